Source: an optimization exercise on an open RTL-to-GDS flow (aim: small area, a short achievable clock period and few clock cycles per item). Production flows keep margins and buffers that such runs may drop. Where RTL was checked, it was by simulation tests only, not by an equivalence proof against the original. Runs are listed by start time; runs that overlapped did not see each other's results, and the first one shown may already differ from the original design. The series may have gaps, and a smaller design here may also do less where the tests do not look. For runs 2, 5, 7 and 8, only the layout was checked, not whether the RTL still works. Power is estimated from default activity; no workload was simulated.

### flow/design.v
package iirdf2_pkg;
    localparam int SAMPLE_W  = 16;
    localparam int COEF_W    = 18;
    localparam int STATE_W   = 24;
    localparam int FRAC_W    = 14;
    localparam int PROD_W    = COEF_W + STATE_W;
    localparam int ACC_W     = PROD_W + 3;
    localparam int Q_W       = ACC_W - FRAC_W;
    localparam int MAX_ORDER = 3;
    localparam int ORDER_DEF = 3;
    localparam int PC_W      = 4;
    localparam int TAP_W     = 2;
    localparam int REG_IDX_W = 3;
    localparam logic signed [ACC_W-1:0] HALF_Q    = ACC_W'(1) <<< (FRAC_W - 1);
    localparam logic signed [Q_W-1:0]   STATE_MAX = Q_W'((1 << (STATE_W - 1)) - 1);
    localparam logic signed [Q_W-1:0]   STATE_MIN = -Q_W'(1 << (STATE_W - 1));
    localparam logic signed [Q_W-1:0]   OUT_MAX   = Q_W'((1 << (SAMPLE_W - 1)) - 1);
    localparam logic signed [Q_W-1:0]   OUT_MIN   = -Q_W'(1 << (SAMPLE_W - 1));
    localparam logic [REG_IDX_W-1:0] REG_B0 = 3'd0;
    localparam logic [REG_IDX_W-1:0] REG_B1 = 3'd1;
    localparam logic [REG_IDX_W-1:0] REG_B2 = 3'd2;
    localparam logic [REG_IDX_W-1:0] REG_B3 = 3'd3;
    localparam logic [REG_IDX_W-1:0] REG_A1 = 3'd4;
    localparam logic [REG_IDX_W-1:0] REG_A2 = 3'd5;
    localparam logic [REG_IDX_W-1:0] REG_A3 = 3'd6;
    localparam logic signed [COEF_W-1:0] COEF_ONE = COEF_W'(1 << FRAC_W);
    typedef logic signed [COEF_W-1:0] coef_t;
    typedef struct packed {
        coef_t b0;
        coef_t b1;
        coef_t b2;
        coef_t b3;
        coef_t a1;
        coef_t a2;
        coef_t a3;
    } coef_bank_t;
    typedef enum logic [2:0] {
        CS_B0 = 3'd0,
        CS_B1 = 3'd1,
        CS_B2 = 3'd2,
        CS_B3 = 3'd3,
        CS_A1 = 3'd4,
        CS_A2 = 3'd5,
        CS_A3 = 3'd6
    } coef_sel_t;
    typedef enum logic [2:0] {
        ACC_HOLD   = 3'd0,
        ACC_LOAD_X = 3'd1,
        ACC_SUB    = 3'd2,
        ACC_ADD    = 3'd3,
        ACC_LOAD_P = 3'd4
    } acc_op_t;
    typedef enum logic [1:0] {
        COND_NONE = 2'd0,
        COND_IN   = 2'd1,
        COND_OUT  = 2'd2
    } cond_t;
    typedef struct packed {
        coef_sel_t        coef_sel;
        logic [TAP_W-1:0] tap;        
        acc_op_t          acc_op;
        logic             latch_w;
        logic             emit;
        cond_t            cond;       
        logic             jump;
        logic [PC_W-1:0]  target;
    } ctrl_word_t;
    typedef struct packed {
        ctrl_word_t cw;
        logic       advance;
        logic       in_ready;
    } seq_ctrl_t;
    localparam ctrl_word_t CW_NOP = '0;
    function automatic ctrl_word_t ucode_rom(input logic [PC_W-1:0] addr);
        ctrl_word_t w;
        w = CW_NOP;
        case (addr)
            4'd0: begin
                w.coef_sel = iirdf2_pkg::CS_A1; w.tap = 2'd1; w.acc_op = iirdf2_pkg::ACC_LOAD_X;
                w.cond = iirdf2_pkg::COND_IN;
            end
            4'd1: begin
                w.coef_sel = iirdf2_pkg::CS_A2; w.tap = 2'd2; w.acc_op = iirdf2_pkg::ACC_SUB;
            end
            4'd2: begin
                w.coef_sel = iirdf2_pkg::CS_A3; w.tap = 2'd3; w.acc_op = iirdf2_pkg::ACC_SUB;
            end
            4'd3: begin
                w.coef_sel = iirdf2_pkg::CS_B1; w.tap = 2'd1; w.acc_op = iirdf2_pkg::ACC_SUB;
            end
            4'd4: begin
                w.coef_sel = iirdf2_pkg::CS_B2; w.tap = 2'd2; w.acc_op = iirdf2_pkg::ACC_LOAD_P;
                w.latch_w = 1'b1;
            end
            4'd5: begin
                w.coef_sel = iirdf2_pkg::CS_B3; w.tap = 2'd3; w.acc_op = iirdf2_pkg::ACC_ADD;
            end
            4'd6: begin
                w.coef_sel = iirdf2_pkg::CS_B0; w.tap = 2'd0; w.acc_op = iirdf2_pkg::ACC_ADD;
            end
            4'd7: begin
                w.acc_op = iirdf2_pkg::ACC_ADD;
            end
            4'd8: begin
                w.emit = 1'b1; w.cond = iirdf2_pkg::COND_OUT; w.jump = 1'b1; w.target = '0;
            end
            default: begin
                w.jump = 1'b1; w.target = '0;
            end
        endcase
        ucode_rom = w;
    endfunction
endpackage
module iirdf2_seq (
    input  logic                  aclk,
    input  logic                  aresetn,
    input  logic                  in_valid,
    input  logic                  out_free,
    output iirdf2_pkg::seq_ctrl_t ctrl
);
    logic [iirdf2_pkg::PC_W-1:0] pc_reg;
    logic [iirdf2_pkg::PC_W-1:0] pc_next;
    iirdf2_pkg::ctrl_word_t      cw;
    logic                        cond_ok;
    assign cw = iirdf2_pkg::ucode_rom(pc_reg);
    always_comb begin
        case (cw.cond)
            iirdf2_pkg::COND_NONE: cond_ok = 1'b1;
            iirdf2_pkg::COND_IN:   cond_ok = in_valid;
            iirdf2_pkg::COND_OUT:  cond_ok = out_free;
            default:               cond_ok = 1'b1;
        endcase
    end
    always_comb begin
        if (!cond_ok) begin
            pc_next = pc_reg;
        end else if (cw.jump) begin
            pc_next = cw.target;
        end else begin
            pc_next = pc_reg + iirdf2_pkg::PC_W'(1);
        end
    end
    always_ff @(posedge aclk) begin
        if (!aresetn) begin
            pc_reg <= '0;
        end else begin
            pc_reg <= pc_next;
        end
    end
    assign ctrl.cw       = cw;
    assign ctrl.advance  = cond_ok;
    assign ctrl.in_ready = (cw.cond == iirdf2_pkg::COND_IN);
endmodule
module iirdf2_dp #(
    parameter int ORDER = iirdf2_pkg::ORDER_DEF
) (
    input  logic                                 aclk,
    input  logic                                 aresetn,
    input  iirdf2_pkg::seq_ctrl_t                ctrl,
    input  iirdf2_pkg::coef_bank_t               coefs,
    input  logic signed [iirdf2_pkg::SAMPLE_W-1:0] sample_in,
    output logic signed [iirdf2_pkg::SAMPLE_W-1:0] y_out,
    output logic                                 clip_out
);
    localparam int ACC_W = iirdf2_pkg::ACC_W;
    logic signed [iirdf2_pkg::STATE_W-1:0] delay_reg [ORDER];
    logic signed [iirdf2_pkg::STATE_W-1:0] w_reg;
    logic                                  w_hit_reg;
    logic signed [iirdf2_pkg::PROD_W-1:0]  prod_reg;
    logic signed [ACC_W-1:0]               acc_reg;
    logic signed [ACC_W-1:0]               acc_next;
    iirdf2_pkg::coef_t                     mul_coef;
    logic signed [iirdf2_pkg::STATE_W-1:0] mul_state;
    logic signed [iirdf2_pkg::PROD_W-1:0]  prod_next;
    logic signed [ACC_W-1:0]               rnd_sum;
    logic signed [iirdf2_pkg::Q_W-1:0]     q;
    logic signed [iirdf2_pkg::STATE_W-1:0] w_sat;
    logic                                  w_hit;
    logic                                  y_hit;
    logic signed [ACC_W-1:0]               x_scaled;
    logic signed [ACC_W-1:0]               prod_ext;
    always_comb begin
        case (ctrl.cw.coef_sel)
            iirdf2_pkg::CS_B0: mul_coef = coefs.b0;
            iirdf2_pkg::CS_B1: mul_coef = coefs.b1;
            iirdf2_pkg::CS_B2: mul_coef = coefs.b2;
            iirdf2_pkg::CS_B3: mul_coef = coefs.b3;
            iirdf2_pkg::CS_A1: mul_coef = coefs.a1;
            iirdf2_pkg::CS_A2: mul_coef = coefs.a2;
            iirdf2_pkg::CS_A3: mul_coef = coefs.a3;
            default:           mul_coef = '0;
        endcase
    end
    always_comb begin
        mul_state = '0;
        if (ctrl.cw.tap == '0) begin
            mul_state = w_reg;
        end
        for (int i = 0; i < ORDER; i++) begin
            if (ctrl.cw.tap == iirdf2_pkg::TAP_W'(i + 1)) begin
                mul_state = delay_reg[i];
            end
        end
    end
    assign prod_next = mul_coef * mul_state;
    assign x_scaled = {{(ACC_W - iirdf2_pkg::SAMPLE_W - iirdf2_pkg::FRAC_W){sample_in[
                          iirdf2_pkg::SAMPLE_W-1]}}, sample_in, {iirdf2_pkg::FRAC_W{1'b0}}};
    assign rnd_sum = acc_reg + iirdf2_pkg::HALF_Q;
    assign q       = rnd_sum[ACC_W-1:iirdf2_pkg::FRAC_W];
    always_comb begin
        w_hit = !((&q[iirdf2_pkg::Q_W-1:iirdf2_pkg::STATE_W-1]) ||
                  !(|q[iirdf2_pkg::Q_W-1:iirdf2_pkg::STATE_W-1]));
        w_sat = q[iirdf2_pkg::STATE_W-1:0];
        if (w_hit) begin
            w_sat = {q[iirdf2_pkg::Q_W-1], {(iirdf2_pkg::STATE_W-1){!q[iirdf2_pkg::Q_W-1]}}};
        end
    end
    always_comb begin
        y_hit = !((&q[iirdf2_pkg::Q_W-1:iirdf2_pkg::SAMPLE_W-1]) ||
                  !(|q[iirdf2_pkg::Q_W-1:iirdf2_pkg::SAMPLE_W-1]));
        y_out = q[iirdf2_pkg::SAMPLE_W-1:0];
        if (y_hit) begin
            y_out = {q[iirdf2_pkg::Q_W-1], {(iirdf2_pkg::SAMPLE_W-1){!q[iirdf2_pkg::Q_W-1]}}};
        end
    end
    assign clip_out = w_hit_reg | y_hit;
    assign prod_ext = {{(ACC_W - iirdf2_pkg::PROD_W){prod_reg[iirdf2_pkg::PROD_W-1]}}, prod_reg};
    always_comb begin
        case (ctrl.cw.acc_op)
            iirdf2_pkg::ACC_HOLD:   acc_next = acc_reg;
            iirdf2_pkg::ACC_LOAD_X: acc_next = x_scaled;
            iirdf2_pkg::ACC_SUB:    acc_next = acc_reg - ACC_W'(prod_reg);
            iirdf2_pkg::ACC_ADD:    acc_next = acc_reg + ACC_W'(prod_reg);
            iirdf2_pkg::ACC_LOAD_P: acc_next = ACC_W'(prod_reg);
            default:                acc_next = acc_reg;
        endcase
    end
    always_ff @(posedge aclk) begin
        prod_reg <= prod_next;
        if (ctrl.advance) begin
            acc_reg <= acc_next;
        end
        if (ctrl.advance && ctrl.cw.latch_w) begin
            w_reg     <= w_sat;
            w_hit_reg <= w_hit;
        end
    end
    always_ff @(posedge aclk) begin
        if (!aresetn) begin
            for (int i = 0; i < ORDER; i++) begin
                delay_reg[i] <= '0;
            end
        end else if (ctrl.advance && ctrl.cw.emit) begin
            delay_reg[0] <= w_reg;
            for (int i = 1; i < ORDER; i++) begin
                delay_reg[i] <= delay_reg[i-1];
            end
        end
    end
endmodule
module iir_direct_form_two_filter #(
    parameter int ORDER = iirdf2_pkg::ORDER_DEF
) (
    input  logic                                   aclk,
    input  logic                                   aresetn,
    input  logic                                   s_valid,
    output logic                                   s_ready,
    input  logic signed [iirdf2_pkg::SAMPLE_W-1:0] s_sample_in,
    output logic                                   m_valid,
    input  logic                                   m_ready,
    output logic signed [iirdf2_pkg::SAMPLE_W-1:0] m_sample_out,
    output logic                                   m_clipped,
    input  logic                                   cfg_wr_en,
    input  logic [iirdf2_pkg::REG_IDX_W-1:0]       cfg_index,
    input  logic [iirdf2_pkg::COEF_W-1:0]          cfg_data
);
    iirdf2_pkg::coef_bank_t                coef_reg;
    iirdf2_pkg::seq_ctrl_t                 ctrl;
    logic signed [iirdf2_pkg::SAMPLE_W-1:0] y_out;
    logic                                  clip_out;
    logic                                  out_free;
    logic                                  emit_go;
    logic                                  m_valid_reg;
    logic signed [iirdf2_pkg::SAMPLE_W-1:0] m_sample_out_reg;
    logic                                  m_clipped_reg;
    assign out_free = !m_valid_reg || m_ready;
    assign emit_go  = ctrl.advance && ctrl.cw.emit;
    iirdf2_seq u_seq (
        .aclk     (aclk),
        .aresetn  (aresetn),
        .in_valid (s_valid),
        .out_free (out_free),
        .ctrl     (ctrl)
    );
    iirdf2_dp #(
        .ORDER (ORDER)
    ) u_dp (
        .aclk      (aclk),
        .aresetn   (aresetn),
        .ctrl      (ctrl),
        .coefs     (coef_reg),
        .sample_in (s_sample_in),
        .y_out     (y_out),
        .clip_out  (clip_out)
    );
    always_ff @(posedge aclk) begin
        if (!aresetn) begin
            coef_reg.b0 <= iirdf2_pkg::COEF_ONE;
            coef_reg.b1 <= '0;
            coef_reg.b2 <= '0;
            coef_reg.b3 <= '0;
            coef_reg.a1 <= '0;
            coef_reg.a2 <= '0;
            coef_reg.a3 <= '0;
        end else if (cfg_wr_en) begin
            case (cfg_index)
                iirdf2_pkg::REG_B0: coef_reg.b0 <= cfg_data;
                iirdf2_pkg::REG_B1: coef_reg.b1 <= cfg_data;
                iirdf2_pkg::REG_B2: coef_reg.b2 <= cfg_data;
                iirdf2_pkg::REG_B3: coef_reg.b3 <= cfg_data;
                iirdf2_pkg::REG_A1: coef_reg.a1 <= cfg_data;
                iirdf2_pkg::REG_A2: coef_reg.a2 <= cfg_data;
                iirdf2_pkg::REG_A3: coef_reg.a3 <= cfg_data;
                default: ;
            endcase
        end
    end
    always_ff @(posedge aclk) begin
        if (!aresetn) begin
            m_valid_reg <= 1'b0;
        end else if (emit_go) begin
            m_valid_reg <= 1'b1;
        end else if (m_ready) begin
            m_valid_reg <= 1'b0;
        end
    end
    always_ff @(posedge aclk) begin
        if (emit_go) begin
            m_sample_out_reg <= y_out;
            m_clipped_reg    <= clip_out;
        end
    end
    assign s_ready      = ctrl.in_ready;
    assign m_valid      = m_valid_reg;
    assign m_sample_out = m_sample_out_reg;
    assign m_clipped    = m_clipped_reg;
endmodule
### flow/run.sh
#!/bin/bash
# synth_recipe.tcl (not shown) runs the flow's synth.tcl, then flattens the netlist and writes it again
# the make line also repeats each setting of config.mk as NAME=value (left out here)
make -C /OpenROAD-flow-scripts/flow DESIGN_CONFIG=/design/flow/config.mk WORK_HOME=/design/flow/orfs CLKGATE_MAP_FILE= SYNTH_SCRIPT=/design/flow/synth_recipe.tcl finish
### flow/config.mk
export PLATFORM = sky130hd
export DESIGN_NAME = iir_direct_form_two_filter
export DESIGN_NICKNAME = iir_direct_form_two_filter
export VERILOG_FILES = /design/flow/design.v
export SDC_FILE = /design/flow/constraint.sdc
export NUM_CORES = 4
export LEC_CHECK = 0
export CAP_MARGIN = 20
export CORE_MARGIN = 2
export CORE_UTILIZATION = 40
export SLEW_MARGIN = 20
### flow/constraint.sdc
create_clock -name core_clock -period 9.0 [get_ports {aclk}]
set_input_delay 1.8000 -clock core_clock [delete_from_list [all_inputs] [get_ports {aclk}]]
set_output_delay 1.8000 -clock core_clock [all_outputs]
set_load 0.01 [all_outputs]
==> key figures, run 1 <==
Status
  • Status: finished clean

Power
  • LEAKAGE: about 16 nW
  • Logic pwr share: 61.5%
  • Switching Share: 47.9%
  • Net Switching: 0.00492 W
  • Maximum VDD drop: 278 uV
  • Clock network power share: 16.2%
  • Pint: 0.00534 W
  • Sequential share of power: 22.3%
  • Pwr dens: 280 nW/um2

Clocking
  • Maximum buffer depth of the clock tree: 3
  • CTS tree: built
  • CTS sink count: between 300 and 400
  • CTS H-tree depth: 2
  • Post-CTS Hold Buffers: 0
  • Root Buffer Master: clkbuf_16
  • Worst-skew pair later-pin latency: 0.60 ns
  • Clk slew on worst S/H paths: 0.06 ns
  • Num CTS Buffers: 40

Layout
  • Layout area overhead: 10.2%
  • Design area: 36600 um2
  • Commonest non-fill, non-tap cells in the layout: nand2_1 (719), inv_1 (538), fa_1 (426)
  • Max FFs per register: around 130
  • Final net count: 4406
  • Commonest non-fill, non-tap cell in the layout: nand2_1
  • Final cell count without fillers: 4881
  • Fin util: roughly 45%
  • Share of post-route cells with drive strength above 1: 6.12%

Placed design
  • PortBufs: 60
  • RD Place Congestion: a little over 0.9
  • Placed standard-cell area: 35200 um2
  • Final HPWL DP: 73400 um
  • Worst Setup Slack post-DPL: -0.00769 ns
  • Inst Count DP: 4804

Synthesis
  • Mapped cell area: 33200 um2
  • Synth Area per Inst: 8.82 um2
  • Async SR Flop Fraction: 0%
  • Cell variety after synth: 70
  • Post-synth EDFFs: 87
  • Synth warn: 4
  • Syn nets: 4393
  • Flops & latches, synth: 343
  • Register area share after synthesis: a little under a quarter
  • Post-synthesis instance total: 3765
  • Ys flop type: dfxtp_1

Critical path
  • CP arrival: 9.07 ns
  • Maximum fanout along the worst path: 17
  • Critical-path top delay cell: a2111oi_0
  • Critical Path Sink Type: flop
  • Worst path top cell family by delay: adder cells
  • CP bufs+invs: 6
  • Crit path launch type: flop
  • Critical Path RT: 9.48 ns
  • CP peak stage delay: just under 0.7 ns
  • Crit Path Class: flop to flop
  • Most used cell, CP: fa_1

Floorplanning
  • Site Rows: 105
  • Initial Util: between 40% and 50%
  • IO Pins: between 60 and 70
  • Die Height: 292 um
  • DIE AREA: 85300 um2
  • Core Footprint: 82100 um2
  • Die W: 292 um

Min path
  • Hold Path Class: flop to flop

Global route
  • Via count of the first global-routing pass: approximately 26000
  • Total GRT Usage: 22.5%
  • Grt ovf: 0
  • First-pass GRT wire length: 150000 um
  • Largest net degree at the start of global routing: 127
  • Antenna violations before repair: 3

Detailed routing
  • Final wirelength: 95000 um
  • 1st-iter DRT viols: about 2100
  • WL per Instance: 19.5 um
  • Detail Route Antenna Nets: 0
  • Via count: 25800
  • # DRC: 0
  • Drt pass-1 iters: 5
  • Avg Vias per Cell: 5.30

STA
  • RSZ-0062 raised after global routing: false
  • Period Utilization, post-route: 95.5%
  • Minimum clock period: 8.59 ns
  • Max_slew headroom: between 20 and 30%
  • Final hold vios: 0
  • Max-slew violations: 0
  • Fmax: roughly 120 MHz
  • Worst Skew: 0.0660 ns
  • Setup WS post-layout: 0.407 ns
  • Actual slew at the worst max-slew pin: 1.08 ns
  • Hold Slack: 0.437 ns
  • Final count of negative-setup-slack endpoints: 0

Flow run
  • Max Cap Viol: 0
[routing by layer]
metal | GRT usage [%] | routed length (um) | vias up
met5 | 0 | 0 | -
met3 | 2.28 | 5120 | 137
li1 | - | - | 12100
met4 | 6.61 | 2870 | 0
met2 | 36.1 | 43900 | 712
met1 | 32.2 | 43000 | 12900
[logic make-up after synthesis]
logic type,Yosys count,share of synthesized area [%]
simple gates,1232,16.5
buf+inv,716,8.12
xor+xnor,146,3.91
compound gates,676,13.5
flops,343,23.3
fa+ha+maj,586,31.7
mux,66,2.92
[cells in the mapped netlist (82+ instances only)]
cell type  count  share of area (%)
a21boi_0     203                4.6
a21oi_1      150                2.3
clkbuf_1     158                1.8
dfxtp_1      256                 15
edfxtp_1      87                7.9
fa_1         426                 26
ha_1         160                6.0
inv_1        538                6.1
nand2_1      719                8.1
nor2_1       167                1.9
nor2b_1       82                1.5
o21ai_0      110                1.7
[worst register-to-register path, cell delays in order (launching register included)]
cell and delay, ns:
dfxtp_1 0.54, clkinv_1 0.38, nor2_1 0.39, a22oi_1 0.15
a21oi_1 0.16, a211o_1 0.47, buf_4 0.37, nand2_1 0.12
fa_1 0.51, inv_1 0.05, fa_1 0.49, fa_1 0.58
fa_1 0.43, fa_1 0.49, inv_1 0.05, fa_1 0.47
inv_1 0.04, ha_1 0.34, a21oi_1 0.16, o21ai_0 0.17
a2111oi_0 0.68, o211ai_1 0.18, buf_4 0.23, nand2_1 0.24
o21a_1 0.23, or2_2 0.18, o211ai_1 0.12, xnor2_1 0.26
[what timing repair did]
action	CTS	global route
gates cloned	0	0
hold endpoints to repair	0	0
setup buffers	0	2
resized for setup	1	4
pin swaps	0	1
endpoints found under the setup margin	1	9
[cell type report]
type	instances	area [um2]
Antenna cell	1	2.50
Clock buffer	59	1180
Clock inverter	15	150
Fill cell	8016	45500
Inverter	540	2030
Multi-Input combinational cell	2706	22900
Sequential cell	343	7740
Tap cell	1070	1340
Timing Repair Buffer	147	1260
[power by group through the flow]
| stage | combinational (W) | sequential, W | clock [W] |
|---|---|---|---|
| global placement | 0.00615 | 0.00231 | 0 |
| finish | 0.00630 | 0.00229 | 0.00166 |
| floorplan | 0.00462 | 0.00213 | 0 |
| global route | 0.00691 | 0.00232 | 0.00176 |
| CTS | 0.00620 | 0.00228 | 0.00170 |
| detailed placement | 0.00617 | 0.00231 | 0 |
[through the flow]
step | TNS, ns | power [W]
after floorplan | 0 | 0.00674
after global placement | 0 | 0.00847
after detailed placement | -0.00769 | 0.00848
after CTS | 0 | 0.0102
after global routing | 0 | 0.0110
final | 0 | 0.0103
[final timing paths]
path | cells past startpoint | endpoint | slack, ns | start
max | 27 | u_dp.prod_reg[32] | 0.41 | u_dp.ctrl[18]
min | 2 | u_dp.delay_reg[2][10] | 0.44 | u_dp.delay_reg[1][10]
max reg2reg | 27 | u_dp.prod_reg[32] | 0.41 | u_dp.ctrl[18]
min reg2reg | 2 | u_dp.delay_reg[2][10] | 0.44 | u_dp.delay_reg[1][10]
Testbench counts, summed over its fixed seeds: cycles 28,808, samples 3,200.
--- run 2: outline of the changes from run 1 ---
flow/design.v: 347 -> 5016 lines; modules unchanged: 0
  iirdf2_sat: new, 28 lines
  iirdf2_sum_p: new, 1355 lines, shown in part
  iirdf2_sum_r: new, 1298 lines, not shown
  iirdf2_sum_w: new, 722 lines, not shown
  iirdf2_sum_q: new, 749 lines, not shown
  iirdf2_sum_y: new, 724 lines, not shown
  iir_direct_form_two_filter: edited, 87 -> 113 lines
  removed: iirdf2_seq, iirdf2_dp
  code outside the modules changed too, not shown
==> module iirdf2_sat as of run 2 <==
module iirdf2_sat #(
    parameter int IN_W  = 43,
    parameter int OUT_W = 24
) (
    input  logic [IN_W-1:0]  sa,
    input  logic [IN_W-1:0]  sb,
    output logic [OUT_W-1:0] q,
    output logic             hit
);
    localparam int FW = iirdf2_pkg::FRAC_W;
    localparam int K  = FW + OUT_W - 1;    
    localparam int H  = IN_W - K;          
    logic [K:0]   low;
    logic [H-1:0] hs0, hs1, hs;
    logic         ok0, ok1, ok;
    assign low = {1'b0, sa[K-1:0]} + {1'b0, sb[K-1:0]};
    assign hs0 = sa[IN_W-1:K] + sb[IN_W-1:K];
    assign hs1 = hs0 + H'(1);
    assign ok0 = (&hs0) || !(|hs0);
    assign ok1 = (&hs1) || !(|hs1);
    assign hs  = low[K] ? hs1 : hs0;
    assign ok  = low[K] ? ok1 : ok0;
    always_comb begin
        hit = !ok;
        if (ok) q = {hs[0], low[K-1:FW]};
        else    q = {hs[H-1], {(OUT_W-1){!hs[H-1]}}};
    end
endmodule
==> module iirdf2_sum_p as of run 2, first 34 of 1355 lines <==
module iirdf2_sum_p (
    input  logic [26:0] a1e,
    input  logic [26:0] a2e,
    input  logic [26:0] a3e,
    input  logic [23:0] s2,
    input  logic [23:0] s3,
    input  logic [15:0] x,
    output logic [42:0] sa,
    output logic [42:0] sb
);
    wire n0 = (a2e[0] & s2[0]) ^ a2e[2];
    wire n1 = ((a2e[0] & s2[1]) | (a2e[1] & s2[0])) ^ a2e[2];
    wire n2 = ((a2e[0] & s2[2]) | (a2e[1] & s2[1])) ^ a2e[2];
    wire n3 = ((a2e[0] & s2[3]) | (a2e[1] & s2[2])) ^ a2e[2];
    wire n4 = ((a2e[0] & s2[4]) | (a2e[1] & s2[3])) ^ a2e[2];
    wire n5 = ((a2e[0] & s2[5]) | (a2e[1] & s2[4])) ^ a2e[2];
    wire n6 = ((a2e[0] & s2[6]) | (a2e[1] & s2[5])) ^ a2e[2];
    wire n7 = ((a2e[0] & s2[7]) | (a2e[1] & s2[6])) ^ a2e[2];
    wire n8 = ((a2e[0] & s2[8]) | (a2e[1] & s2[7])) ^ a2e[2];
    wire n9 = ((a2e[0] & s2[9]) | (a2e[1] & s2[8])) ^ a2e[2];
    wire n10 = ((a2e[0] & s2[10]) | (a2e[1] & s2[9])) ^ a2e[2];
    wire n11 = ((a2e[0] & s2[11]) | (a2e[1] & s2[10])) ^ a2e[2];
    wire n12 = ((a2e[0] & s2[12]) | (a2e[1] & s2[11])) ^ a2e[2];
    wire n13 = ((a2e[0] & s2[13]) | (a2e[1] & s2[12])) ^ a2e[2];
    wire n14 = ((a2e[0] & s2[14]) | (a2e[1] & s2[13])) ^ a2e[2];
    wire n15 = ((a2e[0] & s2[15]) | (a2e[1] & s2[14])) ^ a2e[2];
    wire n16 = ((a2e[0] & s2[16]) | (a2e[1] & s2[15])) ^ a2e[2];
    wire n17 = ((a2e[0] & s2[17]) | (a2e[1] & s2[16])) ^ a2e[2];
    wire n18 = ((a2e[0] & s2[18]) | (a2e[1] & s2[17])) ^ a2e[2];
    wire n19 = ((a2e[0] & s2[19]) | (a2e[1] & s2[18])) ^ a2e[2];
    wire n20 = ((a2e[0] & s2[20]) | (a2e[1] & s2[19])) ^ a2e[2];
    wire n21 = ((a2e[0] & s2[21]) | (a2e[1] & s2[20])) ^ a2e[2];
    wire n22 = ((a2e[0] & s2[22]) | (a2e[1] & s2[21])) ^ a2e[2];
    wire n23 = ((a2e[0] & s2[23]) | (a2e[1] & s2[22])) ^ a2e[2];
==> module iir_direct_form_two_filter as of run 2 <==
module iir_direct_form_two_filter (
    input  logic                                   aclk,
    input  logic                                   aresetn,
    input  logic                                   s_valid,
    output logic                                   s_ready,
    input  logic signed [iirdf2_pkg::SAMPLE_W-1:0] s_sample_in,
    output logic                                   m_valid,
    input  logic                                   m_ready,
    output logic signed [iirdf2_pkg::SAMPLE_W-1:0] m_sample_out,
    output logic                                   m_clipped,
    input  logic                                   cfg_wr_en,
    input  logic [iirdf2_pkg::REG_IDX_W-1:0]       cfg_index,
    input  logic [iirdf2_pkg::COEF_W-1:0]          cfg_data
);
    localparam int EW  = iirdf2_pkg::ENC_W;
    localparam int SW  = iirdf2_pkg::STATE_W;
    localparam int WW  = iirdf2_pkg::WSUM_W;
    localparam int YW  = iirdf2_pkg::YSUM_W;
    localparam int XW  = iirdf2_pkg::SAMPLE_W;
    logic [EW-1:0] b0e, b1e, b2e, b3e, a1e, a2e, a3e;
    logic [SW-1:0] d1, d2, d3;
    logic [SW-1:0] d1n;       
    logic          vb, vc, m_valid_reg;
    logic [WW-1:0] pa_b, pb_b;
    logic [YW-1:0] ra_b, rb_b, qa_c, qb_c;
    logic          whit_c;
    logic [XW-1:0] y_reg;
    logic          clip_reg;
    logic          adv;
    logic [SW-1:0] s2, s3;
    logic [WW-1:0] pa_next, pb_next, wa, wb;
    logic [YW-1:0] ra_next, rb_next, qa_next, qb_next, ya, yb;
    logic [SW-1:0] w_sat;
    logic          w_hit, y_hit;
    logic [XW-1:0] y_sat;
    assign adv     = !m_valid_reg || m_ready;
    assign s_ready = adv;
    always_ff @(posedge aclk) begin
        if (!aresetn) begin
            b0e <= iirdf2_pkg::ENC_B_ONE;
            b1e <= iirdf2_pkg::ENC_B_ZERO;
            b2e <= iirdf2_pkg::ENC_B_ZERO;
            b3e <= iirdf2_pkg::ENC_B_ZERO;
            a1e <= iirdf2_pkg::ENC_A_ZERO;
            a2e <= iirdf2_pkg::ENC_A_ZERO;
            a3e <= iirdf2_pkg::ENC_A_ZERO;
        end else if (cfg_wr_en) begin
            case (cfg_index)
                3'd0: b0e <= iirdf2_pkg::booth_enc(cfg_data, 1'b0);
                3'd1: b1e <= iirdf2_pkg::booth_enc(cfg_data, 1'b0);
                3'd2: b2e <= iirdf2_pkg::booth_enc(cfg_data, 1'b0);
                3'd3: b3e <= iirdf2_pkg::booth_enc(cfg_data, 1'b0);
                3'd4: a1e <= iirdf2_pkg::booth_enc(cfg_data, 1'b1);
                3'd5: a2e <= iirdf2_pkg::booth_enc(cfg_data, 1'b1);
                3'd6: a3e <= iirdf2_pkg::booth_enc(cfg_data, 1'b1);
                default: ;
            endcase
        end
    end
    assign s2 = vb ? d1 : d2;
    assign s3 = vb ? d2 : d3;
    iirdf2_sum_p u_p (.a1e(a1e), .a2e(a2e), .a3e(a3e), .s2(s2), .s3(s3), .x(s_sample_in),
                      .sa(pa_next), .sb(pb_next));
    iirdf2_sum_r u_r (.b1e(b1e), .b2e(b2e), .b3e(b3e), .s2(s2), .s3(s3),
                      .sa(ra_next), .sb(rb_next));
    iirdf2_sum_w u_w (.a1e(a1e), .d1n(d1n), .pa(pa_b), .pb(pb_b), .sa(wa), .sb(wb));
    iirdf2_sum_q u_q (.b0e(b0e), .b1e(b1e), .d1(d1), .ra(ra_b), .rb(rb_b), .sa(qa_next), .sb(qb_next));
    iirdf2_sat #(.IN_W(WW), .OUT_W(SW)) u_wsat (.sa(wa), .sb(wb), .q(w_sat), .hit(w_hit));
    iirdf2_sum_y u_y (.b0e(b0e), .d1(d1), .qa(qa_c), .qb(qb_c), .sa(ya), .sb(yb));
    iirdf2_sat #(.IN_W(YW), .OUT_W(XW)) u_ysat (.sa(ya), .sb(yb), .q(y_sat), .hit(y_hit));
    always_ff @(posedge aclk) begin
        if (!aresetn) begin
            vb          <= 1'b0;
            vc          <= 1'b0;
            m_valid_reg <= 1'b0;
        end else if (adv) begin
            vb          <= s_valid;
            vc          <= vb;
            m_valid_reg <= vc;
        end
    end
    always_ff @(posedge aclk) begin
        if (!aresetn) begin
            d1  <= '0;
            d1n <= '1;
            d2  <= '0;
            d3  <= '0;
        end else if (adv && vb) begin
            d1  <= w_sat;
            d1n <= ~w_sat;
            d2 <= d1;
            d3 <= d2;
        end
    end
    always_ff @(posedge aclk) begin
        if (adv) begin
            pa_b   <= pa_next;
            pb_b   <= pb_next;
            ra_b   <= ra_next;
            rb_b   <= rb_next;
            qa_c   <= qa_next;
            qb_c   <= qb_next;
            whit_c <= w_hit;
            if (vc) begin
                y_reg    <= y_sat;
                clip_reg <= whit_c | y_hit;
            end
        end
    end
    assign m_valid      = m_valid_reg;
    assign m_sample_out = y_reg;
    assign m_clipped    = clip_reg;
endmodule
--- a/flow/config.mk
+++ b/flow/config.mk
@@ -5,7 +5,11 @@
 export SDC_FILE = /design/flow/constraint.sdc
 export NUM_CORES = 4
 export LEC_CHECK = 0
+export ABC_AREA = 1
 export CAP_MARGIN = 20
+export CELL_PAD_IN_SITES_DETAIL_PLACEMENT = 1
 export CORE_MARGIN = 2
 export CORE_UTILIZATION = 40
+export PLACE_DENSITY = 0.5
+export SETUP_SLACK_MARGIN = 2.5
 export SLEW_MARGIN = 20
==> key figures, run 2 <==
Status
  • Status: finished clean

Detailed routing
  • Metal3 WL: 43500 um (+750%)
  • Avg Vias per Cell: 6.09 (+15%)
  • Drt pass-1 iters: 6 (+1)
  • Final wirelength: 395000 um (+320%)
  • Via count: 75500 (+190%)
  • Routed length on met2: 168000 um (+280%)
  • Top Metal Used: met5
  • Detail Route Antenna Nets: 0 (unchanged)
  • # DRC: 0 (unchanged)
  • 1st-iter DRT viols: 8504 (+310%)
  • WL met1: 159000 um (+270%)
  • WL per Instance: 31.8 um (+64%)

Layout
  • Layout area overhead: 8.96%
  • Commonest non-fill, non-tap cell in the layout: inv_1
  • Commonest non-fill, non-tap cells in the layout: inv_1 (1831), xor2_1 (1579), fa_1 (1485)
  • Share of post-route cells with drive strength above 1: 7.53% (+1.4 points)
  • Final net count: 11200 (+150%)

Clocking
  • Post-CTS Hold Buffers: 0 (unchanged)
  • Root Buffer Master: clkbuf_16
  • Clk slew on worst S/H paths: 0.06 ns (about the same)
  • Num CTS Buffers: 74 (+85%)
  • Maximum buffer depth of the clock tree: 3 (unchanged)
  • CTS tree: built
  • CTS sink count: 560 (+63%)
  • Worst-skew pair later-pin latency: 0.73 ns (+0.13 ns)
  • CTS H-tree depth: 3 (+1)

Critical path
  • CP bufs+invs: 6 (unchanged)
  • FF-to-FF path depth: 17 (-37%)
  • CP peak stage delay: 0.65 ns (-0.03 ns)
  • Worst path top cell family by delay: adder cells
  • Most used cell, CP: fa_1
  • Critical-path top delay cell: dfxtp_4
  • Crit path launch type: flop
  • Crit path depth: 17 (-37%)
  • Critical Path RT: 9.46 ns (-0.02 ns)
  • CP arrival: 6.90 ns (-2.17 ns)
  • Crit Path Class: flop to flop
  • Maximum fanout along the worst path: 32 (+15)
  • CP Cell Sequence: buf_12, nand2_1, o21ai_4, buf_4, o22ai_1, xor2_1, fa_1, inv_1, fa_1, inv_1, fa_1, fa_1, fa_1, inv_1, fa_1, inv_1, ha_1
  • Critical Path Sink Type: flop

STA
  • Worst Skew: 0.0537 ns (-0.0123 ns)
  • Max-slew violations: 0 (unchanged)
  • Fmax: 155 MHz (+33%)
  • Actual slew at the worst max-slew pin: 1.20 ns (+0.116 ns)
  • Max_slew headroom: 20.2% (-7.8 points)
  • Period Utilization, post-route: 71.6% (-24 points)
  • TNS Setup: 0 ns (unchanged)
  • RSZ-0062 raised after global routing: true
  • Final hold vios: 0 (unchanged)
  • Final count of negative-setup-slack endpoints: 0 (unchanged)
  • Minimum clock period: 6.44 ns (-2.15 ns)

Floorplanning
  • Initial Util: 40.3% (-0.16 points)
  • Core Footprint: 217000 um2 (+160%)
  • Die W: 472 um (+61%)
  • Die Height: 472 um (+61%)
  • IO Pins: 61 (unchanged)
  • DIE AREA: 222000 um2 (+160%)
  • Site Rows: 171 (+63%)

Synthesis
  • Top post-synthesis cells by count: inv_1 (1865), xor2_1 (1582), fa_1 (1485)
  • Area leader, netlist: fa_1
  • Most numerous cell in the Yosys netlist: inv_1
  • Ranking of synthesized cells by area: fa_1 (34%), xor2_1 (16%), o22ai_1 (10%)
  • Synth warn: 3 (-1)
  • Cell variety after synth: 46 (-34%)
  • Post-synthesis instance total: 9730 (+160%)
  • Post-synth EDFFs: 272 (+210%)
  • Synth top area share: 34.0% (+8.3 points)
  • Syn nets: 11500 (+160%)
  • Flops & latches, synth: 560 (+63%)
  • Async SR Flop Fraction: 0% (unchanged)
  • Ys flop type: dfxtp_1
  • Mapped cell area: 87400 um2 (+160%)
  • Register area share after synthesis: 15.9% (-7.4 points)
  • Synth Area per Inst: 8.99 um2 (+1.9%)

Global route
  • Via count of the first global-routing pass: 79600 (+210%)
  • Total GRT Usage: 34.8% (+12 points)
  • First-pass GRT wire length: 565000 um (+280%)
  • Largest net degree at the start of global routing: 144 (+13%)
  • Grt ovf: 0 (unchanged)
  • Antenna violations before repair: 15 (+12)

Min path
  • Worst Hold Depth: 2 (unchanged)
  • Hold Path Class: flop to flop

Placed design
  • RD Place Congestion: 0.954 (+4.9%)
  • Final HPWL DP: 286000 um (+290%)
  • PortBufs: 60 (unchanged)

Flow run
  • Max Cap Viol: 0 (unchanged)
## run 2: metal layers
metal / track usage [%] / vias to the layer above
li1: - / 30600
met1: 47.0 / 38900
met2: 51.6 / 4760
met3: 8.89 / 1178
met4: 17.1 / 14
met5: 0.281 / -
## run 2: metrics by stage
stage               util (%)  instance area (um2)  cells  setup slack, ns  hold slack (ns)
global route            43.9                95300  12400             2.41            0.484
floorplan                  -                87500   9730             2.41            0.426
global placement        42.1                91400  12200             2.28            0.454
finish                  43.9                95300  12400             2.56            0.462
detailed placement      42.1                91400  12200             2.13            0.457
CTS                     43.3                94100  12300             2.51            0.466
## run 2: kinds of logic (layout without fill, tap and decap cells)
family                   after synthesis  count (layout)  share of synthesized area, %
buffers and inverters               2715            2522                          11.7
other                                  0               3                             0
adder cells (fa/ha/maj)             1684            1684                          36.8
XOR/XNOR                            1592            1592                          15.9
AND/OR/NAND/NOR                      923             924                          4.35
flip-flops                           560             560                          15.9
AO/OA/AOI/OAI                       2256            2257                          15.2
## run 2: repair_timing
item	4_1_cts	5_1_grt
resized for setup	13	124
gates cloned	3	16
pin swaps	0	3
setup buffers	1	74
setup endpoints to repair	73	76
## run 2: path summary, 6_finish.rpt
check / from / end / slack (ns)
worst max register to register: vb / pb_b[27] / 2.56
worst min-delay path: vc / vc / 0.46
worst max-delay path: vb / pb_b[27] / 2.56
worst min register to register: vc / vc / 0.46
## run 2: area by class of cell
cell class / count / area (um2)
multi-input cells: 6457 / 64000
repair inverters: 16 / 105
fillers: 24700 / 122000
inverters: 1948 / 7470
flip-flops and latches: 560 / 14000
repair buffers: 424 / 3600
clock buffers: 99 / 2090
well taps: 2854 / 3570
clock inverters: 35 / 472
diodes: 3 / 7.51
## run 2: tightest hold or removal path, stage by stage (launching register included)
cell and delay, ns:
dfxtp_1 0.30, nand2_1 0.06, a21oi_1 0.05
Power of run 2 is not shown: the default activity estimate is doubtful for this run.
## Run 3: large edit since run 2, in outline
flow/design.v: 5016 -> 5027 lines; modules unchanged: 0
  iirdf2_sat: edited, 28 -> 15 lines
  iirdf2_sum_p: edited, 1355 -> 1324 lines, shown in part
  iirdf2_sum_r: edited, 1298 -> 1311 lines, not shown
  iirdf2_sum_w: edited, 722 -> 744 lines, not shown
  iirdf2_sum_q: edited, 749 -> 748 lines
  iirdf2_sum_y: edited, 724 -> 748 lines, not shown
  iir_direct_form_two_filter: edited, 113 -> 110 lines
==> module iirdf2_sat as of run 3 <==
module iirdf2_sat #(
    parameter int IN_W  = 43,
    parameter int OUT_W = 24
) (
    input  logic [IN_W-1:0]  sum,
    output logic [OUT_W-1:0] q,
    output logic             hit
);
    localparam int FW = iirdf2_pkg::FRAC_W;
    always_comb begin
        hit = !((&sum[IN_W-1:FW+OUT_W-1]) || !(|sum[IN_W-1:FW+OUT_W-1]));
        q   = sum[FW+OUT_W-1:FW];
        if (hit) q = {sum[IN_W-1], {(OUT_W-1){!sum[IN_W-1]}}};
    end
endmodule
==> module iirdf2_sum_p as of run 3, first 34 of 1324 lines <==
module iirdf2_sum_p (
    input  logic [26:0] a2e,
    input  logic [26:0] a3e,
    input  logic [23:0] s2,
    input  logic [23:0] s3,
    input  logic [15:0] x,
    output logic [42:0] sa,
    output logic [42:0] sb
);
    wire n0 = (a2e[0] & s2[0]) ^ a2e[2];
    wire n1 = ((a2e[0] & s2[1]) | (a2e[1] & s2[0])) ^ a2e[2];
    wire n2 = ((a2e[0] & s2[2]) | (a2e[1] & s2[1])) ^ a2e[2];
    wire n3 = ((a2e[0] & s2[3]) | (a2e[1] & s2[2])) ^ a2e[2];
    wire n4 = ((a2e[0] & s2[4]) | (a2e[1] & s2[3])) ^ a2e[2];
    wire n5 = ((a2e[0] & s2[5]) | (a2e[1] & s2[4])) ^ a2e[2];
    wire n6 = ((a2e[0] & s2[6]) | (a2e[1] & s2[5])) ^ a2e[2];
    wire n7 = ((a2e[0] & s2[7]) | (a2e[1] & s2[6])) ^ a2e[2];
    wire n8 = ((a2e[0] & s2[8]) | (a2e[1] & s2[7])) ^ a2e[2];
    wire n9 = ((a2e[0] & s2[9]) | (a2e[1] & s2[8])) ^ a2e[2];
    wire n10 = ((a2e[0] & s2[10]) | (a2e[1] & s2[9])) ^ a2e[2];
    wire n11 = ((a2e[0] & s2[11]) | (a2e[1] & s2[10])) ^ a2e[2];
    wire n12 = ((a2e[0] & s2[12]) | (a2e[1] & s2[11])) ^ a2e[2];
    wire n13 = ((a2e[0] & s2[13]) | (a2e[1] & s2[12])) ^ a2e[2];
    wire n14 = ((a2e[0] & s2[14]) | (a2e[1] & s2[13])) ^ a2e[2];
    wire n15 = ((a2e[0] & s2[15]) | (a2e[1] & s2[14])) ^ a2e[2];
    wire n16 = ((a2e[0] & s2[16]) | (a2e[1] & s2[15])) ^ a2e[2];
    wire n17 = ((a2e[0] & s2[17]) | (a2e[1] & s2[16])) ^ a2e[2];
    wire n18 = ((a2e[0] & s2[18]) | (a2e[1] & s2[17])) ^ a2e[2];
    wire n19 = ((a2e[0] & s2[19]) | (a2e[1] & s2[18])) ^ a2e[2];
    wire n20 = ((a2e[0] & s2[20]) | (a2e[1] & s2[19])) ^ a2e[2];
    wire n21 = ((a2e[0] & s2[21]) | (a2e[1] & s2[20])) ^ a2e[2];
    wire n22 = ((a2e[0] & s2[22]) | (a2e[1] & s2[21])) ^ a2e[2];
    wire n23 = ((a2e[0] & s2[23]) | (a2e[1] & s2[22])) ^ a2e[2];
    wire n24 = ~(((a2e[0] & s2[23]) | (a2e[1] & s2[23])) ^ a2e[2]);
==> module iirdf2_sum_q, changes in run 3 <==
@@ -1,5 +1,4 @@
 module iirdf2_sum_q (
-    input  logic [26:0] b0e,
     input  logic [26:0] b1e,
     input  logic [23:0] d1,
     input  logic [43:0] ra,
@@ -232,20 +231,20 @@
     wire n222 = ((b1e[24] & d1[22]) | (b1e[25] & d1[21])) ^ b1e[26];
     wire n223 = ((b1e[24] & d1[23]) | (b1e[25] & d1[22])) ^ b1e[26];
     wire n224 = ~(((b1e[24] & d1[23]) | (b1e[25] & d1[23])) ^ b1e[26]);
-    wire n225 = ra[0] ^ rb[0] ^ b0e[2];
-    wire n226 = (ra[0] & rb[0]) | (ra[0] & b0e[2]) | (rb[0] & b0e[2]);
+    wire n225 = b1e[2] ^ ra[0] ^ rb[0];
+    wire n226 = (b1e[2] & ra[0]) | (b1e[2] & rb[0]) | (ra[0] & rb[0]);
     wire n227 = ra[1] ^ rb[1] ^ n1;
     wire n228 = (ra[1] & rb[1]) | (ra[1] & n1) | (rb[1] & n1);
-    wire n229 = ra[2] ^ rb[2] ^ b0e[5];
-    wire n230 = (ra[2] & rb[2]) | (ra[2] & b0e[5]) | (rb[2] & b0e[5]);
+    wire n229 = b1e[5] ^ ra[2] ^ rb[2];
+    wire n230 = (b1e[5] & ra[2]) | (b1e[5] & rb[2]) | (ra[2] & rb[2]);
     wire n231 = n2 ^ n25 ^ n229;
     wire n232 = (n2 & n25) | (n2 & n229) | (n25 & n229);
     wire n233 = ra[3] ^ rb[3] ^ n3;
     wire n234 = (ra[3] & rb[3]) | (ra[3] & n3) | (rb[3] & n3);
     wire n235 = n26 ^ n230 ^ n233;
     wire n236 = (n26 & n230) | (n26 & n233) | (n230 & n233);
-    wire n237 = ra[4] ^ rb[4] ^ b0e[8];
-    wire n238 = (ra[4] & rb[4]) | (ra[4] & b0e[8]) | (rb[4] & b0e[8]);
+    wire n237 = b1e[8] ^ ra[4] ^ rb[4];
+    wire n238 = (b1e[8] & ra[4]) | (b1e[8] & rb[4]) | (ra[4] & rb[4]);
     wire n239 = n4 ^ n27 ^ n50;
     wire n240 = (n4 & n27) | (n4 & n50) | (n27 & n50);
     wire n241 = n237 ^ n234 ^ n239;
@@ -256,8 +255,8 @@
     wire n246 = (n28 & n51) | (n28 & n238) | (n51 & n238);
     wire n247 = n240 ^ n243 ^ n245;
     wire n248 = (n240 & n243) | (n240 & n245) | (n243 & n245);
-    wire n249 = ra[6] ^ rb[6] ^ b0e[11];
-    wire n250 = (ra[6] & rb[6]) | (ra[6] & b0e[11]) | (rb[6] & b0e[11]);
+    wire n249 = b1e[11] ^ ra[6] ^ rb[6];
+    wire n250 = (b1e[11] & ra[6]) | (b1e[11] & rb[6]) | (ra[6] & rb[6]);
     wire n251 = n6 ^ n29 ^ n52;
     wire n252 = (n6 & n29) | (n6 & n52) | (n29 & n52);
     wire n253 = n75 ^ n249 ^ n244;
@@ -272,8 +271,8 @@
     wire n262 = (n250 & n252) | (n250 & n257) | (n252 & n257);
     wire n263 = n259 ^ n254 ^ n261;
     wire n264 = (n259 & n254) | (n259 & n261) | (n254 & n261);
-    wire n265 = ra[8] ^ rb[8] ^ b0e[14];
-    wire n266 = (ra[8] & rb[8]) | (ra[8] & b0e[14]) | (rb[8] & b0e[14]);
+    wire n265 = b1e[14] ^ ra[8] ^ rb[8];
+    wire n266 = (b1e[14] & ra[8]) | (b1e[14] & rb[8]) | (ra[8] & rb[8]);
     wire n267 = n8 ^ n31 ^ n54;
     wire n268 = (n8 & n31) | (n8 & n54) | (n31 & n54);
     wire n269 = n77 ^ n100 ^ n265;
@@ -292,8 +291,8 @@
     wire n282 = (n275 & n277) | (n275 & n270) | (n277 & n270);
     wire n283 = n272 ^ n279 ^ n281;
     wire n284 = (n272 & n279) | (n272 & n281) | (n279 & n281);
-    wire n285 = ra[10] ^ rb[10] ^ b0e[17];
-    wire n286 = (ra[10] & rb[10]) | (ra[10] & b0e[17]) | (rb[10] & b0e[17]);
+    wire n285 = b1e[17] ^ ra[10] ^ rb[10];
+    wire n286 = (b1e[17] & ra[10]) | (b1e[17] & rb[10]) | (ra[10] & rb[10]);
     wire n287 = n10 ^ n33 ^ n56;
     wire n288 = (n10 & n33) | (n10 & n56) | (n33 & n56);
     wire n289 = n79 ^ n102 ^ n125;
@@ -316,8 +315,8 @@
     wire n306 = (n299 & n301) | (n299 & n292) | (n301 & n292);
     wire n307 = n303 ^ n294 ^ n305;
     wire n308 = (n303 & n294) | (n303 & n305) | (n294 & n305);
-    wire n309 = ra[12] ^ rb[12] ^ b0e[20];
-    wire n310 = (ra[12] & rb[12]) | (ra[12] & b0e[20]) | (rb[12] & b0e[20]);
+    wire n309 = b1e[20] ^ ra[12] ^ rb[12];
+    wire n310 = (b1e[20] & ra[12]) | (b1e[20] & rb[12]) | (ra[12] & rb[12]);
     wire n311 = n12 ^ n35 ^ n58;
     wire n312 = (n12 & n35) | (n12 & n58) | (n35 & n58);
     wire n313 = n81 ^ n104 ^ n127;
@@ -344,8 +343,8 @@
     wire n334 = (n316 & n318) | (n316 & n329) | (n318 & n329);
     wire n335 = n331 ^ n320 ^ n333;
     wire n336 = (n331 & n320) | (n331 & n333) | (n320 & n333);
-    wire n337 = ra[14] ^ rb[14] ^ b0e[23];
-    wire n338 = (ra[14] & rb[14]) | (ra[14] & b0e[23]) | (rb[14] & b0e[23]);
+    wire n337 = b1e[23] ^ ra[14] ^ rb[14];
+    wire n338 = (b1e[23] & ra[14]) | (b1e[23] & rb[14]) | (ra[14] & rb[14]);
     wire n339 = n14 ^ n37 ^ n60;
     wire n340 = (n14 & n37) | (n14 & n60) | (n37 & n60);
     wire n341 = n83 ^ n106 ^ n129;
@@ -376,8 +375,8 @@
     wire n366 = (n359 & n361) | (n359 & n348) | (n361 & n348);
     wire n367 = n350 ^ n363 ^ n365;
     wire n368 = (n350 & n363) | (n350 & n365) | (n363 & n365);
-    wire n369 = ra[16] ^ rb[16] ^ b0e[26];
-    wire n370 = (ra[16] & rb[16]) | (ra[16] & b0e[26]) | (rb[16] & b0e[26]);
+    wire n369 = b1e[26] ^ ra[16] ^ rb[16];
+    wire n370 = (b1e[26] & ra[16]) | (b1e[26] & rb[16]) | (ra[16] & rb[16]);
     wire n371 = n16 ^ n39 ^ n62;
     wire n372 = (n16 & n39) | (n16 & n62) | (n39 & n62);
     wire n373 = n85 ^ n108 ^ n131;
==> module iir_direct_form_two_filter, changes in run 3 <==
@@ -19,7 +19,6 @@
     localparam int XW  = iirdf2_pkg::SAMPLE_W;
     logic [EW-1:0] b0e, b1e, b2e, b3e, a1e, a2e, a3e;
     logic [SW-1:0] d1, d2, d3;
-    logic [SW-1:0] d1n;       
     logic          vb, vc, m_valid_reg;
     logic [WW-1:0] pa_b, pb_b;
     logic [YW-1:0] ra_b, rb_b, qa_c, qb_c;
@@ -28,8 +27,8 @@
     logic          clip_reg;
     logic          adv;
     logic [SW-1:0] s2, s3;
-    logic [WW-1:0] pa_next, pb_next, wa, wb;
-    logic [YW-1:0] ra_next, rb_next, qa_next, qb_next, ya, yb;
+    logic [WW-1:0] pa_next, pb_next, w_sum;
+    logic [YW-1:0] ra_next, rb_next, qa_next, qb_next, y_sum;
     logic [SW-1:0] w_sat;
     logic          w_hit, y_hit;
     logic [XW-1:0] y_sat;
@@ -59,15 +58,15 @@
     end
     assign s2 = vb ? d1 : d2;
     assign s3 = vb ? d2 : d3;
-    iirdf2_sum_p u_p (.a1e(a1e), .a2e(a2e), .a3e(a3e), .s2(s2), .s3(s3), .x(s_sample_in),
+    iirdf2_sum_p u_p (.a2e(a2e), .a3e(a3e), .s2(s2), .s3(s3), .x(s_sample_in),
                       .sa(pa_next), .sb(pb_next));
-    iirdf2_sum_r u_r (.b1e(b1e), .b2e(b2e), .b3e(b3e), .s2(s2), .s3(s3),
+    iirdf2_sum_r u_r (.b2e(b2e), .b3e(b3e), .s2(s2), .s3(s3),
                       .sa(ra_next), .sb(rb_next));
-    iirdf2_sum_w u_w (.a1e(a1e), .d1n(d1n), .pa(pa_b), .pb(pb_b), .sa(wa), .sb(wb));
-    iirdf2_sum_q u_q (.b0e(b0e), .b1e(b1e), .d1(d1), .ra(ra_b), .rb(rb_b), .sa(qa_next), .sb(qb_next));
-    iirdf2_sat #(.IN_W(WW), .OUT_W(SW)) u_wsat (.sa(wa), .sb(wb), .q(w_sat), .hit(w_hit));
-    iirdf2_sum_y u_y (.b0e(b0e), .d1(d1), .qa(qa_c), .qb(qb_c), .sa(ya), .sb(yb));
-    iirdf2_sat #(.IN_W(YW), .OUT_W(XW)) u_ysat (.sa(ya), .sb(yb), .q(y_sat), .hit(y_hit));
+    iirdf2_sum_w u_w (.a1e(a1e), .d1(d1), .pa(pa_b), .pb(pb_b), .sum(w_sum));
+    iirdf2_sum_q u_q (.b1e(b1e), .d1(d1), .ra(ra_b), .rb(rb_b), .sa(qa_next), .sb(qb_next));
+    iirdf2_sat #(.IN_W(WW), .OUT_W(SW)) u_wsat (.sum(w_sum), .q(w_sat), .hit(w_hit));
+    iirdf2_sum_y u_y (.b0e(b0e), .d1(d1), .qa(qa_c), .qb(qb_c), .sum(y_sum));
+    iirdf2_sat #(.IN_W(YW), .OUT_W(XW)) u_ysat (.sum(y_sum), .q(y_sat), .hit(y_hit));
     always_ff @(posedge aclk) begin
         if (!aresetn) begin
             vb          <= 1'b0;
@@ -81,13 +80,11 @@
     end
     always_ff @(posedge aclk) begin
         if (!aresetn) begin
-            d1  <= '0;
-            d1n <= '1;
-            d2  <= '0;
-            d3  <= '0;
+            d1 <= '0;
+            d2 <= '0;
+            d3 <= '0;
         end else if (adv && vb) begin
-            d1  <= w_sat;
-            d1n <= ~w_sat;
+            d1 <= w_sat;
             d2 <= d1;
             d3 <= d2;
         end
--- a/flow/config.mk
+++ b/flow/config.mk
@@ -5,11 +5,8 @@
 export SDC_FILE = /design/flow/constraint.sdc
 export NUM_CORES = 4
 export LEC_CHECK = 0
-export ABC_AREA = 1
 export CAP_MARGIN = 20
-export CELL_PAD_IN_SITES_DETAIL_PLACEMENT = 1
 export CORE_MARGIN = 2
 export CORE_UTILIZATION = 40
-export PLACE_DENSITY = 0.5
 export SETUP_SLACK_MARGIN = 2.5
 export SLEW_MARGIN = 20
==> key figures, run 3 <==
Status
  • Status: finished clean

Clocking
  • CTS sink count: 536 (-4.3%)
  • Maximum buffer depth of the clock tree: 3 (unchanged)
  • CTS H-tree depth: 2 (-1)
  • Num CTS Buffers: 58 (-22%)
  • Root Buffer Master: clkbuf_16
  • CTS tree: built
  • Post-CTS Hold Buffers: 0 (unchanged)
  • Clk slew on worst S/H paths: 0.07 ns (about the same)
  • Worst-skew pair later-pin latency: 0.72 ns (about the same)

Critical path
  • CP bufs+invs: 7 (+1)
  • Crit path launch type: flop
  • CP peak stage delay: 0.59 ns (-0.06 ns)
  • Reg-to-reg critical path startpoint: d1[22]
  • R2R Path End: d1[21]
  • R2r setup slk: 2.40 ns (-0.16 ns)
  • Critical Path RT: 9.62 ns (+0.16 ns)
  • Crit Path Class: flop to flop
  • Worst path top cell family by delay: adder cells
  • Critical-path top delay cell: fa_2
  • Most used cell, CP: fa_1
  • Maximum fanout along the worst path: 8 (-75%)
  • FF-to-FF path depth: 25 (+8)
  • Critical Path Sink Type: flop
  • CP arrival: 7.22 ns (+0.32 ns)

STA
  • Max_slew headroom: 16.0% (-4.2 points)
  • Worst Skew: 0.0643 ns (+0.0106 ns)
  • RSZ-0062 raised after global routing: true
  • Fmax: 152 MHz (-2.4%)
  • Max-slew violations: 0 (unchanged)
  • Actual slew at the worst max-slew pin: 1.26 ns (+0.0631 ns)
  • Hold Slack: 0.466 ns (+0.00402 ns)
  • Final count of negative-setup-slack endpoints: 0 (unchanged)
  • Minimum clock period: 6.60 ns (+0.157 ns)
  • Final hold vios: 0 (unchanged)
  • Period Utilization, post-route: 73.3% (+1.7 points)
  • TNS Setup: 0 ns (unchanged)

Global route
  • Via count of the first global-routing pass: 75700 (-4.9%)
  • First-pass GRT wire length: 514000 um (-9.1%)
  • Grt ovf: 0 (unchanged)
  • Total GRT Usage: 30.2% (-4.5 points)
  • Antenna violations before repair: 21 (+6)
  • Largest net degree at the start of global routing: 190 (+32%)

Detailed routing
  • Final wirelength: 352000 um (-11%)
  • Via count: 72800 (-3.5%)
  • Drt pass-1 iters: 7 (+1)
  • # DRC: 0 (unchanged)
  • WL per Instance: 29.3 um (-8.0%)
  • 1st-iter DRT viols: 9507 (+12%)
  • Detail Route Antenna Nets: 0 (unchanged)
  • Avg Vias per Cell: 6.06 (-0.50%)

Floorplanning
  • IO Pins: 61 (unchanged)
  • DIE AREA: 227000 um2 (+2.0%)
  • Core Footprint: 222000 um2 (+2.2%)
  • Die W: 476 um (+0.99%)
  • Site Rows: 173 (+1.2%)
  • Initial Util: 40.2% (-0.065 points)
  • Die Height: 476 um (+0.99%)

Synthesis
  • Post-synthesis instance total: 9349 (-3.9%)
  • Async SR Flop Fraction: 0% (unchanged)
  • Post-synth EDFFs: 272 (unchanged)
  • Synth warn: 3 (unchanged)
  • Most numerous cell in the Yosys netlist: inv_1
  • Ranking of synthesized cells by area: fa_1 (33%), a22oi_1 (12%), xnor2_1 (11%)
  • Area leader, netlist: fa_1
  • Register area share after synthesis: 15.1% (-0.85 points)
  • Flops & latches, synth: 536 (-4.3%)
  • Mapped cell area: 89200 um2 (+2.0%)
  • Cell variety after synth: 77 (+67%)
  • Ys flop type: edfxtp_1
  • Top post-synthesis cells by count: inv_1 (1588), fa_1 (1478), a22oi_1 (1449)
  • Syn nets: 11100 (-3.2%)
  • Synth top area share: 33.2% (-0.82 points)
  • Synth Area per Inst: 9.54 um2 (+6.2%)

Placed design
  • Inst Count DP: 11700 (-3.4%)
  • RD Place Congestion: 0.973 (+2.0%)
  • Final HPWL DP: 243000 um (-15%)
  • PortBufs: 60 (unchanged)

Min path
  • Hold path start: d3[11]
  • Worst Hold Depth: 2 (unchanged)
  • Endpoint, Worst Hold: d3[11]
  • Hold Path Class: flop to flop

Layout
  • Fill cells: 20900 (-15%)
  • Commonest non-fill, non-tap cell in the layout: inv_1
  • Commonest non-fill, non-tap cells in the layout: inv_1 (1579), fa_1 (1434), a22oi_1 (1403)
  • Area occupied by multi-input gates: 68000 um2 (+6.2%)
  • Final cell count without fillers: 12000 (-3.0%)
  • FF/Latch Area: 13700 um2 (-2.1%)
  • Share of post-route cells with drive strength above 1: 11.6% (+4.1 points)
  • Layout area overhead: 10.6%
  • Final net count: 10700 (-4.3%)

Flow run
  • Max Cap Viol: 0 (unchanged)
==> run 3: cell count changes in the layout (fill, tap and decap cells not counted), sizes merged, moves of 66 or more <==
cell,before,now
nand3,94,28
o21ai,364,120
inv,1898,1620
a21oi,377,99
a21boi,3,103
xor2,1582,549
o22ai,1449,3
a22oi,0,1449
buf,362,472
nor2,239,110
o211a,0,113
xnor2,10,1086
==> run 3: area by class of cell <==
class | count | area share [%]
Clock inverter | 32 | 0.369
Multi-Input combinational cell | 6237 | 68.9
Sequential cell | 536 | 13.9
Antenna cell | 11 | 0.0279
Tap cell | 2975 | 3.77
Clock buffer | 77 | 1.64
Timing Repair Buffer | 538 | 5.28
Inverter | 1614 | 6.16
==> run 3: through the flow <==
stage                     cell area (um2)  utilization (%)  setup WS [ns]
final                               98700             44.5           2.40
after global routing                98600             44.5           2.20
after CTS                           96500             43.5           2.49
after detailed placement            92600             41.7           1.17
after global placement              92500             41.7           1.37
after floorplan                     89400                -           2.40
==> run 3: worst max path at each step <==
stage / startpoint / to / slack, ns / cells past startpoint
after floorplan: m_ready / s_ready / 2.40 / 2
after global placement: d1[15] / y_reg[12] / 1.37 / 24
after detailed placement: d1[14] / y_reg[10] / 1.17 / 23
after CTS: vb / rb_b[20] / 2.49 / 14
after global routing: d1[22] / d1[16] / 2.20 / 28
final: d1[22] / d1[21] / 2.40 / 25
==> run 3: what timing repair did <==
item	in CTS	in global routing
setup buffers	85	54
gates resized for setup	238	353
endpoints found under the setup margin	48	75
pin swaps	29	112
cloned	5	7
==> run 3: worst min-delay path, cell delays in order, from the launching register on <==
cell      delay [ns]
dfxtp_1         0.31
nand2_1         0.04
a21boi_0        0.06
==> run 3: cell families after synthesis <==
| kind of cell | after synthesis | share of synthesized area [%] |
|---|---|---|
| buffers and inverters | 2577 | 10.9 |
| muxes | 53 | 0.666 |
| AOI/OAI and AO/OA | 2084 | 17.4 |
| and+or+nand+nor | 769 | 3.69 |
| DFF | 536 | 15.1 |
| xor gates and xnor gates | 1635 | 16.1 |
| adders and majority gates | 1695 | 36.2 |
==> run 3: per-layer routing <==
metal  track usage (%)  routed length [um]  vias up
met5                 0                 112        -
met4              17.0               23800       14
met3              9.52               45500     1350
met2              44.1              149000     5350
met1              39.6              134000    36600
li1                  -                   -    29500
Testbench counts for the RTL of run 3, summed over its fixed seeds: cycles 3,224, samples 3,200.
Power of run 3 is not shown: the default activity estimate is doubtful for this run.
## Run 4: large edit since run 3, in outline
flow/design.v: 5027 -> 5022 lines; modules unchanged: 0
  iirdf2_sat: edited, 15 -> 28 lines
  iirdf2_sum_p: edited, 1324 -> 1355 lines, shown in part
  iirdf2_sum_r: edited, 1311 -> 1298 lines, not shown
  iirdf2_sum_w: edited, 744 -> 722 lines, not shown
  iirdf2_sum_q: edited, 748 -> 749 lines
  iirdf2_sum_y: edited, 748 -> 724 lines, not shown
  iir_direct_form_two_filter: edited, 110 -> 119 lines
==> module iirdf2_sat as of run 4 <==
module iirdf2_sat #(
    parameter int IN_W  = 43,
    parameter int OUT_W = 24
) (
    input  logic [IN_W-1:0]  sa,
    input  logic [IN_W-1:0]  sb,
    output logic [OUT_W-1:0] q,
    output logic             hit
);
    localparam int FW = iirdf2_pkg::FRAC_W;
    localparam int K  = FW + OUT_W - 1;    
    localparam int H  = IN_W - K;          
    logic [K:0]   low;
    logic [H-1:0] hs0, hs1, hs;
    logic         ok0, ok1, ok;
    assign low = {1'b0, sa[K-1:0]} + {1'b0, sb[K-1:0]};
    assign hs0 = sa[IN_W-1:K] + sb[IN_W-1:K];
    assign hs1 = hs0 + H'(1);
    assign ok0 = (&hs0) || !(|hs0);
    assign ok1 = (&hs1) || !(|hs1);
    assign hs  = low[K] ? hs1 : hs0;
    assign ok  = low[K] ? ok1 : ok0;
    always_comb begin
        hit = !ok;
        if (ok) q = {hs[0], low[K-1:FW]};
        else    q = {hs[H-1], {(OUT_W-1){!hs[H-1]}}};
    end
endmodule
==> module iirdf2_sum_p as of run 4, first 34 of 1355 lines <==
module iirdf2_sum_p (
    input  logic [26:0] a1e,
    input  logic [26:0] a2e,
    input  logic [26:0] a3e,
    input  logic [23:0] s2,
    input  logic [23:0] s3,
    input  logic [15:0] x,
    output logic [42:0] sa,
    output logic [42:0] sb
);
    wire n0 = (a2e[0] & s2[0]) ^ a2e[2];
    wire n1 = ((a2e[0] & s2[1]) | (a2e[1] & s2[0])) ^ a2e[2];
    wire n2 = ((a2e[0] & s2[2]) | (a2e[1] & s2[1])) ^ a2e[2];
    wire n3 = ((a2e[0] & s2[3]) | (a2e[1] & s2[2])) ^ a2e[2];
    wire n4 = ((a2e[0] & s2[4]) | (a2e[1] & s2[3])) ^ a2e[2];
    wire n5 = ((a2e[0] & s2[5]) | (a2e[1] & s2[4])) ^ a2e[2];
    wire n6 = ((a2e[0] & s2[6]) | (a2e[1] & s2[5])) ^ a2e[2];
    wire n7 = ((a2e[0] & s2[7]) | (a2e[1] & s2[6])) ^ a2e[2];
    wire n8 = ((a2e[0] & s2[8]) | (a2e[1] & s2[7])) ^ a2e[2];
    wire n9 = ((a2e[0] & s2[9]) | (a2e[1] & s2[8])) ^ a2e[2];
    wire n10 = ((a2e[0] & s2[10]) | (a2e[1] & s2[9])) ^ a2e[2];
    wire n11 = ((a2e[0] & s2[11]) | (a2e[1] & s2[10])) ^ a2e[2];
    wire n12 = ((a2e[0] & s2[12]) | (a2e[1] & s2[11])) ^ a2e[2];
    wire n13 = ((a2e[0] & s2[13]) | (a2e[1] & s2[12])) ^ a2e[2];
    wire n14 = ((a2e[0] & s2[14]) | (a2e[1] & s2[13])) ^ a2e[2];
    wire n15 = ((a2e[0] & s2[15]) | (a2e[1] & s2[14])) ^ a2e[2];
    wire n16 = ((a2e[0] & s2[16]) | (a2e[1] & s2[15])) ^ a2e[2];
    wire n17 = ((a2e[0] & s2[17]) | (a2e[1] & s2[16])) ^ a2e[2];
    wire n18 = ((a2e[0] & s2[18]) | (a2e[1] & s2[17])) ^ a2e[2];
    wire n19 = ((a2e[0] & s2[19]) | (a2e[1] & s2[18])) ^ a2e[2];
    wire n20 = ((a2e[0] & s2[20]) | (a2e[1] & s2[19])) ^ a2e[2];
    wire n21 = ((a2e[0] & s2[21]) | (a2e[1] & s2[20])) ^ a2e[2];
    wire n22 = ((a2e[0] & s2[22]) | (a2e[1] & s2[21])) ^ a2e[2];
    wire n23 = ((a2e[0] & s2[23]) | (a2e[1] & s2[22])) ^ a2e[2];
==> module iirdf2_sum_q, changes in run 4 <==
@@ -1,4 +1,5 @@
 module iirdf2_sum_q (
+    input  logic [26:0] b0e,
     input  logic [26:0] b1e,
     input  logic [23:0] d1,
     input  logic [43:0] ra,
@@ -231,20 +232,20 @@
     wire n222 = ((b1e[24] & d1[22]) | (b1e[25] & d1[21])) ^ b1e[26];
     wire n223 = ((b1e[24] & d1[23]) | (b1e[25] & d1[22])) ^ b1e[26];
     wire n224 = ~(((b1e[24] & d1[23]) | (b1e[25] & d1[23])) ^ b1e[26]);
-    wire n225 = b1e[2] ^ ra[0] ^ rb[0];
-    wire n226 = (b1e[2] & ra[0]) | (b1e[2] & rb[0]) | (ra[0] & rb[0]);
+    wire n225 = ra[0] ^ rb[0] ^ b0e[2];
+    wire n226 = (ra[0] & rb[0]) | (ra[0] & b0e[2]) | (rb[0] & b0e[2]);
     wire n227 = ra[1] ^ rb[1] ^ n1;
     wire n228 = (ra[1] & rb[1]) | (ra[1] & n1) | (rb[1] & n1);
-    wire n229 = b1e[5] ^ ra[2] ^ rb[2];
-    wire n230 = (b1e[5] & ra[2]) | (b1e[5] & rb[2]) | (ra[2] & rb[2]);
+    wire n229 = ra[2] ^ rb[2] ^ b0e[5];
+    wire n230 = (ra[2] & rb[2]) | (ra[2] & b0e[5]) | (rb[2] & b0e[5]);
     wire n231 = n2 ^ n25 ^ n229;
     wire n232 = (n2 & n25) | (n2 & n229) | (n25 & n229);
     wire n233 = ra[3] ^ rb[3] ^ n3;
     wire n234 = (ra[3] & rb[3]) | (ra[3] & n3) | (rb[3] & n3);
     wire n235 = n26 ^ n230 ^ n233;
     wire n236 = (n26 & n230) | (n26 & n233) | (n230 & n233);
-    wire n237 = b1e[8] ^ ra[4] ^ rb[4];
-    wire n238 = (b1e[8] & ra[4]) | (b1e[8] & rb[4]) | (ra[4] & rb[4]);
+    wire n237 = ra[4] ^ rb[4] ^ b0e[8];
+    wire n238 = (ra[4] & rb[4]) | (ra[4] & b0e[8]) | (rb[4] & b0e[8]);
     wire n239 = n4 ^ n27 ^ n50;
     wire n240 = (n4 & n27) | (n4 & n50) | (n27 & n50);
     wire n241 = n237 ^ n234 ^ n239;
@@ -255,8 +256,8 @@
     wire n246 = (n28 & n51) | (n28 & n238) | (n51 & n238);
     wire n247 = n240 ^ n243 ^ n245;
     wire n248 = (n240 & n243) | (n240 & n245) | (n243 & n245);
-    wire n249 = b1e[11] ^ ra[6] ^ rb[6];
-    wire n250 = (b1e[11] & ra[6]) | (b1e[11] & rb[6]) | (ra[6] & rb[6]);
+    wire n249 = ra[6] ^ rb[6] ^ b0e[11];
+    wire n250 = (ra[6] & rb[6]) | (ra[6] & b0e[11]) | (rb[6] & b0e[11]);
     wire n251 = n6 ^ n29 ^ n52;
     wire n252 = (n6 & n29) | (n6 & n52) | (n29 & n52);
     wire n253 = n75 ^ n249 ^ n244;
@@ -271,8 +272,8 @@
     wire n262 = (n250 & n252) | (n250 & n257) | (n252 & n257);
     wire n263 = n259 ^ n254 ^ n261;
     wire n264 = (n259 & n254) | (n259 & n261) | (n254 & n261);
-    wire n265 = b1e[14] ^ ra[8] ^ rb[8];
-    wire n266 = (b1e[14] & ra[8]) | (b1e[14] & rb[8]) | (ra[8] & rb[8]);
+    wire n265 = ra[8] ^ rb[8] ^ b0e[14];
+    wire n266 = (ra[8] & rb[8]) | (ra[8] & b0e[14]) | (rb[8] & b0e[14]);
     wire n267 = n8 ^ n31 ^ n54;
     wire n268 = (n8 & n31) | (n8 & n54) | (n31 & n54);
     wire n269 = n77 ^ n100 ^ n265;
@@ -291,8 +292,8 @@
     wire n282 = (n275 & n277) | (n275 & n270) | (n277 & n270);
     wire n283 = n272 ^ n279 ^ n281;
     wire n284 = (n272 & n279) | (n272 & n281) | (n279 & n281);
-    wire n285 = b1e[17] ^ ra[10] ^ rb[10];
-    wire n286 = (b1e[17] & ra[10]) | (b1e[17] & rb[10]) | (ra[10] & rb[10]);
+    wire n285 = ra[10] ^ rb[10] ^ b0e[17];
+    wire n286 = (ra[10] & rb[10]) | (ra[10] & b0e[17]) | (rb[10] & b0e[17]);
     wire n287 = n10 ^ n33 ^ n56;
     wire n288 = (n10 & n33) | (n10 & n56) | (n33 & n56);
     wire n289 = n79 ^ n102 ^ n125;
@@ -315,8 +316,8 @@
     wire n306 = (n299 & n301) | (n299 & n292) | (n301 & n292);
     wire n307 = n303 ^ n294 ^ n305;
     wire n308 = (n303 & n294) | (n303 & n305) | (n294 & n305);
-    wire n309 = b1e[20] ^ ra[12] ^ rb[12];
-    wire n310 = (b1e[20] & ra[12]) | (b1e[20] & rb[12]) | (ra[12] & rb[12]);
+    wire n309 = ra[12] ^ rb[12] ^ b0e[20];
+    wire n310 = (ra[12] & rb[12]) | (ra[12] & b0e[20]) | (rb[12] & b0e[20]);
     wire n311 = n12 ^ n35 ^ n58;
     wire n312 = (n12 & n35) | (n12 & n58) | (n35 & n58);
     wire n313 = n81 ^ n104 ^ n127;
@@ -343,8 +344,8 @@
     wire n334 = (n316 & n318) | (n316 & n329) | (n318 & n329);
     wire n335 = n331 ^ n320 ^ n333;
     wire n336 = (n331 & n320) | (n331 & n333) | (n320 & n333);
-    wire n337 = b1e[23] ^ ra[14] ^ rb[14];
-    wire n338 = (b1e[23] & ra[14]) | (b1e[23] & rb[14]) | (ra[14] & rb[14]);
+    wire n337 = ra[14] ^ rb[14] ^ b0e[23];
+    wire n338 = (ra[14] & rb[14]) | (ra[14] & b0e[23]) | (rb[14] & b0e[23]);
     wire n339 = n14 ^ n37 ^ n60;
     wire n340 = (n14 & n37) | (n14 & n60) | (n37 & n60);
     wire n341 = n83 ^ n106 ^ n129;
@@ -375,8 +376,8 @@
     wire n366 = (n359 & n361) | (n359 & n348) | (n361 & n348);
     wire n367 = n350 ^ n363 ^ n365;
     wire n368 = (n350 & n363) | (n350 & n365) | (n363 & n365);
-    wire n369 = b1e[26] ^ ra[16] ^ rb[16];
-    wire n370 = (b1e[26] & ra[16]) | (b1e[26] & rb[16]) | (ra[16] & rb[16]);
+    wire n369 = ra[16] ^ rb[16] ^ b0e[26];
+    wire n370 = (ra[16] & rb[16]) | (ra[16] & b0e[26]) | (rb[16] & b0e[26]);
     wire n371 = n16 ^ n39 ^ n62;
     wire n372 = (n16 & n39) | (n16 & n62) | (n39 & n62);
     wire n373 = n85 ^ n108 ^ n131;
==> module iir_direct_form_two_filter, changes in run 4 <==
@@ -19,6 +19,8 @@
     localparam int XW  = iirdf2_pkg::SAMPLE_W;
     logic [EW-1:0] b0e, b1e, b2e, b3e, a1e, a2e, a3e;
     logic [SW-1:0] d1, d2, d3;
+    logic [SW-1:0] d1n;       
+    logic [SW-1:0] d1y;       
     logic          vb, vc, m_valid_reg;
     logic [WW-1:0] pa_b, pb_b;
     logic [YW-1:0] ra_b, rb_b, qa_c, qb_c;
@@ -27,8 +29,8 @@
     logic          clip_reg;
     logic          adv;
     logic [SW-1:0] s2, s3;
-    logic [WW-1:0] pa_next, pb_next, w_sum;
-    logic [YW-1:0] ra_next, rb_next, qa_next, qb_next, y_sum;
+    logic [WW-1:0] pa_next, pb_next, wa, wb;
+    logic [YW-1:0] ra_next, rb_next, qa_next, qb_next, ya, yb;
     logic [SW-1:0] w_sat;
     logic          w_hit, y_hit;
     logic [XW-1:0] y_sat;
@@ -58,15 +60,15 @@
     end
     assign s2 = vb ? d1 : d2;
     assign s3 = vb ? d2 : d3;
-    iirdf2_sum_p u_p (.a2e(a2e), .a3e(a3e), .s2(s2), .s3(s3), .x(s_sample_in),
+    iirdf2_sum_p u_p (.a1e(a1e), .a2e(a2e), .a3e(a3e), .s2(s2), .s3(s3), .x(s_sample_in),
                       .sa(pa_next), .sb(pb_next));
-    iirdf2_sum_r u_r (.b2e(b2e), .b3e(b3e), .s2(s2), .s3(s3),
+    iirdf2_sum_r u_r (.b1e(b1e), .b2e(b2e), .b3e(b3e), .s2(s2), .s3(s3),
                       .sa(ra_next), .sb(rb_next));
-    iirdf2_sum_w u_w (.a1e(a1e), .d1(d1), .pa(pa_b), .pb(pb_b), .sum(w_sum));
-    iirdf2_sum_q u_q (.b1e(b1e), .d1(d1), .ra(ra_b), .rb(rb_b), .sa(qa_next), .sb(qb_next));
-    iirdf2_sat #(.IN_W(WW), .OUT_W(SW)) u_wsat (.sum(w_sum), .q(w_sat), .hit(w_hit));
-    iirdf2_sum_y u_y (.b0e(b0e), .d1(d1), .qa(qa_c), .qb(qb_c), .sum(y_sum));
-    iirdf2_sat #(.IN_W(YW), .OUT_W(XW)) u_ysat (.sum(y_sum), .q(y_sat), .hit(y_hit));
+    iirdf2_sum_w u_w (.a1e(a1e), .d1n(d1n), .pa(pa_b), .pb(pb_b), .sa(wa), .sb(wb));
+    iirdf2_sum_q u_q (.b0e(b0e), .b1e(b1e), .d1(d1), .ra(ra_b), .rb(rb_b), .sa(qa_next), .sb(qb_next));
+    iirdf2_sat #(.IN_W(WW), .OUT_W(SW)) u_wsat (.sa(wa), .sb(wb), .q(w_sat), .hit(w_hit));
+    iirdf2_sum_y u_y (.b0e(b0e), .d1(d1y), .qa(qa_c), .qb(qb_c), .sa(ya), .sb(yb));
+    iirdf2_sat #(.IN_W(YW), .OUT_W(XW)) u_ysat (.sa(ya), .sb(yb), .q(y_sat), .hit(y_hit));
     always_ff @(posedge aclk) begin
         if (!aresetn) begin
             vb          <= 1'b0;
@@ -80,13 +82,20 @@
     end
     always_ff @(posedge aclk) begin
         if (!aresetn) begin
-            d1 <= '0;
-            d2 <= '0;
-            d3 <= '0;
+            d1  <= '0;
+            d1n <= '1;
+            d2  <= '0;
+            d3  <= '0;
         end else if (adv && vb) begin
-            d1 <= w_sat;
+            d1  <= w_sat;
+            d1n <= ~w_sat;
             d2 <= d1;
             d3 <= d2;
+        end
+    end
+    always_ff @(posedge aclk) begin
+        if (adv && vb) begin
+            d1y <= w_sat;
         end
     end
     always_ff @(posedge aclk) begin
--- a/flow/config.mk
+++ b/flow/config.mk
@@ -5,8 +5,11 @@
 export SDC_FILE = /design/flow/constraint.sdc
 export NUM_CORES = 4
 export LEC_CHECK = 0
+export ABC_AREA = 1
 export CAP_MARGIN = 20
+export CELL_PAD_IN_SITES_DETAIL_PLACEMENT = 1
 export CORE_MARGIN = 2
 export CORE_UTILIZATION = 40
-export SETUP_SLACK_MARGIN = 2.5
+export PLACE_DENSITY = 0.5
+export SETUP_SLACK_MARGIN = 3.2
 export SLEW_MARGIN = 20
==> key figures, run 4 <==
Status
  • Status: finished clean

Layout
  • Share of post-route cells with drive strength above 1: 13.6% (+2.0 points)
  • Commonest non-fill, non-tap cell in the layout: inv_1
  • Final net count: 11400 (+5.9%)
  • Commonest non-fill, non-tap cells in the layout: inv_1 (1780), xor2_1 (1563), fa_1 (1424)
  • Layout area overhead: 13.7%
  • Fill cells: 24700 (+18%)

Synthesis
  • Ys flop type: edfxtp_1
  • Register area share after synthesis: 16.6% (+1.5 points)
  • Most numerous cell in the Yosys netlist: inv_1
  • Cell variety after synth: 56 (-27%)
  • Syn nets: 11400 (+2.8%)
  • Flops & latches, synth: 584 (+9.0%)
  • Async SR Flop Fraction: 0% (unchanged)
  • Synth top area share: 33.7% (+0.56 points)
  • Area leader, netlist: fa_1
  • Synth warn: 3 (unchanged)
  • Post-synthesis instance total: 9673 (+3.5%)
  • Mapped cell area: 88100 um2 (-1.2%)
  • Ranking of synthesized cells by area: fa_1 (34%), xor2_1 (16%), o22ai_1 (10%)
  • Top post-synthesis cells by count: inv_1 (1838), xor2_1 (1597), fa_1 (1485)
  • Synth Area per Inst: 9.11 um2 (-4.5%)
  • Post-synth EDFFs: 296 (+8.8%)

Clocking
  • Num CTS Buffers: 77 (+33%)
  • Worst-skew pair later-pin latency: 0.73 ns (about the same)
  • CTS tree: built
  • Root Buffer Master: clkbuf_16
  • CTS H-tree depth: 3 (+1)
  • Clk slew on worst S/H paths: 0.06 ns (about the same)
  • Maximum buffer depth of the clock tree: 3 (unchanged)
  • CTS sink count: 584 (+9.0%)

STA
  • Minimum clock period: 5.78 ns (-0.815 ns)
  • Period Utilization, post-route: 64.2% (-9.1 points)
  • Actual slew at the worst max-slew pin: 1.24 ns (-0.0156 ns)
  • TNS Setup: 0 ns (unchanged)
  • RSZ-0062 raised after global routing: true
  • Hold Slack: 0.469 ns (+0.00318 ns)
  • Fmax: 173 MHz (+14%)
  • Max-slew violations: 0 (unchanged)
  • Max_slew headroom: 17.1% (+1.1 points)
  • Final hold vios: 0 (unchanged)
  • Final count of negative-setup-slack endpoints: 0 (unchanged)
  • Worst Skew: 0.0662 ns (+0.00191 ns)

Placed design
  • Final HPWL DP: 287000 um (+18%)
  • PortBufs: 60 (unchanged)
  • RD Place Congestion: 0.972 (about the same)

Critical path
  • CP arrival: 6.20 ns (-1.02 ns)
  • CP peak stage delay: 0.51 ns (-0.08 ns)
  • R2R Path End: y_reg[11]
  • R2r setup slk: 3.22 ns (+0.82 ns)
  • Reg-to-reg critical path startpoint: d1y[23]
  • Critical Path Sink Type: flop
  • FF-to-FF path depth: 28 (+12%)
  • Critical-path top delay cell: fa_1
  • Most used cell, CP: nand3_2
  • Maximum fanout along the worst path: 8 (unchanged)
  • Critical Path RT: 9.42 ns (-0.20 ns)
  • Crit path launch type: flop
  • Crit Path Class: flop to flop

Min path
  • Hold path start: vc
  • Endpoint, Worst Hold: vc
  • Hold Path Class: flop to flop
  • Worst Hold Depth: 2 (unchanged)

Flow run
  • Max Cap Viol: 0 (unchanged)

Detailed routing
  • Drt pass-1 iters: 8 (+1)
  • # DRC: 0 (unchanged)
  • WL per Instance: 32.6 um (+11%)
  • 1st-iter DRT viols: 8832 (-7.1%)
  • Avg Vias per Cell: 6.12 (+0.97%)
  • Final wirelength: 409000 um (+16%)
  • Detail Route Antenna Nets: 0 (unchanged)
  • Via count: 76800 (+5.5%)

Global route
  • Via count of the first global-routing pass: 81700 (+7.9%)
  • First-pass GRT wire length: 582000 um (+13%)
  • Grt ovf: 0 (unchanged)
  • Antenna violations before repair: 12 (-43%)
  • Largest net degree at the start of global routing: 180 (-5.3%)
  • Total GRT Usage: 35.8% (+5.6 points)

Floorplanning
  • Die W: 473 um (-0.59%)
  • Core Footprint: 219000 um2 (-1.2%)
  • Initial Util: 40.2% (about the same)
  • DIE AREA: 224000 um2 (-1.2%)
  • Site Rows: 172 (-0.58%)
  • IO Pins: 61 (unchanged)
  • Die Height: 473 um (-0.59%)
run 4: layer usage:
| layer | track usage (%) | part of all wire, % | up-vias |
|---|---|---|---|
| met5 | 0 | 0.011 | - |
| met4 | 19.2 | 6.3 | 6 |
| met3 | 9.84 | 11 | 1316 |
| met2 | 52.7 | 42 | 4980 |
| met1 | 47.7 | 40 | 39600 |
| li1 | - | - | 30900 |
run 4: area by class of cell:
class                   count  area, um2  share of cell area [%]
diodes                      5       12.5                  0.0125
clock buffers             100       2100                    2.10
clock inverters            38        379                   0.378
inverters                1971       7760                    7.74
multi-input cells        6393      65800                    65.7
flip-flops and latches    584      14800                    14.8
well taps                2871       3590                    3.58
repair buffers            578       5510                    5.50
repair inverters           25        180                   0.180
run 4: cells by family after synthesis:
family,share of synthesized area [%]
buffers and inverters,11.6
AO/OA/AOI/OAI,15.2
adder cells (fa/ha/maj),36.6
XOR/XNOR,16.0
AND/OR/NAND/NOR,3.99
flip-flops,16.6
run 4: what timing repair did:
item                       CTS  global route
setup endpoints to repair  158           137
hold buffers                 0             0
cloned                      30             8
pin swaps                   43           101
resized for setup          399           453
setup buffers              143           101
run 4: per-stage QoR:
stage          utilization (%)  area [um2]  instances  worst slack, ns
6_report                  45.7      100000      12600             3.22
5_1_grt                   45.7      100000      12600             3.02
4_1_cts                   44.4       97300      12400             3.17
3_5_place_dp              42.0       92100      12100             1.95
3_3_place_gp              42.0       92100      12100             1.85
2_1_floorplan                -       88100       9673             2.41
run 4: worst max-delay path by stage:
stage	start	end	slack (ns)	depth (start not counted)
6_report	d1y[23]	y_reg[11]	3.22	28
5_1_grt	d1y[23]	y_reg[11]	3.02	27
4_1_cts	vb	pb_b[19]	3.17	18
3_5_place_dp	a1e[14]	d1n[22]	1.95	23
3_3_place_gp	a1e[23]	d1y[15]	1.85	22
2_1_floorplan	m_ready	s_ready	2.41	2
run 4: critical path, delay by kind of cell, from the launching register on:
family          cells  cell delay, ns
fa+ha+maj           7            2.79
simple gates       11            1.29
buf+inv             7            0.52
compound gates      2            0.39
flops               1            0.38
xor+xnor            1            0.11
Testbench counts for the RTL of run 4, summed over its fixed seeds: cycles 3,224, samples 3,200.
Power of run 4 is left out: the tool's default activity adds up to more than one toggle a clock period on the data nets, which glitch-free logic cannot reach.
==> run 5, diff against run 4 <==
--- a/flow/design.v
+++ b/flow/design.v
@@ -515,96 +515,96 @@
     wire n449 = ~(((a3e[24] & s3[23]) | (a3e[25] & s3[23])) ^ a3e[26]);
     wire n450 = a2e[2] ^ a3e[2] ^ a1e[2];
     wire n451 = (a2e[2] & a3e[2]) | (a2e[2] & a1e[2]) | (a3e[2] & a1e[2]);
-    wire n452 = n450 ^ n0;
-    wire n453 = n450 & n0;
-    wire n454 = n451 ^ n1 ^ n226;
-    wire n455 = (n451 & n1) | (n451 & n226) | (n1 & n226);
+    wire n452 = n0 ^ n225;
+    wire n453 = n0 & n225;
+    wire n454 = n1 ^ n226 ^ n451;
+    wire n455 = (n1 & n226) | (n1 & n451) | (n226 & n451);
     wire n456 = a2e[5] ^ a3e[5] ^ a1e[5];
     wire n457 = (a2e[5] & a3e[5]) | (a2e[5] & a1e[5]) | (a3e[5] & a1e[5]);
-    wire n458 = n456 ^ n2 ^ n25;
-    wire n459 = (n456 & n2) | (n456 & n25) | (n2 & n25);
-    wire n460 = n227 ^ n250 ^ n455;
-    wire n461 = (n227 & n250) | (n227 & n455) | (n250 & n455);
-    wire n462 = n457 ^ n3 ^ n26;
-    wire n463 = (n457 & n3) | (n457 & n26) | (n3 & n26);
-    wire n464 = n228 ^ n251 ^ n459;
-    wire n465 = (n228 & n251) | (n228 & n459) | (n251 & n459);
+    wire n458 = n2 ^ n25 ^ n227;
+    wire n459 = (n2 & n25) | (n2 & n227) | (n25 & n227);
+    wire n460 = n250 ^ n456 ^ n455;
+    wire n461 = (n250 & n456) | (n250 & n455) | (n456 & n455);
+    wire n462 = n3 ^ n26 ^ n228;
+    wire n463 = (n3 & n26) | (n3 & n228) | (n26 & n228);
+    wire n464 = n251 ^ n457 ^ n459;
+    wire n465 = (n251 & n457) | (n251 & n459) | (n457 & n459);
     wire n466 = n462 ^ n461;
     wire n467 = n462 & n461;
     wire n468 = a2e[8] ^ a3e[8] ^ a1e[8];
     wire n469 = (a2e[8] & a3e[8]) | (a2e[8] & a1e[8]) | (a3e[8] & a1e[8]);
-    wire n470 = n468 ^ n4 ^ n27;
-    wire n471 = (n468 & n4) | (n468 & n27) | (n4 & n27);
-    wire n472 = n50 ^ n229 ^ n252;
-    wire n473 = (n50 & n229) | (n50 & n252) | (n229 & n252);
-    wire n474 = n275 ^ n463 ^ n470;
-    wire n475 = (n275 & n463) | (n275 & n470) | (n463 & n470);
+    wire n470 = n4 ^ n27 ^ n50;
+    wire n471 = (n4 & n27) | (n4 & n50) | (n27 & n50);
+    wire n472 = n229 ^ n252 ^ n275;
+    wire n473 = (n229 & n252) | (n229 & n275) | (n252 & n275);
+    wire n474 = n468 ^ n463 ^ n470;
+    wire n475 = (n468 & n463) | (n468 & n470) | (n463 & n470);
     wire n476 = n472 ^ n465 ^ n467;
     wire n477 = (n472 & n465) | (n472 & n467) | (n465 & n467);
-    wire n478 = n469 ^ n5 ^ n28;
-    wire n479 = (n469 & n5) | (n469 & n28) | (n5 & n28);
-    wire n480 = n51 ^ n230 ^ n253;
-    wire n481 = (n51 & n230) | (n51 & n253) | (n230 & n253);
-    wire n482 = n276 ^ n471 ^ n473;
-    wire n483 = (n276 & n471) | (n276 & n473) | (n471 & n473);
+    wire n478 = n5 ^ n28 ^ n51;
+    wire n479 = (n5 & n28) | (n5 & n51) | (n28 & n51);
+    wire n480 = n230 ^ n253 ^ n276;
+    wire n481 = (n230 & n253) | (n230 & n276) | (n253 & n276);
+    wire n482 = n469 ^ n471 ^ n473;
+    wire n483 = (n469 & n471) | (n469 & n473) | (n471 & n473);
     wire n484 = n478 ^ n480 ^ n475;
     wire n485 = (n478 & n480) | (n478 & n475) | (n480 & n475);
     wire n486 = n482 ^ n477;
     wire n487 = n482 & n477;
     wire n488 = a2e[11] ^ a3e[11] ^ a1e[11];
     wire n489 = (a2e[11] & a3e[11]) | (a2e[11] & a1e[11]) | (a3e[11] & a1e[11]);
-    wire n490 = n488 ^ n6 ^ n29;
-    wire n491 = (n488 & n6) | (n488 & n29) | (n6 & n29);
-    wire n492 = n52 ^ n75 ^ n231;
-    wire n493 = (n52 & n75) | (n52 & n231) | (n75 & n231);
-    wire n494 = n254 ^ n277 ^ n300;
-    wire n495 = (n254 & n277) | (n254 & n300) | (n277 & n300);
+    wire n490 = n6 ^ n29 ^ n52;
+    wire n491 = (n6 & n29) | (n6 & n52) | (n29 & n52);
+    wire n492 = n75 ^ n231 ^ n254;
+    wire n493 = (n75 & n231) | (n75 & n254) | (n231 & n254);
+    wire n494 = n277 ^ n300 ^ n488;
+    wire n495 = (n277 & n300) | (n277 & n488) | (n300 & n488);
     wire n496 = n479 ^ n481 ^ n490;
     wire n497 = (n479 & n481) | (n479 & n490) | (n481 & n490);
     wire n498 = n492 ^ n494 ^ n483;
     wire n499 = (n492 & n494) | (n492 & n483) | (n494 & n483);
     wire n500 = n496 ^ n485 ^ n498;
     wire n501 = (n496 & n485) | (n496 & n498) | (n485 & n498);
-    wire n502 = n489 ^ n7 ^ n30;
-    wire n503 = (n489 & n7) | (n489 & n30) | (n7 & n30);
-    wire n504 = n53 ^ n76 ^ n232;
-    wire n505 = (n53 & n76) | (n53 & n232) | (n76 & n232);
-    wire n506 = n255 ^ n278 ^ n301;
-    wire n507 = (n255 & n278) | (n255 & n301) | (n278 & n301);
-    wire n508 = n491 ^ n493 ^ n495;
-    wire n509 = (n491 & n493) | (n491 & n495) | (n493 & n495);
-    wire n510 = n502 ^ n504 ^ n506;
-    wire n511 = (n502 & n504) | (n502 & n506) | (n504 & n506);
+    wire n502 = n7 ^ n30 ^ n53;
+    wire n503 = (n7 & n30) | (n7 & n53) | (n30 & n53);
+    wire n504 = n76 ^ n232 ^ n255;
+    wire n505 = (n76 & n232) | (n76 & n255) | (n232 & n255);
+    wire n506 = n278 ^ n301 ^ n489;
+    wire n507 = (n278 & n301) | (n278 & n489) | (n301 & n489);
+    wire n508 = n491 ^ n493 ^ n502;
+    wire n509 = (n491 & n493) | (n491 & n502) | (n493 & n502);
+    wire n510 = n504 ^ n506 ^ n495;
+    wire n511 = (n504 & n506) | (n504 & n495) | (n506 & n495);
     wire n512 = n497 ^ n508 ^ n510;
     wire n513 = (n497 & n508) | (n497 & n510) | (n508 & n510);
     wire n514 = n499 ^ n512;
     wire n515 = n499 & n512;
     wire n516 = a2e[14] ^ a3e[14] ^ a1e[14];
     wire n517 = (a2e[14] & a3e[14]) | (a2e[14] & a1e[14]) | (a3e[14] & a1e[14]);
-    wire n518 = n516 ^ n8 ^ n31;
-    wire n519 = (n516 & n8) | (n516 & n31) | (n8 & n31);
-    wire n520 = n54 ^ n77 ^ n100;
-    wire n521 = (n54 & n77) | (n54 & n100) | (n77 & n100);
-    wire n522 = n233 ^ n256 ^ n279;
-    wire n523 = (n233 & n256) | (n233 & n279) | (n256 & n279);
-    wire n524 = n302 ^ n325 ^ n503;
-    wire n525 = (n302 & n325) | (n302 & n503) | (n325 & n503);
+    wire n518 = n8 ^ n31 ^ n54;
+    wire n519 = (n8 & n31) | (n8 & n54) | (n31 & n54);
+    wire n520 = n77 ^ n100 ^ n233;
+    wire n521 = (n77 & n100) | (n77 & n233) | (n100 & n233);
+    wire n522 = n256 ^ n279 ^ n302;
+    wire n523 = (n256 & n279) | (n256 & n302) | (n279 & n302);
+    wire n524 = n325 ^ n516 ^ n503;
+    wire n525 = (n325 & n516) | (n325 & n503) | (n516 & n503);
     wire n526 = n505 ^ n507 ^ n518;
     wire n527 = (n505 & n507) | (n505 & n518) | (n507 & n518);
     wire n528 = n520 ^ n522 ^ n509;
     wire n529 = (n520 & n522) | (n520 & n509) | (n522 & n509);
     wire n530 = n511 ^ n524 ^ n526;
     wire n531 = (n511 & n524) | (n511 & n526) | (n524 & n526);
-    wire n532 = n528 ^ n513 ^ n530;
-    wire n533 = (n528 & n513) | (n528 & n530) | (n513 & n530);
-    wire n534 = n517 ^ n9 ^ n32;
-    wire n535 = (n517 & n9) | (n517 & n32) | (n9 & n32);
-    wire n536 = n55 ^ n78 ^ n101;
-    wire n537 = (n55 & n78) | (n55 & n101) | (n78 & n101);
-    wire n538 = n234 ^ n257 ^ n280;
-    wire n539 = (n234 & n257) | (n234 & n280) | (n257 & n280);
-    wire n540 = n303 ^ n326 ^ n519;
-    wire n541 = (n303 & n326) | (n303 & n519) | (n326 & n519);
+    wire n532 = n513 ^ n528 ^ n530;
+    wire n533 = (n513 & n528) | (n513 & n530) | (n528 & n530);
+    wire n534 = n9 ^ n32 ^ n55;
+    wire n535 = (n9 & n32) | (n9 & n55) | (n32 & n55);
+    wire n536 = n78 ^ n101 ^ n234;
+    wire n537 = (n78 & n101) | (n78 & n234) | (n101 & n234);
+    wire n538 = n257 ^ n280 ^ n303;
+    wire n539 = (n257 & n280) | (n257 & n303) | (n280 & n303);
+    wire n540 = n326 ^ n517 ^ n519;
+    wire n541 = (n326 & n517) | (n326 & n519) | (n517 & n519);
     wire n542 = n521 ^ n523 ^ n534;
     wire n543 = (n521 & n523) | (n521 & n534) | (n523 & n534);
     wire n544 = n536 ^ n538 ^ n525;
@@ -617,16 +617,16 @@
     wire n551 = n546 & n533;
     wire n552 = a2e[17] ^ a3e[17] ^ a1e[17];
     wire n553 = (a2e[17] & a3e[17]) | (a2e[17] & a1e[17]) | (a3e[17] & a1e[17]);
-    wire n554 = n552 ^ n10 ^ n33;
-    wire n555 = (n552 & n10) | (n552 & n33) | (n10 & n33);
-    wire n556 = n56 ^ n79 ^ n102;
-    wire n557 = (n56 & n79) | (n56 & n102) | (n79 & n102);
-    wire n558 = n125 ^ n235 ^ n258;
-    wire n559 = (n125 & n235) | (n125 & n258) | (n235 & n258);
-    wire n560 = n281 ^ n304 ^ n327;
-    wire n561 = (n281 & n304) | (n281 & n327) | (n304 & n327);
-    wire n562 = n350 ^ n535 ^ n537;
-    wire n563 = (n350 & n535) | (n350 & n537) | (n535 & n537);
+    wire n554 = n10 ^ n33 ^ n56;
+    wire n555 = (n10 & n33) | (n10 & n56) | (n33 & n56);
+    wire n556 = n79 ^ n102 ^ n125;
+    wire n557 = (n79 & n102) | (n79 & n125) | (n102 & n125);
+    wire n558 = n235 ^ n258 ^ n281;
+    wire n559 = (n235 & n258) | (n235 & n281) | (n258 & n281);
+    wire n560 = n304 ^ n327 ^ n350;
+    wire n561 = (n304 & n327) | (n304 & n350) | (n327 & n350);
+    wire n562 = n552 ^ n535 ^ n537;
+    wire n563 = (n552 & n535) | (n552 & n537) | (n535 & n537);
     wire n564 = n539 ^ n554 ^ n556;
     wire n565 = (n539 & n554) | (n539 & n556) | (n554 & n556);
     wire n566 = n558 ^ n560 ^ n541;
@@ -637,16 +637,16 @@
     wire n571 = (n545 & n566) | (n545 & n547) | (n566 & n547);
     wire n572 = n568 ^ n549 ^ n570;
     wire n573 = (n568 & n549) | (n568 & n570) | (n549 & n570);
-    wire n574 = n553 ^ n11 ^ n34;
-    wire n575 = (n553 & n11) | (n553 & n34) | (n11 & n34);
-    wire n576 = n57 ^ n80 ^ n103;
-    wire n577 = (n57 & n80) | (n57 & n103) | (n80 & n103);
-    wire n578 = n126 ^ n236 ^ n259;
-    wire n579 = (n126 & n236) | (n126 & n259) | (n236 & n259);
-    wire n580 = n282 ^ n305 ^ n328;
-    wire n581 = (n282 & n305) | (n282 & n328) | (n305 & n328);
-    wire n582 = n351 ^ n555 ^ n557;
-    wire n583 = (n351 & n555) | (n351 & n557) | (n555 & n557);
+    wire n574 = n11 ^ n34 ^ n57;
+    wire n575 = (n11 & n34) | (n11 & n57) | (n34 & n57);
+    wire n576 = n80 ^ n103 ^ n126;
+    wire n577 = (n80 & n103) | (n80 & n126) | (n103 & n126);
+    wire n578 = n236 ^ n259 ^ n282;
+    wire n579 = (n236 & n259) | (n236 & n282) | (n259 & n282);
+    wire n580 = n305 ^ n328 ^ n351;
+    wire n581 = (n305 & n328) | (n305 & n351) | (n328 & n351);
+    wire n582 = n553 ^ n555 ^ n557;
+    wire n583 = (n553 & n555) | (n553 & n557) | (n555 & n557);
     wire n584 = n559 ^ n561 ^ n574;
     wire n585 = (n559 & n561) | (n559 & n574) | (n561 & n574);
     wire n586 = n576 ^ n578 ^ n580;
@@ -661,16 +661,16 @@
     wire n595 = n571 & n592;
     wire n596 = a2e[20] ^ a3e[20] ^ a1e[20];
     wire n597 = (a2e[20] & a3e[20]) | (a2e[20] & a1e[20]) | (a3e[20] & a1e[20]);
-    wire n598 = n596 ^ n12 ^ n35;
-    wire n599 = (n596 & n12) | (n596 & n35) | (n12 & n35);
-    wire n600 = n58 ^ n81 ^ n104;
-    wire n601 = (n58 & n81) | (n58 & n104) | (n81 & n104);
-    wire n602 = n127 ^ n150 ^ n237;
-    wire n603 = (n127 & n150) | (n127 & n237) | (n150 & n237);
-    wire n604 = n260 ^ n283 ^ n306;
-    wire n605 = (n260 & n283) | (n260 & n306) | (n283 & n306);
-    wire n606 = n329 ^ n352 ^ n375;
-    wire n607 = (n329 & n352) | (n329 & n375) | (n352 & n375);
+    wire n598 = n12 ^ n35 ^ n58;
+    wire n599 = (n12 & n35) | (n12 & n58) | (n35 & n58);
+    wire n600 = n81 ^ n104 ^ n127;
+    wire n601 = (n81 & n104) | (n81 & n127) | (n104 & n127);
+    wire n602 = n150 ^ n237 ^ n260;
+    wire n603 = (n150 & n237) | (n150 & n260) | (n237 & n260);
+    wire n604 = n283 ^ n306 ^ n329;
+    wire n605 = (n283 & n306) | (n283 & n329) | (n306 & n329);
+    wire n606 = n352 ^ n375 ^ n596;
+    wire n607 = (n352 & n375) | (n352 & n596) | (n375 & n596);
     wire n608 = n575 ^ n577 ^ n579;
     wire n609 = (n575 & n577) | (n575 & n579) | (n577 & n579);
     wire n610 = n581 ^ n598 ^ n600;
@@ -681,50 +681,50 @@
     wire n615 = (n583 & n585) | (n583 & n587) | (n585 & n587);
     wire n616 = n608 ^ n610 ^ n612;
     wire n617 = (n608 & n610) | (n608 & n612) | (n610 & n612);
-    wire n618 = n589 ^ n614 ^ n616;
-    wire n619 = (n589 & n614) | (n589 & n616) | (n614 & n616);
-    wire n620 = n591 ^ n618 ^ n593;
-    wire n621 = (n591 & n618) | (n591 & n593) | (n618 & n593);
-    wire n622 = 1'b1 ^ n597 ^ n13;
-    wire n623 = (1'b1 & n597) | (1'b1 & n13) | (n597 & n13);
-    wire n624 = n36 ^ n59 ^ n82;
-    wire n625 = (n36 & n59) | (n36 & n82) | (n59 & n82);
-    wire n626 = n105 ^ n128 ^ n151;
-    wire n627 = (n105 & n128) | (n105 & n151) | (n128 & n151);
-    wire n628 = n238 ^ n261 ^ n284;
-    wire n629 = (n238 & n261) | (n238 & n284) | (n261 & n284);
-    wire n630 = n307 ^ n330 ^ n353;
-    wire n631 = (n307 & n330) | (n307 & n353) | (n330 & n353);
-    wire n632 = n376 ^ n599 ^ n601;
-    wire n633 = (n376 & n599) | (n376 & n601) | (n599 & n601);
-    wire n634 = n603 ^ n605 ^ n607;
-    wire n635 = (n603 & n605) | (n603 & n607) | (n605 & n607);
-    wire n636 = n622 ^ n624 ^ n626;
-    wire n637 = (n622 & n624) | (n622 & n626) | (n624 & n626);
-    wire n638 = n628 ^ n630 ^ n609;
-    wire n639 = (n628 & n630) | (n628 & n609) | (n630 & n609);
-    wire n640 = n611 ^ n613 ^ n632;
-    wire n641 = (n611 & n613) | (n611 & n632) | (n613 & n632);
-    wire n642 = n634 ^ n636 ^ n615;
-    wire n643 = (n634 & n636) | (n634 & n615) | (n636 & n615);
+    wire n618 = n589 ^ n614 ^ n591;
+    wire n619 = (n589 & n614) | (n589 & n591) | (n614 & n591);
+    wire n620 = n616 ^ n593 ^ n618;
+    wire n621 = (n616 & n593) | (n616 & n618) | (n593 & n618);
+    wire n622 = 1'b1 ^ n13 ^ n36;
+    wire n623 = (1'b1 & n13) | (1'b1 & n36) | (n13 & n36);
+    wire n624 = n59 ^ n82 ^ n105;
+    wire n625 = (n59 & n82) | (n59 & n105) | (n82 & n105);
+    wire n626 = n128 ^ n151 ^ n238;
+    wire n627 = (n128 & n151) | (n128 & n238) | (n151 & n238);
+    wire n628 = n261 ^ n284 ^ n307;
+    wire n629 = (n261 & n284) | (n261 & n307) | (n284 & n307);
+    wire n630 = n330 ^ n353 ^ n376;
+    wire n631 = (n330 & n353) | (n330 & n376) | (n353 & n376);
+    wire n632 = n597 ^ n599 ^ n601;
+    wire n633 = (n597 & n599) | (n597 & n601) | (n599 & n601);
+    wire n634 = n603 ^ n605 ^ n622;
+    wire n635 = (n603 & n605) | (n603 & n622) | (n605 & n622);
+    wire n636 = n624 ^ n626 ^ n628;
+    wire n637 = (n624 & n626) | (n624 & n628) | (n626 & n628);
+    wire n638 = n630 ^ n607 ^ n609;
+    wire n639 = (n630 & n607) | (n630 & n609) | (n607 & n609);
+    wire n640 = n611 ^ n632 ^ n634;
+    wire n641 = (n611 & n632) | (n611 & n634) | (n632 & n634);
+    wire n642 = n636 ^ n613 ^ n615;
+    wire n643 = (n636 & n613) | (n636 & n615) | (n613 & n615);
     wire n644 = n638 ^ n617 ^ n640;
     wire n645 = (n638 & n617) | (n638 & n640) | (n617 & n640);
     wire n646 = n642 ^ n619 ^ n644;
     wire n647 = (n642 & n619) | (n642 & n644) | (n619 & n644);
     wire n648 = a2e[23] ^ a3e[23] ^ a1e[23];
     wire n649 = (a2e[23] & a3e[23]) | (a2e[23] & a1e[23]) | (a3e[23] & a1e[23]);
-    wire n650 = n648 ^ n14 ^ n37;
-    wire n651 = (n648 & n14) | (n648 & n37) | (n14 & n37);
-    wire n652 = n60 ^ n83 ^ n106;
-    wire n653 = (n60 & n83) | (n60 & n106) | (n83 & n106);
-    wire n654 = n129 ^ n152 ^ n175;
-    wire n655 = (n129 & n152) | (n129 & n175) | (n152 & n175);
-    wire n656 = n239 ^ n262 ^ n285;
-    wire n657 = (n239 & n262) | (n239 & n285) | (n262 & n285);
-    wire n658 = n308 ^ n331 ^ n354;
-    wire n659 = (n308 & n331) | (n308 & n354) | (n331 & n354);
-    wire n660 = n377 ^ n400 ^ n623;
-    wire n661 = (n377 & n400) | (n377 & n623) | (n400 & n623);
+    wire n650 = n14 ^ n37 ^ n60;
+    wire n651 = (n14 & n37) | (n14 & n60) | (n37 & n60);
+    wire n652 = n83 ^ n106 ^ n129;
+    wire n653 = (n83 & n106) | (n83 & n129) | (n106 & n129);
+    wire n654 = n152 ^ n175 ^ n239;
+    wire n655 = (n152 & n175) | (n152 & n239) | (n175 & n239);
+    wire n656 = n262 ^ n285 ^ n308;
+    wire n657 = (n262 & n285) | (n262 & n308) | (n285 & n308);
+    wire n658 = n331 ^ n354 ^ n377;
+    wire n659 = (n331 & n354) | (n331 & n377) | (n354 & n377);
+    wire n660 = n400 ^ n648 ^ n623;
+    wire n661 = (n400 & n648) | (n400 & n623) | (n648 & n623);
     wire n662 = n625 ^ n627 ^ n629;
     wire n663 = (n625 & n627) | (n625 & n629) | (n627 & n629);
     wire n664 = n631 ^ n650 ^ n652;
@@ -735,26 +735,26 @@
     wire n669 = (n633 & n635) | (n633 & n637) | (n635 & n637);
     wire n670 = n660 ^ n662 ^ n664;
     wire n671 = (n660 & n662) | (n660 & n664) | (n662 & n664);
-    wire n672 = n666 ^ n639 ^ x[0];
-    wire n673 = (n666 & n639) | (n666 & x[0]) | (n639 & x[0]);
-    wire n674 = n641 ^ n668 ^ n670;
-    wire n675 = (n641 & n668) | (n641 & n670) | (n668 & n670);
-    wire n676 = n643 ^ n672 ^ n645;
-    wire n677 = (n643 & n672) | (n643 & n645) | (n672 & n645);
+    wire n672 = n666 ^ n639 ^ n641;
+    wire n673 = (n666 & n639) | (n666 & n641) | (n639 & n641);
+    wire n674 = n668 ^ x[0] ^ n670;
+    wire n675 = (n668 & x[0]) | (n668 & n670) | (x[0] & n670);
+    wire n676 = n643 ^ n645 ^ n672;
+    wire n677 = (n643 & n645) | (n643 & n672) | (n645 & n672);
     wire n678 = n674 ^ n647;
     wire n679 = n674 & n647;
-    wire n680 = n649 ^ n15 ^ n38;
-    wire n681 = (n649 & n15) | (n649 & n38) | (n15 & n38);
-    wire n682 = n61 ^ n84 ^ n107;
-    wire n683 = (n61 & n84) | (n61 & n107) | (n84 & n107);
-    wire n684 = n130 ^ n153 ^ n176;
-    wire n685 = (n130 & n153) | (n130 & n176) | (n153 & n176);
-    wire n686 = n240 ^ n263 ^ n286;
-    wire n687 = (n240 & n263) | (n240 & n286) | (n263 & n286);
-    wire n688 = n309 ^ n332 ^ n355;
-    wire n689 = (n309 & n332) | (n309 & n355) | (n332 & n355);
-    wire n690 = n378 ^ n401 ^ n651;
-    wire n691 = (n378 & n401) | (n378 & n651) | (n401 & n651);
+    wire n680 = n15 ^ n38 ^ n61;
+    wire n681 = (n15 & n38) | (n15 & n61) | (n38 & n61);
+    wire n682 = n84 ^ n107 ^ n130;
+    wire n683 = (n84 & n107) | (n84 & n130) | (n107 & n130);
+    wire n684 = n153 ^ n176 ^ n240;
+    wire n685 = (n153 & n176) | (n153 & n240) | (n176 & n240);
+    wire n686 = n263 ^ n286 ^ n309;
+    wire n687 = (n263 & n286) | (n263 & n309) | (n286 & n309);
+    wire n688 = n332 ^ n355 ^ n378;
+    wire n689 = (n332 & n355) | (n332 & n378) | (n355 & n378);
+    wire n690 = n401 ^ n649 ^ n651;
+    wire n691 = (n401 & n649) | (n401 & n651) | (n649 & n651);
     wire n692 = n653 ^ n655 ^ n657;
     wire n693 = (n653 & n655) | (n653 & n657) | (n655 & n657);
     wire n694 = n659 ^ n680 ^ n682;
@@ -765,32 +765,32 @@
     wire n699 = (n661 & n663) | (n661 & n665) | (n663 & n665);
     wire n700 = n667 ^ n690 ^ n692;
     wire n701 = (n667 & n690) | (n667 & n692) | (n690 & n692);
-    wire n702 = n694 ^ n696 ^ x[1];
-    wire n703 = (n694 & n696) | (n694 & x[1]) | (n696 & x[1]);
-    wire n704 = n669 ^ n671 ^ n698;
-    wire n705 = (n669 & n671) | (n669 & n698) | (n671 & n698);
-    wire n706 = n700 ^ n673 ^ n702;
-    wire n707 = (n700 & n673) | (n700 & n702) | (n673 & n702);
+    wire n702 = n694 ^ n696 ^ n669;
+    wire n703 = (n694 & n696) | (n694 & n669) | (n696 & n669);
+    wire n704 = n671 ^ n698 ^ n700;
+    wire n705 = (n671 & n698) | (n671 & n700) | (n698 & n700);
+    wire n706 = x[1] ^ n673 ^ n702;
+    wire n707 = (x[1] & n673) | (x[1] & n702) | (n673 & n702);
     wire n708 = n675 ^ n704 ^ n677;
     wire n709 = (n675 & n704) | (n675 & n677) | (n704 & n677);
     wire n710 = n706 ^ n679;
     wire n711 = n706 & n679;
     wire n712 = a2e[26] ^ a3e[26] ^ a1e[26];
     wire n713 = (a2e[26] & a3e[26]) | (a2e[26] & a1e[26]) | (a3e[26] & a1e[26]);
-    wire n714 = n712 ^ n16 ^ n39;
-    wire n715 = (n712 & n16) | (n712 & n39) | (n16 & n39);
-    wire n716 = n62 ^ n85 ^ n108;
-    wire n717 = (n62 & n85) | (n62 & n108) | (n85 & n108);
-    wire n718 = n131 ^ n154 ^ n177;
-    wire n719 = (n131 & n154) | (n131 & n177) | (n154 & n177);
-    wire n720 = n200 ^ n241 ^ n264;
-    wire n721 = (n200 & n241) | (n200 & n264) | (n241 & n264);
-    wire n722 = n287 ^ n310 ^ n333;
-    wire n723 = (n287 & n310) | (n287 & n333) | (n310 & n333);
-    wire n724 = n356 ^ n379 ^ n402;
-    wire n725 = (n356 & n379) | (n356 & n402) | (n379 & n402);
-    wire n726 = n425 ^ n681 ^ n683;
-    wire n727 = (n425 & n681) | (n425 & n683) | (n681 & n683);
+    wire n714 = n16 ^ n39 ^ n62;
+    wire n715 = (n16 & n39) | (n16 & n62) | (n39 & n62);
+    wire n716 = n85 ^ n108 ^ n131;
+    wire n717 = (n85 & n108) | (n85 & n131) | (n108 & n131);
+    wire n718 = n154 ^ n177 ^ n200;
+    wire n719 = (n154 & n177) | (n154 & n200) | (n177 & n200);
+    wire n720 = n241 ^ n264 ^ n287;
+    wire n721 = (n241 & n264) | (n241 & n287) | (n264 & n287);
+    wire n722 = n310 ^ n333 ^ n356;
+    wire n723 = (n310 & n333) | (n310 & n356) | (n333 & n356);
+    wire n724 = n379 ^ n402 ^ n425;
+    wire n725 = (n379 & n402) | (n379 & n425) | (n402 & n425);
+    wire n726 = n712 ^ n681 ^ n683;
+    wire n727 = (n712 & n681) | (n712 & n683) | (n681 & n683);
     wire n728 = n685 ^ n687 ^ n689;
     wire n729 = (n685 & n687) | (n685 & n689) | (n687 & n689);
     wire n730 = n714 ^ n716 ^ n718;
@@ -801,30 +801,30 @@
     wire n735 = (n691 & n693) | (n691 & n695) | (n693 & n695);
     wire n736 = n697 ^ n726 ^ n728;
     wire n737 = (n697 & n726) | (n697 & n728) | (n726 & n728);
-    wire n738 = n730 ^ n732 ^ x[2];
-    wire n739 = (n730 & n732) | (n730 & x[2]) | (n732 & x[2]);
-    wire n740 = n699 ^ n701 ^ n734;
-    wire n741 = (n699 & n701) | (n699 & n734) | (n701 & n734);
-    wire n742 = n736 ^ n703 ^ n738;
-    wire n743 = (n736 & n703) | (n736 & n738) | (n703 & n738);
-    wire n744 = n705 ^ n740 ^ n707;
-    wire n745 = (n705 & n740) | (n705 & n707) | (n740 & n707);
+    wire n738 = n730 ^ n732 ^ n699;
+    wire n739 = (n730 & n732) | (n730 & n699) | (n732 & n699);
+    wire n740 = n701 ^ n734 ^ n736;
+    wire n741 = (n701 & n734) | (n701 & n736) | (n734 & n736);
+    wire n742 = x[2] ^ n703 ^ n705;
+    wire n743 = (x[2] & n703) | (x[2] & n705) | (n703 & n705);
+    wire n744 = n738 ^ n740 ^ n707;
+    wire n745 = (n738 & n740) | (n738 & n707) | (n740 & n707);
     wire n746 = n742 ^ n709 ^ n744;
     wire n747 = (n742 & n709) | (n742 & n744) | (n709 & n744);
-    wire n748 = n713 ^ n17 ^ n40;
-    wire n749 = (n713 & n17) | (n713 & n40) | (n17 & n40);
-    wire n750 = n63 ^ n86 ^ n109;
-    wire n751 = (n63 & n86) | (n63 & n109) | (n86 & n109);
-    wire n752 = n132 ^ n155 ^ n178;
-    wire n753 = (n132 & n155) | (n132 & n178) | (n155 & n178);
-    wire n754 = n201 ^ n242 ^ n265;
-    wire n755 = (n201 & n242) | (n201 & n265) | (n242 & n265);
-    wire n756 = n288 ^ n311 ^ n334;
-    wire n757 = (n288 & n311) | (n288 & n334) | (n311 & n334);
-    wire n758 = n357 ^ n380 ^ n403;
-    wire n759 = (n357 & n380) | (n357 & n403) | (n380 & n403);
-    wire n760 = n426 ^ n715 ^ n717;
-    wire n761 = (n426 & n715) | (n426 & n717) | (n715 & n717);
+    wire n748 = n17 ^ n40 ^ n63;
+    wire n749 = (n17 & n40) | (n17 & n63) | (n40 & n63);
+    wire n750 = n86 ^ n109 ^ n132;
+    wire n751 = (n86 & n109) | (n86 & n132) | (n109 & n132);
+    wire n752 = n155 ^ n178 ^ n201;
+    wire n753 = (n155 & n178) | (n155 & n201) | (n178 & n201);
+    wire n754 = n242 ^ n265 ^ n288;
+    wire n755 = (n242 & n265) | (n242 & n288) | (n265 & n288);
+    wire n756 = n311 ^ n334 ^ n357;
+    wire n757 = (n311 & n334) | (n311 & n357) | (n334 & n357);
+    wire n758 = n380 ^ n403 ^ n426;
+    wire n759 = (n380 & n403) | (n380 & n426) | (n403 & n426);
+    wire n760 = n713 ^ n715 ^ n717;
+    wire n761 = (n713 & n715) | (n713 & n717) | (n715 & n717);
     wire n762 = n719 ^ n721 ^ n723;
     wire n763 = (n719 & n721) | (n719 & n723) | (n721 & n723);
     wire n764 = n725 ^ n748 ^ n750;
@@ -837,10 +837,10 @@
     wire n771 = (n731 & n733) | (n731 & n760) | (n733 & n760);
     wire n772 = n762 ^ n764 ^ n766;
     wire n773 = (n762 & n764) | (n762 & n766) | (n764 & n766);
-    wire n774 = x[3] ^ n735 ^ n737;
-    wire n775 = (x[3] & n735) | (x[3] & n737) | (n735 & n737);
-    wire n776 = n768 ^ n770 ^ n772;
-    wire n777 = (n768 & n770) | (n768 & n772) | (n770 & n772);
+    wire n774 = n735 ^ n737 ^ n768;
+    wire n775 = (n735 & n737) | (n735 & n768) | (n737 & n768);
+    wire n776 = n770 ^ x[3] ^ n772;
+    wire n777 = (n770 & x[3]) | (n770 & n772) | (x[3] & n772);
     wire n778 = n739 ^ n741 ^ n774;
     wire n779 = (n739 & n741) | (n739 & n774) | (n741 & n774);
     wire n780 = n776 ^ n743 ^ n778;
@@ -873,10 +873,10 @@
     wire n807 = (n767 & n796) | (n767 & n798) | (n796 & n798);
     wire n808 = n800 ^ n802 ^ n769;
     wire n809 = (n800 & n802) | (n800 & n769) | (n802 & n769);
-    wire n810 = x[4] ^ n771 ^ n773;
-    wire n811 = (x[4] & n771) | (x[4] & n773) | (n771 & n773);
-    wire n812 = n804 ^ n806 ^ n775;
-    wire n813 = (n804 & n806) | (n804 & n775) | (n806 & n775);
+    wire n810 = n771 ^ n773 ^ n804;
+    wire n811 = (n771 & n773) | (n771 & n804) | (n773 & n804);
+    wire n812 = n806 ^ x[4] ^ n775;
+    wire n813 = (n806 & x[4]) | (n806 & n775) | (x[4] & n775);
     wire n814 = n808 ^ n777 ^ n810;
     wire n815 = (n808 & n777) | (n808 & n810) | (n777 & n810);
     wire n816 = n779 ^ n812 ^ n814;
@@ -907,18 +907,18 @@
     wire n841 = (n797 & n799) | (n797 & n801) | (n799 & n801);
     wire n842 = n803 ^ n832 ^ n834;
     wire n843 = (n803 & n832) | (n803 & n834) | (n832 & n834);
-    wire n844 = n836 ^ n838 ^ x[5];
-    wire n845 = (n836 & n838) | (n836 & x[5]) | (n838 & x[5]);
-    wire n846 = n805 ^ n807 ^ n840;
-    wire n847 = (n805 & n807) | (n805 & n840) | (n807 & n840);
-    wire n848 = n842 ^ n809 ^ n844;
-    wire n849 = (n842 & n809) | (n842 & n844) | (n809 & n844);
-    wire n850 = n811 ^ n846 ^ n813;
-    wire n851 = (n811 & n846) | (n811 & n813) | (n846 & n813);
-    wire n852 = n848 ^ n815 ^ n850;
-    wire n853 = (n848 & n815) | (n848 & n850) | (n815 & n850);
-    wire n854 = n817 ^ n819;
-    wire n855 = n817 & n819;
+    wire n844 = n836 ^ n838 ^ n805;
+    wire n845 = (n836 & n838) | (n836 & n805) | (n838 & n805);
+    wire n846 = n807 ^ n840 ^ n842;
+    wire n847 = (n807 & n840) | (n807 & n842) | (n840 & n842);
+    wire n848 = x[5] ^ n809 ^ n811;
+    wire n849 = (x[5] & n809) | (x[5] & n811) | (n809 & n811);
+    wire n850 = n844 ^ n846 ^ n813;
+    wire n851 = (n844 & n846) | (n844 & n813) | (n846 & n813);
+    wire n852 = n815 ^ n848 ^ n850;
+    wire n853 = (n815 & n848) | (n815 & n850) | (n848 & n850);
+    wire n854 = n817 ^ n852;
+    wire n855 = n817 & n852;
     wire n856 = n20 ^ n43 ^ n66;
     wire n857 = (n20 & n43) | (n20 & n66) | (n43 & n66);
     wire n858 = n89 ^ n112 ^ n135;
@@ -943,14 +943,14 @@
     wire n877 = (n833 & n835) | (n833 & n837) | (n835 & n837);
     wire n878 = n839 ^ n868 ^ n870;
     wire n879 = (n839 & n868) | (n839 & n870) | (n868 & n870);
-    wire n880 = n872 ^ n874 ^ x[6];
-    wire n881 = (n872 & n874) | (n872 & x[6]) | (n874 & x[6]);
-    wire n882 = n841 ^ n843 ^ n876;
-    wire n883 = (n841 & n843) | (n841 & n876) | (n843 & n876);
-    wire n884 = n878 ^ n845 ^ n880;
-    wire n885 = (n878 & n845) | (n878 & n880) | (n845 & n880);
-    wire n886 = n847 ^ n882 ^ n849;
-    wire n887 = (n847 & n882) | (n847 & n849) | (n882 & n849);
+    wire n880 = n872 ^ n874 ^ n841;
+    wire n881 = (n872 & n874) | (n872 & n841) | (n874 & n841);
+    wire n882 = n843 ^ n876 ^ n878;
+    wire n883 = (n843 & n876) | (n843 & n878) | (n876 & n878);
+    wire n884 = x[6] ^ n845 ^ n847;
+    wire n885 = (x[6] & n845) | (x[6] & n847) | (n845 & n847);
+    wire n886 = n880 ^ n882 ^ n849;
+    wire n887 = (n880 & n882) | (n880 & n849) | (n882 & n849);
     wire n888 = n884 ^ n851 ^ n886;
     wire n889 = (n884 & n851) | (n884 & n886) | (n851 & n886);
     wire n890 = n853 ^ n888;
@@ -979,14 +979,14 @@
     wire n913 = (n869 & n871) | (n869 & n873) | (n871 & n873);
     wire n914 = n875 ^ n904 ^ n906;
     wire n915 = (n875 & n904) | (n875 & n906) | (n904 & n906);
-    wire n916 = n908 ^ n910 ^ x[7];
-    wire n917 = (n908 & n910) | (n908 & x[7]) | (n910 & x[7]);
-    wire n918 = n877 ^ n879 ^ n912;
-    wire n919 = (n877 & n879) | (n877 & n912) | (n879 & n912);
-    wire n920 = n914 ^ n881 ^ n916;
-    wire n921 = (n914 & n881) | (n914 & n916) | (n881 & n916);
-    wire n922 = n883 ^ n918 ^ n885;
-    wire n923 = (n883 & n918) | (n883 & n885) | (n918 & n885);
+    wire n916 = n908 ^ n910 ^ n877;
+    wire n917 = (n908 & n910) | (n908 & n877) | (n910 & n877);
+    wire n918 = n879 ^ n912 ^ n914;
+    wire n919 = (n879 & n912) | (n879 & n914) | (n912 & n914);
+    wire n920 = x[7] ^ n881 ^ n883;
+    wire n921 = (x[7] & n881) | (x[7] & n883) | (n881 & n883);
+    wire n922 = n916 ^ n918 ^ n885;
+    wire n923 = (n916 & n918) | (n916 & n885) | (n918 & n885);
     wire n924 = n920 ^ n887 ^ n922;
     wire n925 = (n920 & n887) | (n920 & n922) | (n887 & n922);
     wire n926 = n889 ^ n924;
@@ -1015,14 +1015,14 @@
     wire n949 = (n905 & n907) | (n905 & n909) | (n907 & n909);
     wire n950 = n911 ^ n940 ^ n942;
     wire n951 = (n911 & n940) | (n911 & n942) | (n940 & n942);
-    wire n952 = n944 ^ n946 ^ x[8];
-    wire n953 = (n944 & n946) | (n944 & x[8]) | (n946 & x[8]);
-    wire n954 = n913 ^ n915 ^ n948;
-    wire n955 = (n913 & n915) | (n913 & n948) | (n915 & n948);
-    wire n956 = n950 ^ n917 ^ n952;
-    wire n957 = (n950 & n917) | (n950 & n952) | (n917 & n952);
-    wire n958 = n919 ^ n954 ^ n921;
-    wire n959 = (n919 & n954) | (n919 & n921) | (n954 & n921);
+    wire n952 = n944 ^ n946 ^ n913;
+    wire n953 = (n944 & n946) | (n944 & n913) | (n946 & n913);
+    wire n954 = n915 ^ n948 ^ n950;
+    wire n955 = (n915 & n948) | (n915 & n950) | (n948 & n950);
+    wire n956 = x[8] ^ n917 ^ n919;
+    wire n957 = (x[8] & n917) | (x[8] & n919) | (n917 & n919);
+    wire n958 = n952 ^ n954 ^ n921;
+    wire n959 = (n952 & n954) | (n952 & n921) | (n954 & n921);
     wire n960 = n956 ^ n923 ^ n958;
     wire n961 = (n956 & n923) | (n956 & n958) | (n923 & n958);
     wire n962 = n925 ^ n960;
@@ -1051,14 +1051,14 @@
     wire n985 = (n941 & n943) | (n941 & n945) | (n943 & n945);
     wire n986 = n947 ^ n976 ^ n978;
     wire n987 = (n947 & n976) | (n947 & n978) | (n976 & n978);
-    wire n988 = n980 ^ n982 ^ x[9];
-    wire n989 = (n980 & n982) | (n980 & x[9]) | (n982 & x[9]);
-    wire n990 = n949 ^ n951 ^ n984;
-    wire n991 = (n949 & n951) | (n949 & n984) | (n951 & n984);
-    wire n992 = n986 ^ n953 ^ n988;
-    wire n993 = (n986 & n953) | (n986 & n988) | (n953 & n988);
-    wire n994 = n955 ^ n990 ^ n957;
-    wire n995 = (n955 & n990) | (n955 & n957) | (n990 & n957);
+    wire n988 = n980 ^ n982 ^ n949;
+    wire n989 = (n980 & n982) | (n980 & n949) | (n982 & n949);
+    wire n990 = n951 ^ n984 ^ n986;
+    wire n991 = (n951 & n984) | (n951 & n986) | (n984 & n986);
+    wire n992 = x[9] ^ n953 ^ n955;
+    wire n993 = (x[9] & n953) | (x[9] & n955) | (n953 & n955);
+    wire n994 = n988 ^ n990 ^ n957;
+    wire n995 = (n988 & n990) | (n988 & n957) | (n990 & n957);
     wire n996 = n992 ^ n959 ^ n994;
     wire n997 = (n992 & n959) | (n992 & n994) | (n959 & n994);
     wire n998 = n961 ^ n996;
@@ -1089,10 +1089,10 @@
     wire n1023 = (n981 & n983) | (n981 & n1012) | (n983 & n1012);
     wire n1024 = n1014 ^ n1016 ^ n1018;
     wire n1025 = (n1014 & n1016) | (n1014 & n1018) | (n1016 & n1018);
-    wire n1026 = x[10] ^ n985 ^ n987;
-    wire n1027 = (x[10] & n985) | (x[10] & n987) | (n985 & n987);
-    wire n1028 = n1020 ^ n1022 ^ n1024;
-    wire n1029 = (n1020 & n1022) | (n1020 & n1024) | (n1022 & n1024);
+    wire n1026 = n985 ^ n987 ^ n1020;
+    wire n1027 = (n985 & n987) | (n985 & n1020) | (n987 & n1020);
+    wire n1028 = n1022 ^ x[10] ^ n1024;
+    wire n1029 = (n1022 & x[10]) | (n1022 & n1024) | (x[10] & n1024);
     wire n1030 = n989 ^ n991 ^ n1026;
     wire n1031 = (n989 & n991) | (n989 & n1026) | (n991 & n1026);
     wire n1032 = n1028 ^ n993 ^ n1030;
@@ -1123,10 +1123,10 @@
     wire n1057 = (n1019 & n1046) | (n1019 & n1048) | (n1046 & n1048);
     wire n1058 = n1050 ^ n1052 ^ n1021;
     wire n1059 = (n1050 & n1052) | (n1050 & n1021) | (n1052 & n1021);
-    wire n1060 = x[11] ^ n1023 ^ n1025;
-    wire n1061 = (x[11] & n1023) | (x[11] & n1025) | (n1023 & n1025);
-    wire n1062 = n1054 ^ n1056 ^ n1027;
-    wire n1063 = (n1054 & n1056) | (n1054 & n1027) | (n1056 & n1027);
+    wire n1060 = n1023 ^ n1025 ^ n1054;
+    wire n1061 = (n1023 & n1025) | (n1023 & n1054) | (n1025 & n1054);
+    wire n1062 = n1056 ^ x[11] ^ n1027;
+    wire n1063 = (n1056 & x[11]) | (n1056 & n1027) | (x[11] & n1027);
     wire n1064 = n1058 ^ n1029 ^ n1060;
     wire n1065 = (n1058 & n1029) | (n1058 & n1060) | (n1029 & n1060);
     wire n1066 = n1031 ^ n1062 ^ n1064;
@@ -1155,10 +1155,10 @@
     wire n1089 = (n1049 & n1051) | (n1049 & n1053) | (n1051 & n1053);
     wire n1090 = n1080 ^ n1082 ^ n1084;
     wire n1091 = (n1080 & n1082) | (n1080 & n1084) | (n1082 & n1084);
-    wire n1092 = x[12] ^ n1055 ^ n1057;
-    wire n1093 = (x[12] & n1055) | (x[12] & n1057) | (n1055 & n1057);
-    wire n1094 = n1086 ^ n1088 ^ n1090;
-    wire n1095 = (n1086 & n1088) | (n1086 & n1090) | (n1088 & n1090);
+    wire n1092 = n1055 ^ n1057 ^ n1086;
+    wire n1093 = (n1055 & n1057) | (n1055 & n1086) | (n1057 & n1086);
+    wire n1094 = n1088 ^ x[12] ^ n1090;
+    wire n1095 = (n1088 & x[12]) | (n1088 & n1090) | (x[12] & n1090);
     wire n1096 = n1059 ^ n1061 ^ n1092;
     wire n1097 = (n1059 & n1061) | (n1059 & n1092) | (n1061 & n1092);
     wire n1098 = n1094 ^ n1063 ^ n1065;
@@ -1185,12 +1185,12 @@
     wire n1119 = (n1083 & n1085) | (n1083 & n1110) | (n1085 & n1110);
     wire n1120 = n1112 ^ n1114 ^ n1087;
     wire n1121 = (n1112 & n1114) | (n1112 & n1087) | (n1114 & n1087);
-    wire n1122 = x[13] ^ n1089 ^ n1116;
-    wire n1123 = (x[13] & n1089) | (x[13] & n1116) | (n1089 & n1116);
-    wire n1124 = n1091 ^ n1118 ^ n1093;
-    wire n1125 = (n1091 & n1118) | (n1091 & n1093) | (n1118 & n1093);
-    wire n1126 = n1120 ^ n1122 ^ n1095;
-    wire n1127 = (n1120 & n1122) | (n1120 & n1095) | (n1122 & n1095);
+    wire n1122 = n1089 ^ n1116 ^ n1091;
+    wire n1123 = (n1089 & n1116) | (n1089 & n1091) | (n1116 & n1091);
+    wire n1124 = n1118 ^ x[13] ^ n1093;
+    wire n1125 = (n1118 & x[13]) | (n1118 & n1093) | (x[13] & n1093);
+    wire n1126 = n1120 ^ n1095 ^ n1122;
+    wire n1127 = (n1120 & n1095) | (n1120 & n1122) | (n1095 & n1122);
     wire n1128 = n1097 ^ n1124 ^ n1126;
     wire n1129 = (n1097 & n1124) | (n1097 & n1126) | (n1124 & n1126);
     wire n1130 = n1099 ^ n1128;
@@ -1213,16 +1213,16 @@
     wire n1147 = (n1138 & n1111) | (n1138 & n1113) | (n1111 & n1113);
     wire n1148 = n1115 ^ n1140 ^ n1142;
     wire n1149 = (n1115 & n1140) | (n1115 & n1142) | (n1140 & n1142);
-    wire n1150 = n1144 ^ n1117 ^ x[14];
-    wire n1151 = (n1144 & n1117) | (n1144 & x[14]) | (n1117 & x[14]);
-    wire n1152 = n1119 ^ n1146 ^ n1148;
-    wire n1153 = (n1119 & n1146) | (n1119 & n1148) | (n1146 & n1148);
+    wire n1150 = n1144 ^ n1117 ^ n1119;
+    wire n1151 = (n1144 & n1117) | (n1144 & n1119) | (n1117 & n1119);
+    wire n1152 = n1146 ^ n1148 ^ x[14];
+    wire n1153 = (n1146 & n1148) | (n1146 & x[14]) | (n1148 & x[14]);
     wire n1154 = n1121 ^ n1123 ^ n1150;
     wire n1155 = (n1121 & n1123) | (n1121 & n1150) | (n1123 & n1150);
-    wire n1156 = n1152 ^ n1125 ^ n1154;
-    wire n1157 = (n1152 & n1125) | (n1152 & n1154) | (n1125 & n1154);
-    wire n1158 = n1127 ^ n1156 ^ n1129;
-    wire n1159 = (n1127 & n1156) | (n1127 & n1129) | (n1156 & n1129);
+    wire n1156 = n1152 ^ n1125 ^ n1127;
+    wire n1157 = (n1152 & n1125) | (n1152 & n1127) | (n1125 & n1127);
+    wire n1158 = n1154 ^ n1129 ^ n1156;
+    wire n1159 = (n1154 & n1129) | (n1154 & n1156) | (n1129 & n1156);
     wire n1160 = 1'b1 ^ n98 ^ n121;
     wire n1161 = (1'b1 & n98) | (1'b1 & n121) | (n98 & n121);
     wire n1162 = n144 ^ n167 ^ n190;
@@ -1241,10 +1241,10 @@
     wire n1175 = (n1141 & n1143) | (n1141 & n1145) | (n1143 & n1145);
     wire n1176 = n1168 ^ n1170 ^ n1172;
     wire n1177 = (n1168 & n1170) | (n1168 & n1172) | (n1170 & n1172);
-    wire n1178 = n1147 ^ ~x[15] ^ n1149;
-    wire n1179 = (n1147 & ~x[15]) | (n1147 & n1149) | (~x[15] & n1149);
-    wire n1180 = n1174 ^ n1176 ^ n1151;
-    wire n1181 = (n1174 & n1176) | (n1174 & n1151) | (n1176 & n1151);
+    wire n1178 = n1147 ^ n1149 ^ n1174;
+    wire n1179 = (n1147 & n1149) | (n1147 & n1174) | (n1149 & n1174);
+    wire n1180 = ~x[15] ^ n1176 ^ n1151;
+    wire n1181 = (~x[15] & n1176) | (~x[15] & n1151) | (n1176 & n1151);
     wire n1182 = n1153 ^ n1178 ^ n1155;
     wire n1183 = (n1153 & n1178) | (n1153 & n1155) | (n1178 & n1155);
     wire n1184 = n1180 ^ n1157 ^ n1182;
@@ -1405,8 +1405,8 @@
     wire n1339 = (n1331 & n1336) | (n1331 & n1333) | (n1336 & n1333);
     wire n1340 = 1'b1 ^ n1337;
     wire n1341 = 1'b1 & n1337;
-    assign sa = {n1341, n1340, n1335, n1334, n1321, n1320, n1299, n1298, n1269, n1268, n1231, n1230, n1185, n1184, n1131, n1101, n1069, n1068, n999, n963, n927, n891, n855, n852, n783, n747, n711, n708, n676, n646, n595, n573, n551, n548, n515, n501, n487, n484, n474, n464, n458, n453, n225};
-    assign sb = {1'b0, n1339, n1338, n1329, n1328, n1311, n1310, n1285, n1284, n1251, n1250, n1209, n1208, n1159, n1158, n1130, n1100, n1035, n1034, n998, n962, n926, n890, n854, n818, n782, n746, n710, n678, n621, n620, n594, n572, n550, n532, n514, n500, n486, n476, n466, n460, n454, n452};
+    assign sa = {n1341, n1340, n1335, n1334, n1321, n1320, n1299, n1298, n1269, n1268, n1231, n1230, n1185, n1159, n1131, n1101, n1069, n1068, n999, n963, n927, n891, n855, n819, n783, n747, n711, n708, n676, n621, n595, n573, n551, n548, n515, n501, n487, n484, n474, n464, n458, n453, n450};
+    assign sb = {1'b0, n1339, n1338, n1329, n1328, n1311, n1310, n1285, n1284, n1251, n1250, n1209, n1208, n1184, n1158, n1130, n1100, n1035, n1034, n998, n962, n926, n890, n854, n818, n782, n746, n710, n678, n646, n620, n594, n572, n550, n532, n514, n500, n486, n476, n466, n460, n454, n452};
 endmodule
 module iirdf2_sum_r (
     input  logic [26:0] b1e,
@@ -1869,96 +1869,96 @@
     wire n449 = ~(((b3e[24] & s3[23]) | (b3e[25] & s3[23])) ^ b3e[26]);
     wire n450 = b2e[2] ^ b3e[2] ^ b1e[2];
     wire n451 = (b2e[2] & b3e[2]) | (b2e[2] & b1e[2]) | (b3e[2] & b1e[2]);
-    wire n452 = n450 ^ n0;
-    wire n453 = n450 & n0;
-    wire n454 = n451 ^ n1 ^ n226;
-    wire n455 = (n451 & n1) | (n451 & n226) | (n1 & n226);
+    wire n452 = n0 ^ n225;
+    wire n453 = n0 & n225;
+    wire n454 = n1 ^ n226 ^ n451;
+    wire n455 = (n1 & n226) | (n1 & n451) | (n226 & n451);
     wire n456 = b2e[5] ^ b3e[5] ^ b1e[5];
     wire n457 = (b2e[5] & b3e[5]) | (b2e[5] & b1e[5]) | (b3e[5] & b1e[5]);
-    wire n458 = n456 ^ n2 ^ n25;
-    wire n459 = (n456 & n2) | (n456 & n25) | (n2 & n25);
-    wire n460 = n227 ^ n250 ^ n455;
-    wire n461 = (n227 & n250) | (n227 & n455) | (n250 & n455);
-    wire n462 = n457 ^ n3 ^ n26;
-    wire n463 = (n457 & n3) | (n457 & n26) | (n3 & n26);
-    wire n464 = n228 ^ n251 ^ n459;
-    wire n465 = (n228 & n251) | (n228 & n459) | (n251 & n459);
+    wire n458 = n2 ^ n25 ^ n227;
+    wire n459 = (n2 & n25) | (n2 & n227) | (n25 & n227);
+    wire n460 = n250 ^ n456 ^ n455;
+    wire n461 = (n250 & n456) | (n250 & n455) | (n456 & n455);
+    wire n462 = n3 ^ n26 ^ n228;
+    wire n463 = (n3 & n26) | (n3 & n228) | (n26 & n228);
+    wire n464 = n251 ^ n457 ^ n459;
+    wire n465 = (n251 & n457) | (n251 & n459) | (n457 & n459);
     wire n466 = n462 ^ n461;
     wire n467 = n462 & n461;
     wire n468 = b2e[8] ^ b3e[8] ^ b1e[8];
     wire n469 = (b2e[8] & b3e[8]) | (b2e[8] & b1e[8]) | (b3e[8] & b1e[8]);
-    wire n470 = n468 ^ n4 ^ n27;
-    wire n471 = (n468 & n4) | (n468 & n27) | (n4 & n27);
-    wire n472 = n50 ^ n229 ^ n252;
-    wire n473 = (n50 & n229) | (n50 & n252) | (n229 & n252);
-    wire n474 = n275 ^ n463 ^ n470;
-    wire n475 = (n275 & n463) | (n275 & n470) | (n463 & n470);
+    wire n470 = n4 ^ n27 ^ n50;
+    wire n471 = (n4 & n27) | (n4 & n50) | (n27 & n50);
+    wire n472 = n229 ^ n252 ^ n275;
+    wire n473 = (n229 & n252) | (n229 & n275) | (n252 & n275);
+    wire n474 = n468 ^ n463 ^ n470;
+    wire n475 = (n468 & n463) | (n468 & n470) | (n463 & n470);
     wire n476 = n472 ^ n465 ^ n467;
     wire n477 = (n472 & n465) | (n472 & n467) | (n465 & n467);
-    wire n478 = n469 ^ n5 ^ n28;
-    wire n479 = (n469 & n5) | (n469 & n28) | (n5 & n28);
-    wire n480 = n51 ^ n230 ^ n253;
-    wire n481 = (n51 & n230) | (n51 & n253) | (n230 & n253);
-    wire n482 = n276 ^ n471 ^ n473;
-    wire n483 = (n276 & n471) | (n276 & n473) | (n471 & n473);
+    wire n478 = n5 ^ n28 ^ n51;
+    wire n479 = (n5 & n28) | (n5 & n51) | (n28 & n51);
+    wire n480 = n230 ^ n253 ^ n276;
+    wire n481 = (n230 & n253) | (n230 & n276) | (n253 & n276);
+    wire n482 = n469 ^ n471 ^ n473;
+    wire n483 = (n469 & n471) | (n469 & n473) | (n471 & n473);
     wire n484 = n478 ^ n480 ^ n475;
     wire n485 = (n478 & n480) | (n478 & n475) | (n480 & n475);
     wire n486 = n482 ^ n477;
     wire n487 = n482 & n477;
     wire n488 = b2e[11] ^ b3e[11] ^ b1e[11];
     wire n489 = (b2e[11] & b3e[11]) | (b2e[11] & b1e[11]) | (b3e[11] & b1e[11]);
-    wire n490 = n488 ^ n6 ^ n29;
-    wire n491 = (n488 & n6) | (n488 & n29) | (n6 & n29);
-    wire n492 = n52 ^ n75 ^ n231;
-    wire n493 = (n52 & n75) | (n52 & n231) | (n75 & n231);
-    wire n494 = n254 ^ n277 ^ n300;
-    wire n495 = (n254 & n277) | (n254 & n300) | (n277 & n300);
+    wire n490 = n6 ^ n29 ^ n52;
+    wire n491 = (n6 & n29) | (n6 & n52) | (n29 & n52);
+    wire n492 = n75 ^ n231 ^ n254;
+    wire n493 = (n75 & n231) | (n75 & n254) | (n231 & n254);
+    wire n494 = n277 ^ n300 ^ n488;
+    wire n495 = (n277 & n300) | (n277 & n488) | (n300 & n488);
     wire n496 = n479 ^ n481 ^ n490;
     wire n497 = (n479 & n481) | (n479 & n490) | (n481 & n490);
     wire n498 = n492 ^ n494 ^ n483;
     wire n499 = (n492 & n494) | (n492 & n483) | (n494 & n483);
     wire n500 = n496 ^ n485 ^ n498;
     wire n501 = (n496 & n485) | (n496 & n498) | (n485 & n498);
-    wire n502 = n489 ^ n7 ^ n30;
-    wire n503 = (n489 & n7) | (n489 & n30) | (n7 & n30);
-    wire n504 = n53 ^ n76 ^ n232;
-    wire n505 = (n53 & n76) | (n53 & n232) | (n76 & n232);
-    wire n506 = n255 ^ n278 ^ n301;
-    wire n507 = (n255 & n278) | (n255 & n301) | (n278 & n301);
-    wire n508 = n491 ^ n493 ^ n495;
-    wire n509 = (n491 & n493) | (n491 & n495) | (n493 & n495);
-    wire n510 = n502 ^ n504 ^ n506;
-    wire n511 = (n502 & n504) | (n502 & n506) | (n504 & n506);
+    wire n502 = n7 ^ n30 ^ n53;
+    wire n503 = (n7 & n30) | (n7 & n53) | (n30 & n53);
+    wire n504 = n76 ^ n232 ^ n255;
+    wire n505 = (n76 & n232) | (n76 & n255) | (n232 & n255);
+    wire n506 = n278 ^ n301 ^ n489;
+    wire n507 = (n278 & n301) | (n278 & n489) | (n301 & n489);
+    wire n508 = n491 ^ n493 ^ n502;
+    wire n509 = (n491 & n493) | (n491 & n502) | (n493 & n502);
+    wire n510 = n504 ^ n506 ^ n495;
+    wire n511 = (n504 & n506) | (n504 & n495) | (n506 & n495);
     wire n512 = n497 ^ n508 ^ n510;
     wire n513 = (n497 & n508) | (n497 & n510) | (n508 & n510);
     wire n514 = n499 ^ n512;
     wire n515 = n499 & n512;
     wire n516 = b2e[14] ^ b3e[14] ^ b1e[14];
     wire n517 = (b2e[14] & b3e[14]) | (b2e[14] & b1e[14]) | (b3e[14] & b1e[14]);
-    wire n518 = n516 ^ n8 ^ n31;
-    wire n519 = (n516 & n8) | (n516 & n31) | (n8 & n31);
-    wire n520 = n54 ^ n77 ^ n100;
-    wire n521 = (n54 & n77) | (n54 & n100) | (n77 & n100);
-    wire n522 = n233 ^ n256 ^ n279;
-    wire n523 = (n233 & n256) | (n233 & n279) | (n256 & n279);
-    wire n524 = n302 ^ n325 ^ n503;
-    wire n525 = (n302 & n325) | (n302 & n503) | (n325 & n503);
+    wire n518 = n8 ^ n31 ^ n54;
+    wire n519 = (n8 & n31) | (n8 & n54) | (n31 & n54);
+    wire n520 = n77 ^ n100 ^ n233;
+    wire n521 = (n77 & n100) | (n77 & n233) | (n100 & n233);
+    wire n522 = n256 ^ n279 ^ n302;
+    wire n523 = (n256 & n279) | (n256 & n302) | (n279 & n302);
+    wire n524 = n325 ^ n516 ^ n503;
+    wire n525 = (n325 & n516) | (n325 & n503) | (n516 & n503);
     wire n526 = n505 ^ n507 ^ n518;
     wire n527 = (n505 & n507) | (n505 & n518) | (n507 & n518);
     wire n528 = n520 ^ n522 ^ n509;
     wire n529 = (n520 & n522) | (n520 & n509) | (n522 & n509);
     wire n530 = n511 ^ n524 ^ n526;
     wire n531 = (n511 & n524) | (n511 & n526) | (n524 & n526);
-    wire n532 = n528 ^ n513 ^ n530;
-    wire n533 = (n528 & n513) | (n528 & n530) | (n513 & n530);
-    wire n534 = n517 ^ n9 ^ n32;
-    wire n535 = (n517 & n9) | (n517 & n32) | (n9 & n32);
-    wire n536 = n55 ^ n78 ^ n101;
-    wire n537 = (n55 & n78) | (n55 & n101) | (n78 & n101);
-    wire n538 = n234 ^ n257 ^ n280;
-    wire n539 = (n234 & n257) | (n234 & n280) | (n257 & n280);
-    wire n540 = n303 ^ n326 ^ n519;
-    wire n541 = (n303 & n326) | (n303 & n519) | (n326 & n519);
+    wire n532 = n513 ^ n528 ^ n530;
+    wire n533 = (n513 & n528) | (n513 & n530) | (n528 & n530);
+    wire n534 = n9 ^ n32 ^ n55;
+    wire n535 = (n9 & n32) | (n9 & n55) | (n32 & n55);
+    wire n536 = n78 ^ n101 ^ n234;
+    wire n537 = (n78 & n101) | (n78 & n234) | (n101 & n234);
+    wire n538 = n257 ^ n280 ^ n303;
+    wire n539 = (n257 & n280) | (n257 & n303) | (n280 & n303);
+    wire n540 = n326 ^ n517 ^ n519;
+    wire n541 = (n326 & n517) | (n326 & n519) | (n517 & n519);
     wire n542 = n521 ^ n523 ^ n534;
     wire n543 = (n521 & n523) | (n521 & n534) | (n523 & n534);
     wire n544 = n536 ^ n538 ^ n525;
@@ -1971,16 +1971,16 @@
     wire n551 = n546 & n533;
     wire n552 = b2e[17] ^ b3e[17] ^ b1e[17];
     wire n553 = (b2e[17] & b3e[17]) | (b2e[17] & b1e[17]) | (b3e[17] & b1e[17]);
-    wire n554 = n552 ^ n10 ^ n33;
-    wire n555 = (n552 & n10) | (n552 & n33) | (n10 & n33);
-    wire n556 = n56 ^ n79 ^ n102;
-    wire n557 = (n56 & n79) | (n56 & n102) | (n79 & n102);
-    wire n558 = n125 ^ n235 ^ n258;
-    wire n559 = (n125 & n235) | (n125 & n258) | (n235 & n258);
-    wire n560 = n281 ^ n304 ^ n327;
-    wire n561 = (n281 & n304) | (n281 & n327) | (n304 & n327);
-    wire n562 = n350 ^ n535 ^ n537;
-    wire n563 = (n350 & n535) | (n350 & n537) | (n535 & n537);
+    wire n554 = n10 ^ n33 ^ n56;
+    wire n555 = (n10 & n33) | (n10 & n56) | (n33 & n56);
+    wire n556 = n79 ^ n102 ^ n125;
+    wire n557 = (n79 & n102) | (n79 & n125) | (n102 & n125);
+    wire n558 = n235 ^ n258 ^ n281;
+    wire n559 = (n235 & n258) | (n235 & n281) | (n258 & n281);
+    wire n560 = n304 ^ n327 ^ n350;
+    wire n561 = (n304 & n327) | (n304 & n350) | (n327 & n350);
+    wire n562 = n552 ^ n535 ^ n537;
+    wire n563 = (n552 & n535) | (n552 & n537) | (n535 & n537);
     wire n564 = n539 ^ n554 ^ n556;
     wire n565 = (n539 & n554) | (n539 & n556) | (n554 & n556);
     wire n566 = n558 ^ n560 ^ n541;
@@ -1991,16 +1991,16 @@
     wire n571 = (n545 & n566) | (n545 & n547) | (n566 & n547);
     wire n572 = n568 ^ n549 ^ n570;
     wire n573 = (n568 & n549) | (n568 & n570) | (n549 & n570);
-    wire n574 = n553 ^ n11 ^ n34;
-    wire n575 = (n553 & n11) | (n553 & n34) | (n11 & n34);
-    wire n576 = n57 ^ n80 ^ n103;
-    wire n577 = (n57 & n80) | (n57 & n103) | (n80 & n103);
-    wire n578 = n126 ^ n236 ^ n259;
-    wire n579 = (n126 & n236) | (n126 & n259) | (n236 & n259);
-    wire n580 = n282 ^ n305 ^ n328;
-    wire n581 = (n282 & n305) | (n282 & n328) | (n305 & n328);
-    wire n582 = n351 ^ n555 ^ n557;
-    wire n583 = (n351 & n555) | (n351 & n557) | (n555 & n557);
+    wire n574 = n11 ^ n34 ^ n57;
+    wire n575 = (n11 & n34) | (n11 & n57) | (n34 & n57);
+    wire n576 = n80 ^ n103 ^ n126;
+    wire n577 = (n80 & n103) | (n80 & n126) | (n103 & n126);
+    wire n578 = n236 ^ n259 ^ n282;
+    wire n579 = (n236 & n259) | (n236 & n282) | (n259 & n282);
+    wire n580 = n305 ^ n328 ^ n351;
+    wire n581 = (n305 & n328) | (n305 & n351) | (n328 & n351);
+    wire n582 = n553 ^ n555 ^ n557;
+    wire n583 = (n553 & n555) | (n553 & n557) | (n555 & n557);
     wire n584 = n559 ^ n561 ^ n574;
     wire n585 = (n559 & n561) | (n559 & n574) | (n561 & n574);
     wire n586 = n576 ^ n578 ^ n580;
@@ -2015,16 +2015,16 @@
     wire n595 = n571 & n592;
     wire n596 = b2e[20] ^ b3e[20] ^ b1e[20];
     wire n597 = (b2e[20] & b3e[20]) | (b2e[20] & b1e[20]) | (b3e[20] & b1e[20]);
-    wire n598 = n596 ^ n12 ^ n35;
-    wire n599 = (n596 & n12) | (n596 & n35) | (n12 & n35);
-    wire n600 = n58 ^ n81 ^ n104;
-    wire n601 = (n58 & n81) | (n58 & n104) | (n81 & n104);
-    wire n602 = n127 ^ n150 ^ n237;
-    wire n603 = (n127 & n150) | (n127 & n237) | (n150 & n237);
-    wire n604 = n260 ^ n283 ^ n306;
-    wire n605 = (n260 & n283) | (n260 & n306) | (n283 & n306);
-    wire n606 = n329 ^ n352 ^ n375;
-    wire n607 = (n329 & n352) | (n329 & n375) | (n352 & n375);
+    wire n598 = n12 ^ n35 ^ n58;
+    wire n599 = (n12 & n35) | (n12 & n58) | (n35 & n58);
+    wire n600 = n81 ^ n104 ^ n127;
+    wire n601 = (n81 & n104) | (n81 & n127) | (n104 & n127);
+    wire n602 = n150 ^ n237 ^ n260;
+    wire n603 = (n150 & n237) | (n150 & n260) | (n237 & n260);
+    wire n604 = n283 ^ n306 ^ n329;
+    wire n605 = (n283 & n306) | (n283 & n329) | (n306 & n329);
+    wire n606 = n352 ^ n375 ^ n596;
+    wire n607 = (n352 & n375) | (n352 & n596) | (n375 & n596);
     wire n608 = n575 ^ n577 ^ n579;
     wire n609 = (n575 & n577) | (n575 & n579) | (n577 & n579);
     wire n610 = n581 ^ n598 ^ n600;
@@ -2035,50 +2035,50 @@
     wire n615 = (n583 & n585) | (n583 & n587) | (n585 & n587);
     wire n616 = n608 ^ n610 ^ n612;
     wire n617 = (n608 & n610) | (n608 & n612) | (n610 & n612);
-    wire n618 = n589 ^ n614 ^ n616;
-    wire n619 = (n589 & n614) | (n589 & n616) | (n614 & n616);
-    wire n620 = n591 ^ n618 ^ n593;
-    wire n621 = (n591 & n618) | (n591 & n593) | (n618 & n593);
-    wire n622 = 1'b1 ^ n597 ^ n13;
-    wire n623 = (1'b1 & n597) | (1'b1 & n13) | (n597 & n13);
-    wire n624 = n36 ^ n59 ^ n82;
-    wire n625 = (n36 & n59) | (n36 & n82) | (n59 & n82);
-    wire n626 = n105 ^ n128 ^ n151;
-    wire n627 = (n105 & n128) | (n105 & n151) | (n128 & n151);
-    wire n628 = n238 ^ n261 ^ n284;
-    wire n629 = (n238 & n261) | (n238 & n284) | (n261 & n284);
-    wire n630 = n307 ^ n330 ^ n353;
-    wire n631 = (n307 & n330) | (n307 & n353) | (n330 & n353);
-    wire n632 = n376 ^ n599 ^ n601;
-    wire n633 = (n376 & n599) | (n376 & n601) | (n599 & n601);
-    wire n634 = n603 ^ n605 ^ n607;
-    wire n635 = (n603 & n605) | (n603 & n607) | (n605 & n607);
-    wire n636 = n622 ^ n624 ^ n626;
-    wire n637 = (n622 & n624) | (n622 & n626) | (n624 & n626);
-    wire n638 = n628 ^ n630 ^ n609;
-    wire n639 = (n628 & n630) | (n628 & n609) | (n630 & n609);
-    wire n640 = n611 ^ n613 ^ n632;
-    wire n641 = (n611 & n613) | (n611 & n632) | (n613 & n632);
-    wire n642 = n634 ^ n636 ^ n615;
-    wire n643 = (n634 & n636) | (n634 & n615) | (n636 & n615);
+    wire n618 = n589 ^ n614 ^ n591;
+    wire n619 = (n589 & n614) | (n589 & n591) | (n614 & n591);
+    wire n620 = n616 ^ n593 ^ n618;
+    wire n621 = (n616 & n593) | (n616 & n618) | (n593 & n618);
+    wire n622 = 1'b1 ^ n13 ^ n36;
+    wire n623 = (1'b1 & n13) | (1'b1 & n36) | (n13 & n36);
+    wire n624 = n59 ^ n82 ^ n105;
+    wire n625 = (n59 & n82) | (n59 & n105) | (n82 & n105);
+    wire n626 = n128 ^ n151 ^ n238;
+    wire n627 = (n128 & n151) | (n128 & n238) | (n151 & n238);
+    wire n628 = n261 ^ n284 ^ n307;
+    wire n629 = (n261 & n284) | (n261 & n307) | (n284 & n307);
+    wire n630 = n330 ^ n353 ^ n376;
+    wire n631 = (n330 & n353) | (n330 & n376) | (n353 & n376);
+    wire n632 = n597 ^ n599 ^ n601;
+    wire n633 = (n597 & n599) | (n597 & n601) | (n599 & n601);
+    wire n634 = n603 ^ n605 ^ n622;
+    wire n635 = (n603 & n605) | (n603 & n622) | (n605 & n622);
+    wire n636 = n624 ^ n626 ^ n628;
+    wire n637 = (n624 & n626) | (n624 & n628) | (n626 & n628);
+    wire n638 = n630 ^ n607 ^ n609;
+    wire n639 = (n630 & n607) | (n630 & n609) | (n607 & n609);
+    wire n640 = n611 ^ n632 ^ n634;
+    wire n641 = (n611 & n632) | (n611 & n634) | (n632 & n634);
+    wire n642 = n636 ^ n613 ^ n615;
+    wire n643 = (n636 & n613) | (n636 & n615) | (n613 & n615);
     wire n644 = n638 ^ n617 ^ n640;
     wire n645 = (n638 & n617) | (n638 & n640) | (n617 & n640);
     wire n646 = n642 ^ n619 ^ n644;
     wire n647 = (n642 & n619) | (n642 & n644) | (n619 & n644);
     wire n648 = b2e[23] ^ b3e[23] ^ b1e[23];
     wire n649 = (b2e[23] & b3e[23]) | (b2e[23] & b1e[23]) | (b3e[23] & b1e[23]);
-    wire n650 = n648 ^ n14 ^ n37;
-    wire n651 = (n648 & n14) | (n648 & n37) | (n14 & n37);
-    wire n652 = n60 ^ n83 ^ n106;
-    wire n653 = (n60 & n83) | (n60 & n106) | (n83 & n106);
-    wire n654 = n129 ^ n152 ^ n175;
-    wire n655 = (n129 & n152) | (n129 & n175) | (n152 & n175);
-    wire n656 = n239 ^ n262 ^ n285;
-    wire n657 = (n239 & n262) | (n239 & n285) | (n262 & n285);
-    wire n658 = n308 ^ n331 ^ n354;
-    wire n659 = (n308 & n331) | (n308 & n354) | (n331 & n354);
-    wire n660 = n377 ^ n400 ^ n623;
-    wire n661 = (n377 & n400) | (n377 & n623) | (n400 & n623);
+    wire n650 = n14 ^ n37 ^ n60;
+    wire n651 = (n14 & n37) | (n14 & n60) | (n37 & n60);
+    wire n652 = n83 ^ n106 ^ n129;
+    wire n653 = (n83 & n106) | (n83 & n129) | (n106 & n129);
+    wire n654 = n152 ^ n175 ^ n239;
+    wire n655 = (n152 & n175) | (n152 & n239) | (n175 & n239);
+    wire n656 = n262 ^ n285 ^ n308;
+    wire n657 = (n262 & n285) | (n262 & n308) | (n285 & n308);
+    wire n658 = n331 ^ n354 ^ n377;
+    wire n659 = (n331 & n354) | (n331 & n377) | (n354 & n377);
+    wire n660 = n400 ^ n648 ^ n623;
+    wire n661 = (n400 & n648) | (n400 & n623) | (n648 & n623);
     wire n662 = n625 ^ n627 ^ n629;
     wire n663 = (n625 & n627) | (n625 & n629) | (n627 & n629);
     wire n664 = n631 ^ n650 ^ n652;
@@ -2095,18 +2095,18 @@
     wire n675 = (n668 & n670) | (n668 & n643) | (n670 & n643);
     wire n676 = n645 ^ n672 ^ n674;
     wire n677 = (n645 & n672) | (n645 & n674) | (n672 & n674);
-    wire n678 = n649 ^ n15 ^ n38;
-    wire n679 = (n649 & n15) | (n649 & n38) | (n15 & n38);
-    wire n680 = n61 ^ n84 ^ n107;
-    wire n681 = (n61 & n84) | (n61 & n107) | (n84 & n107);
-    wire n682 = n130 ^ n153 ^ n176;
-    wire n683 = (n130 & n153) | (n130 & n176) | (n153 & n176);
-    wire n684 = n240 ^ n263 ^ n286;
-    wire n685 = (n240 & n263) | (n240 & n286) | (n263 & n286);
-    wire n686 = n309 ^ n332 ^ n355;
-    wire n687 = (n309 & n332) | (n309 & n355) | (n332 & n355);
-    wire n688 = n378 ^ n401 ^ n651;
-    wire n689 = (n378 & n401) | (n378 & n651) | (n401 & n651);
+    wire n678 = n15 ^ n38 ^ n61;
+    wire n679 = (n15 & n38) | (n15 & n61) | (n38 & n61);
+    wire n680 = n84 ^ n107 ^ n130;
+    wire n681 = (n84 & n107) | (n84 & n130) | (n107 & n130);
+    wire n682 = n153 ^ n176 ^ n240;
+    wire n683 = (n153 & n176) | (n153 & n240) | (n176 & n240);
+    wire n684 = n263 ^ n286 ^ n309;
+    wire n685 = (n263 & n286) | (n263 & n309) | (n286 & n309);
+    wire n686 = n332 ^ n355 ^ n378;
+    wire n687 = (n332 & n355) | (n332 & n378) | (n355 & n378);
+    wire n688 = n401 ^ n649 ^ n651;
+    wire n689 = (n401 & n649) | (n401 & n651) | (n649 & n651);
     wire n690 = n653 ^ n655 ^ n657;
     wire n691 = (n653 & n655) | (n653 & n657) | (n655 & n657);
     wire n692 = n659 ^ n678 ^ n680;
@@ -2127,20 +2127,20 @@
     wire n707 = n675 & n704;
     wire n708 = b2e[26] ^ b3e[26] ^ b1e[26];
     wire n709 = (b2e[26] & b3e[26]) | (b2e[26] & b1e[26]) | (b3e[26] & b1e[26]);
-    wire n710 = n708 ^ n16 ^ n39;
-    wire n711 = (n708 & n16) | (n708 & n39) | (n16 & n39);
-    wire n712 = n62 ^ n85 ^ n108;
-    wire n713 = (n62 & n85) | (n62 & n108) | (n85 & n108);
-    wire n714 = n131 ^ n154 ^ n177;
-    wire n715 = (n131 & n154) | (n131 & n177) | (n154 & n177);
-    wire n716 = n200 ^ n241 ^ n264;
-    wire n717 = (n200 & n241) | (n200 & n264) | (n241 & n264);
-    wire n718 = n287 ^ n310 ^ n333;
-    wire n719 = (n287 & n310) | (n287 & n333) | (n310 & n333);
-    wire n720 = n356 ^ n379 ^ n402;
-    wire n721 = (n356 & n379) | (n356 & n402) | (n379 & n402);
-    wire n722 = n425 ^ n679 ^ n681;
-    wire n723 = (n425 & n679) | (n425 & n681) | (n679 & n681);
+    wire n710 = n16 ^ n39 ^ n62;
+    wire n711 = (n16 & n39) | (n16 & n62) | (n39 & n62);
+    wire n712 = n85 ^ n108 ^ n131;
+    wire n713 = (n85 & n108) | (n85 & n131) | (n108 & n131);
+    wire n714 = n154 ^ n177 ^ n200;
+    wire n715 = (n154 & n177) | (n154 & n200) | (n177 & n200);
+    wire n716 = n241 ^ n264 ^ n287;
+    wire n717 = (n241 & n264) | (n241 & n287) | (n264 & n287);
+    wire n718 = n310 ^ n333 ^ n356;
+    wire n719 = (n310 & n333) | (n310 & n356) | (n333 & n356);
+    wire n720 = n379 ^ n402 ^ n425;
+    wire n721 = (n379 & n402) | (n379 & n425) | (n402 & n425);
+    wire n722 = n708 ^ n679 ^ n681;
+    wire n723 = (n708 & n679) | (n708 & n681) | (n679 & n681);
     wire n724 = n683 ^ n685 ^ n687;
     wire n725 = (n683 & n685) | (n683 & n687) | (n685 & n687);
     wire n726 = n710 ^ n712 ^ n714;
@@ -2159,20 +2159,20 @@
     wire n739 = (n701 & n703) | (n701 & n734) | (n703 & n734);
     wire n740 = n736 ^ n705 ^ n738;
     wire n741 = (n736 & n705) | (n736 & n738) | (n705 & n738);
-    wire n742 = n709 ^ n17 ^ n40;
-    wire n743 = (n709 & n17) | (n709 & n40) | (n17 & n40);
-    wire n744 = n63 ^ n86 ^ n109;
-    wire n745 = (n63 & n86) | (n63 & n109) | (n86 & n109);
-    wire n746 = n132 ^ n155 ^ n178;
-    wire n747 = (n132 & n155) | (n132 & n178) | (n155 & n178);
-    wire n748 = n201 ^ n242 ^ n265;
-    wire n749 = (n201 & n242) | (n201 & n265) | (n242 & n265);
-    wire n750 = n288 ^ n311 ^ n334;
-    wire n751 = (n288 & n311) | (n288 & n334) | (n311 & n334);
-    wire n752 = n357 ^ n380 ^ n403;
-    wire n753 = (n357 & n380) | (n357 & n403) | (n380 & n403);
-    wire n754 = n426 ^ n711 ^ n713;
-    wire n755 = (n426 & n711) | (n426 & n713) | (n711 & n713);
+    wire n742 = n17 ^ n40 ^ n63;
+    wire n743 = (n17 & n40) | (n17 & n63) | (n40 & n63);
+    wire n744 = n86 ^ n109 ^ n132;
+    wire n745 = (n86 & n109) | (n86 & n132) | (n109 & n132);
+    wire n746 = n155 ^ n178 ^ n201;
+    wire n747 = (n155 & n178) | (n155 & n201) | (n178 & n201);
+    wire n748 = n242 ^ n265 ^ n288;
+    wire n749 = (n242 & n265) | (n242 & n288) | (n265 & n288);
+    wire n750 = n311 ^ n334 ^ n357;
+    wire n751 = (n311 & n334) | (n311 & n357) | (n334 & n357);
+    wire n752 = n380 ^ n403 ^ n426;
+    wire n753 = (n380 & n403) | (n380 & n426) | (n403 & n426);
+    wire n754 = n709 ^ n711 ^ n713;
+    wire n755 = (n709 & n711) | (n709 & n713) | (n711 & n713);
     wire n756 = n715 ^ n717 ^ n719;
     wire n757 = (n715 & n717) | (n715 & n719) | (n717 & n719);
     wire n758 = n721 ^ n742 ^ n744;
@@ -2703,8 +2703,8 @@
     wire n1283 = n1277 & n1280;
     wire n1284 = n224 ^ n449 ^ n1281;
     wire n1285 = (n224 & n449) | (n224 & n1281) | (n449 & n1281);
-    assign sa = {1'b1, 1'b1, n1285, n1283, n1282, n1273, n1272, n1255, n1254, n1229, n1228, n1195, n1194, n1153, n1129, n1103, n1075, n1045, n1044, n979, n945, n911, n877, n843, n809, n775, n772, n707, n677, n647, n646, n595, n573, n551, n548, n515, n501, n487, n484, n474, n464, n458, n453, n225};
-    assign sb = {1'b0, 1'b0, 1'b0, n1284, n1279, n1278, n1265, n1264, n1243, n1242, n1213, n1212, n1175, n1174, n1152, n1128, n1102, n1074, n1013, n1012, n978, n944, n910, n876, n842, n808, n774, n740, n706, n676, n621, n620, n594, n572, n550, n532, n514, n500, n486, n476, n466, n460, n454, n452};
+    assign sa = {1'b1, 1'b1, n1285, n1283, n1282, n1273, n1272, n1255, n1254, n1229, n1228, n1195, n1194, n1153, n1129, n1103, n1075, n1045, n1044, n979, n945, n911, n877, n843, n809, n775, n772, n707, n677, n647, n621, n595, n573, n551, n548, n515, n501, n487, n484, n474, n464, n458, n453, n450};
+    assign sb = {1'b0, 1'b0, 1'b0, n1284, n1279, n1278, n1265, n1264, n1243, n1242, n1213, n1212, n1175, n1174, n1152, n1128, n1102, n1074, n1013, n1012, n978, n944, n910, n876, n842, n808, n774, n740, n706, n676, n646, n620, n594, n572, n550, n532, n514, n500, n486, n476, n466, n460, n454, n452};
 endmodule
 module iirdf2_sum_w (
     input  logic [26:0] a1e,
@@ -4961,8 +4961,20 @@
             endcase
         end
     end
-    assign s2 = vb ? d1 : d2;
-    assign s3 = vb ? d2 : d3;
+    always_ff @(posedge aclk) begin
+        if (!aresetn) begin
+            s2 <= '0;
+            s3 <= '0;
+        end else if (adv) begin
+            if (s_valid) begin
+                s2 <= vb ? w_sat : d1;
+                s3 <= vb ? d1 : d2;
+            end else begin
+                s2 <= vb ? d1 : d2;
+                s3 <= vb ? d2 : d3;
+            end
+        end
+    end
     iirdf2_sum_p u_p (.a1e(a1e), .a2e(a2e), .a3e(a3e), .s2(s2), .s3(s3), .x(s_sample_in),
                       .sa(pa_next), .sb(pb_next));
     iirdf2_sum_r u_r (.b1e(b1e), .b2e(b2e), .b3e(b3e), .s2(s2), .s3(s3),
==> flow/flow/run.sh (new file) <==
#!/bin/bash
# Standard layout, with one netlist step between synthesis and floorplan:
# flow/polarity.py re-assigns the polarity of the full adders (and xor/xnor
# gates) of the synthesized netlist to drop most inverters between them.
# Registers and ports are left as they are.
set -euo pipefail
R=orfs/results/${FLOW_PLATFORM}/iir_direct_form_two_filter/base
bash standard.sh synth > synth.log 2>&1
cp $R/1_2_yosys.v 1_2_yosys.orig.v
python3 flow/polarity.py 1_2_yosys.orig.v $R/1_2_yosys.v 300000 > polarity.log 2>&1
rm -f $R/1_synth.odb $R/1_synth.sdc
bash standard.sh > layout.log 2>&1
==> flow/flow/polarity.py (new file) <==
#!/usr/bin/env python3
"""Re-assign full-adder polarities in a flat sky130 Yosys netlist to remove
inverters between full adders. A full adder is self-dual:
FA(~a, ~b, ~c) = (~sum, ~cout), so each fa cell may compute on complemented
inputs and outputs. Inverters are then rebuilt where a consumer needs the
other polarity of a signal.

usage: polarity.py in.v out.v
"""
import re, sys, collections

src = open(sys.argv[1]).read()
m = re.search(r'\bmodule\s+(\S+)\s*\((.*?)\);', src, re.S)
body_start = m.end()
end = src.rindex('endmodule')
head, body, tail = src[:body_start], src[body_start:end], src[end:]

# split body into statements
stmts = []
for st in re.split(r';\s*\n', body):
    if st.strip():
        stmts.append(st.strip() + ' ;')

cell_re = re.compile(r'^(?:\(\*.*?\*\)\s*)*(sky130_fd_sc_hd__\w+)\s+(\S+)\s*\((.*)\)\s*;$', re.S)
pin_re = re.compile(r'\.(\w+)\(\s*([^()]*?)\s*\)')
OUT = {'X', 'Y', 'Q', 'Q_N', 'SUM', 'COUT', 'HI', 'LO'}

cells = []      # dicts: type, name, pins(dict), idx
other = []      # non-cell statements (wire decls, assigns)
for st in stmts:
    mm = cell_re.match(st)
    if mm:
        typ, name, pins = mm.group(1), mm.group(2), mm.group(3)
        cells.append({'type': typ, 'name': name,
                      'pins': dict(pin_re.findall(pins))})
    else:
        other.append(st)

INV = re.compile(r'sky130_fd_sc_hd__(inv|clkinv)_\d+$')
FA = re.compile(r'sky130_fd_sc_hd__fa_\d+$')
XR = re.compile(r'sky130_fd_sc_hd__x(n?)or2_(\d+)$')

driver = {}
loads = collections.defaultdict(list)   # net -> [(cell idx, pin)]
for i, c in enumerate(cells):
    for p, n in c['pins'].items():
        if p in OUT:
            driver[n] = (i, p)
        else:
            loads[n].append((i, p))

# nets used by assigns / ports count as fixed-polarity consumers
fixed_nets = set()
for st in other:
    if st.startswith('assign'):
        for n in re.findall(r'[\\\w\[\]\.$]+', st):
            fixed_nets.add(n)

for st in other:
    mo = re.search(r'\boutput\s+(?:\[[^\]]*\]\s*)?(\S+)\s*;', st)
    if mo:
        nm = mo.group(1)
        rng = re.search(r'\boutput\s+\[(\d+):(\d+)\]', st)
        if rng:
            hi, lo = int(rng.group(1)), int(rng.group(2))
            for k in range(min(hi, lo), max(hi, lo) + 1):
                fixed_nets.add(f"{nm}[{k}]")
        fixed_nets.add(nm)

def is_inv(i):
    return INV.match(cells[i]['type']) is not None

# base signal: strip inverter chains
def base(net):
    par = 0
    seen = 0
    while net in driver and is_inv(driver[net][0]) and seen < 10:
        net = cells[driver[net][0]]['pins']['A']
        par ^= 1
        seen += 1
    return net, par

fas = [i for i, c in enumerate(cells) if FA.match(c['type'])]
fa_set = set(fas)
xrs = [i for i, c in enumerate(cells) if XR.match(c['type'])]
xr_set = set(xrs)
pol = {i: 0 for i in fas + xrs}

# consumers: for each base signal, list of (consumer, pin, required parity
# relative to the base signal, fa idx or None)
cons = collections.defaultdict(list)
for i, c in enumerate(cells):
    if is_inv(i):
        continue
    for p, n in c['pins'].items():
        if p in OUT:
            continue
        b, par = base(n)
        cons[b].append((i, p, par))
for n in fixed_nets:
    b, par = base(n)
    cons[b].append((None, None, par))

# source polarity of a base net: 0 unless driven by a flipped FA output
def src_pol(b):
    d = driver.get(b)
    if d and d[0] in pol:
        return pol[d[0]]
    return 0

def need(b):
    """set of physical polarities (relative to the logical base signal)
    that consumers of b need"""
    s = set()
    for (i, p, par) in cons[b]:
        q = par ^ (pol[i] if i in fa_set else 0)
        s.add(q)
    return s

def cost_net(b):
    sp = src_pol(b)
    return sum(1 for q in need(b) if q != sp)

fa_nets = {}
for i in fas:
    c = cells[i]['pins']
    nets = set()
    for p in ('A', 'B', 'CIN'):
        nets.add(base(c[p])[0])
    for p in ('SUM', 'COUT'):
        nets.add(c[p])
    fa_nets[i] = nets

for i in xrs:
    fa_nets[i] = {cells[i]['pins'][p] for p in cells[i]['pins'] if p in OUT}

def local_cost(i):
    return sum(cost_net(b) for b in fa_nets[i])

import random
random.seed(1)
total0 = sum(cost_net(b) for b in cons)
frozen = {driver[n][0] for n in fixed_nets if n in driver}
nodes = [i for i in fas + xrs if i not in frozen]
cur = total0
best = dict(pol); best_cost = cur
T = 2.0
steps = int(sys.argv[3]) if len(sys.argv) > 3 else 300000
for k in range(steps):
    i = nodes[random.randrange(len(nodes))]
    before = local_cost(i)
    pol[i] ^= 1
    d = local_cost(i) - before
    if d <= 0 or random.random() < pow(2.718, -d / T):
        cur += d
        if cur < best_cost:
            best_cost = cur; best = dict(pol)
    else:
        pol[i] ^= 1
    T = max(0.05, 2.0 * (1 - k / steps))
pol = best
for it in range(10 if steps >= 0 else 0):
    changed = 0
    for i in nodes:
        before = local_cost(i)
        pol[i] ^= 1
        if local_cost(i) < before:
            changed += 1
        else:
            pol[i] ^= 1
    if not changed:
        break
total1 = sum(cost_net(b) for b in cons)
old_inv = sum(1 for i in range(len(cells)) if is_inv(i))
sys.stderr.write(f"inverters: {old_inv} in netlist; needed before {total0}, after {total1}; "
                 f"{sum(pol[i] for i in fas)} of {len(fas)} adders, {sum(pol[i] for i in xrs)} of {len(xrs)} xors flipped\n")

# rebuild: drop every inverter, add one inverter per base net whose
# consumers need the other polarity
new_cells = []
inv_of = {}
ninv = 0
def phys(b, q):
    """net carrying base b at physical polarity q"""
    global ninv
    if q == src_pol(b):
        return b
    if b not in inv_of:
        n = f"_polinv{ninv}_"
        inv_of[b] = n
        new_cells.append({'type': 'sky130_fd_sc_hd__inv_1', 'name': f"_polinv_cell{ninv}_",
                          'pins': {'A': b, 'Y': n}, 'new': True})
        ninv += 1
    return inv_of[b]

for i, c in enumerate(cells):
    if is_inv(i):
        y = c['pins']['Y']
        if y in fixed_nets:
            b, par = base(y)
            new_cells.append({'type': c['type'], 'name': c['name'],
                              'pins': {'A': phys(b, par ^ 1), 'Y': y}})
        continue
    pins = dict(c['pins'])
    for p, n in c['pins'].items():
        if p in OUT:
            continue
        b, par = base(n)
        q = par ^ (pol[i] if i in fa_set else 0)
        pins[p] = phys(b, q)
    typ = c['type']
    if i in xr_set and pol[i]:
        mx = XR.match(typ)
        typ = f"sky130_fd_sc_hd__{'x' if mx.group(1) else 'xn'}or2_{mx.group(2)}"
        # xor2 drives X, xnor2 drives Y
        if 'X' in pins:
            pins['Y'] = pins.pop('X')
        else:
            pins['X'] = pins.pop('Y')
    new_cells.append({'type': typ, 'name': c['name'], 'pins': pins})

# nets used by assigns must still carry their original values
extra_assigns = []
for n in fixed_nets:
    if n in driver and (is_inv(driver[n][0]) or (driver[n][0] in pol and pol[driver[n][0]])):
        b, par = base(n)
        extra_assigns.append((n, phys(b, par)))
# remove wires no longer driven? keep declarations (unused wires are fine)
used = set()
for c in new_cells:
    used.update(c['pins'].values())
def keep(st):
    mw = re.search(r'\bwire\s+(\S+)\s*;', st)
    if mw and not st.lstrip().startswith('assign'):
        return mw.group(1) in used or mw.group(1) in fixed_nets
    return True
out = [head]
for st in other:
    if keep(st):
        out.append('  ' + st + '\n')
for n, src_n in extra_assigns:
    pass  # handled below
wires = set(re.findall(r'wire\s+(?:\[[^\]]*\]\s*)?(\S+)\s*;', body))
for c in new_cells:
    if c.get('new'):
        out.append(f"  wire {c['pins']['Y']};\n")
for c in new_cells:
    pins = ',\n'.join(f"    .{p}({n}{' ' if n.startswith(chr(92)) else ''})" for p, n in c['pins'].items())
    nm = c['name'] + (' ' if c['name'].startswith(chr(92)) else '')
    out.append(f"  {c['type']} {nm} (\n{pins}\n  );\n")
out.append(tail)
if extra_assigns:
    sys.stderr.write(f"WARNING: {len(extra_assigns)} assign nets re-polarised\n")
open(sys.argv[2], 'w').write(''.join(out))
==> flow/standard.sh (new file) <==
#!/bin/bash
# synth_recipe.tcl (not shown) runs the flow's synth.tcl, then flattens the netlist and writes it again
# the make line also repeats each setting of config.mk as NAME=value (left out here)
make -C /OpenROAD-flow-scripts/flow DESIGN_CONFIG=/design/flow/config.mk WORK_HOME=/design/flow/orfs CLKGATE_MAP_FILE= SYNTH_SCRIPT=/design/flow/synth_recipe.tcl "${@:-finish}"
--- a/flow/config.mk
+++ b/flow/config.mk
@@ -11,5 +11,5 @@
 export CORE_MARGIN = 2
 export CORE_UTILIZATION = 40
 export PLACE_DENSITY = 0.5
-export SETUP_SLACK_MARGIN = 3.2
+export SETUP_SLACK_MARGIN = 2.5
 export SLEW_MARGIN = 20
removed: flow/run.sh
==> key figures, run 5 <==
Status
  • Status: finished clean

Detailed routing
  • Drt pass-1 iters: 9 (+1)
  • # DRC: 0 (unchanged)
  • 1st-iter DRT viols: 9981 (+13%)
  • Via count: 74200 (-3.4%)
  • Detail Route Antenna Nets: 0 (unchanged)
  • WL per Instance: 35.0 um (+7.6%)
  • Avg Vias per Cell: 6.50 (+6.3%)
  • Final wirelength: 400000 um (-2.2%)

STA
  • Actual slew at the worst max-slew pin: 1.29 ns (+0.0425 ns)
  • Max_slew headroom: 14.2% (-2.8 points)
  • Max-slew violations: 0 (unchanged)
  • Minimum clock period: 6.49 ns (+0.705 ns)
  • Final count of negative-setup-slack endpoints: 0 (unchanged)
  • Worst Skew: 0.0457 ns (-0.0205 ns)
  • RSZ-0062 raised after global routing: false
  • Final hold vios: 0 (unchanged)
  • Fmax: 154 MHz (-11%)
  • TNS Setup: 0 ns (unchanged)
  • Period Utilization, post-route: 72.1% (+7.8 points)

Critical path
  • CP peak stage delay: 0.88 ns (+0.37 ns)
  • CP Cell Sequence: inv_1, buf_4, o22ai_1, xnor2_1, fa_1, fa_1, fa_1, fa_1, fa_1, fa_1, fa_1, fa_1
  • Worst path top cell family by delay: adder cells
  • Crit Path Class: flop to flop
  • FF-to-FF path depth: 12 (-57%)
  • R2R Path End: pb_b[25]
  • Critical Path RT: 9.31 ns (-0.11 ns)
  • Worst Setup SP: s2[9]
  • Critical-path top delay cell: inv_1
  • CP arrival: 6.79 ns (+0.59 ns)
  • Crit path depth: 12 (-57%)
  • Crit path launch type: flop
  • Reg-to-reg critical path startpoint: s2[9]
  • R2r setup slk: 2.51 ns (-0.70 ns)
  • CP bufs+invs: 2 (-5)
  • Most used cell, CP: fa_1
  • CP endpoint: pb_b[25]
  • Critical Path Sink Type: flop
  • Maximum fanout along the worst path: 22 (+14)

Clocking
  • CTS H-tree depth: 3 (unchanged)
  • CTS sink count: 632 (+8.2%)
  • Clk slew on worst S/H paths: 0.06 ns (about the same)
  • Maximum buffer depth of the clock tree: 3 (unchanged)
  • Post-CTS Hold Buffers: 0 (unchanged)
  • Root Buffer Master: clkbuf_16
  • CTS tree: built
  • Num CTS Buffers: 72 (-6.5%)
  • Worst-skew pair later-pin latency: 0.71 ns (-0.02 ns)

Placed design
  • Final HPWL DP: 291000 um (+1.3%)
  • PortBufs: 60 (unchanged)
  • RD Place Congestion: 0.973 (+0.12%)

Global route
  • Met1 global-route usage: 49.5% (+1.8 points)
  • Met2 layer usage reported by global route: 51.0% (-1.7 points)
  • Via count of the first global-routing pass: 75800 (-7.2%)
  • Met3 Use GR: 9.99% (+0.15 points)
  • Total GRT Usage: 35.6% (-0.14 points)
  • Antenna violations before repair: 20 (+8)
  • First-pass GRT wire length: 561000 um (-3.6%)
  • Grt ovf: 0 (unchanged)
  • Top Usage Layer GRT: met2
  • Largest net degree at the start of global routing: 142 (-21%)

Synthesis
  • Synth Area per Inst: 9.84 um2 (+8.0%)
  • Synth warn: 3 (unchanged)
  • Post-synthesis instance total: 8699 (-10%)
  • Syn nets: 10400 (-8.5%)
  • Mapped cell area: 85600 um2 (-2.9%)

Floorplanning
  • Die W: 467 um (-1.4%)
  • Die Height: 467 um (-1.4%)
  • IO Pins: 61 (unchanged)
  • Initial Util: 40.3% (+0.13 points)
  • Site Rows: 169 (-1.7%)
  • Core Footprint: 212000 um2 (-3.2%)
  • DIE AREA: 218000 um2 (-2.9%)

Layout
  • Commonest non-fill, non-tap cell in the layout: fa_1
  • Commonest non-fill, non-tap cells in the layout: fa_1 (1485), o22ai_1 (1449), xnor2_1 (1056)
  • Layout area overhead: 9.02%
  • Fill cells: 23500 (-4.6%)
  • Final net count: 10300 (-9.7%)
  • Share of post-route cells with drive strength above 1: 9.15% (-4.4 points)

Min path
  • Hold Path Class: flop to flop

Flow run
  • Max Cap Viol: 0 (unchanged)
-- run 5: worst min-delay path by stage --
stage	cells past startpoint	slack, ns	endpoint	start
after floorplan	0	0.43	qa_c[42]	ra_b[41]
after global placement	2	0.45	vc	vc
after detailed placement	2	0.47	vc	vc
after CTS	2	0.48	vc	vc
after global routing	2	0.51	vc	vc
final	2	0.48	vc	vc
-- run 5: area by class of cell --
type	count	area, um2	area share (%)
inverters	623	2540	2.72
repair inverters	30	188	0.201
multi-input cells	6665	64800	69.4
flip-flops and latches	632	15700	16.8
repair buffers	507	4220	4.52
clock buffers	101	2020	2.17
well taps	2821	3530	3.78
clock inverters	33	387	0.414
diodes	6	15.0	0.0161
-- run 5: timing repair --
item                                   in CTS  in global routing
setup buffers                              14                124
gates resized for setup                    33                 70
cloned                                      2                 29
setup endpoints to repair                  78                105
endpoints found under the hold margin       0                  0
pin swaps                                   0                  1
-- run 5: per-stage QoR --
step                      setup WS (ns)  area (um2)  hold slack (ns)  util [%]  cells
after floorplan                    3.00       85600            0.426         -   8699
after global placement             2.28       89100            0.452      41.9  11100
after detailed placement           2.18       89100            0.471      42.0  11100
after CTS                          2.50       91800            0.480      43.2  11300
after global routing               2.47       93300            0.510      43.9  11400
final                              2.51       93300            0.477      44.0  11400
-- run 5: worst register-to-register path: stages, from the launching register on --
cell	delay, ns
dfxtp_1	0.37
inv_1	0.88
buf_4	0.56
o22ai_1	0.21
xnor2_1	0.24
fa_1	0.47
fa_1	0.42
fa_1	0.49
fa_1	0.43
fa_1	0.47
fa_1	0.50
fa_1	0.42
fa_1	0.66
-- run 5: layer usage --
metal  wire length [um]  share of wire, %
met1             161000                40
met2             165000                41
met3              50000                12
met4              23500               5.9
met5                187             0.047
Power of run 5 is not shown: the default activity estimate is doubtful for this run.
==> run 6, diff against run 5 <==
==> flow/design.v: back to that of run 4 <==
==> key figures, run 6 <==
Status
  • Status: finished clean

Critical path
  • CP Cell Sequence: clkinvlp_4, nand2_1, o21ai_4, buf_4, o22ai_1, xnor2_1, fa_1, fa_1, fa_1, fa_1, fa_1, fa_1, ha_1
  • Reg-to-reg critical path startpoint: d1[6]
  • Most used cell, CP: fa_1
  • CP arrival: 6.93 ns (+0.14 ns)
  • CP endpoint: rb_b[19]
  • CP bufs+invs: 2 (unchanged)
  • Critical Path Sink Type: flop
  • FF-to-FF path depth: 13 (+1)
  • R2r setup slk: 2.49 ns (-0.02 ns)
  • Critical Path RT: 9.42 ns (+0.11 ns)
  • Crit path launch type: flop
  • Worst path top cell family by delay: adder cells
  • R2R Path End: rb_b[19]
  • Maximum fanout along the worst path: 19 (-14%)
  • CP peak stage delay: 0.74 ns (-0.14 ns)
  • Crit path depth: 13 (+1)
  • Critical-path top delay cell: fa_1
  • Crit Path Class: flop to flop
  • Worst Setup SP: d1[6]

Detailed routing
  • Avg Vias per Cell: 6.43 (-1.1%)
  • 1st-iter DRT viols: 9017 (-9.7%)
  • Detail Route Antenna Nets: 0 (unchanged)
  • Via count: 70300 (-5.3%)
  • Drt pass-1 iters: 7 (-2)
  • Final wirelength: 372000 um (-7.0%)
  • # DRC: 0 (unchanged)
  • WL per Instance: 34.0 um (-2.9%)

Placed design
  • Worst Setup Slack post-DPL: 1.75 ns (-0.432 ns)
  • PortBufs: 60 (unchanged)
  • RD Place Congestion: 0.946 (-2.8%)
  • Final HPWL DP: 265000 um (-8.7%)

STA
  • Max-slew violations: 0 (unchanged)
  • Setup WS post-layout: 2.49 ns (-0.0201 ns)
  • TNS Setup: 0 ns (unchanged)
  • Minimum clock period: 6.51 ns (+0.0201 ns)
  • Period Utilization, post-route: 72.3% (+0.22 points)
  • RSZ-0062 raised after global routing: true
  • Worst Skew: 0.0337 ns (-0.0120 ns)
  • Actual slew at the worst max-slew pin: 1.21 ns (-0.0793 ns)
  • Max_slew headroom: 19.5% (+5.3 points)
  • Final count of negative-setup-slack endpoints: 0 (unchanged)
  • Fmax: 154 MHz (-0.31%)
  • Final hold vios: 0 (unchanged)

Layout
  • Final net count: 9895 (-3.5%)
  • Commonest non-fill, non-tap cells in the layout: fa_1 (1485), o22ai_1 (1448), xnor2_1 (1048)
  • Commonest non-fill, non-tap cell in the layout: fa_1
  • Share of post-route cells with drive strength above 1: 10.1% (+0.93 points)
  • Layout area overhead: 9.94%

Clocking
  • Maximum buffer depth of the clock tree: 3 (unchanged)
  • CTS tree: built
  • Root Buffer Master: clkbuf_16
  • Num CTS Buffers: 70 (-2.8%)
  • CTS H-tree depth: 3 (unchanged)
  • Worst-skew pair later-pin latency: 0.69 ns (-0.02 ns)
  • Post-CTS Hold Buffers: 0 (unchanged)
  • CTS sink count: 584 (-7.6%)
  • Clk slew on worst S/H paths: 0.07 ns (about the same)

Floorplanning
  • Core Footprint: 207000 um2 (-2.7%)
  • DIE AREA: 211000 um2 (-3.0%)
  • Site Rows: 167 (-1.2%)
  • Initial Util: 40.1% (-0.17 points)
  • Die W: 459 um (-1.5%)
  • IO Pins: 61 (unchanged)
  • Die Height: 459 um (-1.5%)

Flow run
  • Max Cap Viol: 0 (unchanged)

Synthesis
  • Mapped cell area: 83000 um2 (-3.1%)
  • Synth warn: 3 (unchanged)
  • Syn nets: 10000 (-3.8%)
  • Synth Area per Inst: 10.0 um2 (+1.6%)
  • Post-synthesis instance total: 8299 (-4.6%)

Global route
  • Via count of the first global-routing pass: 73500 (-2.9%)
  • First-pass GRT wire length: 532000 um (-5.2%)
  • Antenna violations before repair: 10 (-50%)
  • Largest net degree at the start of global routing: 172 (+21%)
  • Total GRT Usage: 34.6% (-1.0 points)
  • Grt ovf: 0 (unchanged)

Min path
  • Hold Path Class: flop to flop
==> run 6: worst reg2reg max path, cell delays in order (launching register included) <==
cell and delay, ns:
dfxtp_1 0.56, clkinvlp_4 0.58, nand2_1 0.29, o21ai_4 0.31, buf_4 0.41, o22ai_1 0.20
xnor2_1 0.14, fa_1 0.56, fa_1 0.62, fa_1 0.44, fa_1 0.55, fa_1 0.54
fa_1 0.74, ha_1 0.32
==> run 6: layout make-up <==
class	count	area (um2)
fill	22600	115000
multi-input combinational	6386	63900
sequential	584	14700
timing repair buffer	503	4170
tap	2704	3380
inverter	597	2510
clock buffer	90	1970
clock inverter	37	379
timing repair inverter	27	188
antenna	7	17.5
==> run 6: worst min-delay path by stage <==
stage	from	to	cells after the start	slack, ns
floorplan	ra_b[41]	qa_c[42]	0	0.43
global placement	a3e[1]	a3e[1]	2	0.44
detailed placement	a3e[1]	a3e[1]	2	0.45
CTS	a3e[1]	a3e[1]	2	0.46
global route	a3e[1]	a3e[1]	2	0.49
finish	a3e[1]	a3e[1]	2	0.46
==> run 6: through the flow <==
step,std cells,hold WS (ns),utilization (%),instance area [um2]
6_report,10900,0.460,44.1,91200
5_1_grt,10900,0.486,44.1,91200
4_1_cts,10800,0.461,43.4,89700
3_5_place_dp,10600,0.453,42.0,86800
3_3_place_gp,10600,0.444,42.0,86800
2_1_floorplan,8299,0.426,-,83000
==> run 6: layer usage <==
| layer | track usage [%] | share of wire, % | wire [um] |
|---|---|---|---|
| met5 | 0 | 0.012 | 44 |
| met4 | 14.9 | 5.3 | 19500 |
| met3 | 8.71 | 11 | 42300 |
| met2 | 51.9 | 43 | 161000 |
| met1 | 47.3 | 40 | 149000 |
==> run 6: repair_timing <==
| item | CTS | global route |
|---|---|---|
| gates cloned | 11 | 17 |
| setup buffers | 41 | 123 |
| endpoints found under the setup margin | 89 | 117 |
| pin swaps | 1 | 2 |
| gates resized for setup | 48 | 100 |
Testbench counts for the RTL of run 6, summed over its fixed seeds: cycles 3,224, samples 3,200.
Power of run 6 is not shown: the default activity estimate is doubtful for this run.
==> run 7, diff against run 6 <==
==> flow/design.v: back to that of run 5 <==
--- a/flow/config.mk
+++ b/flow/config.mk
@@ -11,5 +11,5 @@
 export CORE_MARGIN = 2
 export CORE_UTILIZATION = 40
 export PLACE_DENSITY = 0.5
-export SETUP_SLACK_MARGIN = 2.5
+export SETUP_SLACK_MARGIN = 3.6
 export SLEW_MARGIN = 20
==> key figures, run 7 <==
Global route
  • Via count of the first global-routing pass: 79700 (+8.3%)
  • Antenna violations before repair: 16 (+6)
  • Grt ovf: 0 (unchanged)
  • First-pass GRT wire length: 592000 um (+11%)
  • Total GRT Usage: 37.6% (+3.1 points)
  • Largest net degree at the start of global routing: 152 (-12%)

Min path
  • Endpoint, Worst Hold: vc
  • Hold path start: vc
  • Hold Path Class: flop to flop
  • Worst Hold Depth: 2 (unchanged)

Flow run
  • Max Cap Viol: 0 (unchanged)

STA
  • Hold Slack: 0.462 ns (+0.00171 ns)
  • TNS Setup: 0 ns (unchanged)
  • Period Utilization, post-route: 66.9% (-5.4 points)
  • RSZ-0062 raised after global routing: true
  • Max-slew violations: 0 (unchanged)
  • Final count of negative-setup-slack endpoints: 0 (unchanged)
  • Fmax: 166 MHz (+8.1%)
  • Worst Skew: 0.0482 ns (+0.0144 ns)
  • Final hold vios: 0 (unchanged)
  • Minimum clock period: 6.02 ns (-0.489 ns)
  • Setup WS post-layout: 2.98 ns (+0.489 ns)
  • Max_slew headroom: 17.3% (-2.3 points)
  • Actual slew at the worst max-slew pin: 1.24 ns (+0.0354 ns)

Clocking
  • Maximum buffer depth of the clock tree: 3 (unchanged)
  • Post-CTS Hold Buffers: 0 (unchanged)
  • Num CTS Buffers: 74 (+5.7%)
  • Clk slew on worst S/H paths: 0.06 ns (about the same)
  • CTS sink count: 632 (+8.2%)
  • Worst-skew pair later-pin latency: 0.71 ns (+0.02 ns)
  • CTS H-tree depth: 3 (unchanged)
  • Root Buffer Master: clkbuf_16
  • CTS tree: built

Critical path
  • Critical Path Sink Type: flop
  • Critical Path RT: 9.43 ns (about the same)
  • Crit path launch type: flop
  • Crit Path Class: flop to flop
  • Worst Setup SP: d1y[20]
  • Maximum fanout along the worst path: 8 (-11)
  • R2r setup slk: 2.98 ns (+0.49 ns)
  • R2R Path End: y_reg[8]
  • FF-to-FF path depth: 27 (+14)
  • CP arrival: 6.45 ns (-0.48 ns)
  • Reg-to-reg critical path startpoint: d1y[20]

Placed design
  • RD Place Congestion: 0.972 (+2.7%)
  • Worst Setup Slack post-DPL: 2.03 ns (+0.280 ns)
  • Placed standard-cell area: 89000 um2 (+2.6%)
  • Final HPWL DP: 291000 um (+9.6%)
  • PortBufs: 60 (unchanged)

Detailed routing
  • 1st-iter DRT viols: 10800 (+19%)
  • Detail Route Antenna Nets: 0 (unchanged)
  • Drt pass-1 iters: 6 (-1)
  • Avg Vias per Cell: 6.53 (+1.6%)
  • Via count: 77300 (+9.9%)
  • # DRC: 0 (unchanged)
  • WL per Instance: 35.7 um (+4.9%)
  • Final wirelength: 422000 um (+14%)

Floorplanning
  • Core Footprint: 212000 um2 (+2.7%)
  • DIE AREA: 218000 um2 (+3.1%)
  • Site Rows: 169 (+1.2%)
  • Die W: 467 um (+1.6%)
  • IO Pins: 61 (unchanged)
  • Die Height: 467 um (+1.6%)
  • Initial Util: 40.3% (+0.17 points)

Status
  • Status: finished clean

Layout
  • Design area: 101000 um2 (+11%)
  • Final net count: 10700 (+7.8%)
  • Fill cells: 23100 (+2.4%)
  • FF/Latch Area: 15900 um2 (+7.7%)
  • Commonest non-fill, non-tap cells in the layout: o22ai_1 (1403), fa_1 (1379), xnor2_1 (1033)
  • Commonest non-fill, non-tap cell in the layout: o22ai_1
  • Share of post-route cells with drive strength above 1: 20.3% (+10 points)
  • Area occupied by multi-input gates: 67800 um2 (+6.2%)
  • Layout area overhead: 18.2%

Synthesis
  • Mapped cell area: 85600 um2 (+3.2%)
  • Synth warn: 3 (unchanged)
  • Syn nets: 10400 (+4.0%)
  • Synth Area per Inst: 9.84 um2 (-1.6%)
  • Post-synthesis instance total: 8699 (+4.8%)
run 7: area by class of cell:
| cell class | count | share of cell area (%) |
|---|---|---|
| well taps | 2821 | 3.49 |
| inverters | 623 | 2.80 |
| repair inverters | 42 | 0.287 |
| repair buffers | 893 | 8.11 |
| flip-flops and latches | 632 | 15.7 |
| clock buffers | 94 | 2.04 |
| diodes | 11 | 0.0272 |
| clock inverters | 43 | 0.526 |
| multi-input cells | 6676 | 67.1 |
run 7: worst max-delay path by stage:
stage / to / slack, ns / depth (start not counted)
after floorplan: y_reg[7] / 3.60 / 24
after global placement: y_reg[10] / 2.11 / 21
after detailed placement: y_reg[4] / 2.03 / 21
after CTS: y_reg[4] / 3.09 / 24
after global routing: y_reg[0] / 2.75 / 27
final: y_reg[8] / 2.98 / 27
run 7: critical path, stage by stage, from the launching register on:
cell        delay, ns
edfxtp_1         0.55
clkinvlp_4       0.32
buf_6            0.20
o22ai_4          0.12
xor2_2           0.21
fa_2             0.52
fa_2             0.37
fa_2             0.38
fa_1             0.53
fa_1             0.45
ha_4             0.19
fa_2             0.39
inv_1            0.11
nand2_1          0.09
nand2_2          0.10
nor2_2           0.05
nand3_2          0.07
nor2_4           0.04
nand2_1          0.07
nand2_1          0.05
nor2_1           0.10
nand3_1          0.11
nor2_2           0.14
nand3_2          0.10
nand2_4          0.10
nand2_8          0.09
nand3_4          0.18
nand2_1          0.08
run 7: per-layer routing:
layer | global-route usage, % | up-vias | routed length (um)
met3 | 11.3 | 1353 | 52200
met1 | 51.2 | 40200 | 166000
met2 | 54.5 | 5649 | 177000
met5 | 0.132 | - | 49
met4 | 18.3 | 8 | 27300
li1 | - | 30100 | -
run 7: per-stage QoR:
stage,cells,util [%]
global placement,11100,41.9
global route,11800,47.6
floorplan,8699,-
detailed placement,11100,41.9
CTS,11700,46.3
finish,11800,47.6
run 7: timing repair:
item,CTS,global route
setup buffers,409,128
pin swaps,156,179
cloned,50,8
endpoints found under the hold margin,0,0
endpoints found under the setup margin,169,148
gates resized for setup,708,392
Power of run 7 is not shown: default switching activity piles up to over one toggle a cycle in this logic, so the estimate is an artifact.
--- run 8: outline of the changes from run 7 ---
flow/design.v: 5034 -> 5025 lines; modules unchanged: 3
  iirdf2_sum_p: edited, 1355 -> 1355 lines, not shown
  iirdf2_sum_r: edited, 1298 -> 624 lines, not shown
  iirdf2_sum_q: edited, 749 -> 1426 lines, shown in part
  iir_direct_form_two_filter: edited, 131 -> 119 lines
==> module iirdf2_sum_q as of run 8, first 35 of 1426 lines <==
module iirdf2_sum_q (
    input  logic [26:0] b0e,
    input  logic [26:0] b1e,
    input  logic [26:0] b2e,
    input  logic [23:0] d1,
    input  logic [23:0] d2,
    input  logic [43:0] ra,
    input  logic [43:0] rb,
    output logic [43:0] sa,
    output logic [43:0] sb
);
    wire n0 = (b1e[0] & d1[0]) ^ b1e[2];
    wire n1 = ((b1e[0] & d1[1]) | (b1e[1] & d1[0])) ^ b1e[2];
    wire n2 = ((b1e[0] & d1[2]) | (b1e[1] & d1[1])) ^ b1e[2];
    wire n3 = ((b1e[0] & d1[3]) | (b1e[1] & d1[2])) ^ b1e[2];
    wire n4 = ((b1e[0] & d1[4]) | (b1e[1] & d1[3])) ^ b1e[2];
    wire n5 = ((b1e[0] & d1[5]) | (b1e[1] & d1[4])) ^ b1e[2];
    wire n6 = ((b1e[0] & d1[6]) | (b1e[1] & d1[5])) ^ b1e[2];
    wire n7 = ((b1e[0] & d1[7]) | (b1e[1] & d1[6])) ^ b1e[2];
    wire n8 = ((b1e[0] & d1[8]) | (b1e[1] & d1[7])) ^ b1e[2];
    wire n9 = ((b1e[0] & d1[9]) | (b1e[1] & d1[8])) ^ b1e[2];
    wire n10 = ((b1e[0] & d1[10]) | (b1e[1] & d1[9])) ^ b1e[2];
    wire n11 = ((b1e[0] & d1[11]) | (b1e[1] & d1[10])) ^ b1e[2];
    wire n12 = ((b1e[0] & d1[12]) | (b1e[1] & d1[11])) ^ b1e[2];
    wire n13 = ((b1e[0] & d1[13]) | (b1e[1] & d1[12])) ^ b1e[2];
    wire n14 = ((b1e[0] & d1[14]) | (b1e[1] & d1[13])) ^ b1e[2];
    wire n15 = ((b1e[0] & d1[15]) | (b1e[1] & d1[14])) ^ b1e[2];
    wire n16 = ((b1e[0] & d1[16]) | (b1e[1] & d1[15])) ^ b1e[2];
    wire n17 = ((b1e[0] & d1[17]) | (b1e[1] & d1[16])) ^ b1e[2];
    wire n18 = ((b1e[0] & d1[18]) | (b1e[1] & d1[17])) ^ b1e[2];
    wire n19 = ((b1e[0] & d1[19]) | (b1e[1] & d1[18])) ^ b1e[2];
    wire n20 = ((b1e[0] & d1[20]) | (b1e[1] & d1[19])) ^ b1e[2];
    wire n21 = ((b1e[0] & d1[21]) | (b1e[1] & d1[20])) ^ b1e[2];
    wire n22 = ((b1e[0] & d1[22]) | (b1e[1] & d1[21])) ^ b1e[2];
    wire n23 = ((b1e[0] & d1[23]) | (b1e[1] & d1[22])) ^ b1e[2];
==> module iir_direct_form_two_filter, changes in run 8 <==
@@ -58,26 +58,14 @@
             endcase
         end
     end
-    always_ff @(posedge aclk) begin
-        if (!aresetn) begin
-            s2 <= '0;
-            s3 <= '0;
-        end else if (adv) begin
-            if (s_valid) begin
-                s2 <= vb ? w_sat : d1;
-                s3 <= vb ? d1 : d2;
-            end else begin
-                s2 <= vb ? d1 : d2;
-                s3 <= vb ? d2 : d3;
-            end
-        end
-    end
+    assign s2 = vb ? d1 : d2;
+    assign s3 = vb ? d2 : d3;
     iirdf2_sum_p u_p (.a1e(a1e), .a2e(a2e), .a3e(a3e), .s2(s2), .s3(s3), .x(s_sample_in),
                       .sa(pa_next), .sb(pb_next));
-    iirdf2_sum_r u_r (.b1e(b1e), .b2e(b2e), .b3e(b3e), .s2(s2), .s3(s3),
+    iirdf2_sum_r u_r (.b1e(b1e), .b2e(b2e), .b3e(b3e), .s3(s3),
                       .sa(ra_next), .sb(rb_next));
     iirdf2_sum_w u_w (.a1e(a1e), .d1n(d1n), .pa(pa_b), .pb(pb_b), .sa(wa), .sb(wb));
-    iirdf2_sum_q u_q (.b0e(b0e), .b1e(b1e), .d1(d1), .ra(ra_b), .rb(rb_b), .sa(qa_next), .sb(qb_next));
+    iirdf2_sum_q u_q (.b0e(b0e), .b1e(b1e), .b2e(b2e), .d1(d1), .d2(d2), .ra(ra_b), .rb(rb_b), .sa(qa_next), .sb(qb_next));
     iirdf2_sat #(.IN_W(WW), .OUT_W(SW)) u_wsat (.sa(wa), .sb(wb), .q(w_sat), .hit(w_hit));
     iirdf2_sum_y u_y (.b0e(b0e), .d1(d1y), .qa(qa_c), .qb(qb_c), .sa(ya), .sb(yb));
     iirdf2_sat #(.IN_W(YW), .OUT_W(XW)) u_ysat (.sa(ya), .sb(yb), .q(y_sat), .hit(y_hit));
--- a/flow/config.mk
+++ b/flow/config.mk
@@ -11,5 +11,5 @@
 export CORE_MARGIN = 2
 export CORE_UTILIZATION = 40
 export PLACE_DENSITY = 0.5
-export SETUP_SLACK_MARGIN = 3.6
+export SETUP_SLACK_MARGIN = 3.2
 export SLEW_MARGIN = 20
==> key figures, run 8 <==
Status
  • Status: finished clean

Clocking
  • Post-CTS Hold Buffers: 0 (unchanged)
  • Worst-skew pair later-pin latency: 0.70 ns (about the same)
  • Root Buffer Master: clkbuf_16
  • CTS tree: built
  • Num CTS Buffers: 73 (-1.4%)
  • Maximum buffer depth of the clock tree: 3 (unchanged)
  • Clk slew on worst S/H paths: 0.06 ns (about the same)
  • CTS sink count: 581 (-8.1%)
  • CTS H-tree depth: 3 (unchanged)

Detailed routing
  • # DRC: 0 (unchanged)
  • 1st-iter DRT viols: 9134 (-15%)
  • Detail Route Antenna Nets: 0 (unchanged)
  • Avg Vias per Cell: 6.48 (-0.82%)
  • Via count: 72200 (-6.6%)
  • WL per Instance: 34.9 um (-2.2%)
  • Final wirelength: 389000 um (-8.0%)
  • Drt pass-1 iters: 6 (unchanged)

Global route
  • Top Usage Layer GRT: met2
  • Grt ovf: 0 (unchanged)
  • Via count of the first global-routing pass: 75100 (-5.7%)
  • Met2 layer usage reported by global route: 53.7% (-0.71 points)
  • Met3 Use GR: 9.67% (-1.6 points)
  • First-pass GRT wire length: 553000 um (-6.6%)
  • Largest net degree at the start of global routing: 103 (-32%)
  • Antenna violations before repair: 16 (unchanged)
  • Total GRT Usage: 36.1% (-1.5 points)
  • Met1 global-route usage: 49.3% (-1.9 points)

Min path
  • Endpoint, Worst Hold: a3e[1]
  • Hold Path Class: flop to flop
  • Hold path start: a3e[1]
  • Worst Hold Depth: 2 (unchanged)

Layout
  • Layout area overhead: 13.4%
  • Final net count: 10100 (-5.4%)
  • Commonest non-fill, non-tap cells in the layout: o22ai_1 (1413), fa_1 (1411), xnor2_1 (1057)
  • Commonest non-fill, non-tap cell in the layout: o22ai_1
  • Share of post-route cells with drive strength above 1: 14.3% (-6.0 points)

STA
  • Fmax: 165 MHz (-0.80%)
  • Max_slew headroom: 21.6% (+4.3 points)
  • Minimum clock period: 6.07 ns (+0.0485 ns)
  • Period Utilization, post-route: 67.4% (+0.54 points)
  • RSZ-0062 raised after global routing: true
  • Actual slew at the worst max-slew pin: 1.18 ns (-0.0657 ns)
  • TNS Setup: 0 ns (unchanged)
  • Final hold vios: 0 (unchanged)
  • Setup WS post-layout: 2.93 ns (-0.0485 ns)
  • Max-slew violations: 0 (unchanged)
  • Worst Skew: 0.0406 ns (-0.00761 ns)
  • Final count of negative-setup-slack endpoints: 0 (unchanged)

Placed design
  • Worst Setup Slack post-DPL: 2.08 ns (+0.0564 ns)
  • PortBufs: 60 (unchanged)
  • RD Place Congestion: 0.974 (+0.25%)
  • Final HPWL DP: 276000 um (-5.0%)

Floorplanning
  • Die Height: 460 um (-1.5%)
  • Core Footprint: 207000 um2 (-2.7%)
  • Initial Util: 40.2% (-0.15 points)
  • Die W: 460 um (-1.5%)
  • DIE AREA: 211000 um2 (-3.0%)
  • IO Pins: 61 (unchanged)
  • Site Rows: 167 (-1.2%)

Synthesis
  • Mapped cell area: 83000 um2 (-3.0%)
  • Syn nets: 10100 (-3.1%)
  • Synth warn: 3 (unchanged)
  • Synth Area per Inst: 9.91 um2 (+0.77%)
  • Post-synthesis instance total: 8372 (-3.8%)

Critical path
  • Crit Path Class: flop to flop
  • FF-to-FF path depth: 23 (-15%)
  • Maximum fanout along the worst path: 11 (+3)
  • Critical Path RT: 9.43 ns (about the same)
  • Reg-to-reg critical path startpoint: d1y[22]
  • R2R Path End: y_reg[11]
  • CP arrival: 6.49 ns (+0.04 ns)
  • R2r setup slk: 2.93 ns (-0.05 ns)
  • Critical Path Sink Type: flop
  • Crit path launch type: flop

Flow run
  • Max Cap Viol: 0 (unchanged)
-- run 8: critical path: stages, from the launching register on --
cell and delay, ns:
edfxtp_1 0.55, clkinvlp_4 0.27, buf_4 0.23, o22ai_1 0.20
xnor2_1 0.17, fa_1 0.53, fa_1 0.50, fa_1 0.40
fa_1 0.47, fa_1 0.58, ha_4 0.24, inv_2 0.09
o21bai_1 0.11, nor2_2 0.17, nor2_1 0.07, nor3_2 0.17
o2111ai_4 0.20, buf_12 0.19, nand2_1 0.06, nand2_1 0.08
nand2_4 0.12, clkinvlp_4 0.19, nand2_4 0.16, nand2_2 0.06
-- run 8: area by class of cell --
class,instances,area [um2]
Fill cell,22400,113000
Multi-Input combinational cell,6454,65300
Clock buffer,98,2030
Inverter,601,2570
Clock inverter,37,393
Sequential cell,581,14700
Antenna cell,9,22.5
Timing Repair inverter,26,183
Tap cell,2704,3380
Timing Repair Buffer,633,5520
-- run 8: per-stage QoR --
stage | instance area [um2] | instances | util, % | hold slack [ns]
floorplan | 83000 | 8372 | - | 0.443
global placement | 86600 | 10700 | 41.9 | 0.443
detailed placement | 86600 | 10700 | 41.9 | 0.452
CTS | 92200 | 11000 | 44.6 | 0.461
global route | 94100 | 11100 | 45.5 | 0.496
finish | 94100 | 11100 | 45.5 | 0.461
-- run 8: worst max-delay path by stage --
stage            start  cells past startpoint         to
2_1_floorplan  m_ready                      2    pa_b[0]
3_3_place_gp    a1e[2]                     20    d1y[22]
3_5_place_dp   a1e[17]                     22     d1[15]
4_1_cts        d1y[20]                     23  y_reg[11]
5_1_grt        d1y[20]                     25  y_reg[14]
6_report       d1y[22]                     23  y_reg[11]
-- run 8: per-layer routing --
metal | vias to the layer above | wire length (um)
met3 | 1139 | 45900
met5 | - | 31
met2 | 4975 | 167000
li1 | 28500 | -
met1 | 37600 | 155000
met4 | 6 | 21500
-- run 8: what timing repair did --
action,CTS,global route
setup endpoints to repair,123,107
gates cloned,30,3
setup buffers,194,98
resized for setup,328,242
pin swaps,54,88
Power of run 8 is left out for the same reason.
==> run 9, diff against run 8 <==
==> flow/design.v: back to that of run 4 <==
--- a/flow/config.mk
+++ b/flow/config.mk
@@ -11,5 +11,5 @@
 export CORE_MARGIN = 2
 export CORE_UTILIZATION = 40
 export PLACE_DENSITY = 0.5
-export SETUP_SLACK_MARGIN = 3.2
+export SETUP_SLACK_MARGIN = 3.0
 export SLEW_MARGIN = 20
==> key figures, run 9 <==
Critical path
  • CP arrival: 6.41 ns (-0.08 ns)
  • CP bufs+invs: 4 (-1)
  • Most used cell, CP: fa_1
  • Worst path top cell family by delay: adder cells
  • CP Cell Sequence: inv_1, buf_6, nand2_1, o21ai_4, clkbuf_8, o22ai_1, xor2_1, fa_1, fa_1, inv_1, fa_1, fa_1, fa_1, fa_1, fa_1
  • Crit Path Class: flop to flop
  • Crit path launch type: flop
  • CP peak stage delay: 0.76 ns (+0.18 ns)
  • R2r setup slk: 3.03 ns (+0.10 ns)
  • Critical Path Sink Type: flop
  • Reg-to-reg critical path startpoint: d1[14]
  • Worst Setup SP: d1[14]
  • R2R Path End: pb_b[26]
  • Critical-path top delay cell: fa_1
  • FF-to-FF path depth: 15 (-35%)
  • Maximum fanout along the worst path: 36 (+25)
  • Critical Path RT: 9.44 ns (about the same)

Clocking
  • Num CTS Buffers: 70 (-4.1%)
  • Clk slew on worst S/H paths: 0.07 ns (about the same)
  • Root Buffer Master: clkbuf_16
  • CTS sink count: 584 (+0.52%)
  • Post-CTS Hold Buffers: 0 (unchanged)
  • CTS H-tree depth: 3 (unchanged)
  • Maximum buffer depth of the clock tree: 3 (unchanged)
  • Worst-skew pair later-pin latency: 0.69 ns (about the same)
  • CTS tree: built

Placed design
  • Worst Setup Slack post-DPL: 1.77 ns (-0.315 ns)
  • PortBufs: 60 (unchanged)
  • Final HPWL DP: 264000 um (-4.2%)
  • RD Place Congestion: 0.947 (-2.8%)

Detailed routing
  • Final wirelength: 379000 um (-2.4%)
  • # DRC: 0 (unchanged)
  • WL per Instance: 34.1 um (-2.1%)
  • Detail Route Antenna Nets: 0 (unchanged)
  • 1st-iter DRT viols: 9115 (-0.21%)
  • Via count: 71400 (-1.0%)
  • Avg Vias per Cell: 6.43 (-0.72%)
  • Drt pass-1 iters: 8 (+2)

STA
  • RSZ-0062 raised after global routing: true
  • Max_slew headroom: 15.2% (-6.4 points)
  • Setup WS post-layout: 3.03 ns (+0.0988 ns)
  • Actual slew at the worst max-slew pin: 1.27 ns (+0.0971 ns)
  • Period Utilization, post-route: 66.3% (-1.1 points)
  • Final hold vios: 0 (unchanged)
  • Max-slew violations: 0 (unchanged)
  • Worst Skew: 0.0357 ns (-0.00481 ns)
  • Minimum clock period: 5.97 ns (-0.0988 ns)
  • TNS Setup: 0 ns (unchanged)
  • Fmax: 168 MHz (+1.7%)
  • Final count of negative-setup-slack endpoints: 0 (unchanged)

Min path
  • Hold Path Class: flop to flop
  • Endpoint, Worst Hold: b3e[9]
  • Hold path start: b3e[9]
  • Worst Hold Depth: 2 (unchanged)

Floorplanning
  • DIE AREA: 211000 um2 (about the same)
  • IO Pins: 61 (unchanged)
  • Core Footprint: 207000 um2 (unchanged)
  • Site Rows: 167 (unchanged)
  • Initial Util: 40.1% (about the same)
  • Die Height: 459 um (about the same)
  • Die W: 459 um (about the same)

Layout
  • Share of post-route cells with drive strength above 1: 14.6% (+0.28 points)
  • Fill cells: 22500 (+0.52%)
  • Final net count: 10100 (-0.28%)
  • Commonest non-fill, non-tap cell in the layout: fa_1
  • Commonest non-fill, non-tap cells in the layout: fa_1 (1430), o22ai_1 (1425), xnor2_1 (1041)
  • Layout area overhead: 13.7%

Global route
  • Grt ovf: 0 (unchanged)
  • Via count of the first global-routing pass: 75200 (+0.22%)
  • First-pass GRT wire length: 544000 um (-1.6%)
  • Total GRT Usage: 35.4% (-0.71 points)
  • Largest net degree at the start of global routing: 168 (+63%)
  • Antenna violations before repair: 19 (+3)

Status
  • Status: finished clean

Synthesis
  • Mapped cell area: 83000 um2 (about the same)
  • Syn nets: 10000 (-0.72%)
  • Synth warn: 3 (unchanged)
  • Post-synthesis instance total: 8299 (-0.87%)
  • Synth Area per Inst: 10.0 um2 (+0.82%)

Flow run
  • Max Cap Viol: 0 (unchanged)
[run 9: worst max-delay path by stage]
stage                     slack [ns]        to  cells after the start
final                           3.03  pb_b[26]                     15
after detailed placement        1.77   d1y[15]                     20
after global placement          1.88    d1y[7]                     21
after global routing            2.92   d1n[15]                     25
after floorplan                 2.82   pa_b[0]                      2
after CTS                       3.00  y_reg[3]                     27
[run 9: worst min-delay path: cells and delay by family (launching register included)]
family	cells	cell delay (ns)
flip-flops	1	0.30
buffers and inverters	1	0.06
AO/OA/AOI/OAI	1	0.06
[run 9: layout make-up]
cell class	count	area [um2]	area share (%)
clock inverters	37	393	0.416
repair buffers	667	5980	6.33
inverters	597	2570	2.73
well taps	2704	3380	3.59
multi-input cells	6390	65000	68.9
flip-flops and latches	584	14800	15.7
clock buffers	91	1930	2.05
repair inverters	32	230	0.244
diodes	8	20.0	0.0212
[run 9: per-stage QoR]
stage / area, um2 / hold slack [ns] / std cells / util (%)
floorplan: 83000 / 0.426 / 8299 / -
global placement: 86700 / 0.440 / 10600 / 42.0
detailed placement: 86800 / 0.452 / 10600 / 42.0
CTS: 92500 / 0.463 / 11000 / 44.7
global route: 94300 / 0.502 / 11100 / 45.6
finish: 94300 / 0.466 / 11100 / 45.7
[run 9: metal layers]
layer,part of all wire [%],wire [um],vias to the layer above,track usage [%]
met4,5.8,22000,18,17.0
met3,12,45300,1186,10.4
met2,43,163000,4821,52.4
met5,0.033,124,-,0
li1,-,-,28400,-
met1,39,149000,37000,47.4
[run 9: what timing repair did]
action / CTS / global route
cloned: 37 / 2
setup endpoints to repair: 147 / 119
pin swaps: 41 / 70
gates resized for setup: 258 / 257
setup buffers: 247 / 89
Testbench counts for the RTL of run 9, summed over its fixed seeds: cycles 3,224, samples 3,200.
Power of run 9 is not shown: the default activity estimate is doubtful for this run.
## Run 10: large edit since run 9, in outline
flow/design.v: 5022 -> 5036 lines; modules unchanged: 4
  iirdf2_sum_r: edited, 1298 -> 624 lines, not shown
  iirdf2_sum_q: edited, 749 -> 1426 lines, shown in part
  iir_direct_form_two_filter: edited, 119 -> 130 lines
==> module iirdf2_sum_q as of run 10, first 35 of 1426 lines <==
module iirdf2_sum_q (
    input  logic [26:0] b0e,
    input  logic [26:0] b1e,
    input  logic [26:0] b2e,
    input  logic [23:0] d1,
    input  logic [23:0] d2,
    input  logic [43:0] ra,
    input  logic [43:0] rb,
    output logic [43:0] sa,
    output logic [43:0] sb
);
    wire n0 = (b1e[0] & d1[0]) ^ b1e[2];
    wire n1 = ((b1e[0] & d1[1]) | (b1e[1] & d1[0])) ^ b1e[2];
    wire n2 = ((b1e[0] & d1[2]) | (b1e[1] & d1[1])) ^ b1e[2];
    wire n3 = ((b1e[0] & d1[3]) | (b1e[1] & d1[2])) ^ b1e[2];
    wire n4 = ((b1e[0] & d1[4]) | (b1e[1] & d1[3])) ^ b1e[2];
    wire n5 = ((b1e[0] & d1[5]) | (b1e[1] & d1[4])) ^ b1e[2];
    wire n6 = ((b1e[0] & d1[6]) | (b1e[1] & d1[5])) ^ b1e[2];
    wire n7 = ((b1e[0] & d1[7]) | (b1e[1] & d1[6])) ^ b1e[2];
    wire n8 = ((b1e[0] & d1[8]) | (b1e[1] & d1[7])) ^ b1e[2];
    wire n9 = ((b1e[0] & d1[9]) | (b1e[1] & d1[8])) ^ b1e[2];
    wire n10 = ((b1e[0] & d1[10]) | (b1e[1] & d1[9])) ^ b1e[2];
    wire n11 = ((b1e[0] & d1[11]) | (b1e[1] & d1[10])) ^ b1e[2];
    wire n12 = ((b1e[0] & d1[12]) | (b1e[1] & d1[11])) ^ b1e[2];
    wire n13 = ((b1e[0] & d1[13]) | (b1e[1] & d1[12])) ^ b1e[2];
    wire n14 = ((b1e[0] & d1[14]) | (b1e[1] & d1[13])) ^ b1e[2];
    wire n15 = ((b1e[0] & d1[15]) | (b1e[1] & d1[14])) ^ b1e[2];
    wire n16 = ((b1e[0] & d1[16]) | (b1e[1] & d1[15])) ^ b1e[2];
    wire n17 = ((b1e[0] & d1[17]) | (b1e[1] & d1[16])) ^ b1e[2];
    wire n18 = ((b1e[0] & d1[18]) | (b1e[1] & d1[17])) ^ b1e[2];
    wire n19 = ((b1e[0] & d1[19]) | (b1e[1] & d1[18])) ^ b1e[2];
    wire n20 = ((b1e[0] & d1[20]) | (b1e[1] & d1[19])) ^ b1e[2];
    wire n21 = ((b1e[0] & d1[21]) | (b1e[1] & d1[20])) ^ b1e[2];
    wire n22 = ((b1e[0] & d1[22]) | (b1e[1] & d1[21])) ^ b1e[2];
    wire n23 = ((b1e[0] & d1[23]) | (b1e[1] & d1[22])) ^ b1e[2];
==> module iir_direct_form_two_filter, changes in run 10 <==
@@ -17,20 +17,22 @@
     localparam int WW  = iirdf2_pkg::WSUM_W;
     localparam int YW  = iirdf2_pkg::YSUM_W;
     localparam int XW  = iirdf2_pkg::SAMPLE_W;
+    localparam int FW  = iirdf2_pkg::FRAC_W;
     logic [EW-1:0] b0e, b1e, b2e, b3e, a1e, a2e, a3e;
     logic [SW-1:0] d1, d2, d3;
     logic [SW-1:0] d1n;       
     logic [SW-1:0] d1y;       
-    logic          vb, vc, m_valid_reg;
+    logic          vb, vc, vd, m_valid_reg;
     logic [WW-1:0] pa_b, pb_b;
     logic [YW-1:0] ra_b, rb_b, qa_c, qb_c;
-    logic          whit_c;
+    logic          whit_c, whit_d;
+    logic [YW-1:FW] yq_d;        
     logic [XW-1:0] y_reg;
     logic          clip_reg;
     logic          adv;
     logic [SW-1:0] s2, s3;
     logic [WW-1:0] pa_next, pb_next, wa, wb;
-    logic [YW-1:0] ra_next, rb_next, qa_next, qb_next, ya, yb;
+    logic [YW-1:0] ra_next, rb_next, qa_next, qb_next, ya, yb, y_sum;
     logic [SW-1:0] w_sat;
     logic          w_hit, y_hit;
     logic [XW-1:0] y_sat;
@@ -62,22 +64,29 @@
     assign s3 = vb ? d2 : d3;
     iirdf2_sum_p u_p (.a1e(a1e), .a2e(a2e), .a3e(a3e), .s2(s2), .s3(s3), .x(s_sample_in),
                       .sa(pa_next), .sb(pb_next));
-    iirdf2_sum_r u_r (.b1e(b1e), .b2e(b2e), .b3e(b3e), .s2(s2), .s3(s3),
+    iirdf2_sum_r u_r (.b1e(b1e), .b2e(b2e), .b3e(b3e), .s3(s3),
                       .sa(ra_next), .sb(rb_next));
     iirdf2_sum_w u_w (.a1e(a1e), .d1n(d1n), .pa(pa_b), .pb(pb_b), .sa(wa), .sb(wb));
-    iirdf2_sum_q u_q (.b0e(b0e), .b1e(b1e), .d1(d1), .ra(ra_b), .rb(rb_b), .sa(qa_next), .sb(qb_next));
+    iirdf2_sum_q u_q (.b0e(b0e), .b1e(b1e), .b2e(b2e), .d1(d1), .d2(d2), .ra(ra_b), .rb(rb_b), .sa(qa_next), .sb(qb_next));
     iirdf2_sat #(.IN_W(WW), .OUT_W(SW)) u_wsat (.sa(wa), .sb(wb), .q(w_sat), .hit(w_hit));
     iirdf2_sum_y u_y (.b0e(b0e), .d1(d1y), .qa(qa_c), .qb(qb_c), .sa(ya), .sb(yb));
-    iirdf2_sat #(.IN_W(YW), .OUT_W(XW)) u_ysat (.sa(ya), .sb(yb), .q(y_sat), .hit(y_hit));
+    assign y_sum = ya + yb;
+    always_comb begin
+        y_hit = !((&yq_d[YW-1:FW+XW-1]) || !(|yq_d[YW-1:FW+XW-1]));
+        y_sat = yq_d[FW+XW-1:FW];
+        if (y_hit) y_sat = {yq_d[YW-1], {(XW-1){!yq_d[YW-1]}}};
+    end
     always_ff @(posedge aclk) begin
         if (!aresetn) begin
             vb          <= 1'b0;
             vc          <= 1'b0;
+            vd          <= 1'b0;
             m_valid_reg <= 1'b0;
         end else if (adv) begin
             vb          <= s_valid;
             vc          <= vb;
-            m_valid_reg <= vc;
+            vd          <= vc;
+            m_valid_reg <= vd;
         end
     end
     always_ff @(posedge aclk) begin
@@ -107,9 +116,11 @@
             qa_c   <= qa_next;
             qb_c   <= qb_next;
             whit_c <= w_hit;
-            if (vc) begin
+            whit_d <= whit_c;
+            yq_d   <= y_sum[YW-1:FW];
+            if (vd) begin
                 y_reg    <= y_sat;
-                clip_reg <= whit_c | y_hit;
+                clip_reg <= whit_d | y_hit;
             end
         end
     end
--- a/flow/config.mk
+++ b/flow/config.mk
@@ -11,5 +11,5 @@
 export CORE_MARGIN = 2
 export CORE_UTILIZATION = 40
 export PLACE_DENSITY = 0.5
-export SETUP_SLACK_MARGIN = 3.0
+export SETUP_SLACK_MARGIN = 3.2
 export SLEW_MARGIN = 20
==> key figures, run 10 <==
Status
  • Status: finished clean

Global route
  • Antenna violations before repair: 17 (-2)
  • Total GRT Usage: 35.3% (-0.15 points)
  • Largest net degree at the start of global routing: 136 (-19%)
  • Grt ovf: 0 (unchanged)
  • First-pass GRT wire length: 543000 um (-0.26%)
  • Via count of the first global-routing pass: 74400 (-1.1%)

Detailed routing
  • Drt pass-1 iters: 7 (-1)
  • WL per Instance: 34.3 um (+0.43%)
  • Via count: 71800 (+0.48%)
  • Routed length on met2: 164000 um (+0.91%)
  • # DRC: 0 (unchanged)
  • 1st-iter DRT viols: 9019 (-1.1%)
  • WL met1: 151000 um (+1.2%)
  • Detail Route Antenna Nets: 0 (unchanged)
  • Metal3 WL: 47200 um (+4.3%)
  • Final wirelength: 384000 um (+1.2%)
  • Top Metal Used: met5
  • Avg Vias per Cell: 6.41 (-0.26%)

Synthesis
  • Synth warn: 2 (-1)
  • Mapped cell area: 83700 um2 (+0.88%)
  • Post-synthesis instance total: 8336 (+0.45%)
  • Syn nets: 10100 (+0.36%)
  • Synth Area per Inst: 10.0 um2 (+0.43%)

Critical path
  • Critical Path Sink Type: flop
  • CP Cell Sequence: clkinvlp_4, buf_12, o22ai_4, xnor2_2, fa_1, fa_2, fa_2, fa_2, fa_2, ha_4, nand2_4, nor2_4, nand2_2, nor4_4, nand3_2, nand3b_4, nand2_8, nand2_8, clkinvlp_4, buf_4, buf_6, o21ai_0
  • Maximum fanout along the worst path: 11 (-69%)
  • Crit path launch type: flop
  • CP arrival: 6.29 ns (-0.12 ns)
  • Crit Path Class: flop to flop
  • Critical-path top delay cell: fa_2
  • CP peak stage delay: 0.58 ns (-0.18 ns)
  • Most used cell, CP: fa_2
  • Critical Path RT: 9.46 ns (+0.02 ns)

STA
  • TNS Setup: 0 ns (unchanged)
  • Period Utilization, post-route: 64.7% (-1.6 points)
  • Fmax: 172 MHz (+2.5%)
  • Max_slew headroom: 14.8% (-0.36 points)
  • Minimum clock period: 5.82 ns (-0.146 ns)
  • Worst Skew: 0.0413 ns (+0.00555 ns)
  • RSZ-0062 raised after global routing: true
  • Final count of negative-setup-slack endpoints: 0 (unchanged)
  • Final hold vios: 0 (unchanged)
  • Actual slew at the worst max-slew pin: 1.28 ns (+0.00542 ns)
  • Hold Slack: 0.459 ns (-0.00774 ns)
  • Max-slew violations: 0 (unchanged)

Placed design
  • PortBufs: 60 (unchanged)
  • Final HPWL DP: 275000 um (+4.0%)
  • Inst Count DP: 10700 (+1.2%)
  • RD Place Congestion: 1.02 (+7.9%)

Floorplanning
  • Initial Util: 40.3% (+0.19 points)
  • IO Pins: 61 (unchanged)
  • Site Rows: 167 (unchanged)
  • DIE AREA: 213000 um2 (+0.87%)
  • Die Height: 461 um (+0.44%)
  • Die W: 461 um (+0.44%)
  • Core Footprint: 207000 um2 (+0.40%)

Clocking
  • Num CTS Buffers: 75 (+7.1%)
  • Maximum buffer depth of the clock tree: 3 (unchanged)
  • CTS tree: built
  • CTS H-tree depth: 3 (unchanged)
  • Root Buffer Master: clkbuf_16
  • CTS sink count: 613 (+5.0%)
  • Post-CTS Hold Buffers: 0 (unchanged)
  • Clk slew on worst S/H paths: 0.07 ns (about the same)
  • Worst-skew pair later-pin latency: 0.70 ns (about the same)

Layout
  • Final cell count without fillers: 11200 (+0.75%)
  • Fin util: 46.0% (+0.34 points)
  • Commonest non-fill, non-tap cell in the layout: fa_1
  • Commonest non-fill, non-tap cells in the layout: fa_1 (1413), o22ai_1 (1409), xnor2_1 (1030)
  • Final net count: 10100 (-0.050%)
  • Layout area overhead: 14.0%
  • Fill cells: 22500 (-0.25%)
  • Share of post-route cells with drive strength above 1: 14.5% (-0.063 points)

Min path
  • Hold Path Class: flop to flop

Flow run
  • Max Cap Viol: 0 (unchanged)
## run 10: metrics by stage
step | instance area (um2) | setup WS (ns)
global route | 95400 | 2.99
CTS | 92500 | 3.20
global placement | 87300 | 1.62
detailed placement | 87400 | 1.53
floorplan | 83700 | 2.37
finish | 95400 | 3.18
## run 10: what timing repair did
item                       CTS  global route
pin swaps                   12            57
cloned                      26             7
setup buffers              172           120
gates resized for setup    262           400
setup endpoints to repair  132           110
## run 10: final timing paths
kind | cells after the start | slack, ns | end | from
worst min register to register | 2 | 0.46 | a3e[0] | a3e[0]
worst max-delay path | 22 | 3.18 | d1y[16] | a1e[1]
worst min-delay path | 2 | 0.46 | a3e[0] | a3e[0]
worst max register to register | 22 | 3.18 | d1y[16] | a1e[1]
## run 10: layout make-up
class                      instances  area [um2]  area share [%]
sequential                       613       15700            16.4
tap                             2788        3490            3.66
timing repair inverter            23         170           0.178
inverter                         555        2400            2.52
clock inverter                    39         409           0.429
clock buffer                     100        2030            2.13
antenna                            5        12.5          0.0131
timing repair buffer             641        5900            6.18
multi-input combinational       6429       65400            68.5
## run 10: layer usage
metal  track usage, %  vias up
met5                0        -
met4             15.6        8
met3             11.0     1120
met2             52.1     4799
met1             47.3    37300
li1                 -    28500
## run 10: worst max-delay path, delay by kind of cell (launching register included)
| kind | cells | cell delay, ns |
|---|---|---|
| adder cells (fa/ha/maj) | 6 | 2.70 |
| AO/OA/AOI/OAI | 2 | 0.48 |
| buffers and inverters | 5 | 0.90 |
| flip-flops | 1 | 0.39 |
| AND/OR/NAND/NOR | 8 | 0.98 |
| XOR/XNOR | 1 | 0.14 |
Testbench counts for the RTL of run 10, summed over its fixed seeds: cycles 3,232, samples 3,200.
Power of run 10 is not shown: the default activity estimate is doubtful for this run.
==> run 11, diff against run 10 <==
--- a/flow/config.mk
+++ b/flow/config.mk
@@ -11,5 +11,5 @@
 export CORE_MARGIN = 2
 export CORE_UTILIZATION = 40
 export PLACE_DENSITY = 0.5
-export SETUP_SLACK_MARGIN = 3.2
+export SETUP_SLACK_MARGIN = 3.0
 export SLEW_MARGIN = 20
==> key figures, run 11 <==
STA
  • TNS Setup: 0 ns (unchanged)
  • Final hold vios: 0 (unchanged)
  • Worst Skew: 0.0426 ns (+0.00129 ns)
  • Max-slew violations: 0 (unchanged)
  • Final count of negative-setup-slack endpoints: 0 (unchanged)
  • Period Utilization, post-route: 66.0% (+1.3 points)
  • Actual slew at the worst max-slew pin: 1.26 ns (-0.0195 ns)
  • Max_slew headroom: 16.0% (+1.2 points)
  • RSZ-0062 raised after global routing: true
  • Fmax: 168 MHz (-1.9%)
  • Minimum clock period: 5.94 ns (+0.115 ns)

Detailed routing
  • Metal3 WL: 47900 um (+1.4%)
  • 1st-iter DRT viols: 9269 (+2.8%)
  • WL met1: 149000 um (-1.2%)
  • Detail Route Antenna Nets: 0 (unchanged)
  • Top Metal Used: met5
  • WL per Instance: 34.0 um (-0.78%)
  • # DRC: 0 (unchanged)
  • Final wirelength: 379000 um (-1.1%)
  • Via count: 71500 (-0.37%)
  • Routed length on met2: 162000 um (-1.6%)
  • Drt pass-1 iters: 6 (-1)
  • Avg Vias per Cell: 6.41 (about the same)

Synthesis
  • Synth warn: 2 (unchanged)
  • Post-synthesis instance total: 8336 (unchanged)
  • Synth Area per Inst: 10.0 um2 (unchanged)
  • Mapped cell area: 83700 um2 (unchanged)
  • Syn nets: 10100 (unchanged)

Critical path
  • Critical-path top delay cell: fa_1
  • Maximum fanout along the worst path: 17 (+6)
  • Crit Path Class: flop to flop
  • Crit path launch type: flop
  • CP arrival: 6.37 ns (+0.08 ns)
  • CP peak stage delay: 0.80 ns (+0.22 ns)
  • Critical Path Sink Type: flop
  • Most used cell, CP: fa_1
  • Critical Path RT: 9.43 ns (-0.03 ns)
  • CP Cell Sequence: buf_16, o21ai_2, o22ai_1, xnor2_1, fa_1, fa_1, fa_1, fa_1, fa_1, fa_1, fa_1

Floorplanning
  • IO Pins: 61 (unchanged)
  • DIE AREA: 213000 um2 (unchanged)
  • Die Height: 461 um (unchanged)
  • Site Rows: 167 (unchanged)
  • Die W: 461 um (unchanged)
  • Initial Util: 40.3% (unchanged)
  • Core Footprint: 207000 um2 (unchanged)

Global route
  • Largest net degree at the start of global routing: 136 (unchanged)
  • First-pass GRT wire length: 540000 um (-0.57%)
  • Via count of the first global-routing pass: 74100 (-0.49%)
  • Antenna violations before repair: 14 (-3)
  • Total GRT Usage: 35.0% (-0.23 points)
  • Grt ovf: 0 (unchanged)

Layout
  • Commonest non-fill, non-tap cell in the layout: fa_1
  • Layout area overhead: 11.6%
  • Fill cells: 22700 (+0.97%)
  • Final net count: 10000 (-0.38%)
  • Share of post-route cells with drive strength above 1: 11.7% (-2.8 points)
  • Final cell count without fillers: 11200 (-0.36%)
  • Commonest non-fill, non-tap cells in the layout: fa_1 (1464), o22ai_1 (1437), xnor2_1 (1046)

Clocking
  • Clk slew on worst S/H paths: 0.06 ns (about the same)
  • Root Buffer Master: clkbuf_16
  • Worst-skew pair later-pin latency: 0.70 ns (about the same)
  • Maximum buffer depth of the clock tree: 3 (unchanged)
  • CTS sink count: 613 (unchanged)
  • CTS H-tree depth: 3 (unchanged)
  • CTS tree: built
  • Num CTS Buffers: 75 (unchanged)

Min path
  • Hold Path Class: flop to flop

Placed design
  • Final HPWL DP: 275000 um (unchanged)
  • PortBufs: 60 (unchanged)
  • Inst Count DP: 10700 (unchanged)
  • RD Place Congestion: 1.02 (unchanged)

Flow run
  • Max Cap Viol: 0 (unchanged)

Status
  • Status: finished clean
[run 11: cell count changes in the layout (fill, tap and decap cells not counted), moves of 15 or more]
cell     previous run  this run
fa_1             1413      1464
fa_2               71        20
o22ai_1          1409      1437
nand2_1           421       447
o22ai_2            33        11
a21oi_1           340       361
buf_12             43        22
o21ai_0           301       321
a21oi_2            29        12
xnor2_1          1030      1046
xnor2_2            22         6
nand2_2            24         9
nand3_1            67        82
[run 11: layout make-up]
class,instances,area [um2],share of cell area (%)
Timing Repair Buffer,605,5180,5.54
Inverter,555,2370,2.53
Sequential cell,613,15600,16.7
Tap cell,2788,3490,3.73
Timing Repair inverter,22,163,0.174
Clock inverter,39,409,0.438
Antenna cell,3,7.51,0.00803
Clock buffer,100,2030,2.17
Multi-Input combinational cell,6428,64200,68.7
[run 11: path summary, 6_finish.rpt]
check	slack, ns	end	from	cells past startpoint
worst max-delay path	3.06	pb_b[24]	vb	11
worst max register to register	3.06	pb_b[24]	vb	11
worst min-delay path	0.45	whit_d	whit_c	0
worst min register to register	0.45	whit_d	whit_c	0
[run 11: critical path: cells and delay by family, from the launching register on]
kind	cells	cell delay, ns
AOI/OAI and AO/OA	2	0.94
DFF	1	0.46
buffers and inverters	1	0.22
xor gates and xnor gates	1	0.30
adders and majority gates	7	3.71
[run 11: per-stage QoR]
step / worst slack (ns) / cell area (um2) / hold slack [ns] / util [%]
after floorplan: 2.37 / 83700 / 0.400 / -
final: 3.06 / 93400 / 0.453 / 45.0
after global routing: 2.93 / 93400 / 0.465 / 45.0
after CTS: 3.00 / 91600 / 0.463 / 44.2
after detailed placement: 1.53 / 87400 / 0.457 / 42.1
after global placement: 1.62 / 87300 / 0.428 / 42.1
[run 11: layer usage]
metal  up-vias  global-route usage, %
met2      4916                   51.9
li1      28400                      -
met4        10                   15.2
met3      1080                   10.7
met5         -                      0
met1     37100                   47.2
[run 11: timing repair]
action,CTS,global route
cloned,21,4
hold buffers,0,0
resized for setup,179,161
pin swaps,6,15
endpoints found under the setup margin,121,108
setup buffers,128,135
Power of run 11 is not shown: the default activity estimate is doubtful for this run.
==> run 12, diff against run 11 <==
--- a/flow/config.mk
+++ b/flow/config.mk
@@ -11,5 +11,5 @@
 export CORE_MARGIN = 2
 export CORE_UTILIZATION = 40
 export PLACE_DENSITY = 0.5
-export SETUP_SLACK_MARGIN = 3.0
+export SETUP_SLACK_MARGIN = 3.4
 export SLEW_MARGIN = 20
==> key figures, run 12 <==
Clocking
  • CTS sink count: 613 (unchanged)
  • CTS H-tree depth: 3 (unchanged)
  • Clk slew on worst S/H paths: 0.07 ns (about the same)
  • Maximum buffer depth of the clock tree: 3 (unchanged)
  • CTS tree: built
  • Num CTS Buffers: 76 (+1.3%)
  • Root Buffer Master: clkbuf_16
  • Worst-skew pair later-pin latency: 0.73 ns (+0.03 ns)

Placed design
  • PortBufs: 60 (unchanged)
  • Final HPWL DP: 278000 um (+1.2%)
  • RD Place Congestion: 0.986 (-3.5%)
  • Inst Count DP: 10700 (+0.065%)

Synthesis
  • Synth warn: 2 (unchanged)
  • Mapped cell area: 83700 um2 (unchanged)
  • Syn nets: 10100 (unchanged)
  • Synth Area per Inst: 10.0 um2 (unchanged)
  • Post-synthesis instance total: 8336 (unchanged)

Detailed routing
  • Via count: 72500 (+1.3%)
  • WL per Instance: 34.5 um (+1.5%)
  • Final wirelength: 390000 um (+2.9%)
  • Detail Route Antenna Nets: 0 (unchanged)
  • # DRC: 0 (unchanged)
  • Drt pass-1 iters: 6 (unchanged)
  • 1st-iter DRT viols: 8918 (-3.8%)
  • Avg Vias per Cell: 6.41 (about the same)

STA
  • Max_slew headroom: 16.1% (+0.076 points)
  • Final count of negative-setup-slack endpoints: 0 (unchanged)
  • Period Utilization, post-route: 64.0% (-2.0 points)
  • RSZ-0062 raised after global routing: true
  • Max-slew violations: 0 (unchanged)
  • Worst Skew: 0.0487 ns (+0.00614 ns)
  • TNS Setup: 0 ns (unchanged)
  • Minimum clock period: 5.76 ns (-0.176 ns)
  • Final hold vios: 0 (unchanged)
  • Actual slew at the worst max-slew pin: 1.26 ns (+0.000207 ns)
  • Fmax: 174 MHz (+3.1%)

Global route
  • Top Usage Layer GRT: met2
  • Total GRT Usage: 36.0% (+0.98 points)
  • Largest net degree at the start of global routing: 158 (+16%)
  • Met1 global-route usage: 48.5% (+1.3 points)
  • Antenna violations before repair: 21 (+7)
  • First-pass GRT wire length: 553000 um (+2.5%)
  • Via count of the first global-routing pass: 75400 (+1.9%)
  • Met2 layer usage reported by global route: 53.2% (+1.3 points)
  • Met3 Use GR: 10.5% (-0.18 points)
  • Grt ovf: 0 (unchanged)

Floorplanning
  • DIE AREA: 213000 um2 (unchanged)
  • Core Footprint: 207000 um2 (unchanged)
  • Initial Util: 40.3% (unchanged)
  • Die Height: 461 um (unchanged)
  • Die W: 461 um (unchanged)
  • Site Rows: 167 (unchanged)
  • IO Pins: 61 (unchanged)

Critical path
  • CP Cell Sequence: clkinvlp_4, buf_12, o22ai_4, xnor2_2, fa_2, fa_2, fa_2, fa_1, fa_2, ha_4, a21o_1, nor2_2, o21ai_2, nand2_1, nand2_1, nand3b_4, inv_2, nand2_4, nand2_8, clkinvlp_4, buf_6, buf_12, buf_6, o21ai_1
  • CP arrival: 6.31 ns (-0.06 ns)
  • Reg-to-reg critical path startpoint: a1e[1]
  • Crit Path Class: flop to flop
  • R2R Path End: d1y[19]
  • Critical-path top delay cell: fa_2
  • Maximum fanout along the worst path: 5 (-12)
  • Crit path launch type: flop
  • CP peak stage delay: 0.61 ns (-0.19 ns)
  • Most used cell, CP: fa_2
  • Critical Path Sink Type: flop
  • R2r setup slk: 3.24 ns (+0.18 ns)
  • Critical Path RT: 9.55 ns (+0.12 ns)
  • Worst Setup SP: a1e[1]
  • FF-to-FF path depth: 24 (+13)

Layout
  • Final net count: 10200 (+1.5%)
  • Share of post-route cells with drive strength above 1: 17.3% (+5.6 points)
  • Commonest non-fill, non-tap cell in the layout: o22ai_1
  • Layout area overhead: 16.5%
  • Final cell count without fillers: 11300 (+1.4%)
  • Commonest non-fill, non-tap cells in the layout: o22ai_1 (1399), fa_1 (1368), xnor2_1 (1028)

Min path
  • Hold path start: whit_c
  • Worst Hold Depth: 0 (unchanged)
  • Endpoint, Worst Hold: whit_d
  • Hold Path Class: flop to flop

Flow run
  • Max Cap Viol: 0 (unchanged)

Status
  • Status: finished clean
==> run 12: metrics by stage <==
| stage | instance area (um2) | hold WS (ns) | util, % | setup WS (ns) |
|---|---|---|---|---|
| final | 97500 | 0.466 | 47.0 | 3.24 |
| after global placement | 87400 | 0.445 | 42.1 | 1.55 |
| after floorplan | 83700 | 0.400 | - | 2.37 |
| after CTS | 94600 | 0.468 | 45.6 | 3.30 |
| after global routing | 97500 | 0.473 | 47.0 | 3.11 |
| after detailed placement | 87500 | 0.453 | 42.2 | 1.56 |
==> run 12: worst max-delay path by stage <==
stage | end | slack (ns)
after floorplan | pa_b[0] | 2.37
after global routing | d1[1] | 3.11
after global placement | d1[13] | 1.55
after CTS | d1n[16] | 3.30
after detailed placement | d1[1] | 1.56
final | d1y[19] | 3.24
==> run 12: critical path: cells and delay by family (launching register included) <==
kind / cells / cell delay [ns]
adders and majority gates: 6 / 2.77
buffers and inverters: 7 / 1.01
AOI/OAI and AO/OA: 4 / 0.67
and+or+nand+nor: 6 / 0.63
DFF: 1 / 0.42
xor gates and xnor gates: 1 / 0.11
==> run 12: layout make-up <==
| cell class | count | area, um2 |
|---|---|---|
| clock buffers | 94 | 2030 |
| flip-flops and latches | 613 | 15700 |
| well taps | 2788 | 3490 |
| diodes | 6 | 15.0 |
| inverters | 555 | 2420 |
| repair inverters | 26 | 185 |
| clock inverters | 46 | 483 |
| fillers | 22400 | 110000 |
| repair buffers | 744 | 6970 |
| multi-input cells | 6432 | 66200 |
==> run 12: what timing repair did <==
action | in CTS | in global routing
endpoints found under the setup margin | 151 | 129
hold buffers | 0 | 0
gates resized for setup | 515 | 383
setup buffers | 263 | 131
cloned | 32 | 5
pin swaps | 66 | 150
==> run 12: routing by layer <==
layer	up-vias	routed length [um]
met1	37600	154000
met3	1196	46900
met2	4929	166000
met5	-	103
met4	16	23200
li1	28700	-
Power of run 12 is not shown: default switching activity piles up to over one toggle a cycle in this logic, so the estimate is an artifact.

## port drivers added, routing unchanged
The flow's constraints put no driver on any port. The routed layouts listed below were extracted and timed again, unchanged, in two steps. Step 1: set_driving_cell puts a clkbuf_16 on aclk and a buf_2 on each other input, an assumption about the parent block. Step 2 adds t to the input delays and takes it off the output delays; t is the mean of the earliest and latest rising clock arrival at the registers after step 1. Input paths then give back, and output paths get back, about the clock's delay inside the block. Three values: ideal ports, drivers, drivers and shift; two values: the first two.
| run | t, ns | slack for setup (ns) | worst hold slack (ns) | worst setup path at the end | worst slew at a driven data input, ns |
|---|---|---|---|---|---|
| run 1 | 0.632 | 0.407 / 0.407 / 0.407 | 0.437 / 0.437 / 0.437 | register to register | 0.14 |
| run 2 | 0.803 | 2.560 / 2.560 / 2.560 | 0.462 / 0.462 / 0.462 | register to register | 0.05 |
| run 3 | 0.786 | 2.403 / 2.403 / 2.403 | 0.466 / 0.466 / 0.466 | register to register | 0.24 |
| run 4 | 0.780 | 3.218 / 3.218 / 3.218 | 0.469 / 0.469 / 0.469 | register to register | 0.06 |
| run 5 | 0.774 | 2.513 / 2.513 / 2.513 | 0.477 / 0.477 / 0.477 | register to register | 0.06 |
| run 6 | 0.769 | 2.493 / 2.493 / 2.493 | 0.460 / 0.460 / 0.460 | register to register | 0.05 |
| run 7 | 0.772 | 2.982 / 2.982 / 2.982 | 0.462 / 0.462 / 0.462 | register to register | 0.06 |
| run 8 | 0.778 | 2.933 / 2.933 / 2.933 | 0.461 / 0.461 / 0.461 | register to register | 0.05 |
| run 9 | 0.766 | 3.032 / 3.032 / 3.032 | 0.466 / 0.466 / 0.466 | register to register | 0.04 |
| run 10 | 0.770 | 3.178 / 3.178 / 3.178 | 0.459 / 0.459 / 0.459 | register to register | 0.05 |
| run 11 | 0.764 | 3.063 / 3.063 / 3.063 | 0.453 / 0.453 / 0.453 | register to register | 0.05 |
| run 12 | 0.799 | 3.239 / 3.239 / 3.239 | 0.466 / 0.466 / 0.466 | register to register | 0.05 |
After both steps setup and hold are still met in every run listed.
